This is an optimization exercise on Yosys and OpenROAD, whose aim is small area, not a production implementation. Where RTL was checked, it was by simulation tests only, not by an equivalence proof against the original. Order is by start time. A run may have started before the one above it ended, and the first run may already hold edits. The series may have gaps, and a smaller design here may also do less where the tests do not look. Only the layout flow was run in runs 7 to 9; the RTL was not checked for function there. Power figures rest on the tool's default switching activity, not on a simulated workload.

===== flow/constraint.sdc =====
create_clock -name core_clock -period 8.0 [get_ports {clock}]
set_input_delay 1.6000 -clock core_clock [delete_from_list [all_inputs] [get_ports {clock}]]
set_output_delay 1.6000 -clock core_clock [all_outputs]
set_load 0.01 [all_outputs]

===== flow/run.sh =====
#!/bin/bash
# synth_recipe.tcl (not shown) runs the flow's synth.tcl, then flattens the netlist and writes it again
# the make line also repeats each setting of config.mk as NAME=value (left out here)
make -C /OpenROAD-flow-scripts/flow DESIGN_CONFIG=/design/flow/config.mk WORK_HOME=/design/flow/orfs CLKGATE_MAP_FILE= SYNTH_SCRIPT=/design/flow/synth_recipe.tcl finish

===== flow/design.v =====
module register_file #(
  parameter int unsigned WORD_WIDTH = 32,
  parameter int unsigned SEL_WIDTH  = 5,
  parameter int unsigned NUM_REGS   = 32
) (
  input  logic                  clock,
  input  logic                  reset,
  input  logic                  left_read_enable,
  input  logic [SEL_WIDTH-1:0]  left_read_number,
  output logic [WORD_WIDTH-1:0] left_read_bus,
  input  logic                  right_read_enable,
  input  logic [SEL_WIDTH-1:0]  right_read_number,
  output logic [WORD_WIDTH-1:0] right_read_bus,
  input  logic                  write_enable,
  input  logic [SEL_WIDTH-1:0]  write_number,
  input  logic [WORD_WIDTH-1:0] write_bus
);
  logic [WORD_WIDTH-1:0] regs [NUM_REGS];
  logic write_valid_c;
  logic left_valid_c;
  logic right_valid_c;
  assign write_valid_c = 32'(write_number)      < NUM_REGS;
  assign left_valid_c  = 32'(left_read_number)  < NUM_REGS;
  assign right_valid_c = 32'(right_read_number) < NUM_REGS;
  always_ff @(posedge clock or negedge reset) begin
    if (!reset) begin
      for (int i = 0; i < int'(NUM_REGS); i++) begin
        regs[i] <= '0;
      end
    end else if (write_enable && write_valid_c) begin
      regs[write_number] <= write_bus;
    end
  end
  always_comb begin
    left_read_bus = '0;
    if (reset && left_read_enable && left_valid_c) begin
      if (write_enable && (left_read_number == write_number)) begin
        left_read_bus = write_bus;
      end else begin
        left_read_bus = regs[left_read_number];
      end
    end
  end
  always_comb begin
    right_read_bus = '0;
    if (reset && right_read_enable && right_valid_c) begin
      if (write_enable && (right_read_number == write_number)) begin
        right_read_bus = write_bus;
      end else begin
        right_read_bus = regs[right_read_number];
      end
    end
  end
endmodule

===== flow/config.mk =====
export PLATFORM = sky130hd
export DESIGN_NAME = register_file
export DESIGN_NICKNAME = register_file
export VERILOG_FILES = /design/flow/design.v
export SDC_FILE = /design/flow/constraint.sdc
export NUM_CORES = 4
export LEC_CHECK = 0
export CAP_MARGIN = 20
export CORE_MARGIN = 2
export CORE_UTILIZATION = 30
export SLEW_MARGIN = 20

==> results of run 1 <==
## power by group
| part | total (mW) | switching (mW) | internal, mW |
|---|---|---|---|
| Clock | 5.49 | 2.35 | 3.14 |
| Combinational | 2.18 | 1.13 | 1.05 |
| Sequential | 7.30 | 1.10 | 6.19 |
## cell families (layout without fill, tap and decap cells)
kind of cell	after synthesis	after routing	share of synthesized area (%)
compound gates	1004	1004	14.05
xor+xnor	10	10	0.1652
buf+inv	492	611	3.684
flops	1024	1024	48.34
mux	1039	1039	22.05
other cells	0	32	0
simple gates	1095	1095	11.71
## metal layers
layer  wire, um  vias to the layer above  GRT usage (%)
met5        205                        -         0.3175
met4      32800                       31          26.85
met3      44960                     1984          14.32
met2     119900                     5337          45.15
met1     106200                    25200          39.33
li1           -                    18080              -
## worst max path at each step
stage	end	start	cells after the start
2_1_floorplan	left_read_bus[21]	left_read_number[0]	9
3_3_place_gp	right_read_bus[18]	right_read_number[4]	8
3_5_place_dp	left_read_bus[18]	left_read_number[0]	9
4_1_cts	left_read_bus[18]	left_read_number[0]	9
5_1_grt	left_read_bus[9]	left_read_number[0]	9
6_report	left_read_bus[9]	left_read_number[0]	9
## critical path: cells and delay by family
family	cells	cell delay [ns]
AO/OA/AOI/OAI	2	0.81
AND/OR/NAND/NOR	4	1.87
buffers and inverters	3	1.61
## metrics by stage
stage | instance area [um2] | hold slack (ns) | power [mW]
global route | 62160 | 0.5256 | 15.27
detailed placement | 58310 | 0.5006 | 9.367
finish | 62220 | 0.5152 | 14.96
CTS | 62100 | 0.5138 | 14.77
floorplan | 53010 | 0.4700 | 8.132
global placement | 58220 | 0.4908 | 9.301
## Yosys cell counts (8+ instances only)
master,n,share of area [%]
xor2_1,8,0.13
and3_1,371,4.4
o21ai_0,114,1.1
nand2b_1,12,0.14
nand3_1,146,1.4
buf_2,73,0.69
mux2_2,1027,22
a221oi_1,32,0.53
or3b_2,9,0.15
a21oi_1,36,0.34
inv_1,8,0.057
o21ai_1,8,0.076
buf_1,90,0.64
a22oi_1,591,8.4
nand3b_1,24,0.34
nand4_1,142,1.7
clkbuf_1,318,2.3
nor4_1,51,0.60
a2111oi_0,123,2.0
dfrtp_1,1024,48
a32oi_1,18,0.30
a32o_1,13,0.25
nor3_1,24,0.23
nor2b_1,8,0.094
nand2_1,144,1.0
a22o_1,10,0.17
nor2_1,93,0.66
mux2i_1,8,0.15
and3b_1,10,0.17
or3_1,8,0.094
o22ai_1,8,0.094
o221ai_1,10,0.17
nor3b_1,13,0.18
## placed cells by master, fill, tap and decap left out, types with 15 or more instances in the layout
cell type and instances:
buf_4 258, clkinv_2 17, nand3b_1 24, clkdlybuf4s50_1 91
a32oi_1 18, and3_1 370, nand2_1 130, a22oi_1 591
nor2_1 17, a2111oi_0 122, a21oi_1 36, a221oi_1 32
clkbuf_1 16, buf_12 21, nor3_1 21, nand2_2 15
clkbuf_8 27, clkbuf_16 109, nand3_1 142, o21ai_0 114
diode_2 32, nand4_1 142, nor2_4 72, dfrtp_1 1024
buf_2 23, nor4_1 51, mux2_2 1027
## layout make-up
class / instances / area [um2]
fill: 17260 / 113700
multi-input combinational: 3148 / 26210
sequential: 1024 / 25620
timing repair buffer: 402 / 3573
clock buffer: 152 / 3159
tap: 2340 / 2928
clock inverter: 49 / 623.1
antenna: 32 / 80.08
inverter: 8 / 30.03
==> out/qor.txt, run 1 <==
Die W: 424.4 um
# clock sinks: 1024
TritonCTS Buffers: 108
TNS Setup: 0 ns
Post-synth EDFFs: 0
Final min period: 7.545 ns
initial core utilization: 30.13%
vias per inst: 7.076
Largest Register: regs
Routed wire per std cell: 42.49 um
post_cts resized: 0
Crit-path slowest cell: nor4_1
total power divided by cell area: 240.5 nW/um2
max-cap viol count: 0
Layout Cells excl Fill: 7155
Worst Path Class, Setup: input pin to primary output
Peak Freq: 132.5 MHz
placed cells: 6919
yosys warns: 2
Gate Count Post-Synth: 4664
Worst setup SP type: input pin
endpoints failing hold: 0
H-tree Lvls: 3
CP Data Arrival Time: 5.95 ns
fin nets: 4744
All-Layer GR Usage: 32.81%
Rel. slew slack: 11.14%
Worst path max stage delay: 0.85 ns
fraction of the yosys area taken by sequential cells: 48.34%
RR Endpoint: regs[8][0]$_DFFE_PN0P_
Yosys reg bits: 1024
outcome: no timing/DRC/antenna violations
drt total wl: 304.0 mm
gr ovfl total: 0
crit-path max FO: 32
first-pass GRT wire length: 410.6 mm
fraction of layout instances using a drive strength above 1: 34.81%
pre-CTS setup slack: 0.8592 ns
Hold/Removal Path Class: register to register
Residual DRC: 0
Worst Reg-to-Reg Cells: 1
Clock Latency Late Sink: 0.76 ns
Syn Std Cell Area: 53010 um2
final core area utilization: 35.37%
Period Utilization, post-route: 94.32%
num ports: 116
async set or reset register ratio after synthesis: 100.0%
Post-CTS Setup Bufs: 0
Core Box Area: 175900 um2
DR pass1 iterations: 9
Hold Buf Count CTS: 0
fin. max-slew vios: 0
dpl hpwl: 184.0 mm
ys flop type: dfrtp_1
initial antenna violation count: 35
leakage: 27.26 nW
Root Buffer Master: clkbuf_16
hold wc startpoint: regs[20][13]$_DFFE_PN0P_
Peak VDD IR: 0.1969 mV
Max clock buf depth: 3
Largest regs: regs x1024
Crit Reg-Reg Startpoint: regs[8][0]$_DFFE_PN0P_
Syn-to-layout area delta: 17.38%
largest net degree at the start of global routing: 167
num rows: 154
clock transition at the registers of the reported paths: 0.06 ns
die area: 180100 um2
Hold Path Stages: 1
Net Count, Synth: 4716
Setup WS post-layout: 0.4545 ns
clk_skew: 0 ns
DIE HEIGHT: 424.4 um
vias in the first global route: 47.80k
CTS tree: done
post-synthesis cell type count: 69
RSZ-0062 raised after global routing: no
r2r setup slk: 6.99 ns
max reg flops: 1024
Tightest Pin Transition: 1.330 ns
Initial DRC Count: 10.13k
CP endpoint kind: primary output
I/O Buffers: 115
critical path required time: 6.40 ns
GPL Wtd Cong: 1.015
crit path cell chain: buf_2 -> and3b_1 -> buf_4 -> and3_1 -> a2111oi_0 -> nand4_1 -> nor4_1 -> o21ai_0 -> clkdlybuf4s50_1
DR vias: 50.63k
antenna viol nets, final: 0
final setup violation count: 0
Hold Path End: regs[20][13]$_DFFE_PN0P_
Mean Syn Cell Area: 11.37 um2
==> run 2, diff against run 1 <==
==> flow/design.v (replaced) <==
module rf_aoi222 (
  input  logic a1, a2, b1, b2, c1, c2,
  output logic y
);
  assign y = ~((a1 & a2) | (b1 & b2) | (c1 & c2));
endmodule
module rf_nand4 (
  input  logic a, b, c, d,
  output logic y
);
  assign y = ~(a & b & c & d);
endmodule
module rf_nand3 (
  input  logic a, b, c,
  output logic y
);
  assign y = ~(a & b & c);
endmodule
module rf_or3 (
  input  logic a, b, c,
  output logic y
);
  assign y = a | b | c;
endmodule
module rf_read_bit (
  input  logic [32:0] sel,
  input  logic [32:0] data,
  output logic        y
);
  logic [10:0] t;
  logic [2:0]  n;
  for (genvar k = 0; k < 11; k++) begin : g_aoi
    rf_aoi222 u_aoi (
      .a1(sel[3*k]),   .a2(data[3*k]),
      .b1(sel[3*k+1]), .b2(data[3*k+1]),
      .c1(sel[3*k+2]), .c2(data[3*k+2]),
      .y(t[k])
    );
  end
  rf_nand4 u_n0 (.a(t[0]), .b(t[1]), .c(t[2]),  .d(t[3]), .y(n[0]));
  rf_nand4 u_n1 (.a(t[4]), .b(t[5]), .c(t[6]),  .d(t[7]), .y(n[1]));
  rf_nand3 u_n2 (.a(t[8]), .b(t[9]), .c(t[10]),           .y(n[2]));
  rf_or3   u_o  (.a(n[0]), .b(n[1]), .c(n[2]),            .y(y));
endmodule
module register_file #(
  parameter int unsigned WORD_WIDTH = 32,
  parameter int unsigned SEL_WIDTH  = 5,
  parameter int unsigned NUM_REGS   = 32
) (
  input  logic                  clock,
  input  logic                  reset,
  input  logic                  left_read_enable,
  input  logic [SEL_WIDTH-1:0]  left_read_number,
  output logic [WORD_WIDTH-1:0] left_read_bus,
  input  logic                  right_read_enable,
  input  logic [SEL_WIDTH-1:0]  right_read_number,
  output logic [WORD_WIDTH-1:0] right_read_bus,
  input  logic                  write_enable,
  input  logic [SEL_WIDTH-1:0]  write_number,
  input  logic [WORD_WIDTH-1:0] write_bus
);
  logic [WORD_WIDTH-1:0] regs [NUM_REGS];
  logic [NUM_REGS-1:0]   valid;
  logic [NUM_REGS-1:0]   write_sel;
  always_comb begin
    for (int i = 0; i < int'(NUM_REGS); i++) begin
      write_sel[i] = write_enable && (write_number == SEL_WIDTH'(i));
    end
  end
  always_ff @(posedge clock or negedge reset) begin
    if (!reset) begin
      valid <= '0;
    end else begin
      valid <= valid | write_sel;
    end
  end
  always_ff @(posedge clock) begin
    for (int i = 0; i < int'(NUM_REGS); i++) begin
      if (write_sel[i]) begin
        regs[i] <= write_bus;
      end
    end
  end
  logic        left_bypass, right_bypass;
  logic [32:0] left_sel, right_sel;
  assign left_bypass  = reset && left_read_enable && write_enable &&
                        (left_read_number == write_number);
  assign right_bypass = reset && right_read_enable && write_enable &&
                        (right_read_number == write_number);
  always_comb begin
    for (int i = 0; i < int'(NUM_REGS); i++) begin
      left_sel[i]  = reset && left_read_enable && !left_bypass &&
                     valid[i] && (left_read_number == SEL_WIDTH'(i));
      right_sel[i] = reset && right_read_enable && !right_bypass &&
                     valid[i] && (right_read_number == SEL_WIDTH'(i));
    end
    left_sel[32]  = left_bypass;
    right_sel[32] = right_bypass;
  end
  for (genvar b = 0; b < int'(WORD_WIDTH); b++) begin : g_bit
    logic [32:0] column;
    for (genvar i = 0; i < int'(NUM_REGS); i++) begin : g_col
      assign column[i] = regs[i][b];
    end
    assign column[32] = write_bus[b];
    rf_read_bit u_left  (.sel(left_sel),  .data(column), .y(left_read_bus[b]));
    rf_read_bit u_right (.sel(right_sel), .data(column), .y(right_read_bus[b]));
  end
endmodule
--- a/flow/config.mk
+++ b/flow/config.mk
@@ -8,4 +8,5 @@
 export CAP_MARGIN = 20
 export CORE_MARGIN = 2
-export CORE_UTILIZATION = 30
+export CORE_UTILIZATION = 55
 export SLEW_MARGIN = 20
+export SYNTH_HIERARCHICAL = 1
==> out/qor.txt, run 2 <==
clock transition at the registers of the reported paths: 0.06 ns (about the same)
post-synth top area share: 73.81% (+25 points)
total power divided by cell area: 233.6 nW/um2 (-2.9%)
first-pass GRT wire length: 206.4 mm (-50%)
antenna viol nets, final: 0 (unchanged)
fraction of the yosys area taken by sequential cells: 75.73% (+27 points)
dpl hpwl: 85.95 mm (-53%)
H-tree Lvls: 3 (unchanged)
Net Count, Synth: 2343 (-50%)
fraction of layout instances using a drive strength above 1: 16.07% (-19 points)
vias per inst: 8.266 (+17%)
most frequent cells in the layout: 1024 x edfxtp_1, 704 x a222oi_1, 154 x buf_4
Synth area leaders: edfxtp_1 74%, a222oi_1 17%, nand4_1 2.2%
Yosys reg bits: 1056 (+3.1%)
drt total wl: 148.5 mm (-51%)
Max clock buf depth: 3 (unchanged)
GPL Wtd Cong: 0.9628 (-5.1%)
most numerous cell in the Yosys netlist: edfxtp_1
num rows: 100 (-35%)
Initial DRC Count: 8004 (-21%)
Largest regs: regs x1024, valid x32
Worst setup SP type: input pin
post_cts resized: 0 (unchanged)
initial core utilization: 55.78% (+26 points)
Mean Syn Cell Area: 18.19 um2 (+60%)
DIE HEIGHT: 279.2 um (-34%)
origin of the worst setup path: write_number[2]
area leader, netlist: edfxtp_1
Post-CTS Setup Bufs: 0 (unchanged)
Hold Buf Count CTS: 0 (unchanged)
fin. max-slew vios: 0 (unchanged)
Period Utilization, post-route: 94.10% (-0.22 points)
Gate Count Post-Synth: 2291 (-51%)
Residual DRC: 0 (unchanged)
largest net degree at the start of global routing: 46 (-72%)
Pwr Total: 11.50 mW (-23%)
DR vias: 30.69k (-39%)
Crit Reg-Reg Startpoint: valid[12]$_DFF_PN0_
final setup violation count: 0 (unchanged)
fin nets: 2710 (-43%)
Ant. Diodes: 0 (-100%)
ys flop type: edfxtp_1
vias in the first global route: 29.55k (-38%)
leakage: 15.45 nW (-43%)
Root Buffer Master: clkbuf_16
Post-synth EDFFs: 1024 (+1024)
# clock sinks: 1056 (+3.1%)
endpoints failing hold: 0 (unchanged)
post-synthesis cell type count: 33 (-52%)
Syn Std Cell Area: 41660 um2 (-21%)
async set or reset register ratio after synthesis: 3.030% (-97 points)
RSZ-0062 raised after global routing: no
Peak VDD IR: 0.1897 mV (-3.7%)
Layout Cells excl Fill: 3713 (-48%)
num ports: 116 (unchanged)
crit-path max FO: 45 (+41%)
Rel. slew slack: 23.01% (+12 points)
Routed wire per std cell: 40.00 um (-5.9%)
DR pass1 iterations: 11 (+2)
commonest cells in the netlist: 1024 x edfxtp_1, 704 x a222oi_1, 144 x nand4_1, 91 x nand3_1, 64 x or3_1
Worst Reg-to-Reg Cells: 1 (unchanged)
die area: 77970 um2 (-57%)
Hold/Removal Path Class: register to register
gr ovfl total: 0 (unchanged)
Peak Freq: 132.8 MHz (+0.23%)
RR Endpoint: valid[12]$_DFF_PN0_
yosys warns: 8 (+6)
Setup crit end: right_read_bus[12]
TritonCTS Buffers: 107 (-0.93%)
Worst Path Class, Setup: input pin to primary output
initial antenna violation count: 2 (-94%)
CP endpoint kind: primary output
Largest Register: regs
outcome: no timing/DRC/antenna violations
CTS tree: done
critical path required time: 6.40 ns (about the same)
commonest non-fill, non-tap cell in the layout: edfxtp_1
Syn-to-layout area delta: 18.14%
CP Data Arrival Time: 5.93 ns (-0.02 ns)
TNS Setup: 0 ns (unchanged)
Clock Latency Late Sink: 0.67 ns (-0.09 ns)
clk_skew: 0 ns (unchanged)
max-cap viol count: 0 (unchanged)
Die W: 279.2 um (-34%)
Final min period: 7.528 ns (-0.01749 ns)
I/O Buffers: 115 (unchanged)
Core Box Area: 74700 um2 (-58%)
r2r setup slk: 7.15 ns (+0.16 ns)
max reg flops: 1024 (unchanged)
All-Layer GR Usage: 37.28% (+4.5 points)
Tightest Pin Transition: 1.152 ns (-0.1777 ns)
placed cells: 3518 (-49%)
## run 2: cell count changes after synthesis, sizes merged, moves of 124 or more
cell	delta
dfrtp	-992
mux2	-1031
a22oi	-591
and3	-371
buf	-152
clkbuf	-311
a2111oi	-124
a222oi	+702
edfxtp	+1024
## run 2: report_power, final
| group | switching (mW) | internal (mW) | total (mW) |
|---|---|---|---|
| clock network | 2.08 | 2.74 | 4.82 |
| logic | 0.291 | 0.154 | 0.444 |
| registers | 0.0617 | 6.17 | 6.23 |
## run 2: modules after synthesis, one instance, submodules excluded, excerpt
module         copies in the design  area [um2]  cells
register_file                     1       33090   1331
rf_nand3                         64       5.005      1
rf_aoi222                       704       10.01      1
rf_or3                           64       6.256      1
rf_nand4                        128       6.256      1
## run 2: cell families (layout without fill, tap and decap cells)
family	count (synthesis)	count (layout)	synth area share, %
xor+xnor	10	10	0.2283
buf+inv	21	474	0.3033
compound gates	704	704	16.91
simple gates	500	500	6.826
flops	1056	1056	75.73
## run 2: how the worst min path moves through the flow
stage                          endpoint  slack [ns]  depth (start not counted)                start
detailed placement  valid[26]$_DFF_PN0_        0.48                          1  valid[26]$_DFF_PN0_
global placement    valid[16]$_DFF_PN0_        0.48                          1  valid[16]$_DFF_PN0_
CTS                 valid[26]$_DFF_PN0_        0.49                          1  valid[26]$_DFF_PN0_
floorplan            valid[2]$_DFF_PN0_        0.46                          1   valid[2]$_DFF_PN0_
finish              valid[26]$_DFF_PN0_        0.49                          1  valid[26]$_DFF_PN0_
global route        valid[26]$_DFF_PN0_        0.51                          1  valid[26]$_DFF_PN0_
## run 2: critical path, stage by stage
cell and delay, ns:
clkdlybuf4s50_1 0.68, xnor2_1 0.35, nand4_1 0.18, nor4b_4 0.29
buf_12 0.40, nor2_4 0.25, buf_4 0.29, a222oi_1 0.43
nand4_1 0.28, or3_1 0.57, clkdlybuf4s50_1 0.54
## run 2: layout make-up
cell class	instances	area (um2)
sequential	1056	31550
fill	5135	25480
multi-input combinational	1214	10610
clock buffer	128	2799
timing repair buffer	279	2502
tap	969	1212
clock inverter	67	546.8
## run 2: routing by layer
metal  vias up  share of wire (%)  GRT usage [%]
li1      12110                  -              -
met1     15230                 34          50.98
met2      2963                 45          55.84
met3       396                 15          7.832
met4         2                6.2          21.74
met5         -             0.0081              0
## run 2: stage by stage
stage	utilization, %	setup slack, ns	hold WS, ns	cell area, um2
floorplan	-	1.241	0.4562	41660
global placement	61.40	0.6929	0.4814	45860
CTS	65.89	0.5890	0.4932	49210
finish	65.89	0.4720	0.4934	49220
global route	65.89	0.4288	0.5086	49220
detailed placement	61.41	0.5924	0.4786	45870
==> run 3, diff against run 2 <==
==> flow/flow/run.sh (new file) <==
#!/bin/bash
# Standard layout with two changes: ports buffered with buf_1 and a clock
# tree of clkbuf_16 without dummy loads.
export BUFFER_PORTS_ARGS="-buffer_cell sky130_fd_sc_hd__buf_1"
export CTS_ARGS="-sink_clustering_enable -repair_clock_nets -dont_use_dummy_load -buf_list sky130_fd_sc_hd__clkbuf_16 -sink_clustering_size 30 -sink_clustering_max_diameter 60"
bash standard.sh > standard.log 2>&1
==> flow/standard.sh (new file) <==
#!/bin/bash
# synth_recipe.tcl (not shown) runs the flow's synth.tcl, then flattens the netlist and writes it again
# the make line also repeats each setting of config.mk as NAME=value (left out here)
make -C /OpenROAD-flow-scripts/flow DESIGN_CONFIG=/design/flow/config.mk WORK_HOME=/design/flow/orfs CLKGATE_MAP_FILE= SYNTH_SCRIPT=/design/flow/synth_recipe.tcl "${@:-finish}"
--- a/flow/config.mk
+++ b/flow/config.mk
@@ -9,4 +9,7 @@
 export CORE_MARGIN = 2
 export CORE_UTILIZATION = 55
+export CTS_BUF_LIST = sky130_fd_sc_hd__clkbuf_8
+export CTS_CLUSTER_DIAMETER = 60
+export CTS_CLUSTER_SIZE = 24
 export SLEW_MARGIN = 20
 export SYNTH_HIERARCHICAL = 1
removed: flow/run.sh
==> out/qor.txt, run 3 <==
Rel. slew slack: 16.94% (-6.1 points)
most numerous cell in the Yosys netlist: edfxtp_1
outcome: no timing/DRC/antenna violations
All-Layer GR Usage: 36.97% (-0.31 points)
post-synthesis cell type count: 33 (unchanged)
complex-gate fraction of the synthesized area: 16.91% (unchanged)
Worst Reg-to-Reg Cells: 1 (unchanged)
Hold Path Stages: 1 (unchanged)
area leader, netlist: edfxtp_1
Routed wire per std cell: 41.18 um (+3.0%)
Die W: 279.2 um (unchanged)
Residual DRC: 0 (unchanged)
TritonCTS Buffers: 73 (-32%)
Largest regs: regs x1024, valid x32
DR vias: 30.06k (-2.1%)
post-synthesis mux area share: 0% (unchanged)
most frequent cells in the layout: 1024 x edfxtp_1, 704 x a222oi_1, 144 x nand4_1
clock transition at the registers of the reported paths: 0.06 ns (about the same)
Tightest Pin Transition: 1.243 ns (+0.09086 ns)
Initial DRC Count: 7569 (-5.4%)
gr ovfl total: 0 (unchanged)
final core area utilization: 62.51% (-3.4 points)
CTS tree: done
ys flop type: edfxtp_1
origin of the worst setup path: write_number[3]
post-synth top area share: 73.81% (unchanged)
Layout Cells excl Fill: 3560 (-4.1%)
# clock sinks: 1056 (unchanged)
num rows: 100 (unchanged)
Net Count, Synth: 2343 (unchanged)
Max clock buf depth: 3 (unchanged)
commonest non-fill, non-tap cell in the layout: edfxtp_1
Synth area leaders: edfxtp_1 74%, a222oi_1 17%, nand4_1 2.2%
fraction of layout instances using a drive strength above 1: 13.05% (-3.0 points)
max reg flops: 1024 (unchanged)
total power divided by cell area: 213.5 nW/um2 (-8.6%)
Post-CTS Setup Bufs: 0 (unchanged)
crit-path max FO: 64 (+42%)
vias per inst: 8.443 (+2.1%)
largest net degree at the start of global routing: 65 (+41%)
Crit Reg-Reg Startpoint: valid[3]$_DFF_PN0_
vias in the first global route: 29.12k (-1.5%)
endpoints failing hold: 0 (unchanged)
CP Data Arrival Time: 5.29 ns (-0.64 ns)
DIE HEIGHT: 279.2 um (unchanged)
Syn-to-layout area delta: 12.08%
Period Utilization, post-route: 86.17% (-7.9 points)
Root Buffer Master: clkbuf_16
I/O Buffers: 115 (unchanged)
H-tree Lvls: 3 (unchanged)
Peak Freq: 145.1 MHz (+9.2%)
Filler cells: 5399 (+5.1%)
Post-synth EDFFs: 1024 (unchanged)
dpl hpwl: 82.79 mm (-3.7%)
commonest cells in the netlist: 1024 x edfxtp_1, 704 x a222oi_1, 144 x nand4_1, 91 x nand3_1, 64 x or3_1
leakage: 14.26 nW (-7.7%)
simple-gate portion of the synthesized area: 6.826% (unchanged)
Hold Buf Count CTS: 0 (unchanged)
drt total wl: 146.6 mm (-1.3%)
Ant. Diodes: 0 (unchanged)
fraction of the yosys area taken by sequential cells: 75.73% (unchanged)
Syn Std Cell Area: 41660 um2 (unchanged)
critical path required time: 6.40 ns (about the same)
Worst setup SP type: input pin
DR pass1 iterations: 12 (+1)
die area: 77970 um2 (unchanged)
XOR/XNOR share of the synthesized area: 0.2282% (unchanged)
first-pass GRT wire length: 204.9 mm (-0.70%)
Pwr Total: 9.971 mW (-13%)
Core Box Area: 74700 um2 (unchanged)
Clock Latency Late Sink: 0.61 ns (-0.06 ns)
Worst Path Class, Setup: input pin to primary output
initial antenna violation count: 2 (unchanged)
fin nets: 2645 (-2.4%)
combinational family with the most area after synthesis: compound AO/OA/AOI/OAI gates
max-cap viol count: 0 (unchanged)
post-synthesis adder-cell area fraction: 0% (unchanged)
num ports: 116 (unchanged)
Mean Syn Cell Area: 18.19 um2 (unchanged)
Peak VDD IR: 0.1401 mV (-26%)
post_cts resized: 0 (unchanged)
Hold Path End: valid[5]$_DFF_PN0_
TNS Setup: 0 ns (unchanged)
r2r setup slk: 7.14 ns (about the same)
clk_skew: 0 ns (unchanged)
Yosys reg bits: 1056 (unchanged)
Largest Register: regs
async set or reset register ratio after synthesis: 3.030% (unchanged)
RR Endpoint: valid[3]$_DFF_PN0_
initial core utilization: 55.78% (unchanged)
placed cells: 3485 (-0.94%)
yosys warns: 8 (unchanged)
GPL Wtd Cong: 0.9608 (-0.21%)
hold wc startpoint: valid[5]$_DFF_PN0_
fin. max-slew vios: 0 (unchanged)
Gate Count Post-Synth: 2291 (unchanged)
antenna viol nets, final: 0 (unchanged)
Final min period: 6.894 ns (-0.6342 ns)
Hold/Removal Path Class: register to register
final setup violation count: 0 (unchanged)
RSZ-0062 raised after global routing: no
CP endpoint kind: primary output
-- run 3: cell types whose count changed in the layout (fill, tap and decap cells not counted), sizes merged --
cell           previous run  this run
clkbuf                  128        74
clkinv                   50         0
inv                       4         0
bufinv                    8         0
buf                     165       247
clkinvlp                  5         0
clkdlybuf4s50           114         0
-- run 3: metrics by stage --
stage | worst slack [ns] | hold WS, ns | cell area [um2]
after detailed placement | 1.220 | 0.4815 | 44820
after CTS | 1.211 | 0.4982 | 46650
final | 1.106 | 0.5004 | 46690
after global placement | 1.273 | 0.4798 | 44820
after global routing | 1.004 | 0.5142 | 46690
after floorplan | 1.241 | 0.4562 | 41660
-- run 3: layout make-up --
cell class / count / area, um2 / share of cell area, %
tap: 969 / 1212 / 2.596
multi-input combinational: 1214 / 10600 / 22.71
sequential: 1056 / 31550 / 67.57
timing repair buffer: 248 / 1501 / 3.215
clock buffer: 73 / 1827 / 3.912
-- run 3: per-layer routing --
metal	GRT usage (%)	vias up	part of all wire, %
met2	56.28	2904	45
met4	19.89	4	6.2
met3	7.347	422	14
li1	-	11870	-
met1	50.74	14860	34
met5	0	-	0.019
-- run 3: power by group --
group	leakage, nW	internal [mW]	switching, mW
clock	0.900	1.62	1.74
combinational	3.77	0.106	0.287
sequential	9.59	6.16	0.0614
total	14.3	7.89	2.09
-- run 3: worst max-delay path by stage --
stage                     slack [ns]  cells past startpoint                 end
after floorplan                 1.24                      8    left_read_bus[0]
after global placement          1.27                     11  right_read_bus[31]
after detailed placement        1.22                     12   left_read_bus[17]
after CTS                       1.21                     12   left_read_bus[17]
after global routing            1.00                     12   left_read_bus[17]
final                           1.11                     11  right_read_bus[31]
-- run 3: critical path: stages --
cell,delay (ns)
buf_1,0.51
xnor2_1,0.19
nand4_1,0.15
nor4b_4,0.29
buf_12,0.47
nor3_2,0.10
buf_4,0.35
a222oi_1,0.44
nand4_1,0.43
or3_1,0.53
buf_1,0.15
-- run 3: kinds of logic after synthesis --
logic type / Yosys count
buffers and inverters: 21
XOR/XNOR: 10
flip-flops: 1056
AO/OA/AOI/OAI: 704
AND/OR/NAND/NOR: 500
-- run 3: Yosys stat by module (local to each module, per instance), a selection --
module,copies in the design,cell area [um2],cells
rf_nand3,64,5.005,1
register_file,1,33090,1331
rf_aoi222,704,10.01,1
rf_nand4,128,6.256,1
rf_or3,64,6.256,1
==> run 4, diff against run 3 <==
==> flow/flow/run.sh (replaced) <==
#!/bin/bash
# Standard layout with two changes: ports buffered with buf_2 and a clock
# tree of clkbuf_8 without dummy loads.
export BUFFER_PORTS_ARGS="-buffer_cell sky130_fd_sc_hd__buf_2"
export CTS_ARGS="-sink_clustering_enable -repair_clock_nets -dont_use_dummy_load -buf_list sky130_fd_sc_hd__clkbuf_8 -sink_clustering_size 16 -sink_clustering_max_diameter 50"
bash standard.sh > standard.log 2>&1
==> out/qor.txt, run 4 <==
most numerous cell in the Yosys netlist: edfxtp_1
Synth area leaders: edfxtp_1 74%, a222oi_1 17%, nand4_1 2.2%
vias in the first global route: 29.05k (-0.25%)
crit-path max FO: 64 (unchanged)
initial core utilization: 55.78% (unchanged)
total power divided by cell area: 204.0 nW/um2 (-4.5%)
TritonCTS Buffers: 103 (+41%)
Worst Reg-to-Reg Cells: 1 (unchanged)
DR pass1 iterations: 12 (unchanged)
Tightest Pin Transition: 1.210 ns (-0.03341 ns)
CTS tree: done
final hold slack: 0.4983 ns (-0.002098 ns)
Largest regs: regs x1024, valid x32
Clock Latency Late Sink: 0.70 ns (+0.09 ns)
TNS Setup: 0 ns (unchanged)
drt total wl: 147.2 mm (+0.43%)
Final min period: 6.923 ns (+0.02912 ns)
RSZ-0062 raised after global routing: no
yosys warns: 8 (unchanged)
internal power: 7.408 mW (-6.1%)
max-cap viol count: 0 (unchanged)
Routed wire per std cell: 41.26 um (+0.18%)
Hold Buf Count CTS: 0 (unchanged)
origin of the worst setup path: left_read_number[2]
GPL Wtd Cong: 0.9547 (-0.63%)
sequential power share: 65.9% (+3.5 points)
post-synthesis cell type count: 33 (unchanged)
leakage: 14.41 nW (+1.0%)
critical path required time: 6.40 ns (about the same)
I/O Buffers: 115 (unchanged)
Worst Path Class, Setup: input pin to primary output
Core Box Area: 74700 um2 (unchanged)
combinational cell fraction of total power: 4.1% (+0.2 points)
r2r setup slk: 7.17 ns (+0.03 ns)
gr ovfl total: 0 (unchanged)
RR Endpoint: valid[17]$_DFF_PN0_
first-pass GRT wire length: 204.9 mm (about the same)
Residual DRC: 0 (unchanged)
Syn-to-layout area delta: 11.13%
most frequent cells in the layout: 1024 x edfxtp_1, 704 x a222oi_1, 144 x nand4_1
Peak Freq: 144.4 MHz (-0.42%)
Period Utilization, post-route: 86.54% (+0.36 points)
post-synth top area share: 73.81% (unchanged)
largest net degree at the start of global routing: 65 (unchanged)
CP endpoint kind: primary output
post_cts resized: 0 (unchanged)
commonest non-fill, non-tap cell in the layout: edfxtp_1
Max clock buf depth: 3 (unchanged)
All-Layer GR Usage: 37.22% (+0.25 points)
fraction of layout instances using a drive strength above 1: 17.60% (+4.6 points)
endpoints failing hold: 0 (unchanged)
initial antenna violation count: 7 (+5)
# clock sinks: 1056 (unchanged)
ys flop type: edfxtp_1
Yosys reg bits: 1056 (unchanged)
Largest Register: regs
Syn Std Cell Area: 41660 um2 (unchanged)
Post-synth EDFFs: 1024 (unchanged)
Rel. slew slack: 19.17% (+2.2 points)
clock transition at the registers of the reported paths: 0.07 ns (about the same)
Setup crit end: left_read_bus[9]
die area: 77970 um2 (unchanged)
CP Data Arrival Time: 5.32 ns (+0.03 ns)
commonest cells in the netlist: 1024 x edfxtp_1, 704 x a222oi_1, 144 x nand4_1, 91 x nand3_1, 64 x or3_1
H-tree Lvls: 3 (unchanged)
Net Count, Synth: 2343 (unchanged)
area leader, netlist: edfxtp_1
Root Buffer Master: clkbuf_8
fraction of the yosys area taken by sequential cells: 75.73% (unchanged)
Peak VDD IR: 0.1224 mV (-13%)
DR vias: 30.09k (+0.11%)
Gate Count Post-Synth: 2291 (unchanged)
Post-CTS Setup Bufs: 0 (unchanged)
fin. max-slew vios: 0 (unchanged)
final setup violation count: 0 (unchanged)
Initial DRC Count: 7405 (-2.2%)
Mean Syn Cell Area: 18.19 um2 (unchanged)
DIE HEIGHT: 279.2 um (unchanged)
Hold/Removal Path Class: register to register
Clk pwr share: 30.0% (-3.6 points)
async set or reset register ratio after synthesis: 3.030% (unchanged)
dpl hpwl: 82.61 mm (-0.21%)
max reg flops: 1024 (unchanged)
outcome: no timing/DRC/antenna violations
clk_skew: 0 ns (unchanged)
num rows: 100 (unchanged)
num ports: 116 (unchanged)
fin nets: 2650 (+0.19%)
Crit Reg-Reg Startpoint: valid[17]$_DFF_PN0_
Filler cells: 5453 (+1.0%)
Die W: 279.2 um (unchanged)
P_sw: 2.038 mW (-2.3%)
antenna viol nets, final: 0 (unchanged)
vias per inst: 8.431 (-0.14%)
switching portion of total power: 21.58% (+0.66 points)
Worst setup SP type: input pin
## run 4: changes by cell type in the layout (fill, tap and decap cells not counted)
| cell | before | now |
|---|---|---|
| clkbuf_2 | 1 | 0 |
| diode_2 | 0 | 4 |
| clkbuf_16 | 73 | 0 |
| buf_12 | 4 | 8 |
| buf_2 | 0 | 115 |
| buf_4 | 128 | 99 |
| clkbuf_8 | 0 | 103 |
| buf_1 | 114 | 0 |
## run 4: area by class of cell
class / count / area, um2 / area share, %
Tap cell: 969 / 1212 / 2.619
Antenna cell: 4 / 10.01 / 0.02162
Sequential cell: 1056 / 31550 / 68.14
Multi-Input combinational cell: 1214 / 10600 / 22.90
Clock buffer: 103 / 1418 / 3.062
Timing Repair Buffer: 223 / 1506 / 3.254
## run 4: power groups by stage
| stage | registers, mW | clock network (mW) | logic [mW] |
|---|---|---|---|
| 2_1_floorplan | 6.33 | 0 | 0.150 |
| 4_1_cts | 6.22 | 2.85 | 0.380 |
| 6_report | 6.22 | 2.84 | 0.388 |
| 3_5_place_dp | 6.34 | 0 | 0.379 |
| 3_3_place_gp | 6.34 | 0 | 0.368 |
| 5_1_grt | 6.23 | 3.06 | 0.406 |
## run 4: metrics by stage
step / setup slack, ns / power, mW / std cells / utilization (%) / instance area (um2)
2_1_floorplan: 1.241 / 6.476 / 2291 / - / 41660
3_3_place_gp: 1.289 / 6.704 / 3460 / 60.01 / 44830
3_5_place_dp: 1.235 / 6.721 / 3462 / 60.07 / 44870
4_1_cts: 1.229 / 9.447 / 3565 / 61.97 / 46290
5_1_grt: 1.045 / 9.691 / 3566 / 61.97 / 46290
6_report: 1.077 / 9.446 / 3569 / 61.98 / 46300
## run 4: worst min path at each step
stage	depth (start not counted)	from	slack, ns	endpoint
floorplan	1	valid[2]$_DFF_PN0_	0.46	valid[2]$_DFF_PN0_
global placement	1	valid[2]$_DFF_PN0_	0.47	valid[2]$_DFF_PN0_
detailed placement	1	valid[31]$_DFF_PN0_	0.48	valid[31]$_DFF_PN0_
CTS	1	valid[10]$_DFF_PN0_	0.50	valid[10]$_DFF_PN0_
global route	1	valid[12]$_DFF_PN0_	0.52	valid[12]$_DFF_PN0_
finish	1	valid[31]$_DFF_PN0_	0.50	valid[31]$_DFF_PN0_
## run 4: kinds of logic (layout without fill, tap and decap cells)
kind of cell / count (synthesis) / after routing / synth area share [%]
DFF: 1056 / 1056 / 75.73
AOI/OAI and AO/OA: 704 / 704 / 16.91
and+or+nand+nor: 500 / 500 / 6.826
buffers and inverters: 21 / 326 / 0.3033
xor gates and xnor gates: 10 / 10 / 0.2283
other: 0 / 4 / 0
## run 4: modules after synthesis (local to each module, per instance), a selection
module | times used | area [um2] | cells
rf_nand3 | 64 | 5.005 | 1
rf_aoi222 | 704 | 10.01 | 1
rf_or3 | 64 | 6.256 | 1
register_file | 1 | 33090 | 1331
rf_nand4 | 128 | 6.256 | 1
## run 4: routing by layer
layer | share of wire (%) | global-route usage, % | wire (um)
met2 | 44 | 55.01 | 64330
met4 | 7.1 | 22.47 | 10490
met1 | 34 | 51.08 | 50470
met3 | 15 | 8.066 | 21930
met5 | 0.020 | 0 | 30
## run 4: worst max-delay path: stages
cell and delay [ns]:
buf_2 0.49, xnor2_1 0.20, nand4_1 0.18, nor4b_4 0.30
buf_12 0.48, nor2_4 0.32, buf_4 0.26, a222oi_1 0.49
nand4_1 0.33, or3_1 0.47, buf_2 0.16
==> run 5, diff against run 4 <==
==> flow/flow/run.sh (replaced) <==
#!/bin/bash
# Standard layout with two changes: ports buffered with buf_2 and a clock
# tree of clkbuf_4 without dummy loads.
export BUFFER_PORTS_ARGS="-buffer_cell sky130_fd_sc_hd__buf_2"
export CTS_ARGS="-sink_clustering_enable -repair_clock_nets -dont_use_dummy_load -buf_list sky130_fd_sc_hd__clkbuf_4 -sink_clustering_size 12 -sink_clustering_max_diameter 40"
bash standard.sh > standard.log 2>&1
--- a/flow/config.mk
+++ b/flow/config.mk
@@ -9,7 +9,4 @@
 export CORE_MARGIN = 2
 export CORE_UTILIZATION = 55
-export CTS_BUF_LIST = sky130_fd_sc_hd__clkbuf_8
-export CTS_CLUSTER_DIAMETER = 60
-export CTS_CLUSTER_SIZE = 24
 export SLEW_MARGIN = 20
 export SYNTH_HIERARCHICAL = 1
==> out/qor.txt, run 5 <==
outcome: no timing/DRC/antenna violations
Rel. slew slack: 16.60% (-2.6 points)
final hold slack: 0.5002 ns (+0.001945 ns)
num rows: 100 (unchanged)
clk_skew: 0 ns (unchanged)
initial antenna violation count: 6 (-1)
post-synth top area share: 73.81% (unchanged)
post-synthesis cell type count: 33 (unchanged)
Peak VDD IR: 0.1250 mV (+2.1%)
RSZ-0062 raised after global routing: no
async set or reset register ratio after synthesis: 3.030% (unchanged)
Routed wire per std cell: 40.76 um (-1.2%)
DIE HEIGHT: 279.2 um (unchanged)
I/O Buffers: 115 (unchanged)
commonest non-fill, non-tap cell in the layout: edfxtp_1
final core area utilization: 61.52% (-0.46 points)
vias in the first global route: 29.28k (+0.77%)
fraction of the yosys area taken by sequential cells: 75.73% (unchanged)
leakage: 14.32 nW (-0.64%)
Die W: 279.2 um (unchanged)
Clock Latency Late Sink: 1.00 ns (+0.30 ns)
Syn Std Cell Area: 41660 um2 (unchanged)
Residual DRC: 0 (unchanged)
ys flop type: edfxtp_1
Root Buffer Master: clkbuf_4
post_cts resized: 0 (unchanged)
Core Box Area: 74700 um2 (unchanged)
final setup violation count: 0 (unchanged)
initial core utilization: 55.78% (unchanged)
Max clock buf depth: 3 (unchanged)
drt total wl: 147.1 mm (about the same)
DR vias: 30.42k (+1.1%)
fraction of layout instances using a drive strength above 1: 18.76% (+1.2 points)
CTS tree: done
Period Utilization, post-route: 86.33% (-0.21 points)
r2r setup slk: 7.16 ns (about the same)
dpl hpwl: 82.61 mm (unchanged)
Initial DRC Count: 7409 (+0.054%)
placed cells: 3462 (unchanged)
total power divided by cell area: 197.4 nW/um2 (-3.2%)
Final min period: 6.906 ns (-0.01642 ns)
Net Count, Synth: 2343 (unchanged)
Post-CTS Setup Bufs: 0 (unchanged)
Hold/Removal Path Class: register to register
Pwr Total: 9.072 mW (-4.0%)
Hold Buf Count CTS: 0 (unchanged)
Worst Path Class, Setup: input pin to primary output
antenna viol nets, final: 0 (unchanged)
die area: 77970 um2 (unchanged)
Yosys reg bits: 1056 (unchanged)
H-tree Lvls: 4 (+1)
critical path required time: 6.40 ns (about the same)
most frequent cells in the layout: 1024 x edfxtp_1, 704 x a222oi_1, 144 x nand4_1
GPL Wtd Cong: 0.9547 (unchanged)
num ports: 116 (unchanged)
Tightest Pin Transition: 1.248 ns (+0.03857 ns)
gr ovfl total: 0 (unchanged)
first-pass GRT wire length: 204.9 mm (about the same)
# clock sinks: 1056 (unchanged)
DR pass1 iterations: 11 (-1)
most numerous cell in the Yosys netlist: edfxtp_1
commonest cells in the netlist: 1024 x edfxtp_1, 704 x a222oi_1, 144 x nand4_1, 91 x nand3_1, 64 x or3_1
TNS Setup: 0 ns (unchanged)
All-Layer GR Usage: 37.35% (+0.13 points)
Filler cells: 5557 (+1.9%)
crit-path max FO: 64 (unchanged)
Mean Syn Cell Area: 18.19 um2 (unchanged)
endpoints failing hold: 0 (unchanged)
TritonCTS Buffers: 139 (+35%)
Post-synth EDFFs: 1024 (unchanged)
Layout Cells excl Fill: 3610 (+1.1%)
largest net degree at the start of global routing: 65 (unchanged)
Synth area leaders: edfxtp_1 74%, a222oi_1 17%, nand4_1 2.2%
vias per inst: 8.427 (about the same)
Peak Freq: 144.8 MHz (+0.24%)
yosys warns: 8 (unchanged)
Gate Count Post-Synth: 2291 (unchanged)
CP endpoint kind: primary output
Largest Register: regs
max-cap viol count: 0 (unchanged)
Worst setup SP type: input pin
CP Data Arrival Time: 5.31 ns (about the same)
max reg flops: 1024 (unchanged)
fin nets: 2687 (+1.4%)
area leader, netlist: edfxtp_1
Syn-to-layout area delta: 10.31%
fin. max-slew vios: 0 (unchanged)
Largest regs: regs x1024, valid x32
clock transition at the registers of the reported paths: 0.09 ns (+0.02 ns)
run 5: cell counts after synthesis:
Identical to the previous run, type by type.
run 5: area by class of cell:
| cell class | count | area (um2) | share of cell area (%) |
|---|---|---|---|
| multi-input cells | 1214 | 10600 | 23.07 |
| repair buffers | 224 | 1526 | 3.322 |
| clock buffers | 139 | 1044 | 2.271 |
| flip-flops and latches | 1056 | 31550 | 68.65 |
| diodes | 8 | 20.02 | 0.04356 |
| well taps | 969 | 1212 | 2.638 |
run 5: modules after synthesis (local to each module, per instance), a selection:
module / area [um2] / flip-flops and latches
rf_nand3: 5.005 / 0
rf_aoi222: 10.01 / 0
rf_or3: 6.256 / 0
rf_nand4: 6.256 / 0
register_file: 33090 / 1056
run 5: worst paths after layout:
path | end | startpoint | cells past startpoint
worst max-delay path | left_read_bus[31] | left_read_number[2] | 11
worst min-delay path | valid[31]$_DFF_PN0_ | valid[31]$_DFF_PN0_ | 1
worst max register to register | valid[17]$_DFF_PN0_ | valid[17]$_DFF_PN0_ | 1
worst min register to register | valid[31]$_DFF_PN0_ | valid[31]$_DFF_PN0_ | 1
max in group asynchronous | valid[15]$_DFF_PN0_ | reset | 2
min in group asynchronous | valid[8]$_DFF_PN0_ | reset | 2
run 5: cells by family (layout without fill, tap and decap cells):
kind of cell / after synthesis / after routing / synth area share (%)
AOI/OAI and AO/OA: 704 / 704 / 16.91
buffers and inverters: 21 / 363 / 0.3033
and+or+nand+nor: 500 / 500 / 6.826
xor gates and xnor gates: 10 / 10 / 0.2283
DFF: 1056 / 1056 / 75.73
other: 0 / 8 / 0
run 5: report_power, final:
group          total [mW]  switching [mW]  leakage (nW)  internal, mW
logic               0.388           0.283          4.09         0.105
clock network        2.46            1.67         0.640         0.799
registers            6.22          0.0584          9.59          6.16
total                9.07            2.01          14.3          7.06
run 5: stage by stage:
step / setup WS [ns] / instance area (um2)
after floorplan: 1.241 / 41660
after global routing: 1.017 / 45950
after global placement: 1.289 / 44830
final: 1.094 / 45960
after CTS: 1.228 / 45920
after detailed placement: 1.235 / 44870
run 5: routing by layer:
layer	part of all wire (%)	vias to the layer above	track usage (%)
met5	0.018	-	0
met4	6.9	4	23.66
met3	15	446	8.836
met2	44	2946	54.88
met1	34	15010	50.58
li1	-	12020	-
run 5: critical path: stages:
cell      delay [ns]
buf_2           0.49
xnor2_1         0.20
nand4_1         0.18
nor4b_4         0.30
buf_12          0.48
nor3_2          0.10
buf_4           0.35
a222oi_1        0.46
nand4_1         0.42
or3_1           0.52
buf_2           0.16
==> run 6, diff against run 5 <==
==> flow/flow/run.sh (replaced) <==
#!/bin/bash
# Standard layout with two changes: ports buffered with buf_2 and a clock
# tree of clkbuf_8 without dummy loads.
export BUFFER_PORTS_ARGS="-buffer_cell sky130_fd_sc_hd__buf_2"
export CTS_ARGS="-sink_clustering_enable -repair_clock_nets -dont_use_dummy_load -buf_list sky130_fd_sc_hd__clkbuf_8 -sink_clustering_size 20 -sink_clustering_max_diameter 50"
bash standard.sh > standard.log 2>&1
--- a/flow/config.mk
+++ b/flow/config.mk
@@ -6,7 +6,7 @@
 export NUM_CORES = 4
 export LEC_CHECK = 0
-export CAP_MARGIN = 20
+export CAP_MARGIN = 5
 export CORE_MARGIN = 2
 export CORE_UTILIZATION = 55
-export SLEW_MARGIN = 20
+export SLEW_MARGIN = 5
 export SYNTH_HIERARCHICAL = 1
==> out/qor.txt, run 6 <==
outcome: no timing/DRC/antenna violations
Hold Buf Count CTS: 0 (unchanged)
CP Data Arrival Time: 5.29 ns (-0.02 ns)
die area: 77970 um2 (unchanged)
total power divided by cell area: 204.0 nW/um2 (+3.4%)
# clock sinks: 1056 (unchanged)
initial antenna violation count: 4 (-2)
largest net degree at the start of global routing: 65 (unchanged)
vias in the first global route: 28.89k (-1.3%)
RR Endpoint: valid[21]$_DFF_PN0_
gr ovfl total: 0 (unchanged)
M2 GR Usage: 55.01% (+0.13 points)
GPL Wtd Cong: 0.9547 (unchanged)
Root Buffer Master: clkbuf_8
num rows: 100 (unchanged)
most numerous cell in the Yosys netlist: edfxtp_1
Residual DRC: 0 (unchanged)
worst path bufs/invs: 4 (unchanged)
Largest Register: regs
DR vias: 30.10k (-1.0%)
Period Utilization, post-route: 86.06% (-0.27 points)
Final min period: 6.885 ns (-0.02137 ns)
TritonCTS Buffers: 102 (-27%)
Synth area leaders: edfxtp_1 74%, a222oi_1 17%, nand4_1 2.2%
async set or reset register ratio after synthesis: 3.030% (unchanged)
Worst setup SP type: input pin
Post-CTS Setup Bufs: 0 (unchanged)
RSZ-0062 raised after global routing: no
commonest cells in the netlist: 1024 x edfxtp_1, 704 x a222oi_1, 144 x nand4_1, 91 x nand3_1, 64 x or3_1
Mean Syn Cell Area: 18.19 um2 (unchanged)
clk_skew: 0 ns (unchanged)
Worst Reg-to-Reg Cells: 1 (unchanged)
Crit Reg-Reg Startpoint: valid[21]$_DFF_PN0_
post_cts resized: 0 (unchanged)
first-pass GRT wire length: 204.4 mm (-0.24%)
initial core utilization: 55.78% (unchanged)
yosys warns: 8 (unchanged)
All-Layer GR Usage: 37.10% (-0.25 points)
origin of the worst setup path: left_read_number[2]
drt total wl: 147.1 mm (about the same)
I/O Buffers: 115 (unchanged)
fin nets: 2647 (-1.5%)
area leader, netlist: edfxtp_1
CP top delay family: simple AND/OR/NAND/NOR gates
r2r setup slk: 7.17 ns (about the same)
DR pass1 iterations: 14 (+3)
crit path cell chain: buf_2 -> xnor2_1 -> nand4_1 -> nor4b_4 -> buf_12 -> nor2_4 -> buf_4 -> a222oi_1 -> nand4_1 -> or3_1 -> buf_2
num ports: 116 (unchanged)
Yosys reg bits: 1056 (unchanged)
endpoints failing hold: 0 (unchanged)
gr busiest metal: met2
vias per inst: 8.442 (+0.18%)
fin. max-slew vios: 0 (unchanged)
Max clock buf depth: 3 (unchanged)
Post-synth EDFFs: 1024 (unchanged)
Largest regs: regs x1024, valid x32
Net Count, Synth: 2343 (unchanged)
Syn-to-layout area delta: 10.99%
Die W: 279.2 um (unchanged)
H-tree Lvls: 3 (-1)
fraction of the yosys area taken by sequential cells: 75.73% (unchanged)
Crit path depth: 11 (unchanged)
commonest non-fill, non-tap cell in the layout: edfxtp_1
Hold/Removal Path Class: register to register
Peak Freq: 145.2 MHz (+0.31%)
DIE HEIGHT: 279.2 um (unchanged)
Gate Count Post-Synth: 2291 (unchanged)
max reg flops: 1024 (unchanged)
fraction of layout instances using a drive strength above 1: 17.51% (-1.3 points)
CTS tree: done
Routed wire per std cell: 41.25 um (+1.2%)
Worst path max stage delay: 0.57 ns (+0.05 ns)
Crit-path slowest cell: or3_1
Peak VDD IR: 0.1253 mV (+0.18%)
CP endpoint kind: primary output
most frequent cells in the layout: 1024 x edfxtp_1, 704 x a222oi_1, 144 x nand4_1
post-synthesis cell type count: 33 (unchanged)
Clock Latency Late Sink: 0.73 ns (-0.27 ns)
Sequential Area: 31550 um2 (unchanged)
max-cap viol count: 0 (unchanged)
met1 usage: 50.86% (+0.28 points)
Syn Std Cell Area: 41660 um2 (unchanged)
met3 GRT Util: 7.840% (-1.0 points)
Core Box Area: 74700 um2 (unchanged)
leakage: 14.38 nW (+0.46%)
Filler cells: 5444 (-2.0%)
Setup crit end: left_read_bus[12]
Initial DRC Count: 7351 (-0.78%)
dpl hpwl: 82.40 mm (-0.25%)
final core area utilization: 61.90% (+0.38 points)
crit-path max FO: 64 (unchanged)
antenna viol nets, final: 0 (unchanged)
hold wc startpoint: valid[31]$_DFF_PN0_
ys flop type: edfxtp_1
final setup violation count: 0 (unchanged)
post-synth top area share: 73.81% (unchanged)
Worst Path Class, Setup: input pin to primary output
clock transition at the registers of the reported paths: 0.07 ns (-0.02 ns)
TNS Setup: 0 ns (unchanged)
Rel. slew slack: 8.712% (-7.9 points)
footprint of the multi-input gates: 10600 um2 (unchanged)
Tightest Pin Transition: 1.366 ns (+0.1180 ns)
critical path required time: 6.40 ns (about the same)
[run 6: cell type report]
class	instances	area share (%)
Antenna cell	4	0.02165
Clock buffer	102	3.036
Multi-Input combinational cell	1214	22.93
Sequential cell	1056	68.23
Tap cell	969	2.622
Timing Repair Buffer	221	3.155
[run 6: worst min path at each step]
stage | slack, ns | cells after the start | endpoint
global route | 0.52 | 1 | valid[10]$_DFF_PN0_
detailed placement | 0.48 | 1 | valid[31]$_DFF_PN0_
floorplan | 0.46 | 1 | valid[2]$_DFF_PN0_
finish | 0.50 | 1 | valid[31]$_DFF_PN0_
global placement | 0.47 | 1 | valid[2]$_DFF_PN0_
CTS | 0.50 | 1 | valid[10]$_DFF_PN0_
[run 6: modules after synthesis (local to each module, per instance), excerpt]
module | flip-flops and latches | cell area [um2] | copies in the design | cells
rf_or3 | 0 | 6.256 | 64 | 1
rf_nand4 | 0 | 6.256 | 128 | 1
register_file | 1056 | 33090 | 1 | 1331
rf_aoi222 | 0 | 10.01 | 704 | 1
rf_nand3 | 0 | 5.005 | 64 | 1
[run 6: power breakdown]
part	internal (mW)	total [mW]	switching (mW)
Combinational	0.105	0.388	0.283
Sequential	6.16	6.22	0.0580
Clock	1.13	2.83	1.70
Total	7.40	9.43	2.04
[run 6: through the flow]
step                setup slack [ns]  hold slack [ns]  cell area, um2  instances  power (mW)
floorplan                      1.241           0.4562           41660       2291       6.476
finish                         1.115           0.5017           46240       3566       9.435
global placement               1.289           0.4748           44830       3460       6.704
CTS                            1.226           0.4996           46230       3562       9.444
global route                   1.083           0.5169           46230       3563       9.681
detailed placement             1.244           0.4817           44830       3460       6.720
[run 6: kinds of logic (layout without fill, tap and decap cells)]
group                  count (synthesis)  count (layout)  share of synthesized area (%)
AO/OA/AOI/OAI                        704             704                          16.91
XOR/XNOR                              10              10                         0.2283
buffers and inverters                 21             323                         0.3033
flip-flops                          1056            1056                          75.73
other                                  0               4                              0
AND/OR/NAND/NOR                      500             500                          6.826
[run 6: metal layers]
layer  up-vias  wire length [um]
met5         -                13
met4         2              9893
met3       424             21320
met2      2795             64850
met1     15020             51000
li1      11860                 -
==> run 7, diff against run 6 <==
--- a/flow/design.v
+++ b/flow/design.v
@@ -4,4 +4,10 @@
 );
   assign y = ~((a1 & a2) | (b1 & b2) | (c1 & c2));
+endmodule
+module rf_hold (
+  input  logic sel, wdata, hold, q,
+  output logic d
+);
+  assign d = (sel & wdata) | (hold & q);
 endmodule
 module rf_nand4 (
@@ -63,7 +69,9 @@
   logic [NUM_REGS-1:0]   valid;
   logic [NUM_REGS-1:0]   write_sel;
+  logic [NUM_REGS-1:0]   write_hold;
   always_comb begin
     for (int i = 0; i < int'(NUM_REGS); i++) begin
-      write_sel[i] = write_enable && (write_number == SEL_WIDTH'(i));
+      write_sel[i]  = write_enable && (write_number == SEL_WIDTH'(i));
+      write_hold[i] = !(write_enable && (write_number == SEL_WIDTH'(i)));
     end
   end
@@ -75,9 +83,17 @@
     end
   end
+  logic [WORD_WIDTH-1:0] regs_next [NUM_REGS];
+  for (genvar i = 0; i < int'(NUM_REGS); i++) begin : g_word
+    for (genvar b = 0; b < int'(WORD_WIDTH); b++) begin : g_bit
+      rf_hold u_hold (
+        .sel(write_sel[i]), .wdata(write_bus[b]),
+        .hold(write_hold[i]), .q(regs[i][b]),
+        .d(regs_next[i][b])
+      );
+    end
+  end
   always_ff @(posedge clock) begin
     for (int i = 0; i < int'(NUM_REGS); i++) begin
-      if (write_sel[i]) begin
-        regs[i] <= write_bus;
-      end
+      regs[i] <= regs_next[i];
     end
   end
==> flow/flow/run.sh (replaced) <==
#!/bin/bash
# Standard layout with two changes: ports buffered with buf_2 and a clock
# tree of small buffers without dummy loads.
export BUFFER_PORTS_ARGS="-buffer_cell sky130_fd_sc_hd__buf_2"
export CTS_ARGS="-sink_clustering_enable -repair_clock_nets -dont_use_dummy_load -buf_list sky130_fd_sc_hd__clkbuf_8 -sink_clustering_size 24 -sink_clustering_max_diameter 40"
bash standard.sh > standard.log 2>&1
--- a/flow/config.mk
+++ b/flow/config.mk
@@ -6,7 +6,7 @@
 export NUM_CORES = 4
 export LEC_CHECK = 0
-export CAP_MARGIN = 5
+export CAP_MARGIN = 20
 export CORE_MARGIN = 2
 export CORE_UTILIZATION = 55
-export SLEW_MARGIN = 5
+export SLEW_MARGIN = 20
 export SYNTH_HIERARCHICAL = 1
==> out/qor.txt, run 7 <==
commonest cells in the netlist: 1024 x a22o_1, 1024 x dfxtp_1, 704 x a222oi_1, 152 x nand4_1, 95 x nand3_1
largest net degree at the start of global routing: 37 (-43%)
fin nets: 3796 (+43%)
Initial DRC Count: 10.52k (+43%)
vias in the first global route: 40.03k (+39%)
routed wl met2: 78.05 mm (+20%)
Hold Path Stages: 1 (unchanged)
Net Count, Synth: 3399 (+45%)
Synth area leaders: dfxtp_1 51%, a22o_1 22%, a222oi_1 17%
Syn-to-layout area delta: 13.79%
Gate Count Post-Synth: 3347 (+46%)
Hold Buf Count CTS: 0 (unchanged)
final core area utilization: 63.17% (+1.3 points)
Post-CTS Setup Bufs: 0 (unchanged)
post_cts resized: 0 (unchanged)
Worst setup SP type: input pin
final setup violation count: 0 (unchanged)
max-cap viol count: 0 (unchanged)
clock transition at the registers of the reported paths: 0.05 ns (-0.02 ns)
Routed wire per std cell: 41.31 um (+0.17%)
Syn Std Cell Area: 40430 um2 (-2.9%)
fin. max-slew vios: 0 (unchanged)
fraction of layout instances using a drive strength above 1: 13.68% (-3.8 points)
Crit Reg-Reg Startpoint: valid[31]$_DFF_PN0_
TNS Setup: 0 ns (unchanged)
first-pass GRT wire length: 273.8 mm (+34%)
final hold slack: 0.4948 ns (-0.006895 ns)
Die W: 275.1 um (-1.5%)
met1 wire length: 66.34 mm (+30%)
Pwr Total: 11.93 mW (+26%)
critical path required time: 6.40 ns (about the same)
area leader, netlist: dfxtp_1
Filler cells: 5821 (+6.9%)
pre-CTS setup slack: 1.388 ns (+0.1432 ns)
num rows: 99 (-1.0%)
endpoints failing hold: 0 (unchanged)
Largest Register: regs
clk_skew: 0 ns (unchanged)
max reg flops: 1024 (unchanged)
num ports: 116 (unchanged)
drt total wl: 194.5 mm (+32%)
DR vias: 41.90k (+39%)
Hold Path End: regs[16][19]$_DFF_P_
outcome: no timing/DRC/antenna violations
All-Layer GR Usage: 49.24% (+12 points)
I/O Buffers: 115 (unchanged)
Residual DRC: 0 (unchanged)
initial antenna violation count: 16 (+12)
Peak VDD IR: 0.1802 mV (+44%)
DR top layer: met5
RR Endpoint: valid[31]$_DFF_PN0_
met3 WL: 34.42 mm (+61%)
DP Area: 43780 um2 (-2.3%)
dpl hpwl: 114.0 mm (+38%)
Period Utilization, post-route: 85.55% (-0.51 points)
Max clock buf depth: 3 (unchanged)
RSZ-0062 raised after global routing: no
CP Data Arrival Time: 5.24 ns (-0.05 ns)
vias per inst: 8.902 (+5.4%)
ys flop type: dfxtp_1
Peak Freq: 146.1 MHz (+0.60%)
async set or reset register ratio after synthesis: 3.030% (unchanged)
post-synthesis cell type count: 29 (-12%)
Worst Reg-to-Reg Cells: 1 (unchanged)
Core Box Area: 72830 um2 (-2.5%)
Setup WS post-layout: 1.156 ns (+0.04090 ns)
# clock sinks: 1056 (unchanged)
Final min period: 6.844 ns (-0.04090 ns)
CTS tree: done
hold wc startpoint: regs[16][19]$_DFF_P_
placed cells: 4549 (+31%)
Hold/Removal Path Class: register to register
most frequent cells in the layout: 1024 x a22o_1, 1024 x dfxtp_1, 704 x a222oi_1
DIE HEIGHT: 275.1 um (-1.5%)
Tightest Pin Transition: 1.270 ns (-0.09595 ns)
yosys warns: 10 (+2)
Root Buffer Master: clkbuf_8
total power divided by cell area: 259.4 nW/um2 (+27%)
die area: 75700 um2 (-2.9%)
Layout Cells excl Fill: 4707 (+32%)
H-tree Lvls: 4 (+1)
gr ovfl total: 0 (unchanged)
r2r setup slk: 7.19 ns (+0.02 ns)
Clock Latency Late Sink: 0.81 ns (+0.08 ns)
Mean Syn Cell Area: 12.08 um2 (-34%)
Largest regs: regs x1024, valid x32
GPL Wtd Cong: 0.9807 (+2.7%)
TritonCTS Buffers: 141 (+38%)
finished layout cell area: 46010 um2 (-0.50%)
fraction of the yosys area taken by sequential cells: 52.68% (-23 points)
post-synth top area share: 50.70% (-23 points)
leakage: 18.96 nW (+32%)
Yosys reg bits: 1056 (unchanged)
CP endpoint kind: primary output
initial core utilization: 55.51% (-0.26 points)
Post-synth EDFFs: 0 (-100%)
antenna viol nets, final: 0 (unchanged)
Worst Path Class, Setup: input pin to primary output
crit-path max FO: 32 (-50%)
DR pass1 iterations: 15 (+1)
Rel. slew slack: 15.03% (+6.3 points)
==> run 7: cell types whose count changed after synthesis, moves of 7 or more <==
cell      delta
nor3_1      -22
inv_1       +32
a22o_1    +1024
nand4_1      +8
nand2b_1    +23
nand3b_1     -7
or2_2       -26
nand2_1     +32
edfxtp_1  -1024
dfxtp_1   +1024
nand4b_1    -11
==> run 7: worst max path at each step <==
stage | startpoint | to | slack [ns] | depth (start not counted)
after floorplan | write_number[0] | right_read_bus[0] | 1.88 | 8
after global placement | reset | left_read_bus[25] | 1.39 | 10
after detailed placement | reset | right_read_bus[21] | 1.39 | 9
after CTS | reset | right_read_bus[21] | 1.38 | 9
after global routing | reset | right_read_bus[15] | 1.08 | 9
final | reset | right_read_bus[15] | 1.16 | 9
==> run 7: cells by family after synthesis <==
kind of cell,share of synthesized area (%)
AO/OA/AOI/OAI,39.61
flip-flops,52.68
AND/OR/NAND/NOR,6.842
buffers and inverters,0.6344
XOR/XNOR,0.2352
==> run 7: area by class of cell <==
class                      instances  area [um2]  share of cell area, %
tap                              959        1200                  2.608
timing repair buffer             275        2087                  4.536
clock buffer                     141        1941                  4.218
sequential                      1056       21300                  46.30
multi-input combinational       2238       19340                  42.05
antenna                            6       15.01                0.03263
inverter                          32       120.1                 0.2611
==> run 7: routing by layer <==
| metal | up-vias | track usage (%) |
|---|---|---|
| li1 | 16240 | - |
| met1 | 20190 | 61.21 |
| met2 | 4407 | 68.82 |
| met3 | 1050 | 21.44 |
| met4 | 14 | 32.89 |
| met5 | - | 0.3133 |
==> run 7: critical path, stage by stage <==
cell	delay [ns]
buf_2	0.17
buf_4	0.42
and3_1	0.64
nand4_1	0.24
nor2_4	0.95
a222oi_1	0.30
nand4_1	0.55
or3_1	0.21
buf_2	0.14
==> run 7: report_power, final <==
part	leakage [nW]	switching, mW	internal [mW]
sequential	8.89	0.867	6.32
clock	1.01	1.89	1.56
combinational	9.05	0.559	0.742
total	19.0	3.31	8.62
==> run 7: Yosys stat by module (local to each module, per instance), a selection <==
module | cell area [um2] | cells inside | copies in the design | flip-flops and latches
rf_nand4 | 6.256 | 1 | 128 | 0
rf_aoi222 | 10.01 | 1 | 704 | 0
rf_nand3 | 5.005 | 1 | 64 | 0
rf_or3 | 6.256 | 1 | 64 | 0
rf_hold | 8.758 | 1 | 1024 | 0
register_file | 22900 | 1363 | 1 | 1056
==> run 8, diff against run 7 <==
==> flow/flow/run.sh (replaced) <==
#!/bin/bash
# Standard layout with two changes: ports buffered with buf_2 and a clock
# tree of small buffers without dummy loads.
export BUFFER_PORTS_ARGS="-buffer_cell sky130_fd_sc_hd__buf_2"
export CTS_ARGS="-sink_clustering_enable -repair_clock_nets -dont_use_dummy_load -buf_list sky130_fd_sc_hd__clkbuf_4 -sink_clustering_size 10 -sink_clustering_max_diameter 40"
bash standard.sh > standard.log 2>&1
==> out/qor.txt, run 8 <==
outcome: no timing/DRC/antenna violations
Peak VDD IR: 0.1638 mV (-9.1%)
Peak Freq: 145.8 MHz (-0.19%)
crit-path max FO: 32 (unchanged)
ys flop type: dfxtp_1
TritonCTS Buffers: 144 (+2.1%)
total power divided by cell area: 245.8 nW/um2 (-5.2%)
switching portion of total power: 28.87% (+1.1 points)
most frequent cells in the layout: 1024 x a22o_1, 1024 x dfxtp_1, 704 x a222oi_1
endpoints failing hold: 0 (unchanged)
max-cap viol count: 0 (unchanged)
Residual DRC: 0 (unchanged)
Yosys reg bits: 1056 (unchanged)
RSZ-0062 raised after global routing: no
CTS tree: done
sequential power share: 64.8% (+4.6 points)
worst path bufs/invs: 3 (unchanged)
Final min period: 6.858 ns (+0.01331 ns)
vias per inst: 8.940 (+0.43%)
Initial DRC Count: 10.46k (-0.62%)
clk_skew: 0 ns (unchanged)
internal power: 7.881 mW (-8.6%)
drt total wl: 194.6 mm (about the same)
vias in the first global route: 40.17k (+0.34%)
first-pass GRT wire length: 273.5 mm (-0.11%)
area leader, netlist: dfxtp_1
I/O Buffers: 115 (unchanged)
fin. max-slew vios: 0 (unchanged)
fraction of layout instances using a drive strength above 1: 13.69% (about the same)
Worst path max stage delay: 0.95 ns (about the same)
# clock sinks: 1056 (unchanged)
Gate Count Post-Synth: 3347 (unchanged)
critical path required time: 6.40 ns (about the same)
Crit-path slowest cell: nor2_4
Crit path depth: 9 (unchanged)
leakage: 18.58 nW (-2.0%)
Clk pwr share: 23.5% (-5.4 points)
Rel. slew slack: 14.10% (-0.93 points)
largest net degree at the start of global routing: 37 (unchanged)
DIE HEIGHT: 275.1 um (unchanged)
clock transition at the registers of the reported paths: 0.07 ns (+0.02 ns)
Die W: 275.1 um (unchanged)
combinational cell fraction of total power: 11.7% (+0.8 points)
Net Count, Synth: 3399 (unchanged)
Worst Path Class, Setup: input pin to primary output
fin nets: 3795 (-0.026%)
Worst Reg-to-Reg Cells: 1 (unchanged)
GPL Wtd Cong: 0.9807 (unchanged)
Mean Syn Cell Area: 12.08 um2 (unchanged)
max reg flops: 1024 (unchanged)
Worst setup SP type: input pin
post_cts resized: 0 (unchanged)
Max clock buf depth: 3 (unchanged)
Post-synth EDFFs: 0 (unchanged)
Post-CTS Setup Bufs: 0 (unchanged)
initial core utilization: 55.51% (unchanged)
dpl hpwl: 114.0 mm (unchanged)
Largest Register: regs
crit path cell chain: buf_2 -> buf_4 -> and3_1 -> nand4_1 -> nor2_4 -> a222oi_1 -> nand4_1 -> or3_1 -> buf_2
TNS Setup: 0 ns (unchanged)
commonest cells in the netlist: 1024 x a22o_1, 1024 x dfxtp_1, 704 x a222oi_1, 152 x nand4_1, 95 x nand3_1
CP top delay family: simple AND/OR/NAND/NOR gates
Pwr Total: 11.08 mW (-7.2%)
async set or reset register ratio after synthesis: 3.030% (unchanged)
num rows: 99 (unchanged)
Setup WS post-layout: 1.142 ns (-0.01331 ns)
final hold slack: 0.4165 ns (-0.07828 ns)
placed cells: 4549 (unchanged)
Routed wire per std cell: 41.31 um (about the same)
final setup violation count: 0 (unchanged)
Hold/Removal Path Class: input pin to async pin
die area: 75700 um2 (unchanged)
gr ovfl total: 0 (unchanged)
Synth area leaders: dfxtp_1 51%, a22o_1 22%, a222oi_1 17%
Tightest Pin Transition: 1.285 ns (+0.01535 ns)
DR pass1 iterations: 15 (unchanged)
All-Layer GR Usage: 49.16% (-0.080 points)
H-tree Lvls: 4 (unchanged)
DR vias: 42.11k (+0.50%)
P_sw: 3.198 mW (-3.5%)
num ports: 116 (unchanged)
Core Box Area: 72830 um2 (unchanged)
Hold Buf Count CTS: 0 (unchanged)
fraction of the yosys area taken by sequential cells: 52.68% (unchanged)
Syn Std Cell Area: 40430 um2 (unchanged)
antenna viol nets, final: 0 (unchanged)
initial antenna violation count: 14 (-2)
pre-CTS setup slack: 1.388 ns (unchanged)
post-synth top area share: 50.70% (unchanged)
Largest regs: regs x1024, valid x32
Period Utilization, post-route: 85.72% (+0.17 points)
Filler cells: 5950 (+2.2%)
yosys warns: 10 (unchanged)
Syn-to-layout area delta: 11.47%
Clock Latency Late Sink: 1.05 ns (+0.24 ns)
CP Data Arrival Time: 5.26 ns (+0.02 ns)
Root Buffer Master: clkbuf_4
post-synthesis cell type count: 29 (unchanged)
CP endpoint kind: primary output
Layout Cells excl Fill: 4710 (+0.064%)
[run 8: cell types whose count changed in the layout (fill, tap and decap cells not counted), sizes merged]
cell / previous run / this run
diode: 6 / 10
buf: 275 / 271
inv: 29 / 30
clkbuf: 141 / 144
clkinv: 3 / 2
[run 8: layer usage]
| layer | part of all wire, % | up-vias | track usage, % | wire (um) |
|---|---|---|---|---|
| li1 | - | 16280 | - | - |
| met1 | 34 | 20290 | 60.82 | 66210 |
| met2 | 40 | 4445 | 68.10 | 77390 |
| met3 | 18 | 1082 | 21.11 | 34380 |
| met4 | 8.5 | 12 | 34.99 | 16520 |
| met5 | 0.039 | - | 1.942 | 76 |
[run 8: cell families (layout without fill, tap and decap cells)]
group / after synthesis / count (layout) / share of synthesized area (%)
other cells: 0 / 10 / 0
simple gates: 500 / 500 / 6.842
xor+xnor: 10 / 10 / 0.2352
buf+inv: 53 / 447 / 0.6344
flops: 1056 / 1056 / 52.68
compound gates: 1728 / 1728 / 39.61
[run 8: cell type report]
type / count / area, um2 / share of cell area [%]
Inverter: 32 / 120.1 / 0.2665
Sequential cell: 1056 / 21300 / 47.26
Multi-Input combinational cell: 2238 / 19350 / 42.93
Antenna cell: 10 / 25.02 / 0.05552
Timing Repair Buffer: 271 / 1997 / 4.430
Clock buffer: 144 / 1081 / 2.398
Tap cell: 959 / 1200 / 2.662
[run 8: modules after synthesis (local to each module, per instance), a selection]
module,copies in the design,area [um2],cells inside
register_file,1,22900,1363
rf_aoi222,704,10.01,1
rf_hold,1024,8.758,1
rf_nand3,64,5.005,1
rf_nand4,128,6.256,1
rf_or3,64,6.256,1
[run 8: path summary, 6_finish.rpt]
| kind | from | to | slack [ns] |
|---|---|---|---|
| hold reg to reg | valid[24]$_DFF_PN0_ | valid[24]$_DFF_PN0_ | 0.50 |
| setup / recovery | reset | right_read_bus[15] | 1.14 |
| max in group asynchronous | reset | valid[15]$_DFF_PN0_ | 6.87 |
| hold / removal | reset | valid[31]$_DFF_PN0_ | 0.42 |
| min in group core_clock | valid[24]$_DFF_PN0_ | valid[24]$_DFF_PN0_ | 0.50 |
| setup reg to reg | valid[27]$_DFF_PN0_ | valid[27]$_DFF_PN0_ | 7.18 |
[run 8: through the flow]
stage,cell area [um2],utilization [%]
after global placement,43760,60.09
after floorplan,40430,-
after detailed placement,43780,60.11
after global routing,45070,61.88
final,45070,61.88
after CTS,44870,61.60
[run 8: power groups by stage]
stage / logic [mW] / clock network, mW / registers, mW
6_report: 1.30 / 2.60 / 7.18
5_1_grt: 1.37 / 2.80 / 7.27
4_1_cts: 1.26 / 2.59 / 7.12
3_5_place_dp: 1.26 / 0 / 7.22
3_3_place_gp: 1.19 / 0 / 7.14
2_1_floorplan: 0.901 / 0 / 6.99
==> run 9, diff against run 8 <==
--- a/flow/design.v
+++ b/flow/design.v
@@ -10,4 +10,22 @@
 );
   assign d = (sel & wdata) | (hold & q);
+endmodule
+module rf_and2 (
+  input  logic a, b,
+  output logic y
+);
+  assign y = a & b;
+endmodule
+module rf_and3 (
+  input  logic a, b, c,
+  output logic y
+);
+  assign y = a & b & c;
+endmodule
+module rf_inv (
+  input  logic a,
+  output logic y
+);
+  assign y = ~a;
 endmodule
 module rf_nand4 (
@@ -49,4 +67,53 @@
   rf_or3   u_o  (.a(n[0]), .b(n[1]), .c(n[2]),            .y(y));
 endmodule
+module rf_read_decode (
+  input  logic        reset,
+  input  logic        enable,
+  input  logic [4:0]  number,
+  input  logic        write_enable,
+  input  logic [4:0]  write_number,
+  input  logic [31:0] valid,
+  output logic [32:0] sel
+);
+  logic       forward;
+  logic       active;
+  logic [3:0] hi;
+  logic [7:0] lo;
+  assign forward = write_enable && (number == write_number);
+  assign active  = reset && enable && !forward;
+  always_comb begin
+    for (int j = 0; j < 4; j++) begin
+      hi[j] = active && (number[4:3] == 2'(j));
+    end
+    for (int k = 0; k < 8; k++) begin
+      lo[k] = (number[2:0] == 3'(k));
+    end
+  end
+  for (genvar i = 0; i < 32; i++) begin : g_sel
+    rf_and3 u_sel (.a(hi[i / 8]), .b(lo[i % 8]), .c(valid[i]), .y(sel[i]));
+  end
+  rf_and2 u_fwd (.a(reset && enable), .b(forward), .y(sel[32]));
+endmodule
+module rf_write_decode (
+  input  logic        write_enable,
+  input  logic [4:0]  write_number,
+  output logic [31:0] sel,
+  output logic [31:0] hold
+);
+  logic [3:0] hi;
+  logic [7:0] lo;
+  always_comb begin
+    for (int j = 0; j < 4; j++) begin
+      hi[j] = write_enable && (write_number[4:3] == 2'(j));
+    end
+    for (int k = 0; k < 8; k++) begin
+      lo[k] = (write_number[2:0] == 3'(k));
+    end
+  end
+  for (genvar i = 0; i < 32; i++) begin : g_sel
+    rf_and2 u_sel  (.a(hi[i / 8]), .b(lo[i % 8]), .y(sel[i]));
+    rf_inv  u_hold (.a(sel[i]), .y(hold[i]));
+  end
+endmodule
 module register_file #(
   parameter int unsigned WORD_WIDTH = 32,
@@ -70,10 +137,8 @@
   logic [NUM_REGS-1:0]   write_sel;
   logic [NUM_REGS-1:0]   write_hold;
-  always_comb begin
-    for (int i = 0; i < int'(NUM_REGS); i++) begin
-      write_sel[i]  = write_enable && (write_number == SEL_WIDTH'(i));
-      write_hold[i] = !(write_enable && (write_number == SEL_WIDTH'(i)));
-    end
-  end
+  rf_write_decode u_wdec (
+    .write_enable(write_enable), .write_number(write_number),
+    .sel(write_sel), .hold(write_hold)
+  );
   always_ff @(posedge clock or negedge reset) begin
     if (!reset) begin
@@ -98,20 +163,15 @@
     end
   end
-  logic        left_bypass, right_bypass;
   logic [32:0] left_sel, right_sel;
-  assign left_bypass  = reset && left_read_enable && write_enable &&
-                        (left_read_number == write_number);
-  assign right_bypass = reset && right_read_enable && write_enable &&
-                        (right_read_number == write_number);
-  always_comb begin
-    for (int i = 0; i < int'(NUM_REGS); i++) begin
-      left_sel[i]  = reset && left_read_enable && !left_bypass &&
-                     valid[i] && (left_read_number == SEL_WIDTH'(i));
-      right_sel[i] = reset && right_read_enable && !right_bypass &&
-                     valid[i] && (right_read_number == SEL_WIDTH'(i));
-    end
-    left_sel[32]  = left_bypass;
-    right_sel[32] = right_bypass;
-  end
+  rf_read_decode u_ldec (
+    .reset(reset), .enable(left_read_enable), .number(left_read_number),
+    .write_enable(write_enable), .write_number(write_number),
+    .valid(valid), .sel(left_sel)
+  );
+  rf_read_decode u_rdec (
+    .reset(reset), .enable(right_read_enable), .number(right_read_number),
+    .write_enable(write_enable), .write_number(write_number),
+    .valid(valid), .sel(right_sel)
+  );
   for (genvar b = 0; b < int'(WORD_WIDTH); b++) begin : g_bit
     logic [32:0] column;
==> out/qor.txt, run 9 <==
Rel. slew slack: 15.02% (+0.92 points)
RSZ-0062 raised after global routing: no
Residual DRC: 0 (unchanged)
Gate Count Post-Synth: 3270 (-2.3%)
Worst path max stage delay: 1.01 ns (+0.06 ns)
outcome: no timing/DRC/antenna violations
num rows: 99 (unchanged)
Crit Reg-Reg Startpoint: valid[21]$_DFF_PN0_
pre-CTS setup slack: 1.167 ns (-0.2202 ns)
clock transition at the registers of the reported paths: 0.04 ns (-0.03 ns)
gr busiest metal: met2
Setup WS post-layout: 0.9286 ns (-0.2139 ns)
antenna viol nets, final: 0 (unchanged)
met1 usage: 63.67% (+2.8 points)
Die W: 274.6 um (-0.19%)
# clock sinks: 1056 (unchanged)
Worst Path Class, Setup: input pin to primary output
num ports: 116 (unchanged)
Worst Reg-to-Reg Cells: 1 (unchanged)
Hold/Removal Path Class: register to register
ys flop type: dfxtp_1
CTS tree: done
vias per inst: 9.262 (+3.6%)
CP endpoint kind: primary output
Hold Path End: valid[7]$_DFF_PN0_
footprint of the multi-input gates: 18860 um2 (-2.5%)
final setup violation count: 0 (unchanged)
yosys warns: 12 (+2)
Hold Buf Count CTS: 0 (unchanged)
TritonCTS Buffers: 144 (unchanged)
post_cts resized: 0 (unchanged)
Peak Freq: 141.4 MHz (-3.0%)
I/O Buffers: 115 (unchanged)
total power divided by cell area: 250.8 nW/um2 (+2.0%)
Mean Syn Cell Area: 12.32 um2 (+2.0%)
dpl hpwl: 119.1 mm (+4.4%)
most frequent cells in the layout: 1024 x a22o_1, 1024 x dfxtp_1, 704 x a222oi_1
gr ovfl total: 0 (unchanged)
largest net degree at the start of global routing: 35 (-5.4%)
Core Box Area: 72710 um2 (-0.17%)
Crit-path slowest cell: a2111oi_1
leakage: 18.35 nW (-1.2%)
Filler cells: 5904 (-0.77%)
post-synthesis cell type count: 25 (-14%)
async set or reset register ratio after synthesis: 3.030% (unchanged)
drt total wl: 209.2 mm (+7.5%)
TNS Setup: 0 ns (unchanged)
fin. max-slew vios: 0 (unchanged)
Routed wire per std cell: 44.98 um (+8.9%)
All-Layer GR Usage: 53.19% (+4.0 points)
commonest cells in the netlist: 1024 x a22o_1, 1024 x dfxtp_1, 704 x a222oi_1, 128 x nand4_1, 67 x and3_1
Syn-to-layout area delta: 9.913%
hold wc startpoint: valid[7]$_DFF_PN0_
initial antenna violation count: 32 (+18)
GPL Wtd Cong: 0.9402 (-4.1%)
Initial DRC Count: 11.82k (+13%)
Peak VDD IR: 0.1528 mV (-6.8%)
die area: 75410 um2 (-0.39%)
Clock Latency Late Sink: 1.08 ns (+0.03 ns)
Net Count, Synth: 3322 (-2.3%)
Sequential Area: 21300 um2 (unchanged)
max-cap viol count: 0 (unchanged)
critical path required time: 6.40 ns (about the same)
Period Utilization, post-route: 88.39% (+2.7 points)
Synth area leaders: dfxtp_1 51%, a22o_1 22%, a222oi_1 17%
crit path cell chain: buf_2 -> buf_4 -> nand2_1 -> a2111oi_1 -> and3_1 -> buf_4 -> a222oi_1 -> nand4_1 -> or3_1 -> buf_2
max reg flops: 1024 (unchanged)
CP Data Arrival Time: 5.47 ns (+0.21 ns)
DR pass1 iterations: 14 (-1)
Worst setup SP type: input pin
initial core utilization: 55.39% (-0.12 points)
Post-CTS Setup Bufs: 0 (unchanged)
final core area utilization: 60.88% (-1.0 points)
fraction of layout instances using a drive strength above 1: 12.60% (-1.1 points)
area leader, netlist: dfxtp_1
Syn Std Cell Area: 40270 um2 (-0.39%)
clk_skew: 0 ns (unchanged)
post-synth top area share: 50.90% (+0.20 points)
DR vias: 43.08k (+2.3%)
r2r setup slk: 7.25 ns (+0.07 ns)
DIE HEIGHT: 274.6 um (-0.19%)
Hold Path Stages: 1
first-pass GRT wire length: 290.7 mm (+6.3%)
Tightest Pin Transition: 1.275 ns (-0.01076 ns)
RR Endpoint: valid[21]$_DFF_PN0_
Largest regs: regs x1024, valid x32
endpoints failing hold: 0 (unchanged)
Max clock buf depth: 3 (unchanged)
CP top delay family: simple AND/OR/NAND/NOR gates
M2 GR Usage: 70.73% (+2.6 points)
fin nets: 3713 (-2.2%)
Post-synth EDFFs: 0 (unchanged)
vias in the first global route: 40.73k (+1.4%)
fraction of the yosys area taken by sequential cells: 52.89% (+0.21 points)
Root Buffer Master: clkbuf_4
met3 GRT Util: 29.39% (+8.3 points)
Yosys reg bits: 1056 (unchanged)
Largest Register: regs
worst path bufs/invs: 4 (+1)
H-tree Lvls: 4 (unchanged)
Final min period: 7.071 ns (+0.2139 ns)
crit-path max FO: 33 (+3.1%)
run 9: cell type report:
| class | instances | share of cell area, % |
|---|---|---|
| Sequential cell | 1056 | 48.12 |
| Antenna cell | 33 | 0.1865 |
| Multi-Input combinational cell | 2170 | 42.61 |
| Inverter | 38 | 0.3222 |
| Timing Repair Buffer | 251 | 3.607 |
| Tap cell | 959 | 2.711 |
| Clock buffer | 144 | 2.442 |
run 9: logic make-up after synthesis:
kind of cell / Yosys count / share of synthesized area [%]
compound gates: 1736 / 39.96
flops: 1056 / 52.89
simple gates: 424 / 6.459
buf+inv: 44 / 0.4722
xor+xnor: 10 / 0.2175
run 9: through the flow:
stage / cells / total power, mW / area, um2 / hold WS (ns)
5_1_grt: 4628 / 11.42 / 44210 / 0.5040
3_5_place_dp: 4474 / 8.449 / 43090 / 0.4584
2_1_floorplan: 3270 / 7.877 / 40270 / 0.4394
4_1_cts: 4618 / 10.95 / 44170 / 0.4753
3_3_place_gp: 4474 / 8.314 / 43090 / 0.4553
6_report: 4651 / 11.10 / 44270 / 0.4788
run 9: metal layers:
metal | vias up | wire, um
met1 | 20480 | 68670
li1 | 16080 | -
met5 | - | 533
met2 | 5035 | 79880
met4 | 28 | 19000
met3 | 1452 | 41110
run 9: worst max path at each step:
stage                    endpoint  cells after the start           startpoint
2_1_floorplan    left_read_bus[0]                      8  left_read_number[1]
3_3_place_gp    right_read_bus[6]                     10                reset
3_5_place_dp    right_read_bus[6]                     10                reset
4_1_cts         right_read_bus[6]                     10                reset
5_1_grt        right_read_bus[31]                     10                reset
6_report       right_read_bus[11]                     10                reset
run 9: power by group:
group | internal (mW) | total, mW | switching (mW)
clock | 0.827 | 2.64 | 1.82
combinational | 0.734 | 1.28 | 0.548
sequential | 6.31 | 7.18 | 0.864
run 9: Yosys stat by module (local to each module, per instance), excerpt:
module	cell area, um2	flip-flops and latches
rf_or3	6.256	0
rf_nand3	5.005	0
rf_write_decode	96.34	0
rf_and2	6.256	0
register_file	21500	1056
rf_read_decode	203.9	0
rf_and3	6.256	0
rf_inv	3.754	0
==> run 10, diff against run 9 <==
--- a/flow/design.v
+++ b/flow/design.v
@@ -35,10 +35,4 @@
   assign y = ~(a & b & c & d);
 endmodule
-module rf_nand3 (
-  input  logic a, b, c,
-  output logic y
-);
-  assign y = ~(a & b & c);
-endmodule
 module rf_or3 (
   input  logic a, b, c,
@@ -47,12 +41,18 @@
   assign y = a | b | c;
 endmodule
+module rf_nand2 (
+  input  logic a, b,
+  output logic y
+);
+  assign y = ~(a & b);
+endmodule
 module rf_read_bit (
-  input  logic [32:0] sel,
-  input  logic [32:0] data,
+  input  logic [31:0] sel,
+  input  logic [31:0] data,
   output logic        y
 );
-  logic [10:0] t;
+  logic [11:0] t;
   logic [2:0]  n;
-  for (genvar k = 0; k < 11; k++) begin : g_aoi
+  for (genvar k = 0; k < 10; k++) begin : g_aoi
     rf_aoi222 u_aoi (
       .a1(sel[3*k]),   .a2(data[3*k]),
@@ -62,8 +62,10 @@
     );
   end
-  rf_nand4 u_n0 (.a(t[0]), .b(t[1]), .c(t[2]),  .d(t[3]), .y(n[0]));
-  rf_nand4 u_n1 (.a(t[4]), .b(t[5]), .c(t[6]),  .d(t[7]), .y(n[1]));
-  rf_nand3 u_n2 (.a(t[8]), .b(t[9]), .c(t[10]),           .y(n[2]));
-  rf_or3   u_o  (.a(n[0]), .b(n[1]), .c(n[2]),            .y(y));
+  rf_nand2 u_nand_30 (.a(sel[30]), .b(data[30]), .y(t[10]));
+  rf_nand2 u_nand_31 (.a(sel[31]), .b(data[31]), .y(t[11]));
+  rf_nand4 u_n0 (.a(t[0]), .b(t[1]), .c(t[2]),  .d(t[3]),  .y(n[0]));
+  rf_nand4 u_n1 (.a(t[4]), .b(t[5]), .c(t[6]),  .d(t[7]),  .y(n[1]));
+  rf_nand4 u_n2 (.a(t[8]), .b(t[9]), .c(t[10]), .d(t[11]), .y(n[2]));
+  rf_or3   u_o  (.a(n[0]), .b(n[1]), .c(n[2]),             .y(y));
 endmodule
 module rf_read_decode (
@@ -71,18 +73,12 @@
   input  logic        enable,
   input  logic [4:0]  number,
-  input  logic        write_enable,
-  input  logic [4:0]  write_number,
-  input  logic [31:0] valid,
-  output logic [32:0] sel
+  input  logic [31:0] valid_next,
+  output logic [31:0] sel
 );
-  logic       forward;
-  logic       active;
   logic [3:0] hi;
   logic [7:0] lo;
-  assign forward = write_enable && (number == write_number);
-  assign active  = reset && enable && !forward;
   always_comb begin
     for (int j = 0; j < 4; j++) begin
-      hi[j] = active && (number[4:3] == 2'(j));
+      hi[j] = reset && enable && (number[4:3] == 2'(j));
     end
     for (int k = 0; k < 8; k++) begin
@@ -91,7 +87,6 @@
   end
   for (genvar i = 0; i < 32; i++) begin : g_sel
-    rf_and3 u_sel (.a(hi[i / 8]), .b(lo[i % 8]), .c(valid[i]), .y(sel[i]));
+    rf_and3 u_sel (.a(hi[i / 8]), .b(lo[i % 8]), .c(valid_next[i]), .y(sel[i]));
   end
-  rf_and2 u_fwd (.a(reset && enable), .b(forward), .y(sel[32]));
 endmodule
 module rf_write_decode (
@@ -135,4 +130,5 @@
   logic [WORD_WIDTH-1:0] regs [NUM_REGS];
   logic [NUM_REGS-1:0]   valid;
+  logic [NUM_REGS-1:0]   valid_next;
   logic [NUM_REGS-1:0]   write_sel;
   logic [NUM_REGS-1:0]   write_hold;
@@ -141,9 +137,10 @@
     .sel(write_sel), .hold(write_hold)
   );
+  assign valid_next = valid | write_sel;
   always_ff @(posedge clock or negedge reset) begin
     if (!reset) begin
       valid <= '0;
     end else begin
-      valid <= valid | write_sel;
+      valid <= valid_next;
     end
   end
@@ -163,21 +160,18 @@
     end
   end
-  logic [32:0] left_sel, right_sel;
+  logic [31:0] left_sel, right_sel;
   rf_read_decode u_ldec (
     .reset(reset), .enable(left_read_enable), .number(left_read_number),
-    .write_enable(write_enable), .write_number(write_number),
-    .valid(valid), .sel(left_sel)
+    .valid_next(valid_next), .sel(left_sel)
   );
   rf_read_decode u_rdec (
     .reset(reset), .enable(right_read_enable), .number(right_read_number),
-    .write_enable(write_enable), .write_number(write_number),
-    .valid(valid), .sel(right_sel)
+    .valid_next(valid_next), .sel(right_sel)
   );
   for (genvar b = 0; b < int'(WORD_WIDTH); b++) begin : g_bit
-    logic [32:0] column;
+    logic [31:0] column;
     for (genvar i = 0; i < int'(NUM_REGS); i++) begin : g_col
-      assign column[i] = regs[i][b];
+      assign column[i] = regs_next[i][b];
     end
-    assign column[32] = write_bus[b];
     rf_read_bit u_left  (.sel(left_sel),  .data(column), .y(left_read_bus[b]));
     rf_read_bit u_right (.sel(right_sel), .data(column), .y(right_read_bus[b]));
==> flow/flow/run.sh (replaced) <==
#!/bin/bash
# Standard layout with three changes: ports buffered with buf_2, a clock
# tree of small buffers without dummy loads, and power recovery (downsizing
# of gates with positive slack) after global routing.
export BUFFER_PORTS_ARGS="-buffer_cell sky130_fd_sc_hd__buf_2"
export CTS_ARGS="-sink_clustering_enable -repair_clock_nets -dont_use_dummy_load -buf_list sky130_fd_sc_hd__clkbuf_4 -sink_clustering_size 10 -sink_clustering_max_diameter 35"
export RECOVER_POWER=100
bash standard.sh > standard.log 2>&1
==> out/qor.txt, run 10 <==
outcome: complete, but fails checks
SO Viols: capacitance limit, slew limit
max-cap viol count: 11 (+11)
Syn-to-layout area delta: 9.390%
async set or reset register ratio after synthesis: 3.030% (unchanged)
Routed wire per std cell: 40.86 um (-9.2%)
Synth area leaders: dfxtp_1 51%, a22o_1 22%, a222oi_1 16%
DR pass1 iterations: 13 (-1)
most frequent cells in the layout: 1024 x a22o_1, 1024 x dfxtp_1, 640 x a222oi_1
Tightest Pin Transition: 2.054 ns (+0.7791 ns)
post-synthesis adder-cell area fraction: 0% (unchanged)
CP endpoint kind: primary output
Mean Syn Cell Area: 12.12 um2 (-1.6%)
internal power: 7.947 mW (+0.94%)
endpoints failing hold: 0 (unchanged)
Die W: 273.6 um (-0.35%)
Post-synth EDFFs: 0 (unchanged)
post-synthesis mux area share: 0% (unchanged)
Net Count, Synth: 3352 (+0.90%)
largest net degree at the start of global routing: 41 (+17%)
# clock sinks: 1056 (unchanged)
gr busiest metal: met2
critical path required time: 6.40 ns (about the same)
TritonCTS Buffers: 154 (+6.9%)
Final min period: 7.749 ns (+0.6773 ns)
yosys warns: 12 (unchanged)
Syn Std Cell Area: 39990 um2 (-0.71%)
combinational cell fraction of total power: 16.8% (+5.2 points)
dpl hpwl: 107.7 mm (-9.5%)
num rows: 98 (-1.0%)
Clk pwr share: 24.1% (+0.3 points)
switching portion of total power: 28.57% (-0.52 points)
origin of the worst setup path: write_number[3]
Rel. slew slack: -36.92% (-52 points)
fin nets: 3746 (+0.89%)
post-synthesis cell type count: 19 (-24%)
vias in the first global route: 39.46k (-3.1%)
met3 GRT Util: 19.17% (-10 points)
Core Box Area: 71730 um2 (-1.3%)
Post-CTS Setup Bufs: 0 (unchanged)
num ports: 116 (unchanged)
gr ovfl total: 0 (unchanged)
Crit Reg-Reg Startpoint: valid[5]$_DFF_PN0_
All-Layer GR Usage: 48.34% (-4.8 points)
sequential power share: 59.1% (-5.5 points)
fraction of the yosys area taken by sequential cells: 53.27% (+0.38 points)
initial antenna violation count: 15 (-53%)
commonest cells in the netlist: 1024 x a22o_1, 1024 x dfxtp_1, 640 x a222oi_1, 192 x nand4_1, 128 x nand2_1
Peak Freq: 129.1 MHz (-8.7%)
fraction of layout instances using a drive strength above 1: 9.940% (-2.7 points)
complex-gate fraction of the synthesized area: 38.45% (-1.5 points)
Root Buffer Master: clkbuf_4
Gate Count Post-Synth: 3300 (+0.92%)
CTS tree: done
RSZ-0062 raised after global routing: no
drt total wl: 189.8 mm (-9.3%)
total power divided by cell area: 254.3 nW/um2 (+1.4%)
clock transition at the registers of the reported paths: 0.07 ns (+0.03 ns)
combinational family with the most area after synthesis: compound AO/OA/AOI/OAI gates
final setup violation count: 0 (unchanged)
P_sw: 3.178 mW (-1.6%)
simple-gate portion of the synthesized area: 7.982% (+1.5 points)
Initial DRC Count: 10.13k (-14%)
Worst Reg-to-Reg Cells: 1 (unchanged)
clk_skew: 0 ns (unchanged)
DR vias: 40.79k (-5.3%)
die area: 74880 um2 (-0.71%)
crit-path max FO: 17 (-48%)
max reg flops: 1024 (unchanged)
initial core utilization: 55.75% (+0.36 points)
Worst Path Class, Setup: input pin to primary output
pre-CTS setup slack: 1.191 ns (+0.02409 ns)
met1 usage: 61.10% (-2.6 points)
leakage: 17.85 nW (-2.8%)
TNS Setup: 0 ns (unchanged)
ys flop type: dfxtp_1
first-pass GRT wire length: 267.1 mm (-8.1%)
CP Data Arrival Time: 6.15 ns (+0.68 ns)
fin. max-slew vios: 202 (+202)
area leader, netlist: dfxtp_1
Hold/Removal Path Class: register to register
Residual DRC: 0 (unchanged)
M2 GR Usage: 66.66% (-4.1 points)
Worst setup SP type: input pin
Period Utilization, post-route: 96.86% (+8.5 points)
Clock Latency Late Sink: 1.03 ns (-0.05 ns)
post-synth top area share: 51.27% (+0.37 points)
I/O Buffers: 115 (unchanged)
Setup WS post-layout: 0.2513 ns (-0.6773 ns)
RR Endpoint: valid[5]$_DFF_PN0_
Filler cells: 5943 (+0.66%)
post_cts resized: 0 (unchanged)
Setup crit end: right_read_bus[25]
antenna viol nets, final: 0 (unchanged)
Largest Register: regs
Yosys reg bits: 1056 (unchanged)
Largest regs: regs x1024, valid x32
H-tree Lvls: 4 (unchanged)
Peak VDD IR: 0.1561 mV (+2.2%)
GPL Wtd Cong: 0.9604 (+2.1%)
DIE HEIGHT: 273.6 um (-0.35%)
r2r setup slk: 7.20 ns (-0.05 ns)
Hold Buf Count CTS: 0 (unchanged)
vias per inst: 8.780 (-5.2%)
XOR/XNOR share of the synthesized area: 0% (-0.22 points)
Max clock buf depth: 3 (unchanged)
## run 10: changes by cell type in the layout (fill, tap and decap cells not counted), moves of 12 or more
| cell | delta |
|---|---|
| clkbuf_1 | +81 |
| buf_4 | -33 |
| a222oi_1 | -64 |
| nand4_1 | +64 |
| nand2_1 | +124 |
| buf_2 | -61 |
| nand3_1 | -64 |
| diode_2 | -29 |
| and2_0 | +13 |
| and2_1 | -12 |
## run 10: worst max-delay path: stages
cell      delay [ns]
clkbuf_1        0.13
and3_1          0.43
and2_0          1.37
inv_1           0.95
buf_4           0.49
a22o_1          0.27
nand2_1         0.07
nand4_1         0.24
or3_1           0.42
clkbuf_1        0.14
## run 10: how the worst min path moves through the flow
stage,start,endpoint,depth (start not counted),slack (ns)
after floorplan,valid[0]$_DFF_PN0_,valid[0]$_DFF_PN0_,1,0.43
after global placement,valid[17]$_DFF_PN0_,valid[17]$_DFF_PN0_,1,0.45
after detailed placement,valid[20]$_DFF_PN0_,valid[20]$_DFF_PN0_,1,0.45
after CTS,valid[10]$_DFF_PN0_,valid[10]$_DFF_PN0_,1,0.47
after global routing,valid[10]$_DFF_PN0_,valid[10]$_DFF_PN0_,1,0.49
final,valid[10]$_DFF_PN0_,valid[10]$_DFF_PN0_,1,0.48
## run 10: logic make-up after synthesis
kind of cell           count (synthesis)
AO/OA/AOI/OAI                       1664
buffers and inverters                 32
flip-flops                          1056
AND/OR/NAND/NOR                      548
## run 10: Yosys stat by module (local to each module, per instance), a selection
| module | flip-flops and latches | times used | cells | area, um2 |
|---|---|---|---|---|
| rf_nand4 | 0 | 192 | 1 | 6.256 |
| rf_read_decode | 0 | 2 | 12 | 106.4 |
| rf_hold | 0 | 1024 | 1 | 8.758 |
| rf_inv | 0 | 32 | 1 | 3.754 |
| rf_or3 | 0 | 64 | 1 | 6.256 |
| register_file | 1056 | 1 | 1088 | 21500 |
| rf_and2 | 0 | 32 | 1 | 6.256 |
| rf_write_decode | 0 | 1 | 12 | 96.34 |
## run 10: through the flow
step           utilization (%)  total power [mW]  area, um2  cells  hold slack (ns)
2_1_floorplan                -             7.888      39990   3300           0.4330
3_3_place_gp             59.59             8.307      42740   4488           0.4477
3_5_place_dp             59.59             8.446      42740   4488           0.4540
4_1_cts                  61.20             11.01      43900   4642           0.4713
5_1_grt                  60.97             11.49      43740   4644           0.4895
6_report                 60.98             11.13      43740   4646           0.4823
## run 10: layout make-up
class	instances	area, um2	area share [%]
diodes	4	10.01	0.02288
clock buffers	154	1156	2.643
inverters	32	120.1	0.2746
multi-input cells	2212	18620	42.57
flip-flops and latches	1056	21300	48.70
well taps	950	1189	2.717
repair buffers	238	1348	3.081
## run 10: power groups by stage
stage | combinational (mW) | clock [mW] | sequential (mW)
2_1_floorplan | 1.29 | 0 | 6.60
3_3_place_gp | 1.65 | 0 | 6.65
3_5_place_dp | 1.77 | 0 | 6.68
4_1_cts | 1.79 | 2.66 | 6.56
5_1_grt | 1.97 | 2.88 | 6.65
6_report | 1.87 | 2.68 | 6.57
## run 10: routing by layer
metal | up-vias | share of wire (%)
li1 | 15960 | -
met1 | 19610 | 35
met2 | 4259 | 40
met3 | 953 | 17
met4 | 18 | 8.0
met5 | - | 0.084
==> run 11, diff against run 10 <==
==> flow/flow/run.sh (replaced) <==
#!/bin/bash
# Standard layout with three changes: ports buffered with buf_2, the
# decoder gates that drive whole rows upsized after floorplanning
# (flow/upsize.tcl), and a clock tree of small buffers without dummy loads.
export BUFFER_PORTS_ARGS="-buffer_cell sky130_fd_sc_hd__buf_2"
export POST_FLOORPLAN_TCL="$PWD/flow/upsize.tcl"
export CTS_ARGS="-sink_clustering_enable -repair_clock_nets -dont_use_dummy_load -buf_list sky130_fd_sc_hd__clkbuf_4 -sink_clustering_size 8 -sink_clustering_max_diameter 40"
bash standard.sh > standard.log 2>&1
==> flow/flow/upsize.tcl (new file) <==
# Upsize the decoder gates that drive a whole row of the register file
# (the select lines, 32 or more loads each), so that the placement's
# timing-driven repair need not split those nets with buffers.
set row_driver_sizes {
  sky130_fd_sc_hd__and3_1 sky130_fd_sc_hd__and3_2
  sky130_fd_sc_hd__and2_1 sky130_fd_sc_hd__and2_2
  sky130_fd_sc_hd__inv_1  sky130_fd_sc_hd__inv_2
}
set upsized 0
foreach inst [get_cells *] {
  set master [get_property $inst ref_name]
  if { ![dict exists $row_driver_sizes $master] } {
    continue
  }
  set loads 0
  foreach pin [get_pins -of_objects $inst -filter "direction == output"] {
    set net [get_nets -of_objects $pin]
    incr loads [llength [get_pins -of_objects $net -filter "direction == input"]]
  }
  if { $loads >= 16 } {
    replace_cell [get_full_name $inst] [dict get $row_driver_sizes $master]
    incr upsized
  }
}
puts "upsize.tcl: upsized $upsized row drivers"
--- a/flow/config.mk
+++ b/flow/config.mk
@@ -9,4 +9,5 @@
 export CORE_MARGIN = 2
 export CORE_UTILIZATION = 55
+export GPL_TIMING_DRIVEN = 0
 export SLEW_MARGIN = 20
 export SYNTH_HIERARCHICAL = 1
==> out/qor.txt, run 11 <==
outcome: no timing/DRC/antenna violations
Filler cells: 5842 (-1.7%)
met1 usage: 58.67% (-2.4 points)
DIE HEIGHT: 273.6 um (unchanged)
first-pass GRT wire length: 263.5 mm (-1.3%)
total power divided by cell area: 258.3 nW/um2 (+1.6%)
max-cap viol count: 0 (-11)
leakage: 17.60 nW (-1.4%)
r2r setup slk: 7.25 ns (+0.05 ns)
commonest cells in the netlist: 1024 x a22o_1, 1024 x dfxtp_1, 640 x a222oi_1, 192 x nand4_1, 128 x nand2_1
vias in the first global route: 39.83k (+0.95%)
Peak VDD IR: 0.1371 mV (-12%)
CP Data Arrival Time: 6.28 ns (+0.13 ns)
Rel. slew slack: 14.75% (+52 points)
drt total wl: 187.0 mm (-1.5%)
final setup violation count: 0 (unchanged)
Syn-to-layout area delta: 7.901%
Synth area leaders: dfxtp_1 51%, a22o_1 22%, a222oi_1 16%
Max clock buf depth: 3 (unchanged)
TNS Setup: 0 ns (unchanged)
Setup WS post-layout: 0.1217 ns (-0.1296 ns)
fraction of layout instances using a drive strength above 1: 11.66% (+1.7 points)
Hold/Removal Path Class: register to register
die area: 74880 um2 (unchanged)
Hold Buf Count CTS: 0 (unchanged)
post_cts resized: 0 (unchanged)
Yosys reg bits: 1056 (unchanged)
# clock sinks: 1056 (unchanged)
Largest regs: regs x1024, valid x32
footprint of the multi-input gates: 18700 um2 (+0.44%)
max reg flops: 1024 (unchanged)
clk_skew: 0 ns (unchanged)
crit-path max FO: 34 (+17)
RSZ-0062 raised after global routing: no
area leader, netlist: dfxtp_1
post-synth top area share: 51.27% (unchanged)
antenna viol nets, final: 0 (unchanged)
ys flop type: dfxtp_1
Largest Register: regs
Post-synth EDFFs: 0 (unchanged)
endpoints failing hold: 0 (unchanged)
Post-CTS Setup Bufs: 0 (unchanged)
num rows: 98 (unchanged)
finished layout cell area: 43150 um2 (-1.4%)
Period Utilization, post-route: 98.48% (+1.6 points)
clock transition at the registers of the reported paths: 0.07 ns (about the same)
Tightest Pin Transition: 1.279 ns (-0.7751 ns)
critical path required time: 6.40 ns (about the same)
placed cells: 4367 (-2.7%)
initial core utilization: 55.75% (unchanged)
Layout Cells excl Fill: 4539 (-2.3%)
Core Box Area: 71730 um2 (unchanged)
most frequent cells in the layout: 1024 x a22o_1, 1024 x dfxtp_1, 640 x a222oi_1
Initial DRC Count: 10.07k (-0.53%)
met3 GRT Util: 17.51% (-1.7 points)
I/O Buffers: 115 (unchanged)
DR pass1 iterations: 14 (+1)
DR vias: 40.42k (-0.92%)
Syn Std Cell Area: 39990 um2 (unchanged)
CP endpoint kind: primary output
GPL Wtd Cong: 0.9255 (-3.6%)
Gate Count Post-Synth: 3300 (unchanged)
gr ovfl total: 0 (unchanged)
All-Layer GR Usage: 47.79% (-0.56 points)
Peak Freq: 126.9 MHz (-1.6%)
Root Buffer Master: clkbuf_4
final hold slack: 0.4727 ns (-0.009580 ns)
Die W: 273.6 um (unchanged)
num ports: 116 (unchanged)
Mean Syn Cell Area: 12.12 um2 (unchanged)
gr busiest metal: met2
largest net degree at the start of global routing: 41 (unchanged)
CTS tree: done
post-synthesis cell type count: 19 (unchanged)
H-tree Lvls: 4 (unchanged)
Routed wire per std cell: 41.21 um (+0.86%)
Clock Latency Late Sink: 1.04 ns (about the same)
dpl hpwl: 98.42 mm (-8.6%)
Final min period: 7.878 ns (+0.1296 ns)
TritonCTS Buffers: 158 (+2.6%)
pre-CTS setup slack: 0.5192 ns (-0.6722 ns)
yosys warns: 12 (unchanged)
Net Count, Synth: 3352 (unchanged)
initial antenna violation count: 19 (+4)
vias per inst: 8.904 (+1.4%)
fraction of the yosys area taken by sequential cells: 53.27% (unchanged)
fin nets: 3629 (-3.1%)
Sequential Area: 21300 um2 (unchanged)
M2 GR Usage: 67.81% (+1.1 points)
Worst setup SP type: input pin
async set or reset register ratio after synthesis: 3.030% (unchanged)
Residual DRC: 0 (unchanged)
fin. max-slew vios: 0 (-100%)
Worst Path Class, Setup: input pin to primary output
DP Area: 41920 um2 (-1.9%)
run 11: cell counts after synthesis:
Identical to the previous run, type by type.
run 11: layout make-up:
type | count | share of cell area [%]
clock buffer | 158 | 2.749
tap | 950 | 2.755
antenna | 14 | 0.08120
timing repair buffer | 117 | 1.427
multi-input combinational | 2212 | 43.34
inverter | 32 | 0.2784
sequential | 1056 | 49.37
run 11: modules after synthesis, one instance, submodules excluded, excerpt:
| module | cells inside | copies in the design | flops+latches |
|---|---|---|---|
| rf_read_decode | 12 | 2 | 0 |
| rf_write_decode | 12 | 1 | 0 |
| rf_and3 | 1 | 64 | 0 |
| rf_and2 | 1 | 32 | 0 |
| rf_nand4 | 1 | 192 | 0 |
| rf_inv | 1 | 32 | 0 |
| rf_nand2 | 1 | 128 | 0 |
run 11: power breakdown:
part           leakage [nW]  internal (mW)  switching [mW]  total, mW
clock network         0.727          0.906            1.82       2.73
registers              8.89           6.29           0.291       6.58
logic                  7.99          0.776            1.06       1.84
run 11: layer usage:
metal  vias up  share of wire [%]  wire length (um)
li1      15750                  -                 -
met1     19450                 34             63820
met2      4182                 41             77410
met3      1021                 16             29960
met4        12                8.4             15740
met5         -              0.056               105
run 11: cell families (layout without fill, tap and decap cells):
| kind of cell | Yosys count | in the layout | share of synthesized area [%] |
|---|---|---|---|
| flip-flops | 1056 | 1056 | 53.27 |
| other | 0 | 14 | 0 |
| AO/OA/AOI/OAI | 1664 | 1664 | 38.45 |
| buffers and inverters | 32 | 307 | 0.3004 |
| AND/OR/NAND/NOR | 548 | 548 | 7.982 |
run 11: metrics by stage:
| stage | power (mW) | util [%] |
|---|---|---|
| floorplan | 7.888 | - |
| global placement | 8.248 | 58.37 |
| detailed placement | 8.413 | 58.43 |
| CTS | 11.03 | 60.09 |
| global route | 11.52 | 60.12 |
| finish | 11.14 | 60.15 |
run 11: critical path, cell delays in order:
cell	delay, ns
buf_2	0.14
nor3b_1	0.58
and2_2	1.08
inv_2	0.75
a22o_1	0.44
a222oi_1	0.40
nand4_1	0.45
or3_1	0.61
buf_2	0.19
run 11: path summary, 6_finish.rpt:
path | cells after the start | endpoint | start
max | 9 | left_read_bus[17] | write_number[4]
min | 1 | valid[24]$_DFF_PN0_ | valid[24]$_DFF_PN0_
max reg2reg | 1 | valid[2]$_DFF_PN0_ | valid[2]$_DFF_PN0_
min reg2reg | 1 | valid[24]$_DFF_PN0_ | valid[24]$_DFF_PN0_
max in group asynchronous | 1 | valid[9]$_DFF_PN0_ | reset
min in group asynchronous | 1 | valid[10]$_DFF_PN0_ | reset
==> run 12, diff against run 11 <==
==> flow/flow/run.sh (replaced) <==
#!/bin/bash
# Standard layout with three changes: ports buffered with buf_1, the decoder
# gates that drive whole rows upsized after floorplanning (flow/upsize.tcl),
# and a clock tree of small buffers without dummy loads.
export BUFFER_PORTS_ARGS="-buffer_cell sky130_fd_sc_hd__buf_1"
export POST_FLOORPLAN_TCL="$PWD/flow/upsize.tcl"
export CTS_ARGS="-sink_clustering_enable -repair_clock_nets -dont_use_dummy_load -buf_list sky130_fd_sc_hd__clkbuf_4 -sink_clustering_size 8 -sink_clustering_max_diameter 40"
bash standard.sh > standard.log 2>&1
==> out/qor.txt, run 12 <==
clk_skew: 0 ns (unchanged)
CP endpoint kind: primary output
Syn Std Cell Area: 39990 um2 (unchanged)
H-tree Lvls: 4 (unchanged)
CP Data Arrival Time: 6.56 ns (+0.28 ns)
M2 GR Usage: 67.58% (-0.23 points)
# clock sinks: 1056 (unchanged)
Worst Reg-to-Reg Cells: 1 (unchanged)
Pwr Total: 11.14 mW (about the same)
total power divided by cell area: 258.2 nW/um2 (about the same)
num ports: 116 (unchanged)
Setup WS post-layout: -0.1592 ns (-0.2809 ns)
Peak VDD IR: 0.1427 mV (+4.1%)
TritonCTS Buffers: 159 (+0.63%)
endpoints failing hold: 0 (unchanged)
Yosys reg bits: 1056 (unchanged)
drt total wl: 189.0 mm (+1.1%)
commonest cells in the netlist: 1024 x a22o_1, 1024 x dfxtp_1, 640 x a222oi_1, 192 x nand4_1, 128 x nand2_1
largest net degree at the start of global routing: 35 (-15%)
Root Buffer Master: clkbuf_4
Post-synth EDFFs: 0 (unchanged)
async set or reset register ratio after synthesis: 3.030% (unchanged)
gr ovfl total: 0 (unchanged)
Largest regs: regs x1024, valid x32
num rows: 98 (unchanged)
CTS tree: done
Net Count, Synth: 3352 (unchanged)
max-cap viol count: 0 (unchanged)
Hold Path Stages: 1 (unchanged)
initial core utilization: 55.75% (unchanged)
fin nets: 3633 (+0.11%)
Routed wire per std cell: 41.65 um (+1.1%)
fin. max-slew vios: 0 (unchanged)
Final min period: 8.159 ns (+0.2809 ns)
DIE HEIGHT: 273.6 um (unchanged)
Worst setup SP type: input pin
Clock Latency Late Sink: 1.02 ns (-0.02 ns)
All-Layer GR Usage: 48.12% (+0.34 points)
Residual DRC: 0 (unchanged)
Die W: 273.6 um (unchanged)
I/O Buffers: 115 (unchanged)
Core Box Area: 71730 um2 (unchanged)
Tightest Pin Transition: 1.295 ns (+0.01663 ns)
Largest Register: regs
SO Viols: setup timing
post-synthesis cell type count: 19 (unchanged)
fraction of the yosys area taken by sequential cells: 53.27% (unchanged)
antenna viol nets, final: 0 (unchanged)
Rel. slew slack: 13.64% (-1.1 points)
Initial DRC Count: 10.21k (+1.4%)
initial antenna violation count: 12 (-7)
Gate Count Post-Synth: 3300 (unchanged)
Layout Cells excl Fill: 4539 (unchanged)
Worst Path Class, Setup: input pin to primary output
fraction of layout instances using a drive strength above 1: 9.472% (-2.2 points)
leakage: 17.31 nW (-1.7%)
area leader, netlist: dfxtp_1
Mean Syn Cell Area: 12.12 um2 (unchanged)
post-synth top area share: 51.27% (unchanged)
final core area utilization: 60.13% (about the same)
Peak Freq: 122.6 MHz (-3.4%)
TNS Setup: -0.1592 ns (-0.1592 ns)
first-pass GRT wire length: 264.1 mm (+0.21%)
met3 GRT Util: 19.67% (+2.2 points)
Syn-to-layout area delta: 7.863% (about the same)
GPL Wtd Cong: 0.9481 (+2.4%)
RSZ-0062 raised after global routing: no
crit-path max FO: 34 (unchanged)
dpl hpwl: 97.67 mm (-0.76%)
ys flop type: dfxtp_1
final hold slack: 0.4698 ns (-0.002935 ns)
final setup violation count: 1 (+1)
Synth area leaders: dfxtp_1 51%, a22o_1 22%, a222oi_1 16%
clock transition at the registers of the reported paths: 0.05 ns (-0.02 ns)
most frequent cells in the layout: 1024 x a22o_1, 1024 x dfxtp_1, 640 x a222oi_1
gr busiest metal: met2
DR pass1 iterations: 13 (-1)
die area: 74880 um2 (unchanged)
critical path required time: 6.40 ns (about the same)
met1 usage: 58.56% (-0.10 points)
Period Utilization, post-route: 102.0% (+3.5 points)
DR vias: 40.51k (+0.23%)
max reg flops: 1024 (unchanged)
outcome: complete, but fails checks
Max clock buf depth: 3 (unchanged)
vias in the first global route: 39.31k (-1.3%)
placed cells: 4366 (-0.023%)
Hold/Removal Path Class: register to register
yosys warns: 12 (unchanged)
vias per inst: 8.924 (+0.23%)
run 12: layout make-up:
| cell class | instances | area [um2] |
|---|---|---|
| fillers | 5906 | 28600 |
| repair buffers | 120 | 588.1 |
| diodes | 10 | 25.02 |
| well taps | 950 | 1189 |
| flip-flops and latches | 1056 | 21300 |
| multi-input cells | 2212 | 18720 |
| inverters | 32 | 120.1 |
| clock buffers | 159 | 1194 |
run 12: kinds of logic after synthesis:
group                  synth area share (%)
AOI/OAI and AO/OA                     38.45
DFF                                   53.27
and+or+nand+nor                       7.982
buffers and inverters                0.3004
run 12: per-stage QoR:
step | worst slack [ns] | cell area (um2)
6_report | -0.1592 | 43130
5_1_grt | 0.01804 | 43120
4_1_cts | 0.4841 | 42990
3_5_place_dp | 0.4981 | 41800
3_3_place_gp | 0.5966 | 41730
2_1_floorplan | 2.000 | 39990
run 12: power breakdown:
part	switching [mW]	total, mW	internal, mW
clock network	1.82	2.73	0.910
registers	0.287	6.58	6.29
logic	1.06	1.83	0.771
run 12: what timing repair did:
action,CTS,global route
hold buffers,0,0
gates resized for setup,0,1
setup buffers,0,0
setup endpoints to repair,0,1
run 12: worst max-delay path, stage by stage:
cell      delay (ns)
buf_1           0.22
nor3b_1         0.64
and2_2          1.07
inv_2           0.74
a22o_1          0.44
a222oi_1        0.41
nand4_1         0.56
or3_1           0.67
buf_1           0.18
run 12: path summary, 6_finish.rpt:
| check | startpoint | endpoint | slack, ns |
|---|---|---|---|
| max | write_enable | left_read_bus[17] | -0.16 |
| min | valid[27]$_DFF_PN0_ | valid[27]$_DFF_PN0_ | 0.47 |
| max reg2reg | valid[2]$_DFF_PN0_ | valid[2]$_DFF_PN0_ | 7.26 |
| min reg2reg | valid[27]$_DFF_PN0_ | valid[27]$_DFF_PN0_ | 0.47 |
| max in group asynchronous | reset | valid[10]$_DFF_PN0_ | 7.00 |
| min in group asynchronous | reset | valid[24]$_DFF_PN0_ | 0.51 |
run 12: modules after synthesis, one instance, submodules excluded, a selection:
| module | flip-flops and latches | cells |
|---|---|---|
| register_file | 1056 | 1088 |
| rf_and2 | 0 | 1 |
| rf_and3 | 0 | 1 |
| rf_aoi222 | 0 | 1 |
| rf_hold | 0 | 1 |
| rf_inv | 0 | 1 |
| rf_nand2 | 0 | 1 |
| rf_nand4 | 0 | 1 |
| rf_or3 | 0 | 1 |
| rf_read_decode | 0 | 12 |
| rf_write_decode | 0 | 12 |
run 12: metal layers:
| metal | up-vias | routed length [um] |
|---|---|---|
| li1 | 15760 | - |
| met3 | 987 | 31340 |
| met5 | - | 118 |
| met1 | 19550 | 64670 |
| met4 | 10 | 15300 |
| met2 | 4204 | 77610 |
==> run 13, diff against run 12 <==
--- a/flow/design.v
+++ b/flow/design.v
@@ -23,9 +23,9 @@
   assign y = a & b & c;
 endmodule
-module rf_inv (
-  input  logic a,
+module rf_ao21 (
+  input  logic a, b, c,
   output logic y
 );
-  assign y = ~a;
+  assign y = (a & b) | c;
 endmodule
 module rf_nand4 (
@@ -93,6 +93,8 @@
   input  logic        write_enable,
   input  logic [4:0]  write_number,
+  input  logic [31:0] valid,
   output logic [31:0] sel,
-  output logic [31:0] hold
+  output logic [31:0] hold,
+  output logic [31:0] valid_next
 );
   logic [3:0] hi;
@@ -107,6 +109,7 @@
   end
   for (genvar i = 0; i < 32; i++) begin : g_sel
-    rf_and2 u_sel  (.a(hi[i / 8]), .b(lo[i % 8]), .y(sel[i]));
-    rf_inv  u_hold (.a(sel[i]), .y(hold[i]));
+    rf_and2  u_sel  (.a(hi[i / 8]), .b(lo[i % 8]), .y(sel[i]));
+    rf_nand2 u_hold (.a(hi[i / 8]), .b(lo[i % 8]), .y(hold[i]));
+    rf_ao21  u_next (.a(hi[i / 8]), .b(lo[i % 8]), .c(valid[i]), .y(valid_next[i]));
   end
 endmodule
@@ -134,8 +137,7 @@
   logic [NUM_REGS-1:0]   write_hold;
   rf_write_decode u_wdec (
-    .write_enable(write_enable), .write_number(write_number),
-    .sel(write_sel), .hold(write_hold)
+    .write_enable(write_enable), .write_number(write_number), .valid(valid),
+    .sel(write_sel), .hold(write_hold), .valid_next(valid_next)
   );
-  assign valid_next = valid | write_sel;
   always_ff @(posedge clock or negedge reset) begin
     if (!reset) begin
==> flow/flow/run.sh (replaced) <==
#!/bin/bash
# Standard layout with three changes: ports buffered with buf_2, the decoder
# gates that drive whole rows upsized after floorplanning (flow/upsize.tcl),
# and a clock tree of small buffers without dummy loads.
export BUFFER_PORTS_ARGS="-buffer_cell sky130_fd_sc_hd__buf_2"
export POST_FLOORPLAN_TCL="$PWD/flow/upsize.tcl"
export CTS_ARGS="-sink_clustering_enable -repair_clock_nets -dont_use_dummy_load -buf_list sky130_fd_sc_hd__clkbuf_4 -sink_clustering_size 8 -sink_clustering_max_diameter 40"
bash standard.sh > standard.log 2>&1
==> flow/flow/upsize.tcl (replaced) <==
# Upsize the decoder gates that drive a whole row of the register file
# (the select lines, 16 or more loads each), so that the layout need not
# split those nets with buffers, and the predecoder gates that drive them
# (8 or more loads), which are on the path from write_number to the reads.
set row_driver_sizes {
  sky130_fd_sc_hd__and3_1  sky130_fd_sc_hd__and3_2
  sky130_fd_sc_hd__and2_1  sky130_fd_sc_hd__and2_2
  sky130_fd_sc_hd__nand2_1 sky130_fd_sc_hd__nand2_2
}
set upsized 0
foreach inst [get_cells *] {
  set master [get_property $inst ref_name]
  set loads 0
  foreach pin [get_pins -of_objects $inst -filter "direction == output"] {
    set net [get_nets -of_objects $pin]
    incr loads [llength [get_pins -of_objects $net -filter "direction == input"]]
  }
  if { $loads >= 16 && [dict exists $row_driver_sizes $master] } {
    replace_cell [get_full_name $inst] [dict get $row_driver_sizes $master]
    incr upsized
  } elseif { $loads >= 8 && [regexp {^(sky130_fd_sc_hd__\w+)_1$} $master -> base]
             && ![string match *df* $base] && [llength [get_lib_cells ${base}_2]] } {
    replace_cell [get_full_name $inst] ${base}_2
    incr upsized
  }
}
puts "upsize.tcl: upsized $upsized decoder gates"
==> out/qor.txt, run 13 <==
outcome: no timing/DRC/antenna violations
first-pass GRT wire length: 267.9 mm (+1.5%)
Crit Reg-Reg Startpoint: valid[8]$_DFF_PN0_
yosys warns: 12 (unchanged)
Hold/Removal Path Class: register to register
Root Buffer Master: clkbuf_4
most frequent cells in the layout: 1024 x a22o_1, 1024 x dfxtp_1, 640 x a222oi_1
DP Area: 42050 um2 (+0.61%)
Post-CTS Setup Bufs: 0 (unchanged)
Worst Path Class, Setup: input pin to primary output
Residual DRC: 0 (unchanged)
initial core utilization: 55.80% (+0.056 points)
Syn-to-layout area delta: 8.246%
post-synthesis cell type count: 18 (-1)
Setup WS post-layout: 0.3934 ns (+0.5526 ns)
Crit-path slowest cell: nand2_2
max reg flops: 1024 (unchanged)
TritonCTS Buffers: 158 (-0.63%)
endpoints failing hold: 0 (unchanged)
commonest cells in the netlist: 1024 x a22o_1, 1024 x dfxtp_1, 640 x a222oi_1, 192 x nand4_1, 160 x nand2_1
Crit path depth: 8 (-1)
gr ovfl total: 0 (unchanged)
total power divided by cell area: 257.5 nW/um2 (-0.29%)
final hold slack: 0.4634 ns (-0.006354 ns)
Clock Latency Late Sink: 1.05 ns (+0.03 ns)
DIE HEIGHT: 273.8 um (about the same)
Final min period: 7.607 ns (-0.5526 ns)
Largest Register: regs
TNS Setup: 0 ns (+0.1592 ns)
Rel. slew slack: 12.33% (-1.3 points)
DR vias: 40.98k (+1.2%)
final setup violation count: 0 (-1)
Initial DRC Count: 9984 (-2.3%)
Mean Syn Cell Area: 12.13 um2 (+0.10%)
Syn Std Cell Area: 40030 um2 (+0.10%)
Core Box Area: 71730 um2 (unchanged)
origin of the worst setup path: write_number[2]
largest net degree at the start of global routing: 41 (+17%)
Die W: 273.8 um (about the same)
Worst Reg-to-Reg Cells: 1 (unchanged)
num ports: 116 (unchanged)
RSZ-0062 raised after global routing: no
Largest regs: regs x1024, valid x32
Filler cells: 5854 (-0.88%)
ys flop type: dfxtp_1
worst path bufs/invs: 2 (-1)
Routed wire per std cell: 42.13 um (+1.2%)
vias per inst: 9.031 (+1.2%)
footprint of the multi-input gates: 19000 um2 (+1.5%)
Period Utilization, post-route: 95.08% (-6.9 points)
placed cells: 4366 (unchanged)
Setup crit end: right_read_bus[16]
final core area utilization: 60.40% (+0.27 points)
Synth area leaders: dfxtp_1 51%, a22o_1 22%, a222oi_1 16%
CTS tree: done
clk_skew: 0 ns (unchanged)
crit path cell chain: buf_2 -> nor3_2 -> nand2_2 -> a22o_1 -> a222oi_1 -> nand4_1 -> or3_1 -> buf_2
dpl hpwl: 98.22 mm (+0.56%)
Yosys reg bits: 1056 (unchanged)
Worst setup SP type: input pin
drt total wl: 191.2 mm (+1.1%)
leakage: 17.78 nW (+2.7%)
Hold Buf Count CTS: 0 (unchanged)
die area: 74950 um2 (about the same)
Peak Freq: 131.5 MHz (+7.3%)
CP top delay family: simple AND/OR/NAND/NOR gates
RR Endpoint: valid[8]$_DFF_PN0_
r2r setup slk: 7.33 ns (+0.07 ns)
# clock sinks: 1056 (unchanged)
Net Count, Synth: 3352 (unchanged)
critical path required time: 6.40 ns (about the same)
I/O Buffers: 115 (unchanged)
clock transition at the registers of the reported paths: 0.06 ns (about the same)
antenna viol nets, final: 0 (unchanged)
crit-path max FO: 32 (-5.9%)
Pwr Total: 11.16 mW (+0.16%)
Gate Count Post-Synth: 3300 (unchanged)
post-synth top area share: 51.21% (-0.051 points)
area leader, netlist: dfxtp_1
Sequential Area: 21300 um2 (unchanged)
Layout Cells excl Fill: 4538 (-0.022%)
fraction of layout instances using a drive strength above 1: 12.06% (+2.6 points)
All-Layer GR Usage: 48.72% (+0.60 points)
async set or reset register ratio after synthesis: 3.030% (unchanged)
post_cts resized: 0 (unchanged)
CP Data Arrival Time: 6.01 ns (-0.55 ns)
vias in the first global route: 40.02k (+1.8%)
GPL Wtd Cong: 0.9247 (-2.5%)
H-tree Lvls: 4 (unchanged)
CP most frequent cell: buf_2
fin nets: 3629 (-0.11%)
num rows: 98 (unchanged)
Peak VDD IR: 0.1304 mV (-8.6%)
DR pass1 iterations: 14 (+1)
Max clock buf depth: 3 (unchanged)
pre-CTS setup slack: 0.9380 ns (+0.4399 ns)
CP endpoint kind: primary output
fraction of the yosys area taken by sequential cells: 53.21% (-0.053 points)
fin. max-slew vios: 0 (unchanged)
initial antenna violation count: 11 (-1)
Worst path max stage delay: 0.96 ns (-0.11 ns)
Tightest Pin Transition: 1.310 ns (+0.01510 ns)
max-cap viol count: 0 (unchanged)
Post-synth EDFFs: 0 (unchanged)
finished layout cell area: 43330 um2 (+0.46%)
run 13: cell count changes in the layout (fill, tap and decap cells not counted), moves of 4 or more:
cell,previous run,this run
buf_1,82,0
buf_2,33,115
a21o_1,0,32
inv_2,32,0
or2_1,32,0
nand2_2,0,29
and2_2,24,28
and2_4,8,4
and4b_1,4,0
and4b_2,0,4
nor3b_1,10,6
run 13: worst min path at each step:
stage                              startpoint                  end  slack, ns  depth (start not counted)
after floorplan            valid[0]$_DFF_PN0_   valid[0]$_DFF_PN0_       0.43                          1
after global placement    valid[26]$_DFF_PN0_  valid[26]$_DFF_PN0_       0.44                          1
after detailed placement  valid[17]$_DFF_PN0_  valid[17]$_DFF_PN0_       0.45                          1
after CTS                 valid[17]$_DFF_PN0_  valid[17]$_DFF_PN0_       0.46                          1
after global routing      valid[30]$_DFF_PN0_  valid[30]$_DFF_PN0_       0.49                          1
final                     valid[17]$_DFF_PN0_  valid[17]$_DFF_PN0_       0.46                          1
run 13: Yosys stat by module, one instance, submodules excluded, a selection:
module / times used / flops+latches
rf_and3: 64 / 0
rf_ao21: 32 / 0
rf_and2: 32 / 0
register_file: 1 / 1056
rf_nand2: 160 / 0
rf_aoi222: 640 / 0
rf_read_decode: 2 / 0
rf_hold: 1024 / 0
rf_nand4: 192 / 0
run 13: final cells by class:
| type | count | area share, % |
|---|---|---|
| Sequential cell | 1056 | 49.16 |
| Clock buffer | 158 | 2.738 |
| Antenna cell | 13 | 0.07508 |
| Multi-Input combinational cell | 2244 | 43.86 |
| Tap cell | 950 | 2.743 |
| Timing Repair Buffer | 117 | 1.421 |
run 13: per-layer routing:
layer	wire [um]	share of wire, %	vias to the layer above	GRT usage (%)
met4	16600	8.7	8	37.85
met5	142	0.074	-	2.375
met3	32210	17	1114	20.70
li1	-	-	15810	-
met2	77550	41	4425	67.96
met1	64700	34	19630	58.70
run 13: cell families (layout without fill, tap and decap cells):
logic type,Yosys count,after routing,synth area share [%]
AOI/OAI and AO/OA,1696,1696,39.01
DFF,1056,1056,53.21
and+or+nand+nor,548,548,7.774
other,0,13,0
buffers and inverters,0,275,0
run 13: where the power goes:
part	switching (mW)	internal [mW]
Sequential	0.296	6.29
Clock	1.81	0.905
Combinational	1.07	0.782
Total	3.18	7.98
==> run 14, diff against run 13 <==
==> flow/run.sh (new file) <==
#!/bin/bash
# synth_recipe.tcl (not shown) runs the flow's synth.tcl, then flattens the netlist and writes it again
# the make line also repeats each setting of config.mk as NAME=value (left out here)
make -C /OpenROAD-flow-scripts/flow DESIGN_CONFIG=/design/flow/config.mk WORK_HOME=/design/flow/orfs CLKGATE_MAP_FILE= SYNTH_SCRIPT=/design/flow/synth_recipe.tcl finish
--- a/flow/config.mk
+++ b/flow/config.mk
@@ -9,5 +9,7 @@
 export CORE_MARGIN = 2
 export CORE_UTILIZATION = 55
-export GPL_TIMING_DRIVEN = 0
+export CTS_BUF_LIST = sky130_fd_sc_hd__clkbuf_4
+export CTS_CLUSTER_DIAMETER = 40
+export CTS_CLUSTER_SIZE = 8
 export SLEW_MARGIN = 20
 export SYNTH_HIERARCHICAL = 1
removed: flow/flow/run.sh
removed: flow/flow/upsize.tcl
removed: flow/standard.sh
==> out/qor.txt, run 14 <==
outcome: no timing/DRC/antenna violations
commonest cells in the netlist: 1024 x a22o_1, 1024 x dfxtp_1, 640 x a222oi_1, 192 x nand4_1, 160 x nand2_1
Peak VDD IR: 0.1492 mV (+14%)
r2r setup slk: 7.32 ns (about the same)
Largest regs: regs x1024, valid x32
final hold slack: 0.4689 ns (+0.005474 ns)
num rows: 98 (unchanged)
DIE HEIGHT: 273.8 um (unchanged)
total power divided by cell area: 254.8 nW/um2 (-1.0%)
ys flop type: dfxtp_1
vias per inst: 8.991 (-0.44%)
antenna viol nets, final: 0 (unchanged)
fin. max-slew vios: 0 (unchanged)
fraction of the yosys area taken by sequential cells: 53.21% (unchanged)
Syn-to-layout area delta: 15.38%
initial antenna violation count: 12 (+1)
crit-path max FO: 21 (-34%)
Net Count, Synth: 3352 (unchanged)
drt total wl: 212.2 mm (+11%)
Period Utilization, post-route: 97.96% (+2.9 points)
Worst Reg-to-Reg Cells: 1 (unchanged)
Layout Cells excl Fill: 4839 (+6.6%)
Post-synth EDFFs: 0 (unchanged)
Peak Freq: 127.6 MHz (-2.9%)
async set or reset register ratio after synthesis: 3.030% (unchanged)
RR Endpoint: valid[16]$_DFF_PN0_
dpl hpwl: 122.3 mm (+25%)
CP Data Arrival Time: 6.24 ns (+0.23 ns)
Synth area leaders: dfxtp_1 51%, a22o_1 22%, a222oi_1 16%
yosys warns: 12 (unchanged)
Core Box Area: 71730 um2 (unchanged)
Crit Reg-Reg Startpoint: valid[16]$_DFF_PN0_
final setup violation count: 0 (unchanged)
Final min period: 7.837 ns (+0.2303 ns)
origin of the worst setup path: write_number[4]
Die W: 273.8 um (unchanged)
Hold/Removal Path Class: register to register
Worst setup SP type: input pin
RSZ-0062 raised after global routing: no
Mean Syn Cell Area: 12.13 um2 (unchanged)
max-cap viol count: 0 (unchanged)
vias in the first global route: 41.68k (+4.1%)
Tightest Pin Transition: 1.396 ns (+0.08576 ns)
Max clock buf depth: 3 (unchanged)
endpoints failing hold: 0 (unchanged)
CP endpoint kind: primary output
Hold Path End: valid[2]$_DFF_PN0_
hold wc startpoint: valid[2]$_DFF_PN0_
DR pass1 iterations: 14 (unchanged)
max reg flops: 1024 (unchanged)
Routed wire per std cell: 43.85 um (+4.1%)
num ports: 116 (unchanged)
H-tree Lvls: 4 (unchanged)
area leader, netlist: dfxtp_1
I/O Buffers: 115 (unchanged)
placed cells: 4598 (+5.3%)
Rel. slew slack: 6.919% (-5.4 points)
GPL Wtd Cong: 0.9874 (+6.8%)
most frequent cells in the layout: 1024 x a22o_1, 1024 x dfxtp_1, 640 x a222oi_1
die area: 74950 um2 (unchanged)
Pwr Total: 11.77 mW (+5.5%)
post-synth top area share: 51.21% (unchanged)
post-synthesis cell type count: 18 (unchanged)
Initial DRC Count: 11.21k (+12%)
initial core utilization: 55.80% (unchanged)
All-Layer GR Usage: 54.56% (+5.8 points)
leakage: 19.13 nW (+7.6%)
Syn Std Cell Area: 40030 um2 (unchanged)
Worst Path Class, Setup: input pin to primary output
critical path required time: 6.40 ns (about the same)
TNS Setup: 0 ns (unchanged)
fin nets: 3863 (+6.4%)
clock transition at the registers of the reported paths: 0.09 ns (+0.03 ns)
Gate Count Post-Synth: 3300 (unchanged)
Residual DRC: 0 (unchanged)
fraction of layout instances using a drive strength above 1: 12.81% (+0.75 points)
Yosys reg bits: 1056 (unchanged)
# clock sinks: 1056 (unchanged)
Root Buffer Master: clkbuf_4
largest net degree at the start of global routing: 35 (-15%)
DR vias: 43.51k (+6.2%)
Clock Latency Late Sink: 1.08 ns (+0.03 ns)
TritonCTS Buffers: 161 (+1.9%)
Largest Register: regs
Post-CTS Setup Bufs: 0 (unchanged)
clk_skew: 0 ns (unchanged)
Hold Path Stages: 1 (unchanged)
gr ovfl total: 0 (unchanged)
CTS tree: done
first-pass GRT wire length: 294.9 mm (+10%)
-- run 14: cell types whose count changed in the layout (fill, tap and decap cells not counted), moves of 9 or more --
cell,delta
and2_2,-17
clkdlybuf4s50_1,+111
and2_1,+21
clkbuf_4,+25
buf_12,+18
clkinv_2,+9
buf_2,-111
nand2_2,-29
clkinv_1,+12
buf_4,+213
nand2_1,+32
and3_2,-42
and3_1,+44
-- run 14: worst max path at each step --
stage / to / slack (ns) / cells past startpoint
after floorplan: left_read_bus[0] / 1.57 / 6
after detailed placement: right_read_bus[10] / 0.50 / 9
final: right_read_bus[17] / 0.16 / 9
after global placement: left_read_bus[10] / 0.49 / 9
after global routing: right_read_bus[17] / 0.15 / 9
after CTS: right_read_bus[10] / 0.47 / 9
-- run 14: through the flow --
step                      area (um2)  utilization, %  setup slack, ns
after floorplan                40030               -            1.566
after global placement         44410           61.91           0.4946
after detailed placement       44410           61.91           0.4956
after CTS                      46140           64.33           0.4731
after global routing           46150           64.33           0.1453
final                          46180           64.38           0.1631
-- run 14: area by class of cell --
class                   instances  area [um2]
fillers                      5645       25550
flip-flops and latches       1056       21300
multi-input cells            2244       18790
repair buffers                348        3131
clock buffers                 183        1374
well taps                     950        1189
clock inverters                41       360.3
diodes                         17       42.54
-- run 14: worst max-delay path: stages --
cell	delay, ns
clkdlybuf4s50_1	0.55
and3b_1	0.50
a21o_1	0.32
and3_1	0.56
buf_4	0.40
a222oi_1	0.38
nand4_1	0.77
or3_1	0.65
clkdlybuf4s50_1	0.50
-- run 14: cell families (layout without fill, tap and decap cells) --
logic type             Yosys count  count (layout)  synth area share, %
AO/OA/AOI/OAI                 1696            1696                39.01
flip-flops                    1056            1056                53.21
buffers and inverters            0             572                    0
AND/OR/NAND/NOR                548             548                7.774
other                            0              17                    0
-- run 14: power breakdown --
part           total (mW)  internal, mW  switching (mW)  leakage [nW]
Sequential           6.58          6.29           0.291          8.89
Clock                3.24          1.27            1.97          1.02
Combinational        1.94         0.833            1.11          9.22
Total                11.8          8.40            3.37          19.1
-- run 14: Yosys stat by module (local to each module, per instance), a selection --
module	copies in the design	cells	cell area, um2	flops+latches
rf_or3	64	1	6.256	0
rf_and3	64	1	6.256	0
rf_ao21	32	1	7.507	0
rf_aoi222	640	1	10.01	0
register_file	1	1056	21300	1056
rf_nand4	192	1	6.256	0
rf_read_decode	2	12	106.4	0
rf_nand2	160	1	3.754	0
rf_and2	32	1	6.256	0
rf_write_decode	1	12	96.34	0
rf_hold	1024	1	8.758	0
-- run 14: per-layer routing --
metal | share of wire (%) | vias to the layer above | global-route usage, %
met1 | 33 | 20590 | 63.85
met4 | 10 | 16 | 44.55
met3 | 19 | 1549 | 31.43
li1 | - | 16380 | -
met5 | 0.18 | - | 5.263
met2 | 37 | 4981 | 70.81
-- run 14: repair_timing --
| item | in CTS | in global routing |
|---|---|---|
| hold endpoints to repair | 0 | 0 |
| gates resized for setup | 0 | 1 |
| hold buffers | 0 | 0 |
| setup endpoints to repair | 0 | 1 |
==> run 15, diff against run 14 <==
==> flow/flow/run.sh (new file) <==
#!/bin/bash
# Standard layout with three changes: ports buffered with buf_2, the decoder
# gates that drive whole rows upsized after floorplanning (flow/upsize.tcl),
# and a clock tree of small buffers without dummy loads.
export BUFFER_PORTS_ARGS="-buffer_cell sky130_fd_sc_hd__buf_2"
export POST_FLOORPLAN_TCL="$PWD/flow/upsize.tcl"
export CTS_ARGS="-sink_clustering_enable -repair_clock_nets -dont_use_dummy_load -buf_list sky130_fd_sc_hd__clkbuf_4 -sink_clustering_size 9 -sink_clustering_max_diameter 40"
bash standard.sh > standard.log 2>&1
==> flow/flow/upsize.tcl (new file) <==
# Upsize the decoder gates that drive a whole row of the register file
# (the select lines, 16 or more loads each), so that the layout need not
# split those nets with buffers, and the predecoder gates that drive them
# (8 or more loads), which are on the path from write_number to the reads.
set row_driver_sizes {
  sky130_fd_sc_hd__and3_1  sky130_fd_sc_hd__and3_2
  sky130_fd_sc_hd__and2_1  sky130_fd_sc_hd__and2_2
  sky130_fd_sc_hd__nand2_1 sky130_fd_sc_hd__nand2_2
}
set upsized 0
foreach inst [get_cells *] {
  set master [get_property $inst ref_name]
  set loads 0
  foreach pin [get_pins -of_objects $inst -filter "direction == output"] {
    set net [get_nets -of_objects $pin]
    incr loads [llength [get_pins -of_objects $net -filter "direction == input"]]
  }
  if { $loads >= 16 && [dict exists $row_driver_sizes $master] } {
    replace_cell [get_full_name $inst] [dict get $row_driver_sizes $master]
    incr upsized
  } elseif { $loads >= 8 && [regexp {^(sky130_fd_sc_hd__\w+)_1$} $master -> base]
             && ![string match *df* $base] && [llength [get_lib_cells ${base}_2]] } {
    replace_cell [get_full_name $inst] ${base}_2
    incr upsized
  }
}
puts "upsize.tcl: upsized $upsized decoder gates"
==> flow/standard.sh (new file) <==
#!/bin/bash
# synth_recipe.tcl (not shown) runs the flow's synth.tcl, then flattens the netlist and writes it again
# the make line also repeats each setting of config.mk as NAME=value (left out here)
make -C /OpenROAD-flow-scripts/flow DESIGN_CONFIG=/design/flow/config.mk WORK_HOME=/design/flow/orfs CLKGATE_MAP_FILE= SYNTH_SCRIPT=/design/flow/synth_recipe.tcl "${@:-finish}"
--- a/flow/config.mk
+++ b/flow/config.mk
@@ -9,7 +9,5 @@
 export CORE_MARGIN = 2
 export CORE_UTILIZATION = 55
-export CTS_BUF_LIST = sky130_fd_sc_hd__clkbuf_4
-export CTS_CLUSTER_DIAMETER = 40
-export CTS_CLUSTER_SIZE = 8
+export GPL_TIMING_DRIVEN = 0
 export SLEW_MARGIN = 20
 export SYNTH_HIERARCHICAL = 1
removed: flow/run.sh
==> out/qor.txt, run 15 <==
Net Count, Synth: 3352 (unchanged)
Rel. slew slack: 13.01% (+6.1 points)
max reg flops: 1024 (unchanged)
met1 wire length: 65.30 mm (-5.8%)
Worst Reg-to-Reg Cells: 1 (unchanged)
Clk pwr share: 24.0% (-3.6 points)
CP endpoint kind: primary output
final setup violation count: 0 (unchanged)
ys flop type: dfxtp_1
Worst Path Class, Setup: input pin to primary output
largest net degree at the start of global routing: 41 (+17%)
Period Utilization, post-route: 92.99% (-5.0 points)
switching portion of total power: 28.44% (-0.22 points)
drt total wl: 190.9 mm (-10%)
leakage: 17.74 nW (-7.2%)
Max clock buf depth: 3 (unchanged)
Yosys reg bits: 1056 (unchanged)
internal power: 7.940 mW (-5.4%)
Hold Path End: valid[17]$_DFF_PN0_
total power divided by cell area: 256.5 nW/um2 (+0.66%)
Synth area leaders: dfxtp_1 51%, a22o_1 22%, a222oi_1 16%
Final min period: 7.439 ns (-0.3974 ns)
commonest cells in the netlist: 1024 x a22o_1, 1024 x dfxtp_1, 640 x a222oi_1, 192 x nand4_1, 160 x nand2_1
dpl hpwl: 98.22 mm (-20%)
endpoints failing hold: 0 (unchanged)
area leader, netlist: dfxtp_1
Syn Std Cell Area: 40030 um2 (unchanged)
DR top layer: met5
fraction of the yosys area taken by sequential cells: 53.21% (unchanged)
yosys warns: 12 (unchanged)
Largest regs: regs x1024, valid x32
fin. max-slew vios: 0 (unchanged)
Filler cells: 5834 (+3.3%)
P_sw: 3.155 mW (-6.4%)
CTS tree: done
# clock sinks: 1056 (unchanged)
TritonCTS Buffers: 151 (-6.2%)
crit-path max FO: 32 (+52%)
Hold Path Stages: 1 (unchanged)
CP Data Arrival Time: 5.84 ns (-0.40 ns)
vias in the first global route: 39.90k (-4.3%)
hold wc startpoint: valid[17]$_DFF_PN0_
DIE HEIGHT: 273.8 um (unchanged)
gr ovfl total: 0 (unchanged)
RSZ-0062 raised after global routing: no
Post-CTS Setup Bufs: 0 (unchanged)
most frequent cells in the layout: 1024 x a22o_1, 1024 x dfxtp_1, 640 x a222oi_1
Worst setup SP type: input pin
routed wl met2: 76.46 mm (-3.6%)
DR vias: 40.81k (-6.2%)
clock transition at the registers of the reported paths: 0.06 ns (-0.03 ns)
first-pass GRT wire length: 267.6 mm (-9.3%)
Residual DRC: 0 (unchanged)
async set or reset register ratio after synthesis: 3.030% (unchanged)
die area: 74950 um2 (unchanged)
Hold Buf Count CTS: 0 (unchanged)
Die W: 273.8 um (unchanged)
fraction of layout instances using a drive strength above 1: 11.86% (-0.95 points)
Largest Register: regs
Post-synth EDFFs: 0 (unchanged)
r2r setup slk: 7.32 ns (about the same)
Peak VDD IR: 0.1330 mV (-11%)
All-Layer GR Usage: 48.69% (-5.9 points)
critical path required time: 6.40 ns (about the same)
Root Buffer Master: clkbuf_4
post-synth top area share: 51.21% (unchanged)
GPL Wtd Cong: 0.9247 (-6.4%)
antenna viol nets, final: 0 (unchanged)
Clock Latency Late Sink: 1.04 ns (-0.04 ns)
Crit Reg-Reg Startpoint: valid[3]$_DFF_PN0_
post-synthesis cell type count: 18 (unchanged)
Peak Freq: 134.4 MHz (+5.3%)
H-tree Lvls: 4 (unchanged)
Mean Syn Cell Area: 12.13 um2 (unchanged)
I/O Buffers: 115 (unchanged)
fin nets: 3621 (-6.3%)
initial core utilization: 55.80% (unchanged)
met3 WL: 31.53 mm (-23%)
Syn-to-layout area delta: 8.055%
outcome: no timing/DRC/antenna violations
Core Box Area: 71730 um2 (unchanged)
num rows: 98 (unchanged)
combinational cell fraction of total power: 16.7% (+0.2 points)
RR Endpoint: valid[3]$_DFF_PN0_
num ports: 116 (unchanged)
Gate Count Post-Synth: 3300 (unchanged)
Routed wire per std cell: 42.15 um (-3.9%)
Initial DRC Count: 10.10k (-9.9%)
final core area utilization: 60.30% (-4.1 points)
initial antenna violation count: 13 (+1)
Tightest Pin Transition: 1.300 ns (-0.09597 ns)
clk_skew: 0 ns (unchanged)
Hold/Removal Path Class: register to register
sequential power share: 59.4% (+3.5 points)
DR pass1 iterations: 14 (unchanged)
vias per inst: 9.013 (+0.24%)
max-cap viol count: 0 (unchanged)
post_cts resized: 0 (unchanged)
TNS Setup: 0 ns (unchanged)
[run 15: cell counts after synthesis]
No cell type changed its count.
[run 15: worst max-delay path: stages]
cell and delay [ns]:
buf_2 0.17, nor3b_2 0.89, nand2_2 0.92, a22o_1 0.50, a222oi_1 0.34, nand4_1 0.66
or3_1 0.59, buf_2 0.15
[run 15: routing by layer]
metal,global-route usage [%],up-vias
met5,2.054,-
met4,38.12,16
met3,20.07,1101
met2,67.66,4390
met1,59.19,19530
li1,-,15770
[run 15: modules after synthesis (local to each module, per instance), excerpt]
module           area [um2]  flops+latches
register_file         21300           1056
rf_or3                6.256              0
rf_nand2              3.754              0
rf_aoi222             10.01              0
rf_read_decode        106.4              0
rf_write_decode       96.34              0
rf_hold               8.758              0
rf_and2               6.256              0
rf_and3               6.256              0
rf_nand4              6.256              0
rf_ao21               7.507              0
[run 15: final cells by class]
| cell class | instances | area [um2] | area share (%) |
|---|---|---|---|
| flip-flops and latches | 1056 | 21300 | 49.25 |
| clock buffers | 151 | 1134 | 2.621 |
| multi-input cells | 2244 | 19010 | 43.94 |
| diodes | 11 | 27.53 | 0.06364 |
| well taps | 950 | 1189 | 2.748 |
| repair buffers | 116 | 595.6 | 1.377 |
[run 15: worst max path at each step]
stage	from	endpoint	slack, ns	cells after the start
detailed placement	write_number[2]	left_read_bus[16]	0.94	8
floorplan	write_number[4]	left_read_bus[0]	1.57	6
finish	write_number[1]	left_read_bus[16]	0.56	8
global route	write_number[4]	right_read_bus[16]	0.56	8
global placement	write_number[4]	right_read_bus[16]	0.65	8
CTS	write_number[2]	left_read_bus[16]	0.94	8
[run 15: kinds of logic (layout without fill, tap and decap cells)]
logic type	after synthesis	count (layout)	synth area share [%]
other	0	11	0
and+or+nand+nor	548	548	7.774
buffers and inverters	0	267	0
AOI/OAI and AO/OA	1696	1696	39.01
DFF	1056	1056	53.21
[run 15: through the flow]
stage	power [mW]	cells	setup WS, ns	hold slack (ns)	area, um2
detailed placement	8.429	4366	0.9380	0.4477	42050
CTS	10.97	4517	0.9350	0.4608	43190
global placement	8.263	4365	0.6528	0.4391	42030
finish	11.09	4528	0.5606	0.4603	43250
floorplan	7.900	3300	1.566	0.4297	40030
global route	11.47	4521	0.5594	0.4869	43230
[run 15: power by group through the flow]
| stage | logic [mW] | registers (mW) | clock network [mW] |
|---|---|---|---|
| global route | 1.95 | 6.66 | 2.86 |
| CTS | 1.77 | 6.57 | 2.64 |
| finish | 1.85 | 6.59 | 2.66 |
| detailed placement | 1.75 | 6.68 | 0 |
| global placement | 1.61 | 6.65 | 0 |
| floorplan | 1.30 | 6.60 | 0 |
==> run 16, diff against run 15 <==
--- a/flow/flow/upsize.tcl
+++ b/flow/flow/upsize.tcl
@@ -1,6 +1,5 @@
 # Upsize the decoder gates that drive a whole row of the register file
 # (the select lines, 16 or more loads each), so that the layout need not
-# split those nets with buffers, and the predecoder gates that drive them
-# (8 or more loads), which are on the path from write_number to the reads.
+# split those nets with buffers.
 set row_driver_sizes {
   sky130_fd_sc_hd__and3_1  sky130_fd_sc_hd__and3_2
@@ -19,8 +18,4 @@
     replace_cell [get_full_name $inst] [dict get $row_driver_sizes $master]
     incr upsized
-  } elseif { $loads >= 8 && [regexp {^(sky130_fd_sc_hd__\w+)_1$} $master -> base]
-             && ![string match *df* $base] && [llength [get_lib_cells ${base}_2]] } {
-    replace_cell [get_full_name $inst] ${base}_2
-    incr upsized
   }
 }
==> out/qor.txt, run 16 <==
Mean Syn Cell Area: 12.13 um2 (unchanged)
Hold Buf Count CTS: 0 (unchanged)
clock transition at the registers of the reported paths: 0.06 ns (about the same)
Hold Path End: valid[25]$_DFF_PN0_
Synth area leaders: dfxtp_1 51%, a22o_1 22%, a222oi_1 16%
post_cts resized: 0 (unchanged)
Hold/Removal Path Class: register to register
total power divided by cell area: 255.3 nW/um2 (-0.46%)
Initial DRC Count: 10.97k (+8.7%)
crit-path max FO: 32 (unchanged)
antenna viol nets, final: 0 (unchanged)
Max clock buf depth: 3 (unchanged)
Syn Std Cell Area: 40030 um2 (unchanged)
Clock Latency Late Sink: 1.09 ns (+0.05 ns)
All-Layer GR Usage: 49.49% (+0.80 points)
fin. max-slew vios: 0 (unchanged)
CP top delay family: simple AND/OR/NAND/NOR gates
Worst setup SP type: input pin
fin nets: 3626 (+0.14%)
Tightest Pin Transition: 1.331 ns (+0.03087 ns)
drt total wl: 194.7 mm (+2.0%)
commonest cells in the netlist: 1024 x a22o_1, 1024 x dfxtp_1, 640 x a222oi_1, 192 x nand4_1, 160 x nand2_1
Hold Path Stages: 1 (unchanged)
# clock sinks: 1056 (unchanged)
Worst Path Class, Setup: input pin to primary output
Final min period: 7.518 ns (+0.07899 ns)
Root Buffer Master: clkbuf_4
Post-CTS Setup Bufs: 0 (unchanged)
Gate Count Post-Synth: 3300 (unchanged)
num ports: 116 (unchanged)
initial antenna violation count: 13 (unchanged)
DR pass1 iterations: 11 (-3)
Worst Reg-to-Reg Cells: 1 (unchanged)
area leader, netlist: dfxtp_1
H-tree Lvls: 4 (unchanged)
Rel. slew slack: 11.26% (-1.8 points)
async set or reset register ratio after synthesis: 3.030% (unchanged)
leakage: 17.81 nW (+0.37%)
Post-synth EDFFs: 0 (unchanged)
Crit Reg-Reg Startpoint: valid[13]$_DFF_PN0_
endpoints failing hold: 0 (unchanged)
crit path cell chain: buf_2 -> and3b_1 -> nand2_2 -> a22o_1 -> a222oi_1 -> nand4_1 -> or3_1 -> buf_2
CP most frequent cell: buf_2
Core Box Area: 71730 um2 (unchanged)
hold wc startpoint: valid[25]$_DFF_PN0_
final setup violation count: 0 (unchanged)
dpl hpwl: 98.37 mm (+0.15%)
I/O Buffers: 115 (unchanged)
max-cap viol count: 0 (unchanged)
CP Data Arrival Time: 5.92 ns (+0.08 ns)
CP endpoint kind: primary output
Net Count, Synth: 3352 (unchanged)
initial core utilization: 55.80% (unchanged)
RSZ-0062 raised after global routing: no
fraction of layout instances using a drive strength above 1: 11.76% (-0.10 points)
placed cells: 4371 (+0.11%)
DIE HEIGHT: 273.8 um (unchanged)
ys flop type: dfxtp_1
GPL Wtd Cong: 0.9243 (about the same)
Worst path max stage delay: 0.96 ns (+0.04 ns)
Routed wire per std cell: 42.98 um (+2.0%)
first-pass GRT wire length: 270.5 mm (+1.1%)
vias per inst: 9.117 (+1.2%)
TNS Setup: 0 ns (unchanged)
outcome: no timing/DRC/antenna violations
CTS tree: done
DR vias: 41.30k (+1.2%)
die area: 74950 um2 (unchanged)
fraction of the yosys area taken by sequential cells: 53.21% (unchanged)
Residual DRC: 0 (unchanged)
max reg flops: 1024 (unchanged)
yosys warns: 12 (unchanged)
RR Endpoint: valid[13]$_DFF_PN0_
TritonCTS Buffers: 145 (-4.0%)
most frequent cells in the layout: 1024 x a22o_1, 1024 x dfxtp_1, 640 x a222oi_1
Layout Cells excl Fill: 4530 (+0.044%)
worst path bufs/invs: 2 (unchanged)
Largest regs: regs x1024, valid x32
Crit-path slowest cell: nand2_2
post-synthesis cell type count: 18 (unchanged)
clk_skew: 0 ns (unchanged)
Peak Freq: 133.0 MHz (-1.1%)
Peak VDD IR: 0.1688 mV (+27%)
Period Utilization, post-route: 93.98% (+0.99 points)
gr ovfl total: 0 (unchanged)
Yosys reg bits: 1056 (unchanged)
critical path required time: 6.40 ns (about the same)
post-synth top area share: 51.21% (unchanged)
Largest Register: regs
vias in the first global route: 40.01k (+0.27%)
r2r setup slk: 7.30 ns (-0.02 ns)
Die W: 273.8 um (unchanged)
Syn-to-layout area delta: 8.358%
num rows: 98 (unchanged)
largest net degree at the start of global routing: 41 (unchanged)
==> run 16: worst max path at each step <==
stage,depth (start not counted),to,slack [ns],start
4_1_cts,8,right_read_bus[6],1.03,write_number[4]
3_3_place_gp,8,left_read_bus[6],-0.61,write_number[4]
6_report,8,right_read_bus[6],0.48,write_number[4]
2_1_floorplan,6,left_read_bus[0],1.57,write_number[4]
3_5_place_dp,8,right_read_bus[6],1.04,write_number[4]
5_1_grt,8,right_read_bus[6],0.45,write_number[4]
==> run 16: stage by stage <==
| stage | utilization [%] | hold WS [ns] | worst slack [ns] | power, mW | area (um2) |
|---|---|---|---|---|---|
| after floorplan | - | 0.4297 | 1.566 | 7.900 | 40030 |
| after global placement | 58.54 | 0.4388 | -0.6065 | 8.264 | 41990 |
| after detailed placement | 58.67 | 0.4461 | 1.041 | 8.436 | 42080 |
| after CTS | 60.18 | 0.4617 | 1.025 | 10.93 | 43170 |
| after global routing | 60.45 | 0.4757 | 0.4457 | 11.42 | 43360 |
| final | 60.47 | 0.4674 | 0.4816 | 11.07 | 43370 |
==> run 16: cell type report <==
| type | count | area, um2 |
|---|---|---|
| diodes | 8 | 20.02 |
| clock buffers | 145 | 1089 |
| multi-input cells | 2244 | 19020 |
| well taps | 950 | 1189 |
| repair buffers | 127 | 752.0 |
| flip-flops and latches | 1056 | 21300 |
| fillers | 5805 | 28360 |
==> run 16: layer usage <==
metal	global-route usage (%)	up-vias	routed length (um)	share of wire [%]
met2	66.57	4549	76860	39
met5	1.733	-	123	0.063
li1	-	15780	-	-
met3	21.61	1070	34680	18
met1	61.78	19890	66600	34
met4	37.42	10	16440	8.4
==> run 16: kinds of logic after synthesis <==
logic type	after synthesis	synth area share [%]
AO/OA/AOI/OAI	1696	39.01
flip-flops	1056	53.21
AND/OR/NAND/NOR	548	7.774
==> run 16: report_power, final <==
group          total (mW)  internal (mW)  switching [mW]  leakage [nW]
Clock                2.63          0.833            1.79         0.667
Combinational        1.86          0.783            1.08          8.25
Sequential           6.59           6.29           0.297          8.89
==> run 16: per-module statistics from Yosys (local to each module, per instance), a selection <==
| module | times used | cells | cell area [um2] | flops+latches |
|---|---|---|---|---|
| rf_read_decode | 2 | 12 | 106.4 | 0 |
| rf_write_decode | 1 | 12 | 96.34 | 0 |
| rf_hold | 1024 | 1 | 8.758 | 0 |
| rf_and2 | 32 | 1 | 6.256 | 0 |
| rf_and3 | 64 | 1 | 6.256 | 0 |
| rf_aoi222 | 640 | 1 | 10.01 | 0 |
| rf_ao21 | 32 | 1 | 7.507 | 0 |
| register_file | 1 | 1056 | 21300 | 1056 |
| rf_nand2 | 160 | 1 | 3.754 | 0 |
| rf_or3 | 64 | 1 | 6.256 | 0 |
| rf_nand4 | 192 | 1 | 6.256 | 0 |
==> run 17, diff against run 16 <==
==> flow/flow/run.sh (replaced) <==
#!/bin/bash
# Standard layout with three changes: ports buffered with buf_2, the decoder
# gates that drive whole rows upsized after floorplanning (flow/upsize.tcl),
# and a clock tree of small buffers without dummy loads.
export BUFFER_PORTS_ARGS="-buffer_cell sky130_fd_sc_hd__buf_2"
export POST_FLOORPLAN_TCL="$PWD/flow/upsize.tcl"
export CTS_ARGS="-sink_clustering_enable -repair_clock_nets -dont_use_dummy_load -buf_list sky130_fd_sc_hd__clkbuf_4 -sink_clustering_size 10 -sink_clustering_max_diameter 40"
bash standard.sh > standard.log 2>&1
--- a/flow/flow/upsize.tcl
+++ b/flow/flow/upsize.tcl
@@ -1,5 +1,6 @@
 # Upsize the decoder gates that drive a whole row of the register file
 # (the select lines, 16 or more loads each), so that the layout need not
-# split those nets with buffers.
+# split those nets with buffers, and the predecoder gates that drive them
+# (8 or more loads), which are on the path from write_number to the reads.
 set row_driver_sizes {
   sky130_fd_sc_hd__and3_1  sky130_fd_sc_hd__and3_2
@@ -18,4 +19,8 @@
     replace_cell [get_full_name $inst] [dict get $row_driver_sizes $master]
     incr upsized
+  } elseif { $loads >= 8 && [regexp {^(sky130_fd_sc_hd__\w+)_1$} $master -> base]
+             && ![string match *df* $base] && [llength [get_lib_cells ${base}_2]] } {
+    replace_cell [get_full_name $inst] ${base}_2
+    incr upsized
   }
 }
==> out/qor.txt, run 17 <==
outcome: no timing/DRC/antenna violations
final hold slack: 0.4588 ns (-0.008569 ns)
DR vias: 40.91k (-0.95%)
initial core utilization: 55.80% (unchanged)
CP most frequent cell: buf_2
Rel. slew slack: 11.54% (+0.28 points)
Period Utilization, post-route: 96.16% (+2.2 points)
Gate Count Post-Synth: 3300 (unchanged)
crit path cell chain: buf_2 -> nor3b_2 -> nand2_2 -> a22o_1 -> a222oi_1 -> nand4_1 -> or3_1 -> buf_2
ys flop type: dfxtp_1
Hold Buf Count CTS: 0 (unchanged)
I/O Buffers: 115 (unchanged)
GPL Wtd Cong: 0.9247 (about the same)
post-synthesis cell type count: 18 (unchanged)
Hold Path End: valid[17]$_DFF_PN0_
fin. max-slew vios: 0 (unchanged)
critical path required time: 6.40 ns (about the same)
fraction of the yosys area taken by sequential cells: 53.21% (unchanged)
Residual DRC: 0 (unchanged)
DIE HEIGHT: 273.8 um (unchanged)
Post-synth EDFFs: 0 (unchanged)
# clock sinks: 1056 (unchanged)
largest net degree at the start of global routing: 41 (unchanged)
antenna viol nets, final: 0 (unchanged)
most frequent cells in the layout: 1024 x a22o_1, 1024 x dfxtp_1, 640 x a222oi_1
Core Box Area: 71730 um2 (unchanged)
gr ovfl total: 0 (unchanged)
num rows: 98 (unchanged)
Hold/Removal Path Class: register to register
Initial DRC Count: 10.34k (-5.8%)
fin nets: 3616 (-0.28%)
max-cap viol count: 0 (unchanged)
endpoints failing hold: 0 (unchanged)
TNS Setup: 0 ns (unchanged)
drt total wl: 191.1 mm (-1.9%)
num ports: 116 (unchanged)
CP endpoint kind: primary output
Crit Reg-Reg Startpoint: valid[29]$_DFF_PN0_
Routed wire per std cell: 42.21 um (-1.8%)
Synth area leaders: dfxtp_1 51%, a22o_1 22%, a222oi_1 16%
Die W: 273.8 um (unchanged)
Clock Latency Late Sink: 1.06 ns (-0.03 ns)
commonest cells in the netlist: 1024 x a22o_1, 1024 x dfxtp_1, 640 x a222oi_1, 192 x nand4_1, 160 x nand2_1
max reg flops: 1024 (unchanged)
vias in the first global route: 39.90k (-0.27%)
hold wc startpoint: valid[17]$_DFF_PN0_
leakage: 17.72 nW (-0.47%)
Worst path max stage delay: 1.02 ns (+0.06 ns)
Peak VDD IR: 0.1389 mV (-18%)
Worst Reg-to-Reg Cells: 1 (unchanged)
final setup violation count: 0 (unchanged)
Mean Syn Cell Area: 12.13 um2 (unchanged)
Largest regs: regs x1024, valid x32
initial antenna violation count: 16 (+3)
CP top delay family: simple AND/OR/NAND/NOR gates
die area: 74950 um2 (unchanged)
Filler cells: 5847 (+0.72%)
Tightest Pin Transition: 1.322 ns (-0.008860 ns)
Worst setup SP type: input pin
worst path bufs/invs: 2 (unchanged)
Syn-to-layout area delta: 8.018%
TritonCTS Buffers: 145 (unchanged)
vias per inst: 9.036 (-0.89%)
dpl hpwl: 98.22 mm (-0.15%)
Crit-path slowest cell: nand2_2
H-tree Lvls: 4 (unchanged)
total power divided by cell area: 255.9 nW/um2 (+0.22%)
Max clock buf depth: 3 (unchanged)
Largest Register: regs
yosys warns: 12 (unchanged)
RR Endpoint: valid[29]$_DFF_PN0_
area leader, netlist: dfxtp_1
r2r setup slk: 7.33 ns (+0.03 ns)
clk_skew: 0 ns (unchanged)
post-synth top area share: 51.21% (unchanged)
crit-path max FO: 32 (unchanged)
Yosys reg bits: 1056 (unchanged)
post_cts resized: 0 (unchanged)
Net Count, Synth: 3352 (unchanged)
All-Layer GR Usage: 48.71% (-0.77 points)
DR pass1 iterations: 13 (+2)
Hold Path Stages: 1 (unchanged)
first-pass GRT wire length: 267.7 mm (-1.1%)
fraction of layout instances using a drive strength above 1: 11.73% (-0.023 points)
Peak Freq: 130.0 MHz (-2.3%)
Final min period: 7.693 ns (+0.1744 ns)
async set or reset register ratio after synthesis: 3.030% (unchanged)
clock transition at the registers of the reported paths: 0.06 ns (about the same)
CTS tree: done
CP Data Arrival Time: 6.09 ns (+0.17 ns)
Post-CTS Setup Bufs: 0 (unchanged)
Worst Path Class, Setup: input pin to primary output
RSZ-0062 raised after global routing: no
Syn Std Cell Area: 40030 um2 (unchanged)
Root Buffer Master: clkbuf_4
-- run 17: worst max path at each step --
stage | startpoint | to | slack [ns] | depth (start not counted)
2_1_floorplan | write_number[4] | left_read_bus[0] | 1.57 | 6
3_3_place_gp | write_number[4] | right_read_bus[16] | 0.65 | 8
3_5_place_dp | write_number[2] | left_read_bus[16] | 0.94 | 8
4_1_cts | write_number[2] | left_read_bus[16] | 0.94 | 8
5_1_grt | write_number[0] | right_read_bus[16] | 0.37 | 8
6_report | write_number[0] | right_read_bus[16] | 0.31 | 8
-- run 17: report_power, final --
group	switching (mW)	total [mW]	internal (mW)	leakage, nW
clock network	1.80	2.63	0.833	0.667
registers	0.293	6.58	6.29	8.89
logic	1.07	1.85	0.782	8.17
-- run 17: final cells by class --
| cell class | instances | area (um2) | area share, % |
|---|---|---|---|
| Sequential cell | 1056 | 21300 | 49.26 |
| Clock buffer | 145 | 1089 | 2.518 |
| Timing Repair Buffer | 117 | 615.6 | 1.424 |
| Antenna cell | 15 | 37.54 | 0.08682 |
| Multi-Input combinational cell | 2244 | 19010 | 43.96 |
| Tap cell | 950 | 1189 | 2.749 |
-- run 17: Yosys stat by module (local to each module, per instance), a selection --
module,copies in the design,cell area (um2)
rf_or3,64,6.256
rf_nand2,160,3.754
rf_and3,64,6.256
rf_aoi222,640,10.01
rf_hold,1024,8.758
rf_and2,32,6.256
rf_write_decode,1,96.34
rf_nand4,192,6.256
rf_read_decode,2,106.4
rf_ao21,32,7.507
register_file,1,21300
-- run 17: layer usage --
| layer | vias up | GRT usage (%) | part of all wire (%) |
|---|---|---|---|
| li1 | 15780 | - | - |
| met1 | 19740 | 58.92 | 34 |
| met2 | 4275 | 67.81 | 41 |
| met3 | 1099 | 20.77 | 16 |
| met4 | 14 | 37.66 | 8.8 |
| met5 | - | 1.412 | 0.10 |
-- run 17: kinds of logic after synthesis --
family	count (synthesis)	synth area share, %
compound gates	1696	39.01
simple gates	548	7.774
flops	1056	53.21
-- run 17: metrics by stage --
step / cell area (um2) / util, % / setup slack, ns / cells / total power, mW
after global routing: 43210 / 60.24 / 0.3655 / 4517 / 11.42
after CTS: 43140 / 60.14 / 0.9350 / 4511 / 10.94
after global placement: 42030 / 58.59 / 0.6528 / 4365 / 8.263
final: 43240 / 60.28 / 0.3072 / 4527 / 11.06
after detailed placement: 42050 / 58.63 / 0.9380 / 4366 / 8.429
after floorplan: 40030 / - / 1.566 / 3300 / 7.900

[afterwards: timing with drivers on the ports]
No port has a modelled driver above. Below, the same layouts with a new extraction and two added sets of constraints. Step 1 (the two cells are an assumption about what drives the block):
set clk [get_ports {clock}]
set_driving_cell -lib_cell sky130_fd_sc_hd__clkbuf_16 $clk
set_driving_cell -lib_cell sky130_fd_sc_hd__buf_2 [delete_from_list [all_inputs] $clk]
Step 2 moves the port delays by t, midway between the first and last clock arrival at a register: inputs arrive t later, outputs are due t later. That takes back most of the time a late clock gives input paths. Three values: no drivers, after step 1, after step 2; two values: the first two.
| run | t, ns | slack for setup (ns) | hold slack, ns | worst setup path after step 2 | clock arrival spread, ns |
|---|---|---|---|---|---|
| run 1 | 0.861 | 0.455 / 0.312 / 0.312 | 0.515 / 0.515 / 0.515 | input to output | 0.046 / 0.045 |
| run 2 | 0.740 | 0.472 / 0.452 / 0.452 | 0.493 / 0.493 / 0.493 | input to output | 0.018 / 0.018 |
| run 3 | 0.688 | 1.106 / 1.084 / 1.084 | 0.500 / 0.500 / 0.500 | input to output | 0.061 / 0.061 |
| run 4 | 0.785 | 1.077 / 1.051 / 1.051 | 0.498 / 0.498 / 0.498 | input to output | 0.095 / 0.096 |
| run 5 | 1.043 | 1.094 / 1.068 / 1.068 | 0.500 / 0.500 / 0.500 | input to output | 0.134 / 0.134 |
| run 6 | 0.781 | 1.115 / 1.089 / 1.089 | 0.502 / 0.502 / 0.502 | input to output | 0.119 / 0.118 |
| run 7 | 0.852 | 1.156 / 1.131 / 1.131 | 0.495 / 0.495 / 0.495 | input to output | 0.089 / 0.088 |
| run 8 | 1.074 | 1.142 / 1.117 / 1.117 | 0.417 / 0.373 / 0.501 | input to output | 0.102 / 0.101 |
| run 9 | 1.101 | 0.929 / 0.904 / 0.904 | 0.479 / 0.479 / 0.479 | input to output | 0.148 / 0.149 |
| run 10 | 1.101 | 0.251 / 0.228 / 0.228 | 0.482 / 0.482 / 0.482 | input to output | 0.105 / 0.105 |
| run 11 | 1.105 | 0.122 / 0.095 / 0.095 | 0.473 / 0.473 / 0.473 | input to output | 0.081 / 0.081 |
| run 12 | 1.084 | -0.159 / -0.183 / -0.183 | 0.470 / 0.461 / 0.470 | input to output | 0.124 / 0.124 |
| run 13 | 1.080 | 0.393 / 0.296 / 0.296 | 0.463 / 0.463 / 0.463 | input to output | 0.090 / 0.091 |
| run 14 | 1.151 | 0.163 / 0.139 / 0.139 | 0.469 / 0.469 / 0.469 | input to output | 0.069 / 0.069 |
| run 15 | 1.100 | 0.561 / 0.442 / 0.442 | 0.460 / 0.460 / 0.460 | input to output | 0.101 / 0.102 |
| run 16 | 1.137 | 0.482 / 0.461 / 0.461 | 0.467 / 0.467 / 0.467 | input to output | 0.101 / 0.101 |
| run 17 | 1.108 | 0.307 / 0.186 / 0.186 | 0.459 / 0.459 / 0.459 | input to output | 0.155 / 0.155 |
The setup slack of run 1, which loses most, moves by -0.143 ns with the drivers and by -0.143 ns with both steps.
